Source: an optimization exercise on an open RTL-to-GDS flow (aim: small area). Production flows keep margins and buffers that such runs may drop. The RTL was checked by simulation tests, not by an equivalence proof against the original design. The runs stand in the order in which they began. Some may have run side by side, so a run need not build on the results above it, and the first need not be the original design. Not every run is shown, and edits may drop behaviour that the tests do not exercise. The flow treats the clock pin as an ideal source, which a real chip does not have. Power and IR drop assume default switching activity.

$ cat run.sh
#!/bin/bash
# synth_recipe.tcl (not shown) runs the flow's synth.tcl, then flattens the netlist and writes it again
# the make line also repeats each setting of config.mk as NAME=value (left out here)
make -C /OpenROAD-flow-scripts/flow DESIGN_CONFIG=/design/flow/config.mk WORK_HOME=/design/flow/orfs CLKGATE_MAP_FILE= SYNTH_SCRIPT=/design/flow/synth_recipe.tcl finish
$ cat config.mk
export PLATFORM = sky130hd
export DESIGN_NAME = decode
export DESIGN_NICKNAME = decode
export VERILOG_FILES = /design/flow/design.v
export SDC_FILE = /design/flow/constraint.sdc
export NUM_CORES = 8
export LEC_CHECK = 0
export CAP_MARGIN = 20
export CORE_MARGIN = 2
export CORE_UTILIZATION = 30
export SLEW_MARGIN = 20
$ cat constraint.sdc
create_clock -name core_clock -period 10.0 [get_ports {clk}]
set_input_delay 2.0000 -clock core_clock [delete_from_list [all_inputs] [get_ports {clk}]]
set_output_delay 2.0000 -clock core_clock [all_outputs]
set_load 0.01 [all_outputs]
$ cat design.v
module decode (
    input  logic        clk,
    input  logic        rstn,
    input  logic        inst_valid,
    input  logic [31:0] inst,
    input  logic [31:0] inst_pc,
    output logic        inst_ready,
    output logic        exec_enable,
    input  logic        exec_done,
    output logic [5:0]  exec_command,
    output logic [5:0]  alu_command,
    output logic [15:0] offset,
    output logic [31:0] pc,
    output logic [31:0] addr,
    output logic [31:0] rs,
    output logic [31:0] rt,
    output logic [4:0]  sh,
    output logic [4:0]  rd,
    output logic [4:0]  rs_no,
    output logic [4:0]  rt_no,
    output logic        fmode1,
    output logic        fmode2,
    input  logic        wb_en,
    input  logic        wb_fp,
    input  logic [4:0]  wb_rd,
    input  logic [31:0] wb_data
);
    typedef enum logic [1:0] {
        S_IDLE   = 2'd0,
        S_DECODE = 2'd1,
        S_ISSUE  = 2'd2,
        S_WAIT   = 2'd3
    } state_t;
    typedef struct packed {
        logic [5:0]  exec_command;
        logic [5:0]  alu_command;
        logic [15:0] offset;
        logic [31:0] pc;
        logic [31:0] addr;
        logic [31:0] rs;
        logic [31:0] rt;
        logic [4:0]  sh;
        logic [4:0]  rd;
        logic [4:0]  rs_no;
        logic [4:0]  rt_no;
        logic        fmode1;
        logic        fmode2;
    } dec_t;
    state_t      state_q, state_d;
    logic        exec_enable_q, exec_enable_d;
    logic [31:0] inst_q, inst_d;
    logic [31:0] ipc_q, ipc_d;
    dec_t        dec_q, dec_d, dec_new;
    logic [31:0] gpr_q [32];
    logic [31:0] fpr_q [32];
    always_ff @(posedge clk or negedge rstn) begin
        if (!rstn) begin
            for (int i = 0; i < 32; i++) begin
                gpr_q[i] <= '0;
                fpr_q[i] <= '0;
            end
        end else if (wb_en) begin
            if (wb_fp) begin
                fpr_q[wb_rd] <= wb_data;
            end else if (wb_rd != 5'd0) begin
                gpr_q[wb_rd] <= wb_data;
            end
        end
    end
    logic [4:0]  gidx_s, gidx_t, fidx_s, fidx_t;
    logic [31:0] gpr_rs, gpr_rt, fpr_rs, fpr_rt;
    always_comb begin
        gidx_s = inst_q[25:21];
        gidx_t = inst_q[20:16];
        fidx_s = inst_q[15:11];
        fidx_t = inst_q[20:16];
        gpr_rs = (gidx_s == 5'd0) ? 32'd0 : gpr_q[gidx_s];
        gpr_rt = (gidx_t == 5'd0) ? 32'd0 : gpr_q[gidx_t];
        fpr_rs = fpr_q[fidx_s];
        fpr_rt = fpr_q[fidx_t];
        if (wb_en && !wb_fp && wb_rd != 5'd0) begin
            if (wb_rd == gidx_s) gpr_rs = wb_data;
            if (wb_rd == gidx_t) gpr_rt = wb_data;
        end
        if (wb_en && wb_fp) begin
            if (wb_rd == fidx_s) fpr_rs = wb_data;
            if (wb_rd == fidx_t) fpr_rt = wb_data;
        end
    end
    logic [31:0] simm;
    logic [31:0] zimm;
    always_comb begin
        simm = {{16{inst_q[15]}}, inst_q[15:0]};
        zimm = {16'd0, inst_q[15:0]};
        dec_new              = '0;
        dec_new.exec_command = inst_q[31:26];
        dec_new.rs_no        = inst_q[25:21];
        dec_new.rt_no        = inst_q[20:16];
        dec_new.offset       = inst_q[15:0];
        dec_new.pc           = ipc_q;
        case (inst_q[31:26])
            6'b000000: begin                        
                dec_new.rd          = inst_q[15:11];
                dec_new.sh          = inst_q[10:6];
                dec_new.alu_command = inst_q[5:0];
                dec_new.rs          = gpr_rs;
                dec_new.rt          = gpr_rt;
            end
            6'b010001: begin                        
                dec_new.rs_no       = inst_q[15:11];
                dec_new.rd          = inst_q[10:6];
                dec_new.alu_command = inst_q[5:0];
                dec_new.fmode1      = 1'b1;
                dec_new.fmode2      = 1'b1;
                dec_new.rs          = fpr_rs;
                dec_new.rt          = fpr_rt;
            end
            6'b001000: begin                        
                dec_new.rs = gpr_rs;
                dec_new.rt = simm;
                dec_new.rd = inst_q[20:16];
            end
            6'b001100, 6'b001101, 6'b001110: begin  
                dec_new.rs = gpr_rs;
                dec_new.rt = zimm;
                dec_new.rd = inst_q[20:16];
            end
            6'b000010, 6'b000011: begin             
                dec_new.addr = {ipc_q[31:28], inst_q[25:0], 2'b00};
            end
            6'b000100, 6'b000101, 6'b110010: begin  
                dec_new.addr = {simm[29:0], 2'b00};
            end
            6'b100011, 6'b110001: begin             
                dec_new.addr = gpr_rs + simm;
                dec_new.rd   = inst_q[20:16];
            end
            6'b101011: begin                        
                dec_new.addr = gpr_rs + simm;
                dec_new.rt   = gpr_rt;
            end
            6'b111001: begin                        
                dec_new.addr   = gpr_rs + simm;
                dec_new.rt     = fpr_rt;
                dec_new.fmode2 = 1'b1;
            end
            6'b111111: begin                        
                dec_new.alu_command = inst_q[5:0];
                dec_new.sh          = inst_q[10:6];
                dec_new.rd          = inst_q[15:11];
                dec_new.rs          = gpr_rs;
            end
            default: begin                          
                dec_new              = '0;
                dec_new.exec_command = inst_q[31:26];
            end
        endcase
    end
    always_comb begin
        state_d       = state_q;
        inst_d        = inst_q;
        ipc_d         = ipc_q;
        exec_enable_d = 1'b0;
        dec_d         = dec_q;
        case (state_q)
            S_IDLE: begin
                if (inst_valid) begin
                    inst_d  = inst;
                    ipc_d   = inst_pc;
                    state_d = S_DECODE;
                end
            end
            S_DECODE: begin
                dec_d         = dec_new;
                exec_enable_d = 1'b1;
                state_d       = S_ISSUE;
            end
            S_ISSUE: begin
                state_d = S_WAIT;
            end
            S_WAIT: begin
                if (exec_done) state_d = S_IDLE;
            end
            default: state_d = S_IDLE;
        endcase
    end
    always_ff @(posedge clk or negedge rstn) begin
        if (!rstn) begin
            state_q       <= S_IDLE;
            exec_enable_q <= 1'b0;
            inst_q        <= '0;
            ipc_q         <= '0;
            dec_q         <= '0;
        end else begin
            state_q       <= state_d;
            exec_enable_q <= exec_enable_d;
            inst_q        <= inst_d;
            ipc_q         <= ipc_d;
            dec_q         <= dec_d;
        end
    end
    assign inst_ready   = rstn && (state_q == S_IDLE);
    assign exec_enable  = exec_enable_q;
    assign exec_command = dec_q.exec_command;
    assign alu_command  = dec_q.alu_command;
    assign offset       = dec_q.offset;
    assign pc           = dec_q.pc;
    assign addr         = dec_q.addr;
    assign rs           = dec_q.rs;
    assign rt           = dec_q.rt;
    assign sh           = dec_q.sh;
    assign rd           = dec_q.rd;
    assign rs_no        = dec_q.rs_no;
    assign rt_no        = dec_q.rt_no;
    assign fmode1       = dec_q.fmode1;
    assign fmode2       = dec_q.fmode2;
endmodule
==> run notes, run 1 <==
post-layout min period 7.36 ns; Global Route Usage Sum 0.308; Avg WL per Cell 41.2 um; first-pass GRT wire length 818000 um; Util after Layout 0.346; CP endpoint kind flop; Max-Cap Viols 0; hold depth 1; port buffer count 286; Commonest cells post-synth dfrtp_1, mux2_2, a22oi_1, clkbuf_1, nand2_1; Primary FF master, synth dfrtp_1; WP data required 10.72 ns; Initial Utilization 0.301; Die Height 616 um; TritonRoute pass-1 iters 15; yosys warns 3; Final ANT Viol Nets 0; count leader, synth dfrtp_1; DRC viols 0; setup_tns 0 ns; R2R setup slack 2.64 ns; hold slack 0.482 ns; Setup crit start inst_q[21]$_DFFE_PN0P_; Logic pwr share 0.348; Final nets 9651; Clock Tree Buf Depth 4; post-synth top area cell dfrtp_1; NetSw 13.7 mW; CTS HTree Levels 4; Post-Syn Instances 9613; leak pwr 57.4 nW; Vias/cell 6.88; peak supply drop 0.172 mV; PostCTS Resize Cnt 0; core area 0.372 mm^2; Critical Path, Cell by Cell buf_4, nand2b_1, nor2_4, buf_4, a22oi_1, nand4_1, nor2_1, a21oi_1, mux2i_1, inv_1, ha_1, a21oi_1, nor2_1, a211o_1, a22o_1, a311oi_1, o21ai_0, xnor2_1, o22ai_1; complex-gate fraction of the synthesized area 0.164; Internal 19.5 mW; critical path fanouts, max 22; slew of the pin with the lowest slew margin 1.36 ns; top cells by area, synth dfrtp_1, mux2_2, a22oi_1, clkbuf_1, nand2_1; Via Count 101170; Crit path largest cell delay 0.78 ns; HPWL Detailed 339000 um; Hold Vio Cnt, Final 0; launching element type of the critical path flop; share of cells above drive strength 1 0.317; largest family of logic cells by synthesized area multiplexers; vias in the first global route 94834; sequential area share after synthesis 0.504; Reg-to-Reg Start inst_q[21]$_DFFE_PN0P_; Clock power frac 0.280; CP Class reg2reg; final-report max-slew violation count 0; Post-Synthesis Cell Area 0.112 mm^2; Yosys reg bits 2261; CP arrival 8.08 ns; DIE AREA 0.379 mm^2; Critical Path Slowest Stage Cell a21oi_1; R2R cell count 19; area share of xor/xnor cells in the synthesized design 0.00312; First DRT Iteration DRCs 19329; simple-gate area share of the yosys netlist 0.0737; initial antenna violation count 43; Hold Crit Class reg2reg; Mean Syn Cell Area 11.7 um^2; hold-fix buffers at CTS 0; Setup Skew 0.128 ns; HP Start dec_q[0]$_DFFE_PN0P_; RSZ-0062 raised after global routing false; Seq pwr share 0.372; Layout fillers 36853; number of synthesized flops with an enable pin 0; area growth from synthesis to layout 14.9%; Slew HR 0.0928; top cell type's share of synthesized area 0.504; Post-Route WL 606000 um; crit share post-route 0.736; Power Density 257 mW/mm^2; largest net degree at the start of global routing 162; Root Driver clkbuf_16; gpl congestion 0.967; switching part of the total power 0.411; Die X 616 um; clock tree sinks 2261; hold path endpoint dec_q[0]$_DFFE_PN0P_; Clock transition at path regs 0.06 ns; final setup vio count 0; mux share of post-synthesis cell area 0.213; worst skew pair latency 1.00 ns; adder-cell share of the synthesized area 0.00508; outcome timing/DRC/antenna clean; Setup Buffers After CTS 0; clock tree from TritonCTS done; maximum clock frequency 0.136 GHz; worst r2r dst dec_q[109]$_DFFE_PN0P_; global-route congestion overflow total 0; num ports 287; # rows 224; count of unique library cells instantiated by Yosys 77; CTS Buf Count 234; FFs w/ async S/R, synth 1.00
[critical path: cells and delay by family (launching register included)]
family | cells | cell delay [ns]
buffers and inverters | 3 | 1.33
DFF | 1 | 0.58
adders and majority gates | 1 | 0.32
AOI/OAI and AO/OA | 8 | 2.80
muxes | 1 | 0.26
and+or+nand+nor | 5 | 1.56
xor gates and xnor gates | 1 | 0.24
[layout make-up]
class | count | area (um^2) | area share
clock inverters | 76 | 1010 | 0.00782
flip-flops and latches | 2261 | 56600 | 0.439
clock buffers | 332 | 6820 | 0.0529
inverters | 38 | 148 | 0.00114
well taps | 4972 | 6220 | 0.0482
multi-input cells | 6333 | 52500 | 0.407
diodes | 62 | 155 | 0.00120
repair buffers | 631 | 5570 | 0.0432
[metrics by stage]
step / power [mW] / instances / area [um^2] / worst slack, ns
after floorplan: 17.1 / 9613 / 112000 / 4.29
after global placement: 23.0 / 14232 / 121000 / 2.47
after detailed placement: 23.1 / 14234 / 121000 / 2.46
after CTS: 32.3 / 14642 / 129000 / 3.30
after global routing: 33.5 / 14649 / 129000 / 2.64
final: 33.2 / 14705 / 129000 / 2.64
[metal layers]
layer | share of wire | global-route usage | vias up | wire length, um
li1 | - | - | 36661 | -
met1 | 0.35 | 0.374 | 51015 | 210000
met2 | 0.39 | 0.418 | 10012 | 236000
met3 | 0.16 | 0.137 | 3452 | 94800
met4 | 0.11 | 0.251 | 30 | 64900
met5 | 0.00061 | 0.00505 | - | 370
[power by group through the flow]
stage | sequential (mW) | clock, mW | combinational (mW)
2_1_floorplan | 11.8 | 0 | 5.28
3_3_place_gp | 12.4 | 0 | 10.7
3_5_place_dp | 12.4 | 0 | 10.7
4_1_cts | 12.3 | 9.27 | 10.8
5_1_grt | 12.5 | 9.61 | 11.5
6_report | 12.3 | 9.31 | 11.6
[sequential cells by signal (all words and copies together), names as in the netlist]
signal,count
state_q,2
dec_q,178
ipc_q,32
inst_q,32
exec_enable_q,1
fpr_q,1024
gpr_q,992
[placed cells by master (no fill, tap or decap), types with 24 or more instances in the layout]
| cell type | n |
|---|---|
| nand4_1 | 222 |
| clkbuf_16 | 239 |
| buf_4 | 321 |
| a2111oi_0 | 31 |
| nand2_1 | 431 |
| a221oi_1 | 99 |
| clkdlybuf4s50_1 | 253 |
| a222oi_1 | 67 |
| clkbuf_8 | 49 |
| clkbuf_1 | 44 |
| o21ai_0 | 118 |
| inv_1 | 37 |
| nor3_1 | 111 |
| mux2_2 | 2098 |
| buf_2 | 33 |
| ha_1 | 43 |
| and2_2 | 33 |
| o211ai_1 | 29 |
| a22o_1 | 150 |
| nor2_4 | 72 |
| and3_1 | 95 |
| nor2_1 | 154 |
| clkinv_2 | 37 |
| nand3_1 | 197 |
| a21oi_1 | 222 |
| diode_2 | 62 |
| a31oi_1 | 24 |
| nor4_1 | 85 |
| o22ai_1 | 27 |
| xnor2_1 | 25 |
| a22oi_1 | 1578 |
| dfrtp_1 | 2255 |
| or3_1 | 36 |
[how the worst max path moves through the flow]
stage | endpoint | slack, ns | cells after the start
6_report | dec_q[109]$_DFFE_PN0P_ | 2.64 | 19
5_1_grt | dec_q[109]$_DFFE_PN0P_ | 2.64 | 19
4_1_cts | dec_q[109]$_DFFE_PN0P_ | 3.30 | 16
3_5_place_dp | dec_q[109]$_DFFE_PN0P_ | 2.46 | 16
3_3_place_gp | dec_q[116]$_DFFE_PN0P_ | 2.47 | 19
2_1_floorplan | dec_q[116]$_DFFE_PN0P_ | 4.29 | 16
[cell families after synthesis]
kind of cell	after synthesis
simple gates	1637
compound gates	2490
flops	2261
xor+xnor	40
fa+ha+maj	45
mux	2121
buf+inv	1019
==> run 2: changes to the inputs <==
==> design.v (replaced) <==
module decode (
    input  logic        clk,
    input  logic        rstn,
    input  logic        inst_valid,
    input  logic [31:0] inst,
    input  logic [31:0] inst_pc,
    output logic        inst_ready,
    output logic        exec_enable,
    input  logic        exec_done,
    output logic [5:0]  exec_command,
    output logic [5:0]  alu_command,
    output logic [15:0] offset,
    output logic [31:0] pc,
    output logic [31:0] addr,
    output logic [31:0] rs,
    output logic [31:0] rt,
    output logic [4:0]  sh,
    output logic [4:0]  rd,
    output logic [4:0]  rs_no,
    output logic [4:0]  rt_no,
    output logic        fmode1,
    output logic        fmode2,
    input  logic        wb_en,
    input  logic        wb_fp,
    input  logic [4:0]  wb_rd,
    input  logic [31:0] wb_data
);
    localparam logic [1:0] S_IDLE   = 2'd0;
    localparam logic [1:0] S_DECODE = 2'd1;
    localparam logic [1:0] S_ISSUE  = 2'd2;
    localparam logic [1:0] S_WAIT   = 2'd3;
    localparam logic [5:0] OP_R    = 6'b000000;
    localparam logic [5:0] OP_F    = 6'b010001;
    localparam logic [5:0] OP_SF   = 6'b111001;
    logic [1:0]  state_q;
    logic        clr_q;           
    logic [31:0] inst_q;          
    logic [31:0] ipc_q;           
    logic [31:0] opa_q;           
    wire dec = (state_q == S_DECODE);
    logic [31:0] rf_q [64];
    wire [5:0] wb_idx = {wb_fp, wb_rd};
    logic [63:0] rf_we, rf_keep;
    always_comb begin
        for (int i = 0; i < 64; i++) begin
            rf_we[i]   = wb_en && (wb_idx == 6'(i)) && (i != 0);
            rf_keep[i] = !rf_we[i] && !clr_q;
        end
    end
    for (genvar i = 1; i < 64; i++) begin : g_row
        decode_rf_row u_row (
            .clk (clk), .keep(rf_keep[i]), .we(rf_we[i]), .wd(wb_data), .q(rf_q[i])
        );
    end
    assign rf_q[0] = '0;
    always_ff @(posedge clk or negedge rstn) begin
        if (!rstn) clr_q <= 1'b1;
        else       clr_q <= 1'b0;
    end
    wire       in_f   = (inst[31:26] == OP_F);
    wire [5:0] idx_a  = in_f ? {1'b1, inst[15:11]} : {1'b0, inst[25:21]};
    wire       q_fpb  = (inst_q[31:26] == OP_F) || (inst_q[31:26] == OP_SF);
    wire [5:0] idx_b  = {q_fpb, inst_q[20:16]};
    wire [5:0] ridx   = dec ? idx_b : idx_a;
    wire         rhit  = wb_en && (wb_idx == ridx) && (ridx != 6'd0);
    logic [63:0] rsel;
    always_comb begin
        rsel[0] = rhit;
        for (int i = 1; i < 64; i++)
            rsel[i] = (ridx == 6'(i)) && rf_keep[i];
    end
    logic [31:0] rport;
    for (genvar j = 0; j < 32; j++) begin : g_rbit
        logic [63:0] col;
        always_comb begin
            col[0] = wb_data[j];
            for (int i = 1; i < 64; i++) col[i] = rf_q[i][j];
        end
        decode_rf_rbit u_rbit (.sel(rsel), .d(col), .y(rport[j]));
    end
    wire [5:0]   qidx_a = (inst_q[31:26] == OP_F) ? {1'b1, inst_q[15:11]}
                                                  : {1'b0, inst_q[25:21]};
    wire         ahit   = wb_en && (wb_idx == qidx_a) && (qidx_a != 6'd0);
    wire [31:0]  opa    = ahit ? wb_data : opa_q;
    wire [31:0]  opb    = rport;
    always_ff @(posedge clk) begin
        inst_q <= inst;
        ipc_q  <= inst_pc;
        opa_q  <= rport;
    end
    wire [5:0]  op   = inst_q[31:26];
    wire [31:0] simm = {{16{inst_q[15]}}, inst_q[15:0]};
    wire [31:0] zimm = {16'd0, inst_q[15:0]};
    logic [5:0]  n_alu;
    logic [15:0] n_offset;
    logic [31:0] n_pc, n_addr, n_rs, n_rt;
    logic [4:0]  n_sh, n_rd, n_rs_no, n_rt_no;
    logic        n_fm1, n_fm2;
    always_comb begin
        n_alu    = '0;
        n_offset = inst_q[15:0];
        n_pc     = ipc_q;
        n_addr   = '0;
        n_rs     = '0;
        n_rt     = '0;
        n_sh     = '0;
        n_rd     = '0;
        n_rs_no  = inst_q[25:21];
        n_rt_no  = inst_q[20:16];
        n_fm1    = 1'b0;
        n_fm2    = 1'b0;
        case (op)
            6'b000000: begin                        
                n_rd  = inst_q[15:11];
                n_sh  = inst_q[10:6];
                n_alu = inst_q[5:0];
                n_rs  = opa;
                n_rt  = opb;
            end
            6'b010001: begin                        
                n_rs_no = inst_q[15:11];
                n_rd    = inst_q[10:6];
                n_alu   = inst_q[5:0];
                n_fm1   = 1'b1;
                n_fm2   = 1'b1;
                n_rs    = opa;
                n_rt    = opb;
            end
            6'b001000: begin                        
                n_rs = opa;
                n_rt = simm;
                n_rd = inst_q[20:16];
            end
            6'b001100, 6'b001101, 6'b001110: begin  
                n_rs = opa;
                n_rt = zimm;
                n_rd = inst_q[20:16];
            end
            6'b000010, 6'b000011: begin             
                n_addr = {ipc_q[31:28], inst_q[25:0], 2'b00};
            end
            6'b000100, 6'b000101, 6'b110010: begin  
                n_addr = {simm[29:0], 2'b00};
            end
            6'b100011, 6'b110001: begin             
                n_addr = opa + simm;
                n_rd   = inst_q[20:16];
            end
            6'b101011: begin                        
                n_addr = opa + simm;
                n_rt   = opb;
            end
            6'b111001: begin                        
                n_addr = opa + simm;
                n_rt   = opb;
                n_fm2  = 1'b1;
            end
            6'b111111: begin                        
                n_alu = inst_q[5:0];
                n_sh  = inst_q[10:6];
                n_rd  = inst_q[15:11];
                n_rs  = opa;
            end
            default: begin                          
                n_offset = '0;
                n_pc     = '0;
                n_rs_no  = '0;
                n_rt_no  = '0;
            end
        endcase
    end
    always_ff @(posedge clk or negedge rstn) begin
        if (!rstn) begin
            state_q      <= S_IDLE;
            exec_command <= '0;
            alu_command  <= '0;
            offset       <= '0;
            pc           <= '0;
            addr         <= '0;
            rs           <= '0;
            rt           <= '0;
            sh           <= '0;
            rd           <= '0;
            rs_no        <= '0;
            rt_no        <= '0;
            fmode1       <= 1'b0;
            fmode2       <= 1'b0;
        end else begin
            case (state_q)
                S_IDLE:   if (inst_valid) state_q <= S_DECODE;
                S_DECODE: state_q <= S_ISSUE;
                S_ISSUE:  state_q <= S_WAIT;
                default:  if (exec_done) state_q <= S_IDLE;
            endcase
            if (dec) begin
                exec_command <= op;
                alu_command  <= n_alu;
                offset       <= n_offset;
                pc           <= n_pc;
                addr         <= n_addr;
                rs           <= n_rs;
                rt           <= n_rt;
                sh           <= n_sh;
                rd           <= n_rd;
                rs_no        <= n_rs_no;
                rt_no        <= n_rt_no;
                fmode1       <= n_fm1;
                fmode2       <= n_fm2;
            end
        end
    end
    assign inst_ready  = rstn && (state_q == S_IDLE);
    assign exec_enable = (state_q == S_ISSUE);
endmodule
module decode_rf_row (
    input  logic        clk,
    input  logic        keep,
    input  logic        we,
    input  logic [31:0] wd,
    output logic [31:0] q
);
    always_ff @(posedge clk)
        q <= (q & {32{keep}}) | (wd & {32{we}});
endmodule
module decode_rf_rbit (
    input  logic [63:0] sel,
    input  logic [63:0] d,
    output logic        y
);
    logic [21:0] n;
    for (genvar g = 0; g < 21; g++) begin : g_grp
        decode_aoi222 u_aoi (.a(d[3*g+1 +: 3]), .b(sel[3*g+1 +: 3]), .y(n[g]));
    end
    assign n[21] = ~(d[0] & sel[0]);
    assign y = ~&n;
endmodule
module decode_aoi222 (
    input  logic [2:0] a,
    input  logic [2:0] b,
    output logic       y
);
    assign y = ~|(a & b);
endmodule
--- a/config.mk
+++ b/config.mk
@@ -9,3 +9,4 @@
 export CORE_MARGIN = 2
-export CORE_UTILIZATION = 30
+export CORE_UTILIZATION = 55
 export SLEW_MARGIN = 20
+export SYNTH_HIERARCHICAL = 1
==> run notes, run 2 <==
top cells by area, synth dfxtp_1, a22o_1, a222oi_1, dfrtp_1, buf_6; post-synth top area cell dfxtp_1; count of unique library cells instantiated by Yosys 60; clock tree from TritonCTS done; first-pass GRT wire length 467000 um; most flop-heavy register g_row.u_row.q; commonest non-fill, non-tap cell in the layout dfxtp_1; hold-fix buffers at CTS 0; CP endpoint kind flop; Final ANT Viol Nets 0; core area 0.150 mm^2; Layout fillers 11847; area taken by multi-input logic gates 0.0329 mm^2; Initial Utilization 0.556; Max-Cap Viols 0; TritonRoute pass-1 iters 13; area growth from synthesis to layout 13.7%; num ports 287; HPWL Detailed 198000 um; crit share post-route 0.741; WP data required 10.72 ns; dpl ws 1.95 ns; global-route congestion overflow total 0; sequential area share after synthesis 0.561; Root Driver clkbuf_16; CTS HTree Levels 4; worst skew pair latency 0.86 ns; Final nets 7123; Power Density 222 mW/mm^2; FFs w/ async S/R, synth 0.0789; CP arrival 8.13 ns; Post-Synthesis Cell Area 0.0834 mm^2; Final WS setup 2.59 ns; Setup Buffers After CTS 0; leak pwr 36.4 nW; Post-Syn Instances 6666; outcome timing/DRC/antenna clean; Global Route Usage Sum 0.402; PostCTS Resize Cnt 0; vias in the first global route 64102; final-report max-slew violation count 0; Setup Skew 0.0351 ns; hold slack 0.443 ns; RSZ-0062 raised after global routing false; Mean Syn Cell Area 12.5 um^2; Post-Route WL 325000 um; count leader, synth dfxtp_1; Hold Vio Cnt, Final 0; setup_tns 0 ns; flip-flop count of the largest register after layout 2016; initial antenna violation count 26; most frequent cells in the layout dfxtp_1, a22o_1, a222oi_1, buf_4, clkdlybuf4s50_1; Avg WL per Cell 35.4 um; Via Count 68796; yosys warns 10; Pwr Total 21.0 mW; CP Class in2reg; DIE AREA 0.155 mm^2; DRC viols 0; Sequential Area 0.0468 mm^2; launching element type of the critical path input pin; Vias/cell 7.49; First DRT Iteration DRCs 13298; maximum clock frequency 0.135 GHz; critical path fanouts, max 32; clock tree sinks 2293; # rows 142; share of cells above drive strength 1 0.145; Slew HR 0.158; Die X 393 um; CTS Buf Count 225; port buffer count 286; Clock transition at path regs 0.06 ns; number of synthesized flops with an enable pin 0; largest net degree at the start of global routing 85; post-layout min period 7.41 ns; Commonest cells post-synth dfxtp_1, a22o_1, a222oi_1, buf_6, nor2_1; Critical Path, Cell by Cell clkdlybuf4s50_1, nor4b_1, nand3b_1, o21ai_0, nor2_1, nand2_1, buf_4, nor3_2, buf_4, a222oi_1, nand3_1, nor4_1, nand2_1, a221oi_1, nor2_1; Die Height 393 um; Primary FF master, synth dfxtp_1; Critical Path Slowest Stage Cell nor4_1; Yosys reg bits 2293; top cell type's share of synthesized area 0.507; Hold Crit Class reg2reg; gpl congestion 1.01; peak supply drop 0.177 mV; Crit path largest cell delay 1.03 ns; Clock Tree Buf Depth 3; final setup vio count 0; Util after Layout 0.631; slew of the pin with the lowest slew margin 1.25 ns
## run 2: cell types whose count changed after synthesis, moves of 377 or more
cell / previous run / this run
dfrtp_1: 2261 / 180
dfxtp_1: 0 / 2112
clkbuf_1: 557 / 78
mux2_2: 2098 / 38
a22o_1: 150 / 1980
buf_6: 6 / 383
a22oi_1: 1578 / 1
a222oi_1: 67 / 677
## run 2: worst max-delay path, delay by kind of cell
family	cells	cell delay (ns)
AO/OA/AOI/OAI	3	1.83
buffers and inverters	3	1.06
AND/OR/NAND/NOR	9	3.18
## run 2: where the power goes
part	internal, mW	switching (mW)	total [mW]
clock	5.16	3.69	8.85
combinational	0.894	1.51	2.41
sequential	9.49	0.258	9.75
total	15.5	5.46	21.0
## run 2: per-stage QoR
stage               instance area [um^2]  cells
finish                             94800   9184
global route                       94800   9181
CTS                                94700   9172
detailed placement                 87000   8761
global placement                   86900   8761
floorplan                          83400   6666
## run 2: kinds of logic after synthesis
kind of cell | Yosys count | share of synthesized area
adders and majority gates | 44 | 0.00666
xor gates and xnor gates | 38 | 0.00399
muxes | 51 | 0.00669
buffers and inverters | 480 | 0.0561
and+or+nand+nor | 725 | 0.0414
DFF | 2293 | 0.561
other | 1 | 0.0000450
AOI/OAI and AO/OA | 3034 | 0.324
## run 2: path summary, 6_finish.rpt
path,cells past startpoint,slack [ns],endpoint,from
setup / recovery,15,2.59,rt[6]$_DFFE_PN0P_,inst[29]
hold / removal,1,0.44,pc[13]$_DFFE_PN0P_,ipc_q[13]$_DFF_P_
setup reg to reg,17,3.15,rt[6]$_DFFE_PN0P_,state_q[1]$_DFFE_PN0P_
hold reg to reg,1,0.44,pc[13]$_DFFE_PN0P_,ipc_q[13]$_DFF_P_
max in group asynchronous,3,6.86,pc[17]$_DFFE_PN0P_,rstn
min in group asynchronous,1,1.18,addr[3]$_DFFE_PN0P_,rstn
## run 2: area by class of cell
cell class / instances / area share
Clock buffer: 334 / 0.0712
Antenna cell: 11 / 0.000290
Sequential cell: 2293 / 0.494
Multi-Input combinational cell: 3893 / 0.347
Timing Repair Buffer: 544 / 0.0497
Tap cell: 2016 / 0.0266
Inverter: 16 / 0.000660
Clock inverter: 77 / 0.0105
## run 2: per-layer routing
metal / GRT usage / routed length [um] / vias to the layer above
met5: 0 / 156 / -
met1: 0.552 / 129000 / 34751
li1: - / - / 28467
met4: 0.209 / 18800 / 22
met2: 0.578 / 137000 / 4755
met3: 0.109 / 40300 / 801
## run 2: Yosys stat by module, one instance, submodules excluded
module / times used / flip-flops and latches / cells inside / cell area [um^2]
decode: 1 / 277 / 1296 / 12600
decode_rf_row: 63 / 32 / 70 / 991
decode_rf_rbit: 32 / 0 / 9 / 51.3
decode_aoi222: 672 / 0 / 1 / 10.0
==> run 3: changes to the inputs <==
==> design.v (replaced) <==
module decode (
    input  logic        clk,
    input  logic        rstn,
    input  logic        inst_valid,
    input  logic [31:0] inst,
    input  logic [31:0] inst_pc,
    output logic        inst_ready,
    output logic        exec_enable,
    input  logic        exec_done,
    output logic [5:0]  exec_command,
    output logic [5:0]  alu_command,
    output logic [15:0] offset,
    output logic [31:0] pc,
    output logic [31:0] addr,
    output logic [31:0] rs,
    output logic [31:0] rt,
    output logic [4:0]  sh,
    output logic [4:0]  rd,
    output logic [4:0]  rs_no,
    output logic [4:0]  rt_no,
    output logic        fmode1,
    output logic        fmode2,
    input  logic        wb_en,
    input  logic        wb_fp,
    input  logic [4:0]  wb_rd,
    input  logic [31:0] wb_data
);
    localparam logic [1:0] S_IDLE   = 2'd0;
    localparam logic [1:0] S_DECODE = 2'd1;
    localparam logic [1:0] S_ISSUE  = 2'd2;
    localparam logic [1:0] S_WAIT   = 2'd3;
    localparam int C_R    = 0;    
    localparam int C_F    = 1;    
    localparam int C_ADDI = 2;    
    localparam int C_LOGI = 3;    
    localparam int C_J    = 4;    
    localparam int C_BR   = 5;    
    localparam int C_LD   = 6;    
    localparam int C_SW   = 7;    
    localparam int C_SF   = 8;    
    localparam int C_IO   = 9;    
    function automatic logic [9:0] classify(input logic [5:0] op);
        logic [9:0] c;
        c[C_R]    = (op == 6'b000000);
        c[C_F]    = (op == 6'b010001);
        c[C_ADDI] = (op == 6'b001000);
        c[C_LOGI] = (op == 6'b001100) || (op == 6'b001101) || (op == 6'b001110);
        c[C_J]    = (op == 6'b000010) || (op == 6'b000011);
        c[C_BR]   = (op == 6'b000100) || (op == 6'b000101) || (op == 6'b110010);
        c[C_LD]   = (op == 6'b100011) || (op == 6'b110001);
        c[C_SW]   = (op == 6'b101011);
        c[C_SF]   = (op == 6'b111001);
        c[C_IO]   = (op == 6'b111111);
        classify = c;
    endfunction
    logic [1:0]  state_q;
    logic        clr_q;           
    logic [31:0] inst_q;          
    logic [31:0] ipc_q;           
    logic [31:0] opa_q;           
    wire dec = (state_q == S_DECODE);
    logic [31:0] rf_q [64];
    wire  [5:0]  wb_idx = {wb_fp, wb_rd};
    logic [63:0] rf_we, rf_keep;
    always_comb begin
        for (int i = 0; i < 64; i++) begin
            rf_we[i]   = wb_en && (wb_idx == 6'(i)) && (i != 0);
            rf_keep[i] = !rf_we[i] && !clr_q;
        end
    end
    assign rf_q[0] = '0;
    for (genvar i = 1; i < 64; i++) begin : g_row
        decode_rf_row u_row (
            .clk (clk), .keep(rf_keep[i]), .we(rf_we[i]), .wd(wb_data), .q(rf_q[i])
        );
    end
    always_ff @(posedge clk or negedge rstn) begin
        if (!rstn) clr_q <= 1'b1;
        else       clr_q <= 1'b0;
    end
    wire       in_f  = (inst[31:26] == 6'b010001);
    wire [5:0] idx_a = in_f ? {1'b1, inst[15:11]} : {1'b0, inst[25:21]};
    logic [9:0] qc;
    assign     qc    = classify(inst_q[31:26]);
    wire [5:0] idx_b = {qc[C_F] || qc[C_SF], inst_q[20:16]};
    wire [5:0] ridx  = dec ? idx_b : idx_a;
    wire         rhit = wb_en && (wb_idx == ridx) && (ridx != 6'd0);
    logic [63:0] rsel;
    always_comb begin
        rsel[0] = rhit;
        for (int i = 1; i < 64; i++)
            rsel[i] = (ridx == 6'(i)) && rf_keep[i];
    end
    logic [31:0] rport;
    for (genvar j = 0; j < 32; j++) begin : g_rbit
        logic [63:0] col;
        always_comb begin
            col[0] = wb_data[j];
            for (int i = 1; i < 64; i++) col[i] = rf_q[i][j];
        end
        decode_rf_rbit u_rbit (.sel(rsel), .d(col), .y(rport[j]));
    end
    wire [5:0]  qidx_a = qc[C_F] ? {1'b1, inst_q[15:11]} : {1'b0, inst_q[25:21]};
    wire        ahit   = wb_en && (wb_idx == qidx_a) && (qidx_a != 6'd0);
    wire [31:0] opa    = ahit ? wb_data : opa_q;
    wire [31:0] opb    = rport;
    always_ff @(posedge clk) begin
        inst_q <= inst;
        ipc_q  <= inst_pc;
        opa_q  <= rport;
    end
    wire        q_known = qc[C_R] | qc[C_F] | qc[C_ADDI] | qc[C_LOGI] | qc[C_J] | qc[C_BR] |
                          qc[C_LD] | qc[C_SW] | qc[C_SF] | qc[C_IO];
    wire        q_mem   = qc[C_LD] | qc[C_SW] | qc[C_SF];
    wire        q_usea  = qc[C_R] | qc[C_F] | qc[C_ADDI] | qc[C_LOGI] | qc[C_IO];
    wire        q_useb  = qc[C_R] | qc[C_F] | qc[C_SW] | qc[C_SF];
    wire [31:0] simm    = {{16{inst_q[15]}}, inst_q[15:0]};
    wire [31:0] x_new   = opa + (q_mem ? simm : 32'd0);
    wire        x_load  = q_usea | q_mem;
    logic [31:0] rt_new;
    always_comb begin
        rt_new = '0;
        if (q_useb)  rt_new = opb;
        if (qc[C_ADDI]) rt_new = simm;
        if (qc[C_LOGI]) rt_new = {16'd0, inst_q[15:0]};
    end
    logic [5:0]  op_q;            
    logic [25:0] fld_q;           
    logic [31:0] pc_q;            
    logic [31:0] x_q;             
    logic [31:0] rt_q;            
    always_ff @(posedge clk or negedge rstn) begin
        if (!rstn) begin
            state_q <= S_IDLE;
            op_q    <= '0;
            fld_q   <= '0;
            pc_q    <= '0;
            x_q     <= '0;
            rt_q    <= '0;
        end else begin
            case (state_q)
                S_IDLE:   if (inst_valid) state_q <= S_DECODE;
                S_DECODE: state_q <= S_ISSUE;
                S_ISSUE:  state_q <= S_WAIT;
                default:  if (exec_done) state_q <= S_IDLE;
            endcase
            if (dec) begin
                op_q  <= inst_q[31:26];
                fld_q <= q_known ? inst_q[25:0] : 26'd0;
                pc_q  <= q_known ? ipc_q : 32'd0;
                x_q   <= x_load ? x_new : 32'd0;
                rt_q  <= rt_new;
            end
        end
    end
    logic [9:0] oc;
    assign oc = classify(op_q);
    wire [31:0] obr = {{14{fld_q[15]}}, fld_q[15:0], 2'b00};
    wire [31:0] oj  = {pc_q[31:28], fld_q[25:0], 2'b00};
    assign exec_command = op_q;
    assign offset       = fld_q[15:0];
    assign rt_no        = fld_q[20:16];
    assign rs_no        = oc[C_F] ? fld_q[15:11] : fld_q[25:21];
    assign alu_command  = (oc[C_R] | oc[C_F] | oc[C_IO]) ? fld_q[5:0] : 6'd0;
    assign sh           = (oc[C_R] | oc[C_IO]) ? fld_q[10:6] : 5'd0;
    assign rd           = ((oc[C_R] | oc[C_IO]) ? fld_q[15:11] : 5'd0) |
                          (oc[C_F] ? fld_q[10:6] : 5'd0) |
                          ((oc[C_ADDI] | oc[C_LOGI] | oc[C_LD]) ? fld_q[20:16] : 5'd0);
    assign fmode1       = oc[C_F];
    assign fmode2       = oc[C_F] | oc[C_SF];
    assign pc           = pc_q;
    assign rs           = (oc[C_LD] | oc[C_SW] | oc[C_SF]) ? 32'd0 : x_q;
    assign addr         = ((oc[C_LD] | oc[C_SW] | oc[C_SF]) ? x_q : 32'd0) |
                          (oc[C_J] ? oj : 32'd0) | (oc[C_BR] ? obr : 32'd0);
    assign rt           = rt_q;
    assign inst_ready   = rstn && (state_q == S_IDLE);
    assign exec_enable  = (state_q == S_ISSUE);
endmodule
module decode_rf_row (
    input  logic        clk,
    input  logic        keep,
    input  logic        we,
    input  logic [31:0] wd,
    output logic [31:0] q
);
    always_ff @(posedge clk)
        q <= (q & {32{keep}}) | (wd & {32{we}});
endmodule
module decode_rf_rbit (
    input  logic [63:0] sel,
    input  logic [63:0] d,
    output logic        y
);
    logic [21:0] n;
    for (genvar g = 0; g < 21; g++) begin : g_grp
        decode_aoi222 u_aoi (.a(d[3*g+1 +: 3]), .b(sel[3*g+1 +: 3]), .y(n[g]));
    end
    assign n[21] = ~(d[0] & sel[0]);
    assign y = ~&n;
endmodule
module decode_aoi222 (
    input  logic [2:0] a,
    input  logic [2:0] b,
    output logic       y
);
    assign y = ~|(a & b);
endmodule
==> flow/run.sh (new file) <==
#!/bin/bash
# Standard layout, except that the port buffers are the smallest buffer
# (sky130_fd_sc_hd__buf_1) instead of the flow's default choice.
set -euo pipefail
bash standard.sh "BUFFER_PORTS_ARGS=-buffer_cell sky130_fd_sc_hd__buf_1" finish > standard_flow.log 2>&1
==> standard.sh (new file) <==
#!/bin/bash
# synth_recipe.tcl (not shown) runs the flow's synth.tcl, then flattens the netlist and writes it again
# the make line also repeats each setting of config.mk as NAME=value (left out here)
make -C /OpenROAD-flow-scripts/flow DESIGN_CONFIG=/design/flow/config.mk WORK_HOME=/design/flow/orfs CLKGATE_MAP_FILE= SYNTH_SCRIPT=/design/flow/synth_recipe.tcl "${@:-finish}"
--- a/config.mk
+++ b/config.mk
@@ -9,3 +9,6 @@
 export CORE_MARGIN = 2
-export CORE_UTILIZATION = 55
+export CORE_UTILIZATION = 70
+export CTS_CLUSTER_DIAMETER = 80
+export CTS_CLUSTER_SIZE = 25
+export PLACE_DENSITY = 0.75
 export SLEW_MARGIN = 20
removed: run.sh
==> run notes, run 3 <==
outcome timing/DRC/antenna clean; final-report max-slew violation count 0; Hold Crit Class reg2reg; leak pwr 32.7 nW; core area 0.118 mm^2; Root Driver clkbuf_16; crit share post-route 0.721; vias in the first global route 63759; CP Class in2reg; post-synth top area cell dfxtp_1; Critical Path, Cell by Cell buf_1, nor4b_1, nand3b_1, mux2i_1, o21ai_1, nand2b_1, nor3_2, buf_4, a222oi_1, nand4_1, nor4_1, nand2_1, a21oi_1, o2bb2ai_1; setup_tns 0 ns; Final nets 6984; worst skew pair latency 0.76 ns; most flop-heavy register g_row.u_row.q; number of synthesized flops with an enable pin 0; TritonRoute pass-1 iters 20; first-pass GRT wire length 450000 um; Clock Tree Buf Depth 3; peak supply drop 0.172 mV; final setup vio count 0; Die Height 348 um; Final ANT Viol Nets 0; Layout fillers 8279; top cell type's share of synthesized area 0.511; DRC viols 0; top cells by area, synth dfxtp_1, a22o_1, a222oi_1, buf_6, dfrtp_1; Clock transition at path regs 0.10 ns; num ports 287; Avg WL per Cell 37.3 um; Setup Buffers After CTS 0; gpl congestion 1.05; WP data required 10.63 ns; port buffer count 286; buffers and inverters on the worst path 2; global-route congestion overflow total 0; DP Cell Count 8269; Primary FF master, synth dfxtp_1; count leader, synth dfxtp_1; Setup Skew 0.0272 ns; Die X 348 um; clock tree sinks 2243; post-layout min period 7.21 ns; count of unique library cells instantiated by Yosys 76; # rows 126; Via Count 69918; yosys warns 10; Post-Syn Instances 6717; initial antenna violation count 30; slew of the pin with the lowest slew margin 1.24 ns; PostCTS Resize Cnt 0; Crit path largest cell delay 1.08 ns; Slew HR 0.167; Initial Utilization 0.703; largest net degree at the start of global routing 82; CP endpoint kind flop; Max-Cap Viols 0; sequential area share after synthesis 0.550; Commonest cells post-synth dfxtp_1, a22o_1, a222oi_1, buf_6, nor2_1; First DRT Iteration DRCs 16124; Critical Path Slowest Stage Cell nor4_1; Util after Layout 0.736; Mean Syn Cell Area 12.3 um^2; fin cells 8419; Hold Vio Cnt, Final 0; flip-flop count of the largest register after layout 2016; area growth from synthesis to layout 4.71%; DIE AREA 0.121 mm^2; HPWL Detailed 189000 um; clock tree from TritonCTS done; Post-Route WL 314000 um; RSZ-0062 raised after global routing false; maximum clock frequency 0.139 GHz; Vias/cell 8.30; most frequent cells in the layout dfxtp_1, a22o_1, a222oi_1, buf_1, buf_4; Global Route Usage Sum 0.498; commonest non-fill, non-tap cell in the layout dfxtp_1; Yosys reg bits 2243; launching element type of the critical path input pin; FFs w/ async S/R, synth 0.0584; Largest delay share family, worst path simple AND/OR/NAND/NOR gates; CP arrival 7.84 ns; critical path fanouts, max 32; share of cells above drive strength 1 0.112; CTS Buf Count 101; Post-Synthesis Cell Area 0.0828 mm^2; CTS HTree Levels 3; Power Density 187 mW/mm^2; hold-fix buffers at CTS 0
## run 3: tightest hold or removal path, stage by stage (launching register included)
cell       delay, ns
dfxtp_1         0.31
nand2_1         0.05
o2bb2ai_1       0.05
## run 3: cell families (layout without fill, tap and decap cells)
family                     after synthesis  count (layout)  synth area share
AOI/OAI and AO/OA                     3029            3029             0.327
xor gates and xnor gates                33              33           0.00349
adders and majority gates               36              36           0.00553
buffers and inverters                  530             682            0.0593
DFF                                   2243            2243             0.550
muxes                                   52              52           0.00706
other                                    1              15         0.0000453
and+or+nand+nor                        793             793            0.0471
## run 3: through the flow
stage	cell area [um^2]	power (mW)	hold slack, ns	setup slack, ns
finish	86700	16.2	0.435	2.79
global route	86700	16.5	0.454	2.80
CTS	86500	16.0	0.435	2.99
detailed placement	83700	11.4	0.422	2.20
global placement	83700	11.4	0.415	2.18
floorplan	82800	10.6	0.410	3.99
## run 3: cell type report
class | count | area (um^2) | area share
flip-flops and latches | 2243 | 45600 | 0.525
clock buffers | 120 | 2710 | 0.0313
well taps | 1536 | 1920 | 0.0222
diodes | 14 | 35.0 | 0.000404
repair buffers | 517 | 2910 | 0.0336
clock inverters | 11 | 128 | 0.00147
inverters | 34 | 129 | 0.00149
multi-input cells | 3944 | 33300 | 0.384
## run 3: power breakdown
part	total (mW)	internal (mW)	switching, mW
clock	4.82	1.96	2.85
combinational	1.89	0.469	1.42
sequential	9.47	9.19	0.287
total	16.2	11.6	4.56
## run 3: per-module statistics from Yosys (local to each module, per instance)
module          cells inside  cell area [um^2]  copies in the design
decode                  1347             12000                     1
decode_rf_rbit             9              51.3                    32
decode_rf_row             70               991                    63
decode_aoi222              1              10.0                   672
## run 3: worst paths after layout
| kind | depth (start not counted) | startpoint | endpoint | slack, ns |
|---|---|---|---|---|
| setup / recovery | 14 | inst[29] | rt_q[31]$_DFFE_PN0P_ | 2.79 |
| hold / removal | 2 | ipc_q[17]$_DFF_P_ | pc_q[17]$_DFFE_PN0P_ | 0.44 |
| setup reg to reg | 14 | state_q[1]$_DFFE_PN0P_ | rt_q[31]$_DFFE_PN0P_ | 3.47 |
| hold reg to reg | 2 | ipc_q[17]$_DFF_P_ | pc_q[17]$_DFFE_PN0P_ | 0.44 |
| max in group asynchronous | 2 | rstn | fld_q[22]$_DFFE_PN0P_ | 7.01 |
| min in group asynchronous | 1 | rstn | pc_q[27]$_DFFE_PN0P_ | 1.42 |
## run 3: per-layer routing
layer / GRT usage / wire length, um
met1: 0.649 / 112000
met2: 0.691 / 127000
met3: 0.191 / 50800
met4: 0.317 / 24200
met5: 0.0128 / 334
==> run 4: changes to the inputs <==
--- a/design.v
+++ b/design.v
@@ -61,3 +61,3 @@
     wire dec = (state_q == S_DECODE);
-    logic [31:0] rf_q [64];
+    logic [31:0] rf_d [64];        
     wire  [5:0]  wb_idx = {wb_fp, wb_rd};
@@ -70,6 +70,6 @@
     end
-    assign rf_q[0] = '0;
+    assign rf_d[0] = '0;
     for (genvar i = 1; i < 64; i++) begin : g_row
         decode_rf_row u_row (
-            .clk (clk), .keep(rf_keep[i]), .we(rf_we[i]), .wd(wb_data), .q(rf_q[i])
+            .clk (clk), .keep(rf_keep[i]), .we(rf_we[i]), .wd(wb_data), .d(rf_d[i])
         );
@@ -86,9 +86,5 @@
     wire [5:0] ridx  = dec ? idx_b : idx_a;
-    wire         rhit = wb_en && (wb_idx == ridx) && (ridx != 6'd0);
     logic [63:0] rsel;
-    always_comb begin
-        rsel[0] = rhit;
-        for (int i = 1; i < 64; i++)
-            rsel[i] = (ridx == 6'(i)) && rf_keep[i];
-    end
+    always_comb
+        for (int i = 0; i < 64; i++) rsel[i] = (ridx == 6'(i)) && (i != 0);
     logic [31:0] rport;
@@ -96,6 +92,4 @@
         logic [63:0] col;
-        always_comb begin
-            col[0] = wb_data[j];
-            for (int i = 1; i < 64; i++) col[i] = rf_q[i][j];
-        end
+        always_comb
+            for (int i = 0; i < 64; i++) col[i] = rf_d[i][j];
         decode_rf_rbit u_rbit (.sel(rsel), .d(col), .y(rport[j]));
@@ -117,3 +111,21 @@
     wire [31:0] simm    = {{16{inst_q[15]}}, inst_q[15:0]};
-    wire [31:0] x_new   = opa + (q_mem ? simm : 32'd0);
+    logic [16:0] x_c;
+    logic [31:0] x_new;
+    assign x_c[0] = 1'b0;
+    for (genvar k = 0; k < 16; k++) begin : g_xfa
+        decode_fa u_fa (
+            .a(opa[k]), .b(inst_q[k] & q_mem), .ci(x_c[k]), .s(x_new[k]), .co(x_c[k+1])
+        );
+    end
+    wire x_sg  = inst_q[15] & q_mem;
+    wire x_inc = x_c[16] & ~x_sg;
+    wire x_dec = x_sg & ~x_c[16];
+    logic [16:0] x_all1, x_all0;
+    assign x_all1[0] = 1'b1;
+    assign x_all0[0] = 1'b1;
+    for (genvar k = 0; k < 16; k++) begin : g_xhi
+        assign x_all1[k+1]  = x_all1[k] & opa[16+k];
+        assign x_all0[k+1]  = x_all0[k] & ~opa[16+k];
+        assign x_new[16+k]  = opa[16+k] ^ ((x_inc & x_all1[k]) | (x_dec & x_all0[k]));
+    end
     wire        x_load  = q_usea | q_mem;
@@ -126,4 +138,6 @@
     end
+    logic        dv_q;            
     logic [5:0]  op_q;            
-    logic [25:0] fld_q;           
+    logic [20:0] fld_q;           
+    logic [4:0]  fhi_q;           
     logic [31:0] pc_q;            
@@ -131,2 +145,7 @@
     logic [31:0] rt_q;            
+    wire hold = !dec;
+    always_ff @(posedge clk) begin
+        fhi_q <= (fhi_q & {5{hold}}) | (inst_q[25:21] & {5{dec && q_known}});
+        x_q   <= (x_q & {32{hold}}) | (x_new & {32{dec && x_load}});
+    end
     always_ff @(posedge clk or negedge rstn) begin
@@ -134,2 +153,3 @@
             state_q <= S_IDLE;
+            dv_q    <= 1'b0;
             op_q    <= '0;
@@ -137,3 +157,2 @@
             pc_q    <= '0;
-            x_q     <= '0;
             rt_q    <= '0;
@@ -147,6 +166,6 @@
             if (dec) begin
+                dv_q  <= 1'b1;
                 op_q  <= inst_q[31:26];
-                fld_q <= q_known ? inst_q[25:0] : 26'd0;
+                fld_q <= q_known ? inst_q[20:0] : 21'd0;
                 pc_q  <= q_known ? ipc_q : 32'd0;
-                x_q   <= x_load ? x_new : 32'd0;
                 rt_q  <= rt_new;
@@ -157,4 +176,6 @@
     assign oc = classify(op_q);
+    wire o_mem = dv_q & (oc[C_LD] | oc[C_SW] | oc[C_SF]);
+    wire o_rs  = dv_q & ~(oc[C_LD] | oc[C_SW] | oc[C_SF]);
     wire [31:0] obr = {{14{fld_q[15]}}, fld_q[15:0], 2'b00};
-    wire [31:0] oj  = {pc_q[31:28], fld_q[25:0], 2'b00};
+    wire [31:0] oj  = {pc_q[31:28], fhi_q, fld_q[20:0], 2'b00};
     assign exec_command = op_q;
@@ -162,3 +183,3 @@
     assign rt_no        = fld_q[20:16];
-    assign rs_no        = oc[C_F] ? fld_q[15:11] : fld_q[25:21];
+    assign rs_no        = (oc[C_F] ? fld_q[15:11] : 5'd0) | ((dv_q & ~oc[C_F]) ? fhi_q : 5'd0);
     assign alu_command  = (oc[C_R] | oc[C_F] | oc[C_IO]) ? fld_q[5:0] : 6'd0;
@@ -171,4 +192,4 @@
     assign pc           = pc_q;
-    assign rs           = (oc[C_LD] | oc[C_SW] | oc[C_SF]) ? 32'd0 : x_q;
-    assign addr         = ((oc[C_LD] | oc[C_SW] | oc[C_SF]) ? x_q : 32'd0) |
+    assign rs           = o_rs ? x_q : 32'd0;
+    assign addr         = (o_mem ? x_q : 32'd0) |
                           (oc[C_J] ? oj : 32'd0) | (oc[C_BR] ? obr : 32'd0);
@@ -183,6 +204,8 @@
     input  logic [31:0] wd,
-    output logic [31:0] q
-);
+    output logic [31:0] d
+);
+    logic [31:0] q;
+    assign d = (q & {32{keep}}) | (wd & {32{we}});
     always_ff @(posedge clk)
-        q <= (q & {32{keep}}) | (wd & {32{we}});
+        q <= d;
 endmodule
@@ -193,3 +216,3 @@
 );
-    logic [21:0] n;
+    logic [20:0] n;
     for (genvar g = 0; g < 21; g++) begin : g_grp
@@ -197,3 +220,2 @@
     end
-    assign n[21] = ~(d[0] & sel[0]);
     assign y = ~&n;
@@ -207 +229,10 @@
 endmodule
+module decode_fa (
+    input  logic a,
+    input  logic b,
+    input  logic ci,
+    output logic s,
+    output logic co
+);
+    assign {co, s} = a + b + ci;
+endmodule
==> flow/run.sh (replaced) <==
#!/bin/bash
# Standard layout with two changes: the port buffers are the smallest
# buffer (sky130_fd_sc_hd__buf_1), and after global routing non-critical
# cells are downsized (ORFS RECOVER_POWER, repair_timing -recover_power).
set -euo pipefail
bash standard.sh "BUFFER_PORTS_ARGS=-buffer_cell sky130_fd_sc_hd__buf_1" RECOVER_POWER=100 finish > standard_flow.log 2>&1
==> run notes, run 4 <==
HPWL Detailed 193000 um; sequential area share after synthesis 0.555; most flop-heavy register g_row.u_row.q; critical path fanouts, max 3; Post-Synthesis Cell Area 0.0818 mm^2; Hold Vio Cnt, Final 0; worst skew pair latency 0.76 ns; launching element type of the critical path input pin; CP arrival 11.37 ns; Global Route Usage Sum 0.500; most frequent cells in the layout dfxtp_1, a22o_1, a222oi_1, buf_1, nand2_1; Slew HR -1.33; Hold Crit Class reg2reg; count of unique library cells instantiated by Yosys 62; top cell type's share of synthesized area 0.526; WP data required 10.66 ns; Critical Path Slowest Stage Cell or4b_4; outcome failed layout checks; gpl congestion 1.01; FFs w/ async S/R, synth 0.0423; Initial Utilization 0.705; DP Cell Count 8287; leak pwr 32.4 nW; Post-Syn Instances 6635; Yosys reg bits 2244; worst r2r dst x_q[31]$_DFF_P_; DRC viols 0; count leader, synth dfxtp_1; RSZ-0062 raised after global routing true; placed cell area 0.0837 mm^2; Layout fillers 8242; Commonest cells post-synth dfxtp_1, a22o_1, a222oi_1, buf_6, nor2_1; Die Height 346 um; Avg WL per Cell 37.2 um; First DRT Iteration DRCs 15260; Power Density 190 mW/mm^2; vias in the first global route 64883; flip-flop count of the largest register after layout 2016; dpl ws -1.60 ns; Layout Check Fails max-capacitance violations, max-slew violations, negative setup slack; global-route congestion overflow total 0; final-report max-slew violation count 2871; post-synth top area cell dfxtp_1; Crit path largest cell delay 0.49 ns; CTS HTree Levels 3; area growth from synthesis to layout 5.25%; CP endpoint kind flop; slew of the pin with the lowest slew margin 3.50 ns; top cells by area, synth dfxtp_1, a22o_1, a222oi_1, buf_6, dfrtp_1; Root Driver clkbuf_16; TritonRoute pass-1 iters 16; fin area 0.0861 mm^2; # rows 125; maximum clock frequency 0.0934 GHz; CP most frequent cell fa_2; Die X 346 um; peak supply drop 0.215 mV; Util after Layout 0.742; final setup vio count 14; Setup Skew 0.0272 ns; num ports 287; commonest non-fill, non-tap cell in the layout dfxtp_1; hold slack 0.418 ns; Post-Route WL 314000 um; largest net degree at the start of global routing 104; Final ANT Viol Nets 0; hold depth 2; first-pass GRT wire length 451000 um; Via Count 69443; post-layout min period 10.71 ns; initial antenna violation count 25; CP Class in2reg; Final nets 7005; CTS Buf Count 101; HP Start ipc_q[28]$_DFF_P_; Vias/cell 8.23; Clock Tree Buf Depth 3; crit share post-route 1.07; number of synthesized flops with an enable pin 0; hold path endpoint pc_q[28]$_DFFE_PN0P_; fin cells 8433; port buffer count 286; R2R cell count 32; Primary FF master, synth dfxtp_1; clock tree sinks 2244; R2R setup slack -0.10 ns; yosys warns 10; share of cells above drive strength 1 0.105; Final WS setup -0.705 ns; Clock transition at path regs 0.10 ns; DIE AREA 0.120 mm^2; Mean Syn Cell Area 12.3 um^2; core area 0.116 mm^2; Max-Cap Viols 92; clock tree from TritonCTS done; Reg-to-Reg Start inst_q[28]$_DFF_P_
[run 4: power breakdown]
part / switching, mW / total [mW] / leakage, nW / internal [mW]
registers: 0.257 / 9.44 / 18.6 / 9.18
clock network: 2.84 / 4.81 / 1.38 / 1.96
logic: 1.61 / 2.09 / 12.4 / 0.483
[run 4: metal layers]
layer	global-route usage	wire (um)
met5	0.00480	282
met2	0.695	126000
met3	0.206	51800
met4	0.331	25500
met1	0.636	110000
[run 4: timing repair]
| item | CTS | global route |
|---|---|---|
| setup buffers | 7 | 3 |
| resized for setup | 21 | 22 |
| pin swaps | 10 | 9 |
| endpoints found under the setup margin | 13 | 14 |
| hold buffers | 0 | 0 |
[run 4: worst max path at each step]
stage,start,to,slack [ns],cells past startpoint
2_1_floorplan,wb_rd[1],x_q[31]$_DFF_P_,-1.41,35
3_3_place_gp,wb_rd[4],x_q[31]$_DFF_P_,-1.51,33
3_5_place_dp,wb_rd[4],x_q[31]$_DFF_P_,-1.60,33
4_1_cts,wb_rd[4],x_q[31]$_DFF_P_,-0.66,33
5_1_grt,wb_rd[0],x_q[31]$_DFF_P_,-0.97,32
6_report,wb_rd[0],x_q[31]$_DFF_P_,-0.71,32
[run 4: layout make-up]
cell class                 count  area (um^2)  share of cell area
sequential                  2244        45400               0.527
multi-input combinational   3898        32600               0.378
timing repair buffer         608         3270              0.0380
clock buffer                 116         2670              0.0310
tap                         1524         1910              0.0221
clock inverter                10          156             0.00182
inverter                      23         93.8             0.00109
antenna                       10         25.0            0.000291
[run 4: cells by family after synthesis]
| group | after synthesis | synth area share |
|---|---|---|
| AO/OA/AOI/OAI | 2942 | 0.324 |
| XOR/XNOR | 31 | 0.00332 |
| adder cells (fa/ha/maj) | 22 | 0.00483 |
| buffers and inverters | 494 | 0.0574 |
| flip-flops | 2244 | 0.555 |
| multiplexers | 45 | 0.00590 |
| other | 1 | 0.0000458 |
| AND/OR/NAND/NOR | 856 | 0.0495 |
[run 4: per-stage QoR]
step | total power, mW | TNS [ns]
floorplan | 10.6 | -12.50
global placement | 11.6 | -16.92
detailed placement | 11.6 | -18.17
CTS | 16.2 | -5.83
global route | 16.6 | -9.72
finish | 16.3 | -7.09
[run 4: worst max-delay path, delay by kind of cell]
kind	cells	cell delay, ns
AOI/OAI and AO/OA	4	1.24
xor gates and xnor gates	1	0.17
adders and majority gates	17	5.86
buffers and inverters	3	0.19
muxes	2	0.45
and+or+nand+nor	5	1.43
[run 4: per-module statistics from Yosys, one instance, submodules excluded]
module | cell area [um^2] | flops+latches | cells inside
decode_aoi222 | 10.0 | 0 | 1
decode | 10800 | 228 | 1249
decode_rf_row | 991 | 32 | 70
decode_fa | 20.0 | 0 | 1
decode_rf_rbit | 47.5 | 0 | 9
==> run 5: changes to the inputs <==
--- a/design.v
+++ b/design.v
@@ -113,8 +113,3 @@
     logic [31:0] x_new;
-    assign x_c[0] = 1'b0;
-    for (genvar k = 0; k < 16; k++) begin : g_xfa
-        decode_fa u_fa (
-            .a(opa[k]), .b(inst_q[k] & q_mem), .ci(x_c[k]), .s(x_new[k]), .co(x_c[k+1])
-        );
-    end
+    assign {x_c[16], x_new[15:0]} = {1'b0, opa[15:0]} + {1'b0, inst_q[15:0] & {16{q_mem}}};
     wire x_sg  = inst_q[15] & q_mem;
@@ -229,10 +224 @@
 endmodule
-module decode_fa (
-    input  logic a,
-    input  logic b,
-    input  logic ci,
-    output logic s,
-    output logic co
-);
-    assign {co, s} = a + b + ci;
-endmodule
==> flow/run.sh (replaced) <==
#!/bin/bash
# Standard layout, except that the port buffers are the smallest buffer
# (sky130_fd_sc_hd__buf_1) instead of the flow's default choice.
set -euo pipefail
bash standard.sh "BUFFER_PORTS_ARGS=-buffer_cell sky130_fd_sc_hd__buf_1" finish > standard_flow.log 2>&1
--- a/config.mk
+++ b/config.mk
@@ -7,3 +7,3 @@
 export LEC_CHECK = 0
-export CAP_MARGIN = 20
+export CAP_MARGIN = 35
 export CORE_MARGIN = 2
@@ -13,3 +13,3 @@
 export PLACE_DENSITY = 0.75
-export SLEW_MARGIN = 20
+export SLEW_MARGIN = 35
 export SYNTH_HIERARCHICAL = 1
==> run notes, run 5 <==
fin cells 8426; CP most frequent cell buf_4; R2R cell count 15; num ports 287; hold-fix buffers at CTS 0; clock tree from TritonCTS done; post-synth top area cell dfxtp_1; setup_tns 0 ns; Vias/cell 8.18; DRC viols 0; CP arrival 8.01 ns; yosys warns 10; hold depth 2; CP Class in2reg; TritonRoute pass-1 iters 14; final-report max-slew violation count 0; initial antenna violation count 10; Critical Path Slowest Stage Cell nor4_1; Post-Synthesis Cell Area 0.0820 mm^2; share of cells above drive strength 1 0.115; Commonest cells post-synth dfxtp_1, a22o_1, a222oi_1, buf_6, nor2_1; commonest non-fill, non-tap cell in the layout dfxtp_1; Hold Vio Cnt, Final 0; First DRT Iteration DRCs 16430; outcome timing/DRC/antenna clean; HPWL Detailed 190000 um; DIE AREA 0.120 mm^2; Largest delay share family, worst path simple AND/OR/NAND/NOR gates; Pwr Total 16.4 mW; Hold Crit Class reg2reg; CP endpoint kind flop; largest net degree at the start of global routing 80; top cell type's share of synthesized area 0.525; crit share post-route 0.739; Final nets 7000; most frequent cells in the layout dfxtp_1, a22o_1, a222oi_1, buf_1, buf_4; Global Route Usage Sum 0.487; CTS Buf Count 101; core area 0.116 mm^2; post-layout min period 7.39 ns; clock tree sinks 2244; PostCTS Resize Cnt 0; count leader, synth dfxtp_1; Root Driver clkbuf_16; area growth from synthesis to layout 5.43%; buffers and inverters on the worst path 3; Util after Layout 0.744; first-pass GRT wire length 440000 um; leak pwr 32.7 nW; CTS HTree Levels 3; Crit path depth 15; global-route congestion overflow total 0; # rows 125; Yosys reg bits 2244; WP data required 10.63 ns; gpl congestion 1.06; Post-Syn Instances 6686; Mean Syn Cell Area 12.3 um^2; top cells by area, synth dfxtp_1, a22o_1, a222oi_1, buf_6, dfrtp_1; DP Cell Count 8284; Die X 346 um; flip-flop count of the largest register after layout 2016; Critical Path, Cell by Cell buf_1, nor4b_1, nand3b_1, mux2i_1, o21ai_0, buf_4, or2_2, nor2_2, buf_4, a222oi_1, nand4_1, nor4_1, nand2_1, a221oi_1, nor2_1; number of synthesized flops with an enable pin 0; FFs w/ async S/R, synth 0.0423; Crit path largest cell delay 0.97 ns; slew of the pin with the lowest slew margin 1.24 ns; Via Count 68915; critical path fanouts, max 32; Clock Tree Buf Depth 3; worst skew pair latency 0.77 ns; Power Density 189 mW/mm^2; count of unique library cells instantiated by Yosys 71; most flop-heavy register g_row.u_row.q; Final ANT Viol Nets 0; Post-Route WL 306000 um; Die Height 346 um; Primary FF master, synth dfxtp_1; Avg WL per Cell 36.3 um; Max-Cap Viols 0; Clock transition at path regs 0.11 ns; Initial Utilization 0.706; sequential area share after synthesis 0.554; launching element type of the critical path input pin; maximum clock frequency 0.135 GHz; Setup Buffers After CTS 0; peak supply drop 0.294 mV; port buffer count 286; Slew HR 0.168; final setup vio count 0; vias in the first global route 63915; RSZ-0062 raised after global routing false; Setup Skew 0.0319 ns
## run 5: cell types whose count changed after synthesis, sizes merged, moves of 5 or more
| cell | change |
|---|---|
| nor3 | +7 |
| fa | -15 |
| or3 | +5 |
| clkbuf | -8 |
| a22o | +8 |
| ha | +15 |
| xor2 | +5 |
| o21ai | +5 |
| nand3 | +10 |
| inv | +10 |
| mux2i | +8 |
| buf | +6 |
| o2bb2ai | -19 |
## run 5: worst paths after layout
path	slack, ns	startpoint	endpoint
worst max-delay path	2.61	inst[29]	rt_q[12]$_DFFE_PN0P_
worst min-delay path	0.42	ipc_q[30]$_DFF_P_	pc_q[30]$_DFFE_PN0P_
worst max register to register	3.19	state_q[1]$_DFFE_PN0P_	rt_q[12]$_DFFE_PN0P_
worst min register to register	0.42	ipc_q[30]$_DFF_P_	pc_q[30]$_DFFE_PN0P_
max in group asynchronous	7.45	rstn	rt_q[18]$_DFFE_PN0P_
min in group asynchronous	1.34	rstn	pc_q[30]$_DFFE_PN0P_
## run 5: routing by layer
layer | vias to the layer above | GRT usage | wire length (um)
met5 | - | 0.00440 | 154
met4 | 14 | 0.298 | 22800
met3 | 990 | 0.177 | 48700
met2 | 5932 | 0.677 | 124000
met1 | 34026 | 0.643 | 110000
li1 | 27953 | - | -
## run 5: per-module statistics from Yosys, one instance, submodules excluded
module	times used	cells inside	area [um^2]
decode_rf_row	63	70	991
decode_rf_rbit	32	9	47.5
decode_aoi222	672	1	10.0
decode	1	1316	11300
## run 5: final cells by class
cell class / count / area [um^2]
Timing Repair Buffer: 551 / 3470
Tap cell: 1524 / 1910
Clock buffer: 118 / 2660
Clock inverter: 11 / 186
Antenna cell: 5 / 12.5
Multi-Input combinational cell: 3939 / 32700
Fill cell: 8167 / 29700
Sequential cell: 2244 / 45400
Inverter: 34 / 129
## run 5: metrics by stage
step                      cell area (um^2)  hold slack (ns)  setup WS (ns)
after detailed placement             83300            0.427           2.08
after CTS                            86200            0.431           2.85
after global routing                 86400            0.459           2.24
after floorplan                      82000            0.419           2.59
after global placement               83000            0.421           2.01
final                                86500            0.424           2.61
## run 5: kinds of logic (layout without fill, tap and decap cells)
kind of cell / Yosys count / count (layout) / synth area share
muxes: 53 / 53 / 0.00682
buffers and inverters: 503 / 714 / 0.0581
xor gates and xnor gates: 37 / 37 / 0.00395
AOI/OAI and AO/OA: 2946 / 2946 / 0.323
and+or+nand+nor: 880 / 880 / 0.0509
adders and majority gates: 22 / 22 / 0.00345
DFF: 2244 / 2244 / 0.554
other: 1 / 6 / 0.0000457
## run 5: power by group
part	internal [mW]	total (mW)	switching, mW	leakage, nW
registers	9.19	9.48	0.291	18.6
clock network	1.98	4.84	2.86	1.39
logic	0.493	2.03	1.54	12.7
## run 5: worst reg2reg max path: stages (launching register included)
cell,delay (ns)
dfrtp_1,0.40
inv_1,0.11
ha_4,0.75
buf_4,0.68
nand2_1,0.33
o21ai_0,0.18
buf_4,0.18
or2_2,0.56
nor2_2,0.09
buf_4,0.29
a222oi_1,0.92
nand4_1,0.59
nor4_1,0.97
nand2_1,0.24
a221oi_1,0.32
nor2_1,0.07
==> run 6: changes to the inputs <==
==> flow/run.sh (replaced) <==
#!/bin/bash
# Standard layout with two changes: the port buffers are the smallest
# buffer (sky130_fd_sc_hd__buf_1), and after clock tree synthesis an area
# recovery pass (flow/downsize.tcl) moves non-clock combinational cells to
# smaller drive strengths where no slew/cap/fanout or timing limit is hit.
set -euo pipefail
here=$(pwd)
bash standard.sh "BUFFER_PORTS_ARGS=-buffer_cell sky130_fd_sc_hd__buf_1" \
  "POST_CTS_TCL=$here/flow/downsize.tcl" finish > standard_flow.log 2>&1
==> flow/downsize.tcl (new file) <==
# Area recovery: try each combinational cell (not on the clock network) in
# the next smaller drive strength of the same cell family, and keep the
# smaller one only if no max-slew (with 20% margin), max-capacitance or
# max-fanout violation appears and the worst setup slack stays above 1 ns.
proc ds_smaller {name} {
  if {![regexp {^(sky130_fd_sc_hd__[a-z0-9]+)_([0-9]+)$} $name -> base n]} { return {} }
  set out {}
  foreach m [get_lib_cells ${base}_*] {
    set mn [get_name $m]
    if {[regexp {_([0-9]+)$} $mn -> k] && $k < $n && ![catch {get_property $m dont_use} du] && !$du} { lappend out [list $k $mn] }
  }
  return [lmap x [lsort -integer -index 0 -decreasing $out] {lindex $x 1}]
}
proc ds_area {} {
  set a 0.0
  foreach inst [[ord::get_db_block] getInsts] {
    set m [$inst getMaster]
    if {[$m getType] eq "CORE"} { set a [expr {$a + [$m getWidth] * [$m getHeight]}] }
  }
  return [expr {$a / 1e6}]
}
set ds_before [ds_area]
set_max_transition [expr {0.8 * 1.5}] [current_design]
set ds_slew0 [sta::max_slew_violation_count]
set ds_cap0 [sta::max_capacitance_violation_count]
set ds_fan0 [sta::max_fanout_violation_count]
puts "downsize: start area $ds_before, violations slew $ds_slew0 cap $ds_cap0 fanout $ds_fan0, wns [sta::worst_slack_cmd max]"
set ds_n 0
foreach inst [[ord::get_db_block] getInsts] {
  set m [$inst getMaster]
  if {[$m getType] ne "CORE" || [$inst isDoNotTouch]} continue
  set mname [$m getName]
  if {[regexp {df|dl|clk|tap|fill|conb|diode} $mname]} continue
  set skip 0
  foreach it [$inst getITerms] {
    set n [$it getNet]
    if {$n ne "NULL" && [$n getSigType] eq "CLOCK"} { set skip 1 }
  }
  if {$skip} continue
  set iname [$inst getName]
  set sinst [get_cells $iname]
  foreach c [ds_smaller $mname] {
    replace_cell $sinst $c
    if {[sta::max_slew_violation_count] > $ds_slew0 || [sta::max_capacitance_violation_count] > $ds_cap0 \
        || [sta::max_fanout_violation_count] > $ds_fan0 || [sta::worst_slack_cmd max] < 1.0e-9} {
      replace_cell $sinst $mname
      break
    }
    set mname $c
    incr ds_n
  }
}
set_max_transition 1.5 [current_design]
puts "downsize: $ds_n swaps, area [ds_area] (was $ds_before), wns [sta::worst_slack_cmd max]"
==> run notes, run 6 <==
Vias/cell 8.20; DRC viols 0; most flop-heavy register g_row.u_row.q; Post-Route WL 307000 um; CP endpoint kind flop; Util after Layout 0.737; worst skew pair latency 0.78 ns; Largest delay share family, worst path simple AND/OR/NAND/NOR gates; Final ANT Viol Nets 0; Hold Crit Class reg2reg; HP Start ipc_q[30]$_DFF_P_; Slew HR 0.222; commonest non-fill, non-tap cell in the layout dfxtp_1; Setup Skew 0.0393 ns; Crit path largest cell delay 1.04 ns; FFs w/ async S/R, synth 0.0423; GR Layer Usage met2 0.675; port buffer count 286; Pwr Total 16.3 mW; post-synth top area cell dfxtp_1; CP Class in2reg; yosys warns 10; outcome timing/DRC/antenna clean; HPWL Detailed 190000 um; final setup vio count 0; count of unique library cells instantiated by Yosys 71; first-pass GRT wire length 440000 um; Avg WL per Cell 36.3 um; Via Count 69372; Commonest cells post-synth dfxtp_1, a22o_1, a222oi_1, buf_6, nor2_1; GRT busiest layer met2; largest net degree at the start of global routing 80; Max-Cap Viols 0; Clock transition at path regs 0.11 ns; maximum clock frequency 0.123 GHz; core area 0.116 mm^2; CP most frequent cell nor2_1; placed cell area 0.0833 mm^2; post-layout min period 8.10 ns; critical path fanouts, max 33; crit share post-route 0.810; most frequent cells in the layout dfxtp_1, a22o_1, a222oi_1, buf_1, nor2_1; share of cells above drive strength 1 0.0689; final-report max-slew violation count 0; RSZ-0062 raised after global routing false; TritonRoute pass-1 iters 17; Critical Path, Cell by Cell buf_1, inv_1, nor2_1, nand2_1, nor2_1, buf_2, nor2_1, clkbuf_2, a22o_1, a222oi_1, nand4_1, nor4_1, nand2_1, a221oi_1, nor2_1; peak supply drop 0.250 mV; M3 GR Usage 0.183; Final nets 7024; number of synthesized flops with an enable pin 0; Critical Path Slowest Stage Cell nor4_1; top cell type's share of synthesized area 0.525; DIE AREA 0.120 mm^2; Primary FF master, synth dfxtp_1; area growth from synthesis to layout 4.49%; Power Density 190 mW/mm^2; Post-Synthesis Cell Area 0.0820 mm^2; First DRT Iteration DRCs 16299; Die Height 346 um; setup_tns 0 ns; Mean Syn Cell Area 12.3 um^2; Layout fillers 8413; Post-Syn Instances 6686; num ports 287; fin area 0.0857 mm^2; global-route congestion overflow total 0; launching element type of the critical path input pin; Final WS setup 1.90 ns; sequential area share after synthesis 0.554; Yosys reg bits 2244; Hold Vio Cnt, Final 0; Setup crit start wb_rd[3]; # rows 125; clock tree from TritonCTS done; flip-flop count of the largest register after layout 2016; Initial Utilization 0.706; routing usage on met1 0.639; initial antenna violation count 13; Die X 346 um; slew of the pin with the lowest slew margin 1.16 ns; clock tree sinks 2244; dpl ws 2.08 ns; WP data required 10.63 ns; Reg-to-Reg Start inst_q[29]$_DFF_P_; count leader, synth dfxtp_1; vias in the first global route 63949; leak pwr 32.6 nW; Global Route Usage Sum 0.487; CP arrival 8.73 ns; top cells by area, synth dfxtp_1, a22o_1, a222oi_1, buf_6, dfrtp_1; gpl congestion 1.06; buffers and inverters on the worst path 4
[run 6: cell counts after synthesis]
No cell type changed its count.
[run 6: tightest hold or removal path: stages, from the launching register on]
cell and delay (ns):
dfxtp_1 0.31, nand2_1 0.05, o2bb2ai_1 0.05
[run 6: modules after synthesis (local to each module, per instance)]
module,copies in the design,flip-flops and latches
decode_aoi222,672,0
decode_rf_rbit,32,0
decode_rf_row,63,32
decode,1,228
[run 6: worst paths after layout]
path                                         to  slack (ns)  cells after the start
setup reg to reg                x_q[31]$_DFF_P_        2.77                     25
setup / recovery           rt_q[12]$_DFFE_PN0P_        1.90                     15
max in group asynchronous  rt_q[18]$_DFFE_PN0P_        7.43                      2
hold reg to reg            pc_q[30]$_DFFE_PN0P_        0.42                      2
hold / removal             pc_q[30]$_DFFE_PN0P_        0.42                      2
min in group asynchronous  pc_q[21]$_DFFE_PN0P_        1.35                      1
[run 6: stage by stage]
stage          cells  hold WS, ns
2_1_floorplan   6686        0.419
3_3_place_gp    8274        0.421
3_5_place_dp    8284        0.427
5_1_grt         8446        0.460
6_report        8457        0.422
[run 6: per-layer routing]
metal  up-vias  routed length, um
li1      27999                  -
met1     34343             111000
met2      6012             125000
met3      1002              48600
met4        16              22100
met5         -                148
[run 6: report_power, final]
group          switching, mW  internal, mW  total [mW]
combinational           1.52         0.464        1.99
clock                   2.86          1.98        4.84
sequential             0.290          9.19        9.48
[run 6: kinds of logic after synthesis]
| family | synth area share |
|---|---|
| AND/OR/NAND/NOR | 0.0509 |
| adder cells (fa/ha/maj) | 0.00345 |
| multiplexers | 0.00682 |
| other | 0.0000457 |
| flip-flops | 0.554 |
| AO/OA/AOI/OAI | 0.323 |
| XOR/XNOR | 0.00395 |
| buffers and inverters | 0.0581 |
[run 6: cell type report]
type / count / area, um^2 / share of cell area
sequential: 2244 / 45400 / 0.530
multi-input combinational: 3939 / 32100 / 0.375
timing repair buffer: 575 / 3250 / 0.0379
clock buffer: 118 / 2660 / 0.0311
tap: 1524 / 1910 / 0.0223
clock inverter: 11 / 186 / 0.00218
inverter: 34 / 129 / 0.00150
antenna: 12 / 30.0 / 0.000350
==> run 7: changes to the inputs <==
==> flow/run.sh (replaced) <==
#!/bin/bash
# Standard layout with these changes: the port buffers are the smallest
# buffer (sky130_fd_sc_hd__buf_1); after clock tree synthesis an area
# recovery pass (flow/downsize.tcl) moves non-clock combinational cells to
# smaller drive strengths where no slew/cap/fanout or timing limit is hit;
# the repair in global routing uses wider margins (flow/grt_margins.tcl).
set -euo pipefail
here=$(pwd)
bash standard.sh "BUFFER_PORTS_ARGS=-buffer_cell sky130_fd_sc_hd__buf_1" \
  "POST_CTS_TCL=$here/flow/downsize.tcl" \
  "PRE_GLOBAL_ROUTE_TCL=$here/flow/grt_margins.tcl" finish > standard_flow.log 2>&1
==> flow/grt_margins.tcl (new file) <==
# Repair design in global routing with wider slew/capacitance margins than
# the earlier stages, to leave room for the difference between global-route
# estimates and the extracted parasitics of the final layout.
set ::env(CAP_MARGIN) 35
set ::env(SLEW_MARGIN) 35
--- a/config.mk
+++ b/config.mk
@@ -7,3 +7,3 @@
 export LEC_CHECK = 0
-export CAP_MARGIN = 35
+export CAP_MARGIN = 20
 export CORE_MARGIN = 2
@@ -13,3 +13,3 @@
 export PLACE_DENSITY = 0.75
-export SLEW_MARGIN = 35
+export SLEW_MARGIN = 20
 export SYNTH_HIERARCHICAL = 1
==> run notes, run 7 <==
Clock transition at path regs 0.10 ns; critical path fanouts, max 13; Slew HR 0.197; flip-flop count of the largest register after layout 2016; switching part of the total power 0.287; Final ANT Viol Nets 0; Power Density 189 mW/mm^2; number of synthesized flops with an enable pin 0; outcome timing/DRC/antenna clean; post-synth top area cell dfxtp_1; Hold Crit Class reg2reg; WP data required 10.64 ns; TritonRoute pass-1 iters 15; Post-Syn Instances 6686; count of unique library cells instantiated by Yosys 71; Setup crit start wb_rd[3]; initial antenna violation count 13; Commonest cells post-synth dfxtp_1, a22o_1, a222oi_1, buf_6, nor2_1; fin area 0.0856 mm^2; Reg-to-Reg Start inst_q[27]$_DFF_P_; Largest delay share family, worst path compound AO/OA/AOI/OAI gates; share of cells above drive strength 1 0.0678; buffers and inverters on the worst path 4; RSZ-0062 raised after global routing false; worst r2r dst x_q[31]$_DFF_P_; largest net degree at the start of global routing 80; CP arrival 8.36 ns; placed cell area 0.0830 mm^2; top cell type's share of synthesized area 0.525; clock tree from TritonCTS done; leak pwr 32.5 nW; Post-Route WL 306000 um; commonest non-fill, non-tap cell in the layout dfxtp_1; area growth from synthesis to layout 4.36%; Die Height 346 um; vias in the first global route 63630; Clock power frac 0.291; final-report max-slew violation count 0; launching element type of the critical path input pin; DIE AREA 0.120 mm^2; final setup vio count 0; crit share post-route 0.772; port buffer count 286; Hold Vio Cnt, Final 0; R2R cell count 25; Primary FF master, synth dfxtp_1; Yosys reg bits 2244; Post-Synthesis Cell Area 0.0820 mm^2; R2R setup slack 2.63 ns; Vias/cell 8.19; Via Count 69114; clock tree sinks 2244; count leader, synth dfxtp_1; Setup Skew 0.0246 ns; worst skew pair latency 0.76 ns; global-route congestion overflow total 0; yosys warns 10; Util after Layout 0.736; HPWL Detailed 188000 um; Critical Path Slowest Stage Cell o221a_1; Layout fillers 8344; Mean Syn Cell Area 12.3 um^2; Final nets 7014; slew of the pin with the lowest slew margin 1.19 ns; CP endpoint kind flop; post-layout min period 7.72 ns; area taken by multi-input logic gates 0.0321 mm^2; most flop-heavy register g_row.u_row.q; num ports 287; Initial Utilization 0.706; top cells by area, synth dfxtp_1, a22o_1, a222oi_1, buf_6, dfrtp_1; peak supply drop 0.187 mV; DRC viols 0; # rows 125; most frequent cells in the layout dfxtp_1, a22o_1, a222oi_1, buf_1, nor2_1; setup_tns 0 ns; Avg WL per Cell 36.3 um; maximum clock frequency 0.130 GHz; Seq pwr share 0.586; first-pass GRT wire length 439000 um; Die X 346 um; CP Capture Point x_q[31]$_DFF_P_; Crit path depth 26; gpl congestion 1.06; Crit path largest cell delay 0.74 ns; sequential area share after synthesis 0.554; FFs w/ async S/R, synth 0.0423; First DRT Iteration DRCs 16258; Sequential Area 0.0454 mm^2; Internal 11.5 mW; Max-Cap Viols 0; Global Route Usage Sum 0.484; core area 0.116 mm^2; NetSw 4.64 mW; CP most frequent cell inv_1; Logic pwr share 0.123; CP Class in2reg
[run 7: modules after synthesis (local to each module, per instance)]
module | cells | cell area (um^2) | flip-flops and latches
decode | 1316 | 11300 | 228
decode_aoi222 | 1 | 10.0 | 0
decode_rf_rbit | 9 | 47.5 | 0
decode_rf_row | 70 | 991 | 32
[run 7: how the worst min path moves through the flow]
stage | startpoint | end | slack, ns | cells after the start
global placement | ipc_q[29]$_DFF_P_ | pc_q[29]$_DFFE_PN0P_ | 0.42 | 2
finish | ipc_q[30]$_DFF_P_ | pc_q[30]$_DFFE_PN0P_ | 0.42 | 2
detailed placement | ipc_q[30]$_DFF_P_ | pc_q[30]$_DFFE_PN0P_ | 0.43 | 2
global route | ipc_q[25]$_DFF_P_ | pc_q[25]$_DFFE_PN0P_ | 0.46 | 2
floorplan | ipc_q[0]$_DFF_P_ | pc_q[0]$_DFFE_PN0P_ | 0.42 | 2
[run 7: final cells by class]
class                   count  share of cell area
diodes                     12            0.000351
clock buffers             114              0.0306
clock inverters             9             0.00104
inverters                  34             0.00151
multi-input cells        3939               0.375
flip-flops and latches   2244               0.531
well taps                1524              0.0223
repair buffers            566              0.0383
[run 7: tightest hold or removal path: stages, from the launching register on]
cell and delay [ns]:
dfxtp_1 0.31, nand2_1 0.06, o2bb2ai_1 0.05
[run 7: cells by family (layout without fill, tap and decap cells)]
| group | Yosys count | count (layout) | share of synthesized area |
|---|---|---|---|
| compound gates | 2946 | 2946 | 0.323 |
| buf+inv | 503 | 723 | 0.0581 |
| mux | 53 | 53 | 0.00682 |
| other cells | 1 | 13 | 0.0000457 |
| simple gates | 880 | 880 | 0.0509 |
| xor+xnor | 37 | 37 | 0.00395 |
| fa+ha+maj | 22 | 22 | 0.00345 |
| flops | 2244 | 2244 | 0.554 |
[run 7: stage by stage]
stage               hold slack, ns  setup slack, ns  power (mW)  cells
floorplan                    0.419             2.59        10.6   6686
global placement             0.421             2.01        11.5   8274
detailed placement           0.431             2.07        11.5   8274
global route                 0.462             1.87        16.5   8430
finish                       0.425             2.28        16.2   8442
[run 7: power groups by stage]
stage / Clock, mW / Sequential [mW] / Combinational, mW
floorplan: 0 / 9.60 / 0.955
global placement: 0 / 9.64 / 1.88
detailed placement: 0 / 9.65 / 1.90
global route: 4.96 / 9.48 / 2.03
finish: 4.70 / 9.48 / 1.99
[run 7: metal layers]
metal,GRT usage,wire (um)
met5,0,96
met4,0.298,22600
met2,0.676,125000
met1,0.634,109000
met3,0.182,49300
==> run 8: changes to the inputs <==
--- a/flow/grt_margins.tcl
+++ b/flow/grt_margins.tcl
@@ -3,3 +3,3 @@
 # estimates and the extracted parasitics of the final layout.
-set ::env(CAP_MARGIN) 35
-set ::env(SLEW_MARGIN) 35
+set ::env(CAP_MARGIN) 28
+set ::env(SLEW_MARGIN) 28
==> run notes, run 8 <==
port buffer count 286; share of cells above drive strength 1 0.0649; sequential area share after synthesis 0.554; Global Route Usage Sum 0.484; CP arrival 8.69 ns; final-report max-slew violation count 0; CP endpoint kind flop; Via Count 68948; top cells by area, synth dfxtp_1, a22o_1, a222oi_1, buf_6, dfrtp_1; most flop-heavy register g_row.u_row.q; NetSw 4.63 mW; clock tree from TritonCTS done; Mean Syn Cell Area 12.3 um^2; initial antenna violation count 13; Power Density 189 mW/mm^2; leak pwr 32.4 nW; count leader, synth dfxtp_1; TritonRoute pass-1 iters 14; Max-Cap Viols 0; HPWL Detailed 188000 um; First DRT Iteration DRCs 15979; post-layout min period 8.06 ns; first-pass GRT wire length 439000 um; DIE AREA 0.120 mm^2; Logic pwr share 0.122; WP data required 10.63 ns; Pwr Total 16.1 mW; # rows 125; Internal 11.5 mW; switching part of the total power 0.287; Hold Vio Cnt, Final 0; core area 0.116 mm^2; setup_tns 0 ns; dpl ws 2.07 ns; gpl congestion 1.06; Avg WL per Cell 36.3 um; Hold Crit Class reg2reg; Slew HR 0.176; Post-Route WL 306000 um; Seq pwr share 0.587; num ports 287; crit share post-route 0.806; post-synth top area cell dfxtp_1; worst skew pair latency 0.75 ns; Yosys reg bits 2244; peak supply drop 0.187 mV; Vias/cell 8.18; Commonest cells post-synth dfxtp_1, a22o_1, a222oi_1, buf_6, nor2_1; count of unique library cells instantiated by Yosys 71; RSZ-0062 raised after global routing false; DRC viols 0; final setup vio count 0; Die Height 346 um; number of synthesized flops with an enable pin 0; maximum clock frequency 0.124 GHz; yosys warns 10; commonest non-fill, non-tap cell in the layout dfxtp_1; clock tree sinks 2244; placed cell area 0.0830 mm^2; hold slack 0.420 ns; Initial Utilization 0.706; Final ANT Viol Nets 0; Clock transition at path regs 0.11 ns; global-route congestion overflow total 0; CP Class in2reg; top cell type's share of synthesized area 0.525; Final WS setup 1.94 ns; flip-flop count of the largest register after layout 2016; Final nets 7009; Post-Synthesis Cell Area 0.0820 mm^2; vias in the first global route 63630; Setup Skew 0.0217 ns; Die X 346 um; critical path fanouts, max 33; Post-Syn Instances 6686; Clock power frac 0.291; FFs w/ async S/R, synth 0.0423; Primary FF master, synth dfxtp_1; outcome timing/DRC/antenna clean; most frequent cells in the layout dfxtp_1, a22o_1, a222oi_1, buf_1, nor2_1; area growth from synthesis to layout 3.99%; slew of the pin with the lowest slew margin 1.22 ns; launching element type of the critical path input pin; largest net degree at the start of global routing 80; fin area 0.0853 mm^2
[run 8: metal layers]
metal  vias to the layer above  GRT usage  share of wire
li1                      27970          -              -
met1                     33904      0.634           0.36
met2                      5969      0.676           0.41
met3                      1091      0.182           0.16
met4                        14      0.298          0.074
met5                         -          0        0.00032
[run 8: path summary, 6_finish.rpt]
kind | cells past startpoint | slack [ns] | start | end
worst max-delay path | 14 | 1.94 | wb_rd[0] | rt_q[12]$_DFFE_PN0P_
worst min-delay path | 2 | 0.42 | ipc_q[30]$_DFF_P_ | pc_q[30]$_DFFE_PN0P_
worst max register to register | 16 | 2.63 | state_q[1]$_DFFE_PN0P_ | rt_q[12]$_DFFE_PN0P_
worst min register to register | 2 | 0.42 | ipc_q[30]$_DFF_P_ | pc_q[30]$_DFFE_PN0P_
max in group asynchronous | 2 | 7.44 | rstn | rt_q[25]$_DFFE_PN0P_
min in group asynchronous | 1 | 1.36 | rstn | pc_q[30]$_DFFE_PN0P_
[run 8: worst max-delay path: stages]
cell	delay (ns)
buf_1	0.32
nor2b_1	0.73
nand2_1	0.50
nor2_1	0.25
buf_2	0.64
nor2_1	0.21
clkbuf_2	0.49
a22o_1	0.36
a222oi_1	0.73
nand4_1	0.69
nor4_1	1.06
nand2_1	0.28
a221oi_1	0.33
nor2_1	0.07
[run 8: final cells by class]
type	instances	area, um^2
Tap cell	1524	1910
Clock buffer	114	2620
Sequential cell	2244	45400
Multi-Input combinational cell	3939	32100
Fill cell	8404	30900
Inverter	34	129
Clock inverter	9	88.8
Timing Repair Buffer	561	3030
Antenna cell	9	22.5
[run 8: cell families (layout without fill, tap and decap cells)]
kind of cell / count (synthesis) / in the layout / synth area share
adder cells (fa/ha/maj): 22 / 22 / 0.00345
AND/OR/NAND/NOR: 880 / 880 / 0.0509
other: 1 / 10 / 0.0000457
AO/OA/AOI/OAI: 2946 / 2946 / 0.323
XOR/XNOR: 37 / 37 / 0.00395
multiplexers: 53 / 53 / 0.00682
flip-flops: 2244 / 2244 / 0.554
buffers and inverters: 503 / 718 / 0.0581
[run 8: through the flow]
stage                     utilization  instances
after floorplan                     -       6686
after global placement          0.714       8274
after detailed placement        0.714       8274
after global routing            0.734       8425
final                           0.734       8434
[run 8: Yosys stat by module (local to each module, per instance)]
module	flip-flops and latches	cells inside
decode_rf_row	32	70
decode_aoi222	0	1
decode_rf_rbit	0	9
decode	228	1316
[run 8: power groups by stage]
| stage | Combinational [mW] | Clock [mW] | Sequential, mW |
|---|---|---|---|
| 6_report | 1.97 | 4.70 | 9.48 |
| 3_5_place_dp | 1.90 | 0 | 9.65 |
| 2_1_floorplan | 0.955 | 0 | 9.60 |
| 5_1_grt | 2.00 | 4.96 | 9.48 |
| 3_3_place_gp | 1.88 | 0 | 9.64 |
==> run 9: changes to the inputs <==
--- a/config.mk
+++ b/config.mk
@@ -9,6 +9,6 @@
 export CORE_MARGIN = 2
-export CORE_UTILIZATION = 70
+export CORE_UTILIZATION = 60
 export CTS_CLUSTER_DIAMETER = 80
 export CTS_CLUSTER_SIZE = 25
-export PLACE_DENSITY = 0.75
+export PLACE_DENSITY = 0.65
 export SLEW_MARGIN = 20
==> run notes, run 9 <==
Die X 374 um; Initial Utilization 0.605; flip-flop count of the largest register after layout 2016; First DRT Iteration DRCs 13613; Via Count 68394; launching element type of the critical path input pin; WP data required 10.65 ns; R2R cell count 25; yosys warns 10; fin cells 8736; hold depth 2; DIE AREA 0.140 mm^2; gpl congestion 0.963; largest net degree at the start of global routing 69; worst r2r dst x_q[31]$_DFF_P_; setup_tns 0 ns; CP endpoint kind flop; share of cells above drive strength 1 0.0674; CP arrival 8.74 ns; hold path endpoint pc_q[14]$_DFFE_PN0P_; Post-Route WL 316000 um; CP most frequent cell inv_1; peak supply drop 0.203 mV; Yosys reg bits 2244; Mean Syn Cell Area 12.3 um^2; initial antenna violation count 22; CP Class in2reg; top cells by area, synth dfxtp_1, a22o_1, a222oi_1, buf_6, dfrtp_1; leak pwr 32.7 nW; Die Height 374 um; maximum clock frequency 0.124 GHz; Vias/cell 7.83; num ports 287; Commonest cells post-synth dfxtp_1, a22o_1, a222oi_1, buf_6, nor2_1; Setup Skew 0.0236 ns; outcome timing/DRC/antenna clean; first-pass GRT wire length 453000 um; TritonRoute pass-1 iters 13; HPWL Detailed 194000 um; most flop-heavy register g_row.u_row.q; commonest non-fill, non-tap cell in the layout dfxtp_1; slew of the pin with the lowest slew margin 1.16 ns; Final nets 7024; core area 0.136 mm^2; Clock transition at path regs 0.10 ns; final setup vio count 0; Hold Vio Cnt, Final 0; HP Start ipc_q[14]$_DFF_P_; DRC viols 0; area growth from synthesis to layout 4.82%; global-route congestion overflow total 0; count leader, synth dfxtp_1; Slew HR 0.219; post-layout min period 8.09 ns; top cell type's share of synthesized area 0.525; post-synth top area cell dfxtp_1; RSZ-0062 raised after global routing false; Final ANT Viol Nets 0; Hold Crit Class reg2reg; Max-Cap Viols 0; Power Density 193 mW/mm^2; Util after Layout 0.634; most frequent cells in the layout dfxtp_1, a22o_1, a222oi_1, buf_1, nor2_1; DP Cell Count 8544; count of unique library cells instantiated by Yosys 71; Primary FF master, synth dfxtp_1; crit share post-route 0.809; Critical Path Slowest Stage Cell o221a_1; vias in the first global route 63469; FFs w/ async S/R, synth 0.0423; Reg-to-Reg Start inst_q[27]$_DFF_P_; worst skew pair latency 0.76 ns; Global Route Usage Sum 0.432; clock tree from TritonCTS done; final-report max-slew violation count 0; Post-Syn Instances 6686; port buffer count 286; # rows 135; clock tree sinks 2244; critical path fanouts, max 14; R2R setup slack 2.40 ns; number of synthesized flops with an enable pin 0; sequential area share after synthesis 0.554; Post-Synthesis Cell Area 0.0820 mm^2; Avg WL per Cell 36.2 um; Crit path largest cell delay 0.95 ns
==> run 9: final cells by class <==
| class | count | area [um^2] |
|---|---|---|
| Clock buffer | 133 | 2900 |
| Multi-Input combinational cell | 3939 | 31800 |
| Tap cell | 1781 | 2230 |
| Timing Repair Buffer | 571 | 3080 |
| Fill cell | 11161 | 49700 |
| Inverter | 34 | 128 |
| Clock inverter | 22 | 335 |
| Sequential cell | 2244 | 45400 |
| Antenna cell | 12 | 30.0 |
==> run 9: layer usage <==
layer  vias up  share of wire  global-route usage
li1      28048              -                   -
met1     34396           0.39               0.605
met2      5155           0.41               0.607
met3       775           0.14               0.138
met4        20          0.050               0.193
met5         -         0.0010             0.00961
==> run 9: cell families after synthesis <==
group,after synthesis,synth area share
other,1,0.0000457
AND/OR/NAND/NOR,880,0.0509
XOR/XNOR,37,0.00395
adder cells (fa/ha/maj),22,0.00345
multiplexers,53,0.00682
AO/OA/AOI/OAI,2946,0.323
flip-flops,2244,0.554
buffers and inverters,503,0.0581
==> run 9: through the flow <==
| stage | power [mW] | cell area (um^2) | hold slack [ns] | worst slack [ns] |
|---|---|---|---|---|
| final | 16.6 | 85900 | 0.438 | 1.91 |
| after global routing | 17.0 | 85900 | 0.460 | 1.36 |
| after detailed placement | 11.6 | 83400 | 0.429 | 1.73 |
| after global placement | 11.6 | 83300 | 0.421 | 1.82 |
| after floorplan | 10.6 | 82000 | 0.419 | 2.59 |
==> run 9: Yosys stat by module (local to each module, per instance) <==
module          copies in the design  area (um^2)  cells inside  flops+latches
decode_rf_row                     63          991            70             32
decode_aoi222                    672         10.0             1              0
decode_rf_rbit                    32         47.5             9              0
decode                             1        11300          1316            228
==> run 9: power breakdown <==
group | total, mW | switching, mW | internal, mW
clock network | 5.16 | 2.93 | 2.23
registers | 9.50 | 0.317 | 9.19
logic | 1.96 | 1.52 | 0.442
total | 16.6 | 4.77 | 11.9
==> run 9: how the worst max path moves through the flow <==
stage               cells after the start               to      from  slack, ns
detailed placement                     26  x_q[31]$_DFF_P_  wb_rd[1]       1.73
global placement                       24  x_q[29]$_DFF_P_  wb_rd[1]       1.82
global route                           26  x_q[31]$_DFF_P_  wb_rd[3]       1.36
finish                                 26  x_q[31]$_DFF_P_  wb_rd[3]       1.91
floorplan                              29  x_q[25]$_DFF_P_  wb_rd[4]       2.59
==> run 9: worst max-delay path: cells and delay by family <==
family	cells	cell delay, ns
fa+ha+maj	3	0.63
mux	3	0.74
buf+inv	4	0.61
compound gates	8	2.66
xor+xnor	1	0.09
simple gates	7	2.00
==> run 10: changes to the inputs <==
--- a/config.mk
+++ b/config.mk
@@ -9,6 +9,6 @@
 export CORE_MARGIN = 2
-export CORE_UTILIZATION = 60
+export CORE_UTILIZATION = 80
 export CTS_CLUSTER_DIAMETER = 80
 export CTS_CLUSTER_SIZE = 25
-export PLACE_DENSITY = 0.65
+export PLACE_DENSITY = 0.85
 export SLEW_MARGIN = 20
==> run notes, run 10 <==
setup_tns 0 ns; Setup Skew 0.0228 ns; slew of the pin with the lowest slew margin 1.28 ns; Final nets 7005; Die X 324 um; first-pass GRT wire length 440000 um; launching element type of the critical path input pin; Largest delay share family, worst path simple AND/OR/NAND/NOR gates; Critical Path Slowest Stage Cell nor4_1; TritonRoute pass-1 iters 22; global-route congestion overflow total 0; Die Height 324 um; DRC viols 0; simple-gate area share of the yosys netlist 0.0509; Crit path largest cell delay 1.05 ns; area taken by multi-input logic gates 0.0321 mm^2; Global Route Usage Sum 0.562; final-report max-slew violation count 0; post-layout min period 8.04 ns; WL met3 57500 um; FFs w/ async S/R, synth 0.0423; largest net degree at the start of global routing 88; core area 0.102 mm^2; CP Capture Point rt_q[28]$_DFFE_PN0P_; Yosys reg bits 2244; Reg-to-Reg Start inst_q[30]$_DFF_P_; commonest non-fill, non-tap cell in the layout dfxtp_1; Critical Path, Cell by Cell buf_1, nor2b_1, nand3_1, nor2_1, buf_2, nor2_4, a22o_1, a222oi_1, nand4_1, nor4_1, nand2_1, a21oi_1, o2bb2ai_1; mux share of post-synthesis cell area 0.00682; Commonest cells post-synth dfxtp_1, a22o_1, a222oi_1, buf_6, nor2_1; Mean Syn Cell Area 12.3 um^2; number of synthesized flops with an enable pin 0; yosys warns 10; Avg WL per Cell 37.4 um; Power Density 189 mW/mm^2; clock tree from TritonCTS done; Layout fillers 5854; # rows 117; Highest Signal Layer met5; Primary FF master, synth dfxtp_1; flip-flop count of the largest register after layout 2016; sequential area share after synthesis 0.554; crit share post-route 0.804; critical path fanouts, max 33; count leader, synth dfxtp_1; maximum clock frequency 0.124 GHz; WP data required 10.62 ns; Clock transition at path regs 0.11 ns; port buffer count 286; share of cells above drive strength 1 0.0652; most flop-heavy register g_row.u_row.q; Slew HR 0.137; complex-gate fraction of the synthesized area 0.323; R2R cell count 24; Post-Route WL 310000 um; most frequent cells in the layout dfxtp_1, a22o_1, a222oi_1, buf_1, nor2_1; Post-Syn Instances 6686; top cell type's share of synthesized area 0.525; largest family of logic cells by synthesized area compound AO/OA/AOI/OAI gates; peak supply drop 0.277 mV; Via Count 71675; Final ANT Viol Nets 0; gpl congestion 1.05; CP arrival 8.66 ns; leak pwr 32.6 nW; met1 wire length 101000 um; CP Class in2reg; Initial Utilization 0.806; CP endpoint kind flop; count of unique library cells instantiated by Yosys 71; Hold Vio Cnt, Final 0; Setup crit start wb_rd[1]; top cells by area, synth dfxtp_1, a22o_1, a222oi_1, buf_6, dfrtp_1; initial antenna violation count 27; First DRT Iteration DRCs 19278; area growth from synthesis to layout 4.21%; Pwr Total 16.2 mW; buffers and inverters on the worst path 2; post-synth top area cell dfxtp_1; Max-Cap Viols 0; num ports 287; worst r2r dst x_q[29]$_DFF_P_; vias in the first global route 65957; met2 wire length 121000 um; HPWL Detailed 183000 um; adder-cell share of the synthesized area 0.00345; RSZ-0062 raised after global routing false; R2R setup slack 2.67 ns; Hold Crit Class reg2reg; Sequential Area 0.0454 mm^2; Post-Synthesis Cell Area 0.0820 mm^2; Vias/cell 8.66; area share of xor/xnor cells in the synthesized design 0.00395; clock tree sinks 2244; final setup vio count 0; worst skew pair latency 0.77 ns; DIE AREA 0.105 mm^2; outcome timing/DRC/antenna clean; Crit path depth 13
run 10: modules after synthesis (local to each module, per instance):
module	area (um^2)	flops+latches
decode	11300	228
decode_rf_row	991	32
decode_rf_rbit	47.5	0
decode_aoi222	10.0	0
run 10: kinds of logic after synthesis:
group / after synthesis
mux: 53
fa+ha+maj: 22
compound gates: 2946
simple gates: 880
buf+inv: 503
xor+xnor: 37
flops: 2244
other cells: 1
run 10: layout make-up:
class	count	area share
clock buffer	119	0.0304
tap	1368	0.0200
sequential	2244	0.531
clock inverter	7	0.000805
inverter	34	0.00151
antenna	10	0.000293
timing repair buffer	558	0.0399
multi-input combinational	3939	0.376
run 10: per-layer routing:
metal	up-vias	GRT usage
li1	27966	-
met2	7574	0.747
met4	49	0.419
met3	1777	0.274
met1	34309	0.697
met5	-	0.0394
run 10: how the worst min path moves through the flow:
stage / start / to / depth (start not counted)
after floorplan: ipc_q[0]$_DFF_P_ / pc_q[0]$_DFFE_PN0P_ / 2
after global placement: ipc_q[29]$_DFF_P_ / pc_q[29]$_DFFE_PN0P_ / 2
after detailed placement: ipc_q[2]$_DFF_P_ / pc_q[2]$_DFFE_PN0P_ / 2
after global routing: ipc_q[2]$_DFF_P_ / pc_q[2]$_DFFE_PN0P_ / 2
final: ipc_q[2]$_DFF_P_ / pc_q[2]$_DFFE_PN0P_ / 2
run 10: report_power, final:
| part | internal, mW | switching (mW) |
|---|---|---|
| registers | 9.19 | 0.314 |
| clock network | 1.85 | 2.81 |
| logic | 0.467 | 1.55 |
run 10: stage by stage:
| stage | utilization | instance area, um^2 | worst slack [ns] | hold slack (ns) | std cells |
|---|---|---|---|---|---|
| after floorplan | - | 82000 | 2.59 | 0.419 | 6686 |
| after global placement | 0.813 | 82700 | 2.14 | 0.420 | 8097 |
| after detailed placement | 0.813 | 82700 | 2.09 | 0.429 | 8098 |
| after global routing | 0.840 | 85400 | 1.80 | 0.461 | 8269 |
| final | 0.840 | 85500 | 1.96 | 0.438 | 8279 |
run 10: tightest hold or removal path, delay by kind of cell, from the launching register on:
family	cells	cell delay, ns
compound gates	1	0.05
simple gates	1	0.06
flops	1	0.31
==> run 11: changes to the inputs <==
--- a/design.v
+++ b/design.v
@@ -59,3 +59,3 @@
     logic [31:0] ipc_q;           
-    logic [31:0] opa_q;           
+    logic [31:0] opb_q;           
     wire dec = (state_q == S_DECODE);
@@ -80,8 +80,8 @@
     end
-    wire       in_f  = (inst[31:26] == 6'b010001);
-    wire [5:0] idx_a = in_f ? {1'b1, inst[15:11]} : {1'b0, inst[25:21]};
+    wire       in_fb = (inst[31:26] == 6'b010001) || (inst[31:26] == 6'b111001);
+    wire [5:0] idx_b = {in_fb, inst[20:16]};
     logic [9:0] qc;
     assign     qc    = classify(inst_q[31:26]);
-    wire [5:0] idx_b = {qc[C_F] || qc[C_SF], inst_q[20:16]};
-    wire [5:0] ridx  = dec ? idx_b : idx_a;
+    wire [5:0] idx_a = qc[C_F] ? {1'b1, inst_q[15:11]} : {1'b0, inst_q[25:21]};
+    wire [5:0] ridx  = dec ? idx_a : idx_b;
     logic [63:0] rsel;
@@ -96,6 +96,6 @@
     end
-    wire [5:0]  qidx_a = qc[C_F] ? {1'b1, inst_q[15:11]} : {1'b0, inst_q[25:21]};
-    wire        ahit   = wb_en && (wb_idx == qidx_a) && (qidx_a != 6'd0);
-    wire [31:0] opa    = ahit ? wb_data : opa_q;
-    wire [31:0] opb    = rport;
+    wire [5:0]  qidx_b = {qc[C_F] || qc[C_SF], inst_q[20:16]};
+    wire        bhit   = wb_en && (wb_idx == qidx_b) && (qidx_b != 6'd0);
+    wire [31:0] opb    = bhit ? wb_data : opb_q;
+    wire [31:0] opa    = rport;
     always_ff @(posedge clk) begin
@@ -103,3 +103,3 @@
         ipc_q  <= inst_pc;
-        opa_q  <= rport;
+        opb_q  <= rport;
     end
--- a/config.mk
+++ b/config.mk
@@ -9,6 +9,6 @@
 export CORE_MARGIN = 2
-export CORE_UTILIZATION = 80
+export CORE_UTILIZATION = 70
 export CTS_CLUSTER_DIAMETER = 80
 export CTS_CLUSTER_SIZE = 25
-export PLACE_DENSITY = 0.85
+export PLACE_DENSITY = 0.75
 export SLEW_MARGIN = 20
==> run notes, run 11 <==
outcome timing/DRC/antenna clean; commonest non-fill, non-tap cell in the layout dfxtp_1; Global Route Usage Sum 0.450; global-route congestion overflow total 0; fin area 0.0847 mm^2; most flop-heavy register g_row.u_row.q; Post-Synthesis Cell Area 0.0816 mm^2; most frequent cells in the layout dfxtp_1, a22o_1, a222oi_1, buf_1, nor2_1; Pwr Total 15.9 mW; Die X 345 um; Avg WL per Cell 33.7 um; Slew HR 0.134; Critical Path Slowest Stage Cell clkdlybuf4s15_1; share of cells above drive strength 1 0.0608; yosys warns 10; maximum clock frequency 0.103 GHz; Post-Route WL 283000 um; critical path fanouts, max 22; CP arrival 10.33 ns; Initial Utilization 0.704; DP Cell Count 8238; area growth from synthesis to layout 3.85%; fin cells 8391; HP Start ipc_q[26]$_DFF_P_; Final ANT Viol Nets 0; post-synth top area cell dfxtp_1; Hold Vio Cnt, Final 0; flip-flop count of the largest register after layout 2016; placed cell area 0.0828 mm^2; leak pwr 32.0 nW; clock tree sinks 2244; vias in the first global route 62288; Final nets 6970; DIE AREA 0.119 mm^2; count leader, synth dfxtp_1; RSZ-0062 raised after global routing false; final-report max-slew violation count 0; HPWL Detailed 180000 um; largest net degree at the start of global routing 74; Post-Syn Instances 6606; Hold Crit Class reg2reg; TritonRoute pass-1 iters 12; clock tree from TritonCTS done; Mean Syn Cell Area 12.4 um^2; FFs w/ async S/R, synth 0.0423; setup_tns 0 ns; Power Density 187 mW/mm^2; top cell type's share of synthesized area 0.527; buffers and inverters on the worst path 3; top cells by area, synth dfxtp_1, a22o_1, a222oi_1, buf_6, dfrtp_1; Largest delay share family, worst path simple AND/OR/NAND/NOR gates; first-pass GRT wire length 415000 um; number of synthesized flops with an enable pin 0; Vias/cell 7.99; CP most frequent cell nand2_1; core area 0.116 mm^2; Util after Layout 0.731; peak supply drop 0.205 mV; First DRT Iteration DRCs 13896; Final WS setup 0.307 ns; hold slack 0.442 ns; CP endpoint kind flop; sequential area share after synthesis 0.556; CP Class in2reg; Via Count 67043; Max-Cap Viols 0; Die Height 345 um; Crit path largest cell delay 0.75 ns; crit share post-route 0.969; Setup crit start inst[18]; slew of the pin with the lowest slew margin 1.29 ns; gpl congestion 1.06; Setup Skew 0.0266 ns; port buffer count 286; final setup vio count 0; launching element type of the critical path input pin; # rows 125; worst skew pair latency 0.76 ns; num ports 287; Commonest cells post-synth dfxtp_1, a22o_1, a222oi_1, buf_6, nor2_1; post-layout min period 9.69 ns; initial antenna violation count 11; Primary FF master, synth dfxtp_1; WP data required 10.63 ns; dpl ws 0.509 ns; Reg-to-Reg Start inst_q[27]$_DFF_P_; count of unique library cells instantiated by Yosys 70; Yosys reg bits 2244; DRC viols 0; Clock transition at path regs 0.11 ns
==> run 11: cell type report <==
class | count | area (um^2)
diodes | 5 | 12.5
clock buffers | 115 | 2620
clock inverters | 9 | 136
fillers | 8410 | 31200
inverters | 30 | 113
multi-input cells | 3872 | 31500
flip-flops and latches | 2244 | 45400
well taps | 1524 | 1910
repair buffers | 592 | 3030
==> run 11: kinds of logic (layout without fill, tap and decap cells) <==
| logic type | count (synthesis) | after routing | share of synthesized area |
|---|---|---|---|
| fa+ha+maj | 24 | 24 | 0.00374 |
| simple gates | 807 | 807 | 0.0474 |
| mux | 41 | 41 | 0.00511 |
| other cells | 1 | 6 | 0.0000460 |
| xor+xnor | 33 | 33 | 0.00354 |
| flops | 2244 | 2244 | 0.556 |
| buf+inv | 490 | 746 | 0.0577 |
| compound gates | 2966 | 2966 | 0.326 |
==> run 11: power breakdown <==
group / internal, mW / total (mW) / switching (mW)
Clock: 1.93 / 4.75 / 2.82
Combinational: 0.393 / 1.72 / 1.33
Sequential: 9.16 / 9.39 / 0.227
Total: 11.5 / 15.9 / 4.38
==> run 11: metal layers <==
metal	part of all wire	vias to the layer above	track usage	routed length, um
met3	0.15	757	0.148	41300
met2	0.42	5064	0.645	119000
li1	-	27801	-	-
met1	0.38	33409	0.617	107000
met5	0.00029	-	0	82
met4	0.055	12	0.205	15500
==> run 11: path summary, 6_finish.rpt <==
path	slack (ns)	depth (start not counted)	end
worst max-delay path	0.31	26	x_q[29]$_DFF_P_
min in group asynchronous	1.30	1	pc_q[16]$_DFFE_PN0P_
worst min-delay path	0.44	2	pc_q[26]$_DFFE_PN0P_
worst max register to register	0.38	26	x_q[29]$_DFF_P_
worst min register to register	0.44	2	pc_q[26]$_DFFE_PN0P_
max in group asynchronous	7.54	2	rt_q[4]$_DFFE_PN0P_
==> run 11: worst min-delay path, stage by stage (launching register included) <==
cell,delay (ns)
dfxtp_1,0.31
nand2_1,0.05
o2bb2ai_1,0.05
==> run 11: modules after synthesis (local to each module, per instance) <==
module          cells  flip-flops and latches  cell area [um^2]
decode           1236                     228             10900
decode_rf_row      70                      32               991
decode_rf_rbit      9                       0              47.5
decode_aoi222       1                       0              10.0
==> run 12: changes to the inputs <==
--- a/flow/downsize.tcl
+++ b/flow/downsize.tcl
@@ -3,3 +3,4 @@
 # smaller one only if no max-slew (with 20% margin), max-capacitance or
-# max-fanout violation appears and the worst setup slack stays above 1 ns.
+# max-fanout violation appears and the worst setup slack does not drop
+# (by more than 20 ps).
 proc ds_smaller {name} {
@@ -26,2 +27,3 @@
 set ds_fan0 [sta::max_fanout_violation_count]
+set ds_wns0 [expr {[sta::worst_slack_cmd max] - 20e-12}]
 puts "downsize: start area $ds_before, violations slew $ds_slew0 cap $ds_cap0 fanout $ds_fan0, wns [sta::worst_slack_cmd max]"
@@ -44,3 +46,3 @@
     if {[sta::max_slew_violation_count] > $ds_slew0 || [sta::max_capacitance_violation_count] > $ds_cap0 \
-        || [sta::max_fanout_violation_count] > $ds_fan0 || [sta::worst_slack_cmd max] < 1.0e-9} {
+        || [sta::max_fanout_violation_count] > $ds_fan0 || [sta::worst_slack_cmd max] < $ds_wns0} {
       replace_cell $sinst $mname
==> run notes, run 12 <==
Post-Route WL 283000 um; commonest non-fill, non-tap cell in the layout dfxtp_1; Clock power frac 0.300; Mean Syn Cell Area 12.4 um^2; worst r2r dst x_q[29]$_DFF_P_; Largest delay share family, worst path simple AND/OR/NAND/NOR gates; post-synth top area cell dfxtp_1; R2R cell count 26; crit share post-route 0.957; top cells by area, synth dfxtp_1, a22o_1, a222oi_1, buf_6, dfrtp_1; fin cells 8392; Commonest cells post-synth dfxtp_1, a22o_1, a222oi_1, buf_6, nor2_1; WP data required 10.63 ns; area growth from synthesis to layout 3.84%; Max-Cap Viols 0; R2R setup slack 0.54 ns; NetSw 4.38 mW; flip-flop count of the largest register after layout 2016; leak pwr 32.0 nW; CP Class in2reg; # rows 125; Setup Skew 0.0227 ns; hold path endpoint pc_q[26]$_DFFE_PN0P_; peak supply drop 0.203 mV; FFs w/ async S/R, synth 0.0423; DRC viols 0; global-route congestion overflow total 0; vias in the first global route 62288; Post-Syn Instances 6606; gpl congestion 1.06; DIE AREA 0.119 mm^2; Post-Synthesis Cell Area 0.0816 mm^2; Crit path largest cell delay 0.87 ns; Final nets 6970; share of cells above drive strength 1 0.0608; placed cell area 0.0828 mm^2; post-layout min period 9.57 ns; Die X 345 um; Initial Utilization 0.704; first-pass GRT wire length 415000 um; fin area 0.0847 mm^2; outcome timing/DRC/antenna clean; num ports 287; sequential area share after synthesis 0.556; Primary FF master, synth dfxtp_1; Hold Crit Class reg2reg; HPWL Detailed 180000 um; final setup vio count 0; switching part of the total power 0.276; slew of the pin with the lowest slew margin 1.30 ns; CP endpoint kind flop; CP most frequent cell nand2_1; Reg-to-Reg Start inst_q[26]$_DFF_P_; TritonRoute pass-1 iters 13; Yosys reg bits 2244; core area 0.116 mm^2; maximum clock frequency 0.105 GHz; port buffer count 286; First DRT Iteration DRCs 13896; count leader, synth dfxtp_1; count of unique library cells instantiated by Yosys 70; Internal 11.5 mW; CP arrival 10.20 ns; Clock transition at path regs 0.11 ns; most flop-heavy register g_row.u_row.q; setup_tns 0 ns; largest net degree at the start of global routing 74; Slew HR 0.128; hold depth 2; buffers and inverters on the worst path 3; Logic pwr share 0.108; DP Cell Count 8238; Vias/cell 8.01; RSZ-0062 raised after global routing false; launching element type of the critical path input pin; clock tree from TritonCTS done; Die Height 345 um; final-report max-slew violation count 0; Final ANT Viol Nets 0; Global Route Usage Sum 0.450; Avg WL per Cell 33.7 um; worst skew pair latency 0.75 ns; clock tree sinks 2244; initial antenna violation count 11; Critical Path Slowest Stage Cell o21ai_0; Hold Vio Cnt, Final 0; yosys warns 10; Via Count 67187; most frequent cells in the layout dfxtp_1, a22o_1, a222oi_1, buf_1, nor2_1; HP Start ipc_q[26]$_DFF_P_; top cell type's share of synthesized area 0.527; Power Density 187 mW/mm^2; number of synthesized flops with an enable pin 0; critical path fanouts, max 22; Seq pwr share 0.592
run 12: cell counts after synthesis:
No cell type changed its count.
run 12: worst max path at each step:
stage / from / endpoint / slack [ns] / cells after the start
after floorplan: wb_rd[0] / x_q[31]$_DFF_P_ / 2.40 / 28
after global placement: wb_rd[0] / x_q[31]$_DFF_P_ / 0.52 / 27
after detailed placement: wb_rd[0] / x_q[31]$_DFF_P_ / 0.51 / 27
after global routing: inst[29] / x_q[29]$_DFF_P_ / 0.20 / 27
final: inst[29] / x_q[29]$_DFF_P_ / 0.43 / 27
run 12: worst register-to-register path: cells and delay by family, from the launching register on:
kind | cells | cell delay, ns
XOR/XNOR | 1 | 0.16
AO/OA/AOI/OAI | 9 | 2.71
flip-flops | 1 | 0.72
adder cells (fa/ha/maj) | 2 | 0.42
buffers and inverters | 3 | 1.36
AND/OR/NAND/NOR | 11 | 3.97
run 12: metal layers:
| metal | global-route usage | up-vias | wire length, um |
|---|---|---|---|
| met5 | 0 | - | 82 |
| met4 | 0.205 | 12 | 15500 |
| met3 | 0.148 | 750 | 41200 |
| met2 | 0.645 | 5143 | 119000 |
| met1 | 0.617 | 33488 | 107000 |
| li1 | - | 27794 | - |
run 12: kinds of logic (layout without fill, tap and decap cells):
family	count (synthesis)	count (layout)	share of synthesized area
xor+xnor	33	33	0.00354
simple gates	807	807	0.0474
mux	41	41	0.00511
buf+inv	490	746	0.0577
compound gates	2966	2966	0.326
other cells	1	7	0.0000460
fa+ha+maj	24	24	0.00374
flops	2244	2244	0.556
run 12: per-stage QoR:
step           setup WS [ns]  power, mW  hold WS [ns]   util
6_report               0.433       15.9         0.442  0.731
3_3_place_gp           0.516       11.3         0.420  0.714
2_1_floorplan           2.40       10.4         0.419      -
5_1_grt                0.198       16.2         0.462  0.731
3_5_place_dp           0.509       11.3         0.429  0.714
run 12: Yosys stat by module (local to each module, per instance):
module          times used  cells inside
decode_rf_row           63            70
decode_rf_rbit          32             9
decode_aoi222          672             1
decode                   1          1236
run 12: area by class of cell:
cell class,count,area [um^2]
sequential,2244,45400
multi-input combinational,3872,31500
fill,8408,31200
timing repair buffer,592,3030
clock buffer,115,2620
tap,1524,1910
clock inverter,9,136
inverter,30,113
antenna,6,15.0
run 12: power groups by stage:
stage / combinational (mW) / sequential, mW / clock [mW]
6_report: 1.72 / 9.39 / 4.75
5_1_grt: 1.78 / 9.41 / 5.02
3_5_place_dp: 1.71 / 9.58 / 0
3_3_place_gp: 1.68 / 9.57 / 0
2_1_floorplan: 0.891 / 9.55 / 0
==> run 13: changes to the inputs <==
--- a/config.mk
+++ b/config.mk
@@ -10,3 +10,3 @@
 export CORE_UTILIZATION = 70
-export CTS_CLUSTER_DIAMETER = 80
+export CTS_CLUSTER_DIAMETER = 100
 export CTS_CLUSTER_SIZE = 25
==> run notes, run 13 <==
initial antenna violation count 12; Die Height 345 um; Commonest cells post-synth dfxtp_1, a22o_1, a222oi_1, buf_6, nor2_1; CP arrival 10.16 ns; post-synth top area cell dfxtp_1; Vias/cell 8.01; worst skew pair latency 0.75 ns; Crit path largest cell delay 0.70 ns; port buffer count 286; Final ANT Viol Nets 0; First DRT Iteration DRCs 14339; Power Density 186 mW/mm^2; critical path fanouts, max 29; Hold Vio Cnt, Final 0; fin cells 8384; Hold Crit Class reg2reg; final setup vio count 0; Avg WL per Cell 33.7 um; Primary FF master, synth dfxtp_1; Reg-to-Reg Start state_q[1]$_DFFE_PN0P_; Setup Skew 0.0265 ns; launching element type of the critical path input pin; top cells by area, synth dfxtp_1, a22o_1, a222oi_1, buf_6, dfrtp_1; largest net degree at the start of global routing 74; core area 0.116 mm^2; DIE AREA 0.119 mm^2; Mean Syn Cell Area 12.4 um^2; share of cells above drive strength 1 0.0595; WP data required 10.60 ns; most frequent cells in the layout dfxtp_1, a22o_1, a222oi_1, buf_1, nor2_1; buffers and inverters on the worst path 4; DRC viols 0; DP Cell Count 8238; Initial Utilization 0.704; clock tree from TritonCTS done; Post-Syn Instances 6606; Die X 345 um; Final nets 6971; Clock transition at path regs 0.10 ns; Critical Path Slowest Stage Cell a222oi_1; crit share post-route 0.956; flip-flop count of the largest register after layout 2016; Util after Layout 0.730; area growth from synthesis to layout 3.65%; FFs w/ async S/R, synth 0.0423; global-route congestion overflow total 0; RSZ-0062 raised after global routing false; Yosys reg bits 2244; clock tree sinks 2244; first-pass GRT wire length 415000 um; vias in the first global route 62302; Setup crit start inst[18]; yosys warns 10; top cell type's share of synthesized area 0.527; Layout fillers 8425; maximum clock frequency 0.105 GHz; leak pwr 31.9 nW; fin area 0.0846 mm^2; Max-Cap Viols 0; slew of the pin with the lowest slew margin 1.25 ns; commonest non-fill, non-tap cell in the layout dfxtp_1; count leader, synth dfxtp_1; Sequential Area 0.0454 mm^2; HP Start ipc_q[26]$_DFF_P_; Slew HR 0.158; Via Count 67124; setup_tns 0 ns; R2R setup slack 0.54 ns; # rows 125; CP Class in2reg; final-report max-slew violation count 0; number of synthesized flops with an enable pin 0; count of unique library cells instantiated by Yosys 70; CP endpoint kind flop; area taken by multi-input logic gates 0.0315 mm^2; TritonRoute pass-1 iters 17; peak supply drop 0.225 mV; Post-Route WL 282000 um; placed cell area 0.0828 mm^2; Post-Synthesis Cell Area 0.0816 mm^2; sequential area share after synthesis 0.556; most flop-heavy register g_row.u_row.q; num ports 287; outcome timing/DRC/antenna clean; gpl congestion 1.06; hold slack 0.440 ns; Global Route Usage Sum 0.449; Largest delay share family, worst path simple AND/OR/NAND/NOR gates; HPWL Detailed 180000 um; post-layout min period 9.56 ns
## run 13: cell counts after synthesis
No cell type changed its count.
## run 13: layout make-up
| class | instances | area share |
|---|---|---|
| Antenna cell | 6 | 0.000178 |
| Timing Repair Buffer | 594 | 0.0362 |
| Tap cell | 1524 | 0.0225 |
| Inverter | 30 | 0.00133 |
| Clock inverter | 4 | 0.000414 |
| Multi-Input combinational cell | 3872 | 0.372 |
| Sequential cell | 2244 | 0.537 |
| Clock buffer | 110 | 0.0300 |
## run 13: report_power, final
group | internal (mW) | switching (mW) | leakage, nW
combinational | 0.395 | 1.33 | 12.0
sequential | 9.16 | 0.226 | 18.6
clock | 1.81 | 2.78 | 1.26
total | 11.4 | 4.33 | 31.9
## run 13: final timing paths
check	cells after the start	to
setup / recovery	27	x_q[29]$_DFF_P_
hold / removal	2	pc_q[26]$_DFFE_PN0P_
setup reg to reg	28	x_q[29]$_DFF_P_
hold reg to reg	2	pc_q[26]$_DFFE_PN0P_
max in group asynchronous	2	rt_q[8]$_DFFE_PN0P_
min in group asynchronous	1	pc_q[9]$_DFFE_PN0P_
## run 13: cell families (layout without fill, tap and decap cells)
family,after synthesis,after routing,synth area share
mux,41,41,0.00511
buf+inv,490,738,0.0577
compound gates,2966,2966,0.326
xor+xnor,33,33,0.00354
simple gates,807,807,0.0474
other cells,1,7,0.0000460
fa+ha+maj,24,24,0.00374
flops,2244,2244,0.556
## run 13: per-layer routing
metal | vias up | routed length (um) | GRT usage
met5 | - | 103 | 0
met4 | 16 | 15800 | 0.203
met3 | 759 | 41200 | 0.145
met2 | 5308 | 118000 | 0.645
met1 | 33245 | 107000 | 0.617
li1 | 27796 | - | -
## run 13: tightest hold or removal path: stages, from the launching register on
cell and delay [ns]:
dfxtp_1 0.31, nand2_1 0.05, o2bb2ai_1 0.05
## run 13: through the flow
| stage | worst slack, ns | total power [mW] |
|---|---|---|
| after detailed placement | 0.509 | 11.3 |
| after global placement | 0.516 | 11.3 |
| after floorplan | 2.40 | 10.4 |
| after global routing | 0.216 | 16.1 |
| final | 0.439 | 15.7 |
## run 13: per-module statistics from Yosys, one instance, submodules excluded
| module | flip-flops and latches | times used | area (um^2) |
|---|---|---|---|
| decode_rf_rbit | 0 | 32 | 47.5 |
| decode_aoi222 | 0 | 672 | 10.0 |
| decode_rf_row | 32 | 63 | 991 |
| decode | 228 | 1 | 10900 |
==> run 14: changes to the inputs <==
--- a/config.mk
+++ b/config.mk
@@ -10,5 +10,5 @@
 export CORE_UTILIZATION = 70
-export CTS_CLUSTER_DIAMETER = 100
+export CTS_CLUSTER_DIAMETER = 80
 export CTS_CLUSTER_SIZE = 25
-export PLACE_DENSITY = 0.75
+export PLACE_DENSITY = 0.8
 export SLEW_MARGIN = 20
==> run notes, run 14 <==
outcome timing/DRC/antenna clean; first-pass GRT wire length 415000 um; area growth from synthesis to layout 4.05%; Critical Path Slowest Stage Cell nor4_1; worst r2r dst x_q[29]$_DFF_P_; Setup Skew 0.0323 ns; R2R cell count 26; flip-flop count of the largest register after layout 2016; leak pwr 32.0 nW; post-synth top area cell dfxtp_1; Power Density 186 mW/mm^2; worst skew pair latency 0.75 ns; fin cells 8402; most frequent cells in the layout dfxtp_1, a22o_1, a222oi_1, buf_1, nor2_1; TritonRoute pass-1 iters 14; R2R setup slack 0.77 ns; clock tree sinks 2244; FFs w/ async S/R, synth 0.0423; core area 0.116 mm^2; Max-Cap Viols 0; Crit path depth 26; Reg-to-Reg Start inst_q[30]$_DFF_P_; Largest delay share family, worst path simple AND/OR/NAND/NOR gates; most flop-heavy register g_row.u_row.q; HP Start ipc_q[18]$_DFF_P_; Mean Syn Cell Area 12.4 um^2; WP data required 10.62 ns; hold path endpoint pc_q[18]$_DFFE_PN0P_; commonest non-fill, non-tap cell in the layout dfxtp_1; Final nets 6980; vias in the first global route 62422; # rows 125; Post-Synthesis Cell Area 0.0816 mm^2; peak supply drop 0.218 mV; global-route congestion overflow total 0; post-layout min period 9.38 ns; Post-Syn Instances 6606; num ports 287; Crit path largest cell delay 0.84 ns; CP arrival 10.00 ns; Initial Utilization 0.704; top cell type's share of synthesized area 0.527; Primary FF master, synth dfxtp_1; launching element type of the critical path input pin; count leader, synth dfxtp_1; Vias/cell 8.07; slew of the pin with the lowest slew margin 1.25 ns; largest net degree at the start of global routing 74; Post-Route WL 285000 um; port buffer count 286; gpl congestion 1.07; Hold Vio Cnt, Final 0; share of cells above drive strength 1 0.0620; Commonest cells post-synth dfxtp_1, a22o_1, a222oi_1, buf_6, nor2_1; sequential area share after synthesis 0.556; crit share post-route 0.938; Slew HR 0.156; Global Route Usage Sum 0.452; RSZ-0062 raised after global routing false; number of synthesized flops with an enable pin 0; maximum clock frequency 0.107 GHz; CP most frequent cell nand2_1; DP Cell Count 8240; hold depth 2; Clock transition at path regs 0.11 ns; DIE AREA 0.119 mm^2; buffers and inverters on the worst path 3; yosys warns 10; final-report max-slew violation count 0; top cells by area, synth dfxtp_1, a22o_1, a222oi_1, buf_6, dfrtp_1; Via Count 67834; Final WS setup 0.619 ns; CP endpoint kind flop; Yosys reg bits 2244; Die X 345 um; Die Height 345 um; dpl ws 0.376 ns; setup_tns 0 ns; clock tree from TritonCTS done; initial antenna violation count 15; Avg WL per Cell 33.9 um; CP Class in2reg; HPWL Detailed 181000 um; Final ANT Viol Nets 0; count of unique library cells instantiated by Yosys 70; First DRT Iteration DRCs 15426; DRC viols 0; Hold Crit Class reg2reg; final setup vio count 0; critical path fanouts, max 32
run 14: cell counts after synthesis:
Identical to the previous run, type by type.
run 14: final cells by class:
class	count	area (um^2)
clock buffers	114	2620
inverters	30	113
repair buffers	602	3190
clock inverters	7	90.1
well taps	1524	1910
flip-flops and latches	2244	45400
fillers	8358	31000
diodes	9	22.5
multi-input cells	3872	31600
run 14: worst min-delay path: stages, from the launching register on:
cell and delay, ns:
dfxtp_1 0.31, nand2_1 0.06, o2bb2ai_1 0.05
run 14: Yosys stat by module (local to each module, per instance):
module          cells  flip-flops and latches  cell area, um^2  copies in the design
decode           1236                     228            10900                     1
decode_aoi222       1                       0             10.0                   672
decode_rf_rbit      9                       0             47.5                    32
decode_rf_row      70                      32              991                    63
run 14: logic make-up (layout without fill, tap and decap cells):
logic type	after synthesis	in the layout	synth area share
flip-flops	2244	2244	0.556
AND/OR/NAND/NOR	807	807	0.0474
buffers and inverters	490	753	0.0577
multiplexers	41	41	0.00511
adder cells (fa/ha/maj)	24	24	0.00374
AO/OA/AOI/OAI	2966	2966	0.326
XOR/XNOR	33	33	0.00354
other	1	10	0.0000460
run 14: worst max-delay path by stage:
stage | slack, ns | start | to
floorplan | 2.40 | wb_rd[0] | x_q[31]$_DFF_P_
global placement | 0.43 | wb_rd[2] | x_q[31]$_DFF_P_
detailed placement | 0.38 | wb_rd[2] | x_q[31]$_DFF_P_
global route | 0.49 | wb_rd[2] | x_q[29]$_DFF_P_
finish | 0.62 | wb_rd[2] | x_q[29]$_DFF_P_
run 14: routing by layer:
metal / share of wire / global-route usage / vias up
met3: 0.15 / 0.141 / 916
met2: 0.42 / 0.644 / 5658
met1: 0.37 / 0.617 / 33418
met4: 0.062 / 0.235 / 14
met5: 0.00053 / 0 / -
li1: - / - / 27828
run 14: metrics by stage:
step | hold slack (ns) | util | cell area (um^2) | power [mW]
floorplan | 0.419 | - | 81600 | 10.4
finish | 0.428 | 0.733 | 84900 | 15.8
global placement | 0.420 | 0.714 | 82700 | 11.3
detailed placement | 0.427 | 0.714 | 82700 | 11.3
global route | 0.451 | 0.732 | 84900 | 16.2
run 14: power by group:
part / switching, mW / internal (mW) / total, mW
combinational: 1.35 / 0.402 / 1.75
clock: 2.81 / 1.88 / 4.68
sequential: 0.233 / 9.16 / 9.40
total: 4.39 / 11.4 / 15.8
==> run 15: changes to the inputs <==
--- a/flow/grt_margins.tcl
+++ b/flow/grt_margins.tcl
@@ -3,3 +3,3 @@
 # estimates and the extracted parasitics of the final layout.
-set ::env(CAP_MARGIN) 28
-set ::env(SLEW_MARGIN) 28
+set ::env(CAP_MARGIN) 24
+set ::env(SLEW_MARGIN) 24
--- a/config.mk
+++ b/config.mk
@@ -12,3 +12,3 @@
 export CTS_CLUSTER_SIZE = 25
-export PLACE_DENSITY = 0.8
+export PLACE_DENSITY = 0.75
 export SLEW_MARGIN = 20
==> run notes, run 15 <==
flip-flop count of the largest register after layout 2016; Hold Crit Class reg2reg; Vias/cell 7.98; CP arrival 10.26 ns; largest net degree at the start of global routing 74; FFs w/ async S/R, synth 0.0423; count leader, synth dfxtp_1; vias in the first global route 62288; worst skew pair latency 0.75 ns; Post-Route WL 283000 um; clock tree sinks 2244; final setup vio count 0; crit share post-route 0.963; count of unique library cells instantiated by Yosys 70; Mean Syn Cell Area 12.4 um^2; peak supply drop 0.204 mV; area growth from synthesis to layout 3.62%; launching element type of the critical path input pin; Crit path largest cell delay 0.60 ns; Avg WL per Cell 33.7 um; Max-Cap Viols 0; Clock transition at path regs 0.11 ns; Post-Syn Instances 6606; Commonest cells post-synth dfxtp_1, a22o_1, a222oi_1, buf_6, nor2_1; outcome timing/DRC/antenna clean; number of synthesized flops with an enable pin 0; commonest non-fill, non-tap cell in the layout dfxtp_1; DRC viols 0; NetSw 4.38 mW; met1 wire length 107000 um; leak pwr 31.9 nW; TritonRoute pass-1 iters 14; post-synth top area cell dfxtp_1; Post-Synthesis Cell Area 0.0816 mm^2; hold slack 0.442 ns; Power Density 188 mW/mm^2; Die X 345 um; top cells by area, synth dfxtp_1, a22o_1, a222oi_1, buf_6, dfrtp_1; Slew HR 0.155; CP endpoint kind flop; Setup Skew 0.0259 ns; Internal 11.5 mW; WP data required 10.63 ns; Initial Utilization 0.704; final-report max-slew violation count 0; Seq pwr share 0.592; num ports 287; core area 0.116 mm^2; global-route congestion overflow total 0; R2R cell count 27; CP Class in2reg; Die Height 345 um; Logic pwr share 0.108; Highest Signal Layer met5; port buffer count 286; HPWL Detailed 180000 um; Global Route Usage Sum 0.450; RSZ-0062 raised after global routing false; Hold Vio Cnt, Final 0; DIE AREA 0.119 mm^2; most frequent cells in the layout dfxtp_1, a22o_1, a222oi_1, buf_1, nor2_1; setup_tns 0 ns; post-layout min period 9.63 ns; hold depth 2; met2 wire length 119000 um; Final ANT Viol Nets 0; gpl congestion 1.06; CP most frequent cell buf_1; sequential area share after synthesis 0.556; Clock power frac 0.300; yosys warns 10; WL met3 40800 um; Primary FF master, synth dfxtp_1; Yosys reg bits 2244; slew of the pin with the lowest slew margin 1.26 ns; Via Count 66900; critical path fanouts, max 29; clock tree from TritonCTS done; maximum clock frequency 0.104 GHz; top cell type's share of synthesized area 0.527; initial antenna violation count 9; most flop-heavy register g_row.u_row.q; first-pass GRT wire length 415000 um; # rows 125; Final nets 6965; Critical Path Slowest Stage Cell a222oi_1; share of cells above drive strength 1 0.0575; switching part of the total power 0.276; First DRT Iteration DRCs 14337
## run 15: routing by layer
| layer | global-route usage | vias to the layer above |
|---|---|---|
| met4 | 0.205 | 8 |
| met1 | 0.617 | 33145 |
| li1 | - | 27786 |
| met3 | 0.148 | 744 |
| met5 | 0 | - |
| met2 | 0.645 | 5217 |
## run 15: path summary, 6_finish.rpt
kind                       slack (ns)                    to          startpoint
max in group asynchronous        7.54   rt_q[6]$_DFFE_PN0P_                rstn
hold / removal                   0.44  pc_q[15]$_DFFE_PN0P_   ipc_q[15]$_DFF_P_
setup / recovery                 0.37       x_q[29]$_DFF_P_            wb_rd[0]
min in group asynchronous        1.30  pc_q[16]$_DFFE_PN0P_                rstn
setup reg to reg                 0.47       x_q[29]$_DFF_P_  inst_q[27]$_DFF_P_
hold reg to reg                  0.44  pc_q[15]$_DFFE_PN0P_   ipc_q[15]$_DFF_P_
## run 15: modules after synthesis (local to each module, per instance)
| module | cells | times used | cell area [um^2] | flops+latches |
|---|---|---|---|---|
| decode_rf_rbit | 9 | 32 | 47.5 | 0 |
| decode | 1236 | 1 | 10900 | 228 |
| decode_rf_row | 70 | 63 | 991 | 32 |
| decode_aoi222 | 1 | 672 | 10.0 | 0 |
## run 15: logic make-up (layout without fill, tap and decap cells)
| family | Yosys count | count (layout) | synth area share |
|---|---|---|---|
| buffers and inverters | 490 | 741 | 0.0577 |
| AND/OR/NAND/NOR | 807 | 807 | 0.0474 |
| AO/OA/AOI/OAI | 2966 | 2966 | 0.326 |
| other | 1 | 5 | 0.0000460 |
| XOR/XNOR | 33 | 33 | 0.00354 |
| adder cells (fa/ha/maj) | 24 | 24 | 0.00374 |
| flip-flops | 2244 | 2244 | 0.556 |
| multiplexers | 41 | 41 | 0.00511 |
## run 15: metrics by stage
| stage | power, mW | area, um^2 | setup slack, ns | util | cells |
|---|---|---|---|---|---|
| final | 15.9 | 84600 | 0.374 | 0.730 | 8385 |
| after global placement | 11.3 | 82700 | 0.516 | 0.714 | 8237 |
| after floorplan | 10.4 | 81600 | 2.40 | - | 6606 |
| after detailed placement | 11.3 | 82800 | 0.509 | 0.714 | 8238 |
| after global routing | 16.2 | 84500 | 0.121 | 0.730 | 8383 |
## run 15: area by class of cell
type,count,area [um^2]
sequential,2244,45400
inverter,30,113
fill,8431,31300
multi-input combinational,3872,31500
antenna,4,10.0
clock buffer,115,2620
clock inverter,9,136
tap,1524,1910
timing repair buffer,587,2890
## run 15: power by group through the flow
stage,clock network (mW),logic [mW],registers (mW)
after floorplan,0,0.891,9.55
after global placement,0,1.68,9.57
after detailed placement,0,1.71,9.58
after global routing,5.02,1.77,9.41
final,4.75,1.71,9.39
## run 15: critical path, delay by kind of cell
kind	cells	cell delay [ns]
adder cells (fa/ha/maj)	2	0.42
AND/OR/NAND/NOR	12	3.90
buffers and inverters	4	1.52
XOR/XNOR	1	0.16
AO/OA/AOI/OAI	8	2.20
==> run 16: changes to the inputs <==
--- a/flow/downsize.tcl
+++ b/flow/downsize.tcl
@@ -1,3 +1,4 @@
 # Area recovery: try each combinational cell (not on the clock network) in
-# the next smaller drive strength of the same cell family, and keep the
+# the next smaller drive strength of the same cell family (a buffer in any
+# smaller plain buffer), and keep the
 # smaller one only if no max-slew (with 20% margin), max-capacitance or
@@ -5,3 +6,18 @@
 # (by more than 20 ps).
+set ds_bufs {sky130_fd_sc_hd__buf_1 sky130_fd_sc_hd__buf_2 sky130_fd_sc_hd__buf_4 sky130_fd_sc_hd__buf_6 sky130_fd_sc_hd__buf_8}
+proc ds_cell_area {name} {
+  set m [[ord::get_db] findMaster $name]
+  return [expr {[$m getWidth] * [$m getHeight]}]
+}
 proc ds_smaller {name} {
+  # Buffers may also become a smaller plain buffer of another family.
+  if {[regexp {^sky130_fd_sc_hd__(buf|clkbuf|clkdlybuf4s[0-9]+|dlygate4sd[0-9]|dlymetal6s[0-9]s)_[0-9]+$} $name]} {
+    set a [ds_cell_area $name]
+    set out {}
+    foreach b $::ds_bufs {
+      set ba [ds_cell_area $b]
+      if {$ba < $a} { lappend out [list $ba $b] }
+    }
+    return [lmap x [lsort -real -index 0 -decreasing $out] {lindex $x 1}]
+  }
   if {![regexp {^(sky130_fd_sc_hd__[a-z0-9]+)_([0-9]+)$} $name -> base n]} { return {} }
@@ -34,3 +50,3 @@
   set mname [$m getName]
-  if {[regexp {df|dl|clk|tap|fill|conb|diode} $mname]} continue
+  if {[regexp {__(df|edf|sdf|sedf|dlx|dlr|dlclkp|sdlclkp|tap|fill|conb|diode)} $mname]} continue
   set skip 0
--- a/flow/grt_margins.tcl
+++ b/flow/grt_margins.tcl
@@ -3,3 +3,3 @@
 # estimates and the extracted parasitics of the final layout.
-set ::env(CAP_MARGIN) 24
-set ::env(SLEW_MARGIN) 24
+set ::env(CAP_MARGIN) 28
+set ::env(SLEW_MARGIN) 28
==> run notes, run 16 <==
Primary FF master, synth dfxtp_1; Initial Utilization 0.704; FFs w/ async S/R, synth 0.0423; count of unique library cells instantiated by Yosys 70; Log Error Error: cts.tcl, 90 can't read "::ds_bufs": no such variable; Die Height 345 um; # rows 125; Post-Synthesis Cell Area 0.0816 mm^2; count leader, synth dfxtp_1; top cell type's share of synthesized area 0.527; number of synthesized flops with an enable pin 0; Yosys reg bits 2244; clock tree sinks 2244; Die X 345 um; Last stage 4_1_cts; Post-Syn Instances 6606; outcome stopped before the end; post-synth top area cell dfxtp_1; port buffer count 286; num ports 287; Mean Syn Cell Area 12.4 um^2; HPWL Detailed 180000 um; Commonest cells post-synth dfxtp_1, a22o_1, a222oi_1, buf_6, nor2_1; sequential area share after synthesis 0.556; yosys warns 10; gpl congestion 1.06; top cells by area, synth dfxtp_1, a22o_1, a222oi_1, buf_6, dfrtp_1
run 16: cell counts after synthesis:
No cell type changed its count.
run 16: cells by family after synthesis:
kind of cell             Yosys count  share of synthesized area
AO/OA/AOI/OAI                   2966                      0.326
XOR/XNOR                          33                    0.00354
adder cells (fa/ha/maj)           24                    0.00374
buffers and inverters            490                     0.0577
flip-flops                      2244                      0.556
multiplexers                      41                    0.00511
other                              1                  0.0000460
AND/OR/NAND/NOR                  807                     0.0474
run 16: per-module statistics from Yosys, one instance, submodules excluded:
module | cells | flops+latches
decode_rf_rbit | 9 | 0
decode_rf_row | 70 | 32
decode_aoi222 | 1 | 0
decode | 1236 | 228
run 16: how the worst max path moves through the flow:
| stage | cells after the start | slack [ns] | endpoint | from |
|---|---|---|---|---|
| after floorplan | 28 | 2.40 | x_q[31]$_DFF_P_ | wb_rd[0] |
| after global placement | 27 | 0.52 | x_q[31]$_DFF_P_ | wb_rd[0] |
| after detailed placement | 27 | 0.51 | x_q[31]$_DFF_P_ | wb_rd[0] |
run 16: through the flow:
stage / hold slack, ns / power (mW) / cell area (um^2) / setup WS, ns / instances
after floorplan: 0.419 / 10.4 / 81600 / 2.40 / 6606
after global placement: 0.420 / 11.3 / 82700 / 0.516 / 8237
after detailed placement: 0.429 / 11.3 / 82800 / 0.509 / 8238
run 16: power by group through the flow:
stage	sequential, mW	combinational (mW)	clock (mW)
floorplan	9.55	0.891	0
global placement	9.57	1.68	0
detailed placement	9.58	1.71	0
==> run 17: changes to the inputs <==
--- a/flow/downsize.tcl
+++ b/flow/downsize.tcl
@@ -6,3 +6,3 @@
 # (by more than 20 ps).
-set ds_bufs {sky130_fd_sc_hd__buf_1 sky130_fd_sc_hd__buf_2 sky130_fd_sc_hd__buf_4 sky130_fd_sc_hd__buf_6 sky130_fd_sc_hd__buf_8}
+set ::ds_bufs {sky130_fd_sc_hd__buf_1 sky130_fd_sc_hd__buf_2 sky130_fd_sc_hd__buf_4 sky130_fd_sc_hd__buf_6 sky130_fd_sc_hd__buf_8}
 proc ds_cell_area {name} {
==> run notes, run 17 <==
peak supply drop 0.202 mV; Max-Cap Viols 0; HPWL Detailed 180000 um; core area 0.116 mm^2; largest net degree at the start of global routing 74; most frequent cells in the layout dfxtp_1, a22o_1, a222oi_1, buf_1, nor2_1; Primary FF master, synth dfxtp_1; Crit path largest cell delay 0.86 ns; Critical Path Slowest Stage Cell buf_1; Internal 11.5 mW; outcome timing/DRC/antenna clean; Logic pwr share 0.108; DIE AREA 0.119 mm^2; Hold Vio Cnt, Final 0; WP data required 10.63 ns; Reg-to-Reg Start state_q[1]$_DFFE_PN0P_; global-route congestion overflow total 0; FFs w/ async S/R, synth 0.0423; switching part of the total power 0.276; Setup Skew 0.0267 ns; RSZ-0062 raised after global routing false; port buffer count 286; Die X 345 um; top cells by area, synth dfxtp_1, a22o_1, a222oi_1, buf_6, dfrtp_1; Avg WL per Cell 33.7 um; first-pass GRT wire length 415000 um; leak pwr 32.0 nW; TritonRoute pass-1 iters 14; CP arrival 10.24 ns; post-synth top area cell dfxtp_1; share of cells above drive strength 1 0.0612; Yosys reg bits 2244; Post-Syn Instances 6606; slew of the pin with the lowest slew margin 1.29 ns; critical path fanouts, max 22; Clock power frac 0.300; First DRT Iteration DRCs 14317; CP Class in2reg; number of synthesized flops with an enable pin 0; sequential area share after synthesis 0.556; HP Start ipc_q[20]$_DFF_P_; Final nets 6973; Util after Layout 0.731; Die Height 345 um; maximum clock frequency 0.104 GHz; Via Count 67092; Vias/cell 7.99; DRC viols 0; yosys warns 10; NetSw 4.37 mW; # rows 125; Clock transition at path regs 0.11 ns; CP most frequent cell nand2_1; setup_tns 0 ns; vias in the first global route 62292; final setup vio count 0; Layout fillers 8410; Commonest cells post-synth dfxtp_1, a22o_1, a222oi_1, buf_6, nor2_1; most flop-heavy register g_row.u_row.q; top cell type's share of synthesized area 0.527; post-layout min period 9.60 ns; Global Route Usage Sum 0.450; Initial Utilization 0.704; Final ANT Viol Nets 0; num ports 287; Mean Syn Cell Area 12.4 um^2; launching element type of the critical path input pin; final-report max-slew violation count 0; Post-Synthesis Cell Area 0.0816 mm^2; gpl congestion 1.06; Seq pwr share 0.592; clock tree sinks 2244; crit share post-route 0.960; count of unique library cells instantiated by Yosys 70; Power Density 187 mW/mm^2; flip-flop count of the largest register after layout 2016; initial antenna violation count 11; CP endpoint kind flop; Slew HR 0.132; clock tree from TritonCTS done; Hold Crit Class reg2reg; count leader, synth dfxtp_1; area growth from synthesis to layout 3.89%; Post-Route WL 282000 um; Setup crit start inst[29]; worst skew pair latency 0.76 ns; commonest non-fill, non-tap cell in the layout dfxtp_1
## run 17: logic make-up (layout without fill, tap and decap cells)
group           count (synthesis)  count (layout)  synth area share
compound gates               2966            2966             0.326
xor+xnor                       33              33           0.00354
fa+ha+maj                      24              24           0.00374
buf+inv                       490             749            0.0577
flops                        2244            2244             0.556
mux                            41              41           0.00511
other cells                     1               6         0.0000460
simple gates                  807             807            0.0474
## run 17: power groups by stage
stage	Combinational [mW]	Clock (mW)	Sequential, mW
after detailed placement	1.71	0	9.58
after global routing	1.78	5.02	9.41
after global placement	1.68	0	9.57
final	1.72	4.75	9.39
after floorplan	0.891	0	9.55
## run 17: area by class of cell
class / instances / area, um^2 / area share
antenna: 5 / 12.5 / 0.000148
clock buffer: 115 / 2620 / 0.0309
clock inverter: 9 / 136 / 0.00161
inverter: 30 / 113 / 0.00133
multi-input combinational: 3872 / 31500 / 0.372
sequential: 2244 / 45400 / 0.536
tap: 1524 / 1910 / 0.0225
timing repair buffer: 595 / 3070 / 0.0362
## run 17: through the flow
step	cells	area [um^2]	worst slack [ns]	total power, mW	hold slack (ns)
2_1_floorplan	6606	81600	2.40	10.4	0.419
3_3_place_gp	8237	82700	0.516	11.3	0.420
3_5_place_dp	8238	82800	0.509	11.3	0.429
5_1_grt	8391	84800	0.198	16.2	0.462
6_report	8394	84800	0.395	15.9	0.440
## run 17: critical path: cells and delay by family
family / cells / cell delay [ns]
xor gates and xnor gates: 2 / 0.28
and+or+nand+nor: 12 / 3.80
AOI/OAI and AO/OA: 8 / 2.61
buffers and inverters: 3 / 1.09
adders and majority gates: 2 / 0.43
## run 17: modules after synthesis, one instance, submodules excluded
module / flip-flops and latches / cells inside / area, um^2 / times used
decode_aoi222: 0 / 1 / 10.0 / 672
decode: 228 / 1236 / 10900 / 1
decode_rf_rbit: 0 / 9 / 47.5 / 32
decode_rf_row: 32 / 70 / 991 / 63
## run 17: path summary, 6_finish.rpt
check                      cells after the start  slack [ns]                    to
max                                           27        0.40       x_q[29]$_DFF_P_
min                                            2        0.44  pc_q[20]$_DFFE_PN0P_
max reg2reg                                   28        0.61       x_q[29]$_DFF_P_
min reg2reg                                    2        0.44  pc_q[20]$_DFFE_PN0P_
max in group asynchronous                      2        7.60   rt_q[6]$_DFFE_PN0P_
min in group asynchronous                      1        1.26  pc_q[16]$_DFFE_PN0P_
## run 17: metal layers
layer,GRT usage,vias to the layer above,wire length (um)
met3,0.148,734,41000
met5,0,-,87
met1,0.617,33400,107000
met2,0.645,5139,119000
li1,-,27807,-
met4,0.205,12,15600

-- what the ideal ports hide --
How much do the figures lean on ideal ports? The routed layouts below were timed once more, with nothing changed but the port constraints.
Step 1 (the two cells are an assumption about what drives the block):
set clk [get_ports {clk}]
set_driving_cell -lib_cell sky130_fd_sc_hd__clkbuf_16 $clk
set_driving_cell -lib_cell sky130_fd_sc_hd__buf_2 [delete_from_list [all_inputs] $clk]
Step 2 adds t to the input delays and takes it off the output delays; t is the mean of the earliest and latest rising clock arrival at the registers after step 1. Input paths then give back, and output paths get back, about the clock's delay inside the block.
Three values: no drivers, after step 1, after step 2; two values: the first two.
run	shift t [ns]	setup slack, ns	hold slack, ns	worst slew at a driven data input, ns
run 1	1.042	2.639 / 2.639 / 2.030	0.482 / 0.482 / 0.482	0.33
run 2	0.941	2.586 / 2.658 / 1.717	0.443 / 0.443 / 0.443	0.13
run 3	0.829	2.790 / 2.848 / 2.020	0.435 / 0.435 / 0.435	0.09
run 4	0.831	-0.705 / -0.678 / -1.508	0.418 / 0.418 / 0.418	0.26
run 5	0.838	2.615 / 2.668 / 1.830	0.424 / 0.424 / 0.424	0.13
run 6	0.843	1.896 / 1.954 / 1.111	0.422 / 0.422 / 0.422	0.13
run 7	0.831	2.281 / 2.336 / 1.505	0.425 / 0.425 / 0.425	0.13
run 8	0.823	1.940 / 1.997 / 1.174	0.420 / 0.420 / 0.420	0.13
run 9	0.842	1.913 / 1.979 / 1.137	0.438 / 0.438 / 0.438	0.10
run 10	0.847	1.965 / 2.008 / 1.161	0.438 / 0.438 / 0.438	0.12
run 11	0.831	0.307 / 0.323 / -0.507	0.442 / 0.442 / 0.442	0.15
run 12	0.829	0.433 / 0.488 / -0.341	0.442 / 0.442 / 0.442	0.15
run 13	0.817	0.439 / 0.454 / -0.363	0.440 / 0.440 / 0.440	0.16
run 14	0.826	0.619 / 0.682 / -0.144	0.428 / 0.428 / 0.428	0.11
run 15	0.828	0.374 / 0.406 / -0.422	0.442 / 0.442 / 0.442	0.14
run 17	0.827	0.395 / 0.455 / -0.372	0.440 / 0.440 / 0.440	0.15
With both steps, setup timing fails in 6 of these runs, where it was met with ideal ports. For run 2, which loses most, drivers alone change the setup slack by +0.072 ns; drivers and shift together by -0.869 ns.
